This is an optimization exercise on Yosys and OpenROAD, whose aim is small area, a short achievable clock period and few clock cycles per item, not a production implementation. The RTL was checked by simulation tests, not by an equivalence proof against the original design. Order is by start time. A run may have started before the one above it ended, and the first run may already hold edits. Not every run is shown, and edits may drop behaviour that the tests do not exercise. Power is estimated from default activity; no workload was simulated.

## flow/run.sh

```bash
#!/bin/bash
# synth_recipe.tcl (not shown) runs the flow's synth.tcl, then flattens the netlist and writes it again
# the make line also repeats each setting of config.mk as NAME=value (left out here)
make -C /OpenROAD-flow-scripts/flow DESIGN_CONFIG=/design/flow/config.mk WORK_HOME=/design/flow/orfs CLKGATE_MAP_FILE= SYNTH_SCRIPT=/design/flow/synth_recipe.tcl finish
```

## flow/config.mk

```make
export PLATFORM = sky130hd
export DESIGN_NAME = row_activity_bound_checker
export DESIGN_NICKNAME = row_activity_bound_checker
export VERILOG_FILES = /design/flow/design.v
export SDC_FILE = /design/flow/constraint.sdc
export NUM_CORES = 4
export LEC_CHECK = 0
export CAP_MARGIN = 20
export CORE_MARGIN = 2
export CORE_UTILIZATION = 40
export SLEW_MARGIN = 20
```

## flow/constraint.sdc

```tcl
create_clock -name core_clock -period 10.0 [get_ports {clock}]
set_input_delay 2.0000 -clock core_clock [delete_from_list [all_inputs] [get_ports {clock}]]
set_output_delay 2.0000 -clock core_clock [all_outputs]
set_load 0.01 [all_outputs]
```

## flow/design.v

```verilog
package rabc_pkg;
   localparam int FRACTION_BITS = 16;
   localparam int QUEUE_DEPTH = 4;
   localparam logic [1:0] VERDICT_KEEP       = 2'd0;
   localparam logic [1:0] VERDICT_REDUNDANT  = 2'd1;
   localparam logic [1:0] VERDICT_INFEASIBLE = 2'd2;
   localparam int TERM_W = 197;
endpackage
module rabc_front #(
   parameter int QUEUE_DEPTH = rabc_pkg::QUEUE_DEPTH
) (
   input  logic                             clock,
   input  logic                             reset,
   input  logic                             req_valid,
   output logic                             req_ready,
   input  logic signed [31:0]               req_coefficient,
   input  logic signed [31:0]               req_var_low,
   input  logic                             req_var_low_infinite,
   input  logic signed [31:0]               req_var_high,
   input  logic                             req_var_high_infinite,
   input  logic signed [31:0]               req_row_low,
   input  logic                             req_row_low_infinite,
   input  logic signed [31:0]               req_row_high,
   input  logic                             req_row_high_infinite,
   input  logic                             req_last_term,
   input  logic [15:0]                      tolerance,
   input  logic [$clog2(QUEUE_DEPTH+1)-1:0] queue_count,
   output logic                             push,
   output logic [rabc_pkg::TERM_W-1:0]      push_term
);
   localparam int CNT_W = $clog2(QUEUE_DEPTH + 1);
   logic               s1_valid_ff, s1_valid_in;
   logic signed [31:0] s1_coef_ff, s1_coef_in;
   logic signed [31:0] s1_min_b_ff, s1_min_b_in;
   logic signed [31:0] s1_max_b_ff, s1_max_b_in;
   logic               s1_min_inf_ff, s1_min_inf_in;
   logic               s1_max_inf_ff, s1_max_inf_in;
   logic signed [31:0] s1_row_low_ff;
   logic               s1_row_low_inf_ff;
   logic signed [31:0] s1_row_high_ff;
   logic               s1_row_high_inf_ff;
   logic               s1_last_ff;
   logic               s2_valid_ff;
   logic [rabc_pkg::TERM_W-1:0] s2_term_ff, s2_term_in;
   logic signed [63:0] min_product, max_product;
   logic [32:0]        magnitude;
   logic               significant;
   logic               positive;
   logic [CNT_W+1:0]   occupancy;
   logic               accept;
   assign occupancy = (CNT_W+2)'(queue_count) + (CNT_W+2)'(s1_valid_ff)
                      + (CNT_W+2)'(s2_valid_ff);
   assign req_ready = occupancy < (CNT_W+2)'(QUEUE_DEPTH);
   assign accept = req_valid && req_ready;
   always_comb begin
      magnitude = req_coefficient[31] ? (33'd0 - 33'(req_coefficient))
                                      : 33'(req_coefficient);
      significant = magnitude > 33'(tolerance);
      positive = !req_coefficient[31];
      s1_valid_in = accept;
      s1_coef_in = req_coefficient;
      s1_min_inf_in = significant && (positive ? req_var_low_infinite
                                               : req_var_high_infinite);
      s1_max_inf_in = significant && (positive ? req_var_high_infinite
                                               : req_var_low_infinite);
      s1_min_b_in = '0;
      if (significant && !s1_min_inf_in) begin
         s1_min_b_in = positive ? req_var_low : req_var_high;
      end
      s1_max_b_in = '0;
      if (significant && !s1_max_inf_in) begin
         s1_max_b_in = positive ? req_var_high : req_var_low;
      end
   end
   always_comb begin
      min_product = 64'(s1_coef_ff) * 64'(s1_min_b_ff);
      max_product = 64'(s1_coef_ff) * 64'(s1_max_b_ff);
      s2_term_in  = {min_product, s1_min_inf_ff, max_product, s1_max_inf_ff,
                     s1_row_low_ff, s1_row_low_inf_ff, s1_row_high_ff, s1_row_high_inf_ff,
                     s1_last_ff};
   end
   always_ff @(posedge clock) begin
      if (reset) begin
         s1_valid_ff <= 1'b0;
         s2_valid_ff <= 1'b0;
      end else begin
         s1_valid_ff <= s1_valid_in;
         s2_valid_ff <= s1_valid_ff;
      end
      if (accept) begin
         s1_coef_ff         <= s1_coef_in;
         s1_min_b_ff        <= s1_min_b_in;
         s1_max_b_ff        <= s1_max_b_in;
         s1_min_inf_ff      <= s1_min_inf_in;
         s1_max_inf_ff      <= s1_max_inf_in;
         s1_row_low_ff      <= req_row_low;
         s1_row_low_inf_ff  <= req_row_low_infinite;
         s1_row_high_ff     <= req_row_high;
         s1_row_high_inf_ff <= req_row_high_infinite;
         s1_last_ff         <= req_last_term;
      end
      if (s1_valid_ff) begin
         s2_term_ff <= s2_term_in;
      end
   end
   assign push      = s2_valid_ff;
   assign push_term = s2_term_ff;
endmodule
module rabc_queue #(
   parameter int QUEUE_DEPTH = rabc_pkg::QUEUE_DEPTH
) (
   input  logic                             clock,
   input  logic                             reset,
   input  logic                             push,
   input  logic [rabc_pkg::TERM_W-1:0] push_term,
   input  logic                             pop,
   output logic [rabc_pkg::TERM_W-1:0] head_term,
   output logic                             empty,
   output logic [$clog2(QUEUE_DEPTH+1)-1:0] count
);
   localparam int CNT_W = $clog2(QUEUE_DEPTH + 1);
   localparam int PTR_W = (QUEUE_DEPTH > 1) ? $clog2(QUEUE_DEPTH) : 1;
   logic [rabc_pkg::TERM_W-1:0] entry_ff [QUEUE_DEPTH];
   logic [PTR_W-1:0] wr_ptr_ff, wr_ptr_in;
   logic [PTR_W-1:0] rd_ptr_ff, rd_ptr_in;
   logic [CNT_W-1:0] count_ff, count_in;
   always_comb begin
      wr_ptr_in = wr_ptr_ff;
      rd_ptr_in = rd_ptr_ff;
      count_in  = count_ff;
      if (push) begin
         wr_ptr_in = (wr_ptr_ff == PTR_W'(QUEUE_DEPTH - 1)) ? '0 : wr_ptr_ff + 1'b1;
      end
      if (pop) begin
         rd_ptr_in = (rd_ptr_ff == PTR_W'(QUEUE_DEPTH - 1)) ? '0 : rd_ptr_ff + 1'b1;
      end
      if (push && !pop) begin
         count_in = count_ff + 1'b1;
      end else if (pop && !push) begin
         count_in = count_ff - 1'b1;
      end
   end
   always_ff @(posedge clock) begin
      if (reset) begin
         wr_ptr_ff <= '0;
         rd_ptr_ff <= '0;
         count_ff  <= '0;
      end else begin
         wr_ptr_ff <= wr_ptr_in;
         rd_ptr_ff <= rd_ptr_in;
         count_ff  <= count_in;
      end
      if (push) begin
         entry_ff[wr_ptr_ff] <= push_term;
      end
   end
   assign head_term = entry_ff[rd_ptr_ff];
   assign empty     = (count_ff == '0);
   assign count     = count_ff;
endmodule
module rabc_back (
   input  logic                        clock,
   input  logic                        reset,
   input  logic [rabc_pkg::TERM_W-1:0] head_term,
   input  logic                        empty,
   output logic                        pop,
   input  logic [15:0]                 tolerance,
   output logic                        rsp_valid,
   input  logic                        rsp_ready,
   output logic signed [63:0]          rsp_least_activity,
   output logic                        rsp_min_unbounded,
   output logic signed [63:0]          rsp_greatest_activity,
   output logic                        rsp_max_unbounded,
   output logic [1:0]                  rsp_verdict
);
   logic signed [63:0] head_min_product, head_max_product;
   logic               head_min_infinite, head_max_infinite;
   logic signed [31:0] head_row_low, head_row_high;
   logic               head_row_low_infinite, head_row_high_infinite;
   logic               head_last_term;
   assign {head_min_product, head_min_infinite, head_max_product, head_max_infinite,
           head_row_low, head_row_low_infinite, head_row_high, head_row_high_infinite,
           head_last_term} = head_term;
   logic signed [63:0] min_sum_ff, min_sum_in;
   logic signed [63:0] max_sum_ff, max_sum_in;
   logic               min_unb_ff, min_unb_in;
   logic               max_unb_ff, max_unb_in;
   logic               snap_valid_ff, snap_valid_in;
   logic signed [63:0] snap_least_ff, snap_least_in;
   logic               snap_min_unb_ff;
   logic signed [63:0] snap_greatest_ff, snap_greatest_in;
   logic               snap_max_unb_ff;
   logic signed [31:0] snap_row_low_ff;
   logic               snap_row_low_inf_ff;
   logic signed [31:0] snap_row_high_ff;
   logic               snap_row_high_inf_ff;
   logic               rsp_valid_ff, rsp_valid_in;
   logic signed [63:0] rsp_least_ff;
   logic               rsp_min_unb_ff;
   logic signed [63:0] rsp_greatest_ff;
   logic               rsp_max_unb_ff;
   logic [1:0]         rsp_verdict_ff, rsp_verdict_in;
   logic               snap_move;
   logic               snap_free;
   logic signed [65:0] lo_w, hi_w, eps_w, hi_pe, lo_me, min_w, max_w;
   logic               infeasible, lower_ok, upper_ok;
   function automatic logic signed [63:0] sat_add(input logic signed [63:0] a,
                                                  input logic signed [63:0] b);
      logic signed [63:0] s;
      s = a + b;
      if (a[63] == b[63] && s[63] != a[63]) begin
         s = a[63] ? {1'b1, 63'd0} : {1'b0, {63{1'b1}}};
      end
      sat_add = s;
   endfunction
   assign snap_move = snap_valid_ff && (!rsp_valid_ff || rsp_ready);
   assign snap_free = !snap_valid_ff || snap_move;
   assign pop       = !empty && (!head_last_term || snap_free);
   always_comb begin
      min_unb_in = min_unb_ff || head_min_infinite;
      max_unb_in = max_unb_ff || head_max_infinite;
      min_sum_in = min_unb_in ? min_sum_ff : sat_add(min_sum_ff, head_min_product);
      max_sum_in = max_unb_in ? max_sum_ff : sat_add(max_sum_ff, head_max_product);
      snap_least_in    = min_unb_in ? '0 : min_sum_in;
      snap_greatest_in = max_unb_in ? '0 : max_sum_in;
      snap_valid_in = snap_valid_ff;
      if (snap_move) begin
         snap_valid_in = 1'b0;
      end
      if (pop && head_last_term) begin
         snap_valid_in = 1'b1;
      end
   end
   always_comb begin
      lo_w  = 66'(snap_row_low_ff) <<< rabc_pkg::FRACTION_BITS;
      hi_w  = 66'(snap_row_high_ff) <<< rabc_pkg::FRACTION_BITS;
      eps_w = 66'(tolerance) << rabc_pkg::FRACTION_BITS;
      hi_pe = hi_w + eps_w;
      lo_me = lo_w - eps_w;
      min_w = 66'(snap_least_ff);
      max_w = 66'(snap_greatest_ff);
      infeasible = (!snap_row_low_inf_ff && !snap_row_high_inf_ff && lo_w > hi_pe)
                   || (!snap_min_unb_ff && !snap_row_high_inf_ff && min_w > hi_pe)
                   || (!snap_max_unb_ff && !snap_row_low_inf_ff && max_w < lo_me);
      lower_ok = snap_row_low_inf_ff || (!snap_min_unb_ff && min_w >= lo_me);
      upper_ok = snap_row_high_inf_ff || (!snap_max_unb_ff && max_w <= hi_pe);
      if (infeasible) begin
         rsp_verdict_in = rabc_pkg::VERDICT_INFEASIBLE;
      end else if (lower_ok && upper_ok) begin
         rsp_verdict_in = rabc_pkg::VERDICT_REDUNDANT;
      end else begin
         rsp_verdict_in = rabc_pkg::VERDICT_KEEP;
      end
      rsp_valid_in = rsp_valid_ff;
      if (rsp_valid_ff && rsp_ready) begin
         rsp_valid_in = 1'b0;
      end
      if (snap_move) begin
         rsp_valid_in = 1'b1;
      end
   end
   always_ff @(posedge clock) begin
      if (reset) begin
         min_sum_ff    <= '0;
         max_sum_ff    <= '0;
         min_unb_ff    <= 1'b0;
         max_unb_ff    <= 1'b0;
         snap_valid_ff <= 1'b0;
         rsp_valid_ff  <= 1'b0;
      end else begin
         if (pop) begin
            if (head_last_term) begin
               min_sum_ff <= '0;
               max_sum_ff <= '0;
               min_unb_ff <= 1'b0;
               max_unb_ff <= 1'b0;
            end else begin
               min_sum_ff <= min_sum_in;
               max_sum_ff <= max_sum_in;
               min_unb_ff <= min_unb_in;
               max_unb_ff <= max_unb_in;
            end
         end
         snap_valid_ff <= snap_valid_in;
         rsp_valid_ff  <= rsp_valid_in;
      end
      if (pop && head_last_term) begin
         snap_least_ff        <= snap_least_in;
         snap_min_unb_ff      <= min_unb_in;
         snap_greatest_ff     <= snap_greatest_in;
         snap_max_unb_ff      <= max_unb_in;
         snap_row_low_ff      <= head_row_low;
         snap_row_low_inf_ff  <= head_row_low_infinite;
         snap_row_high_ff     <= head_row_high;
         snap_row_high_inf_ff <= head_row_high_infinite;
      end
      if (snap_move) begin
         rsp_least_ff    <= snap_least_ff;
         rsp_min_unb_ff  <= snap_min_unb_ff;
         rsp_greatest_ff <= snap_greatest_ff;
         rsp_max_unb_ff  <= snap_max_unb_ff;
         rsp_verdict_ff  <= rsp_verdict_in;
      end
   end
   assign rsp_valid             = rsp_valid_ff;
   assign rsp_least_activity    = rsp_least_ff;
   assign rsp_min_unbounded     = rsp_min_unb_ff;
   assign rsp_greatest_activity = rsp_greatest_ff;
   assign rsp_max_unbounded     = rsp_max_unb_ff;
   assign rsp_verdict           = rsp_verdict_ff;
endmodule
module row_activity_bound_checker #(
   parameter int QUEUE_DEPTH = rabc_pkg::QUEUE_DEPTH
) (
   input  logic        clock,
   input  logic        reset,
   input  logic        req_valid,
   output logic        req_ready,
   input  logic [31:0] req_coefficient,
   input  logic [31:0] req_var_low,
   input  logic        req_var_low_infinite,
   input  logic [31:0] req_var_high,
   input  logic        req_var_high_infinite,
   input  logic [31:0] req_row_low,
   input  logic        req_row_low_infinite,
   input  logic [31:0] req_row_high,
   input  logic        req_row_high_infinite,
   input  logic        req_last_term,
   output logic        rsp_valid,
   input  logic        rsp_ready,
   output logic [63:0] rsp_least_activity,
   output logic        rsp_min_unbounded,
   output logic [63:0] rsp_greatest_activity,
   output logic        rsp_max_unbounded,
   output logic [1:0]  rsp_verdict,
   input  logic        csr_write_en,
   input  logic [15:0] csr_write_data
);
   localparam int CNT_W = $clog2(QUEUE_DEPTH + 1);
   logic [15:0]      tolerance_ff;
   logic             push;
   logic [rabc_pkg::TERM_W-1:0] push_term;
   logic [rabc_pkg::TERM_W-1:0] head_term;
   logic             queue_empty;
   logic             pop;
   logic [CNT_W-1:0] queue_count;
   always_ff @(posedge clock) begin
      if (reset) begin
         tolerance_ff <= 16'd1;
      end else if (csr_write_en) begin
         tolerance_ff <= csr_write_data;
      end
   end
   rabc_front #(
      .QUEUE_DEPTH (QUEUE_DEPTH)
   ) u_front (
      .clock       (clock),
      .reset       (reset),
      .req_valid   (req_valid),
      .req_ready   (req_ready),
      .req_coefficient       (req_coefficient),
      .req_var_low           (req_var_low),
      .req_var_low_infinite  (req_var_low_infinite),
      .req_var_high          (req_var_high),
      .req_var_high_infinite (req_var_high_infinite),
      .req_row_low           (req_row_low),
      .req_row_low_infinite  (req_row_low_infinite),
      .req_row_high          (req_row_high),
      .req_row_high_infinite (req_row_high_infinite),
      .req_last_term         (req_last_term),
      .tolerance   (tolerance_ff),
      .queue_count (queue_count),
      .push        (push),
      .push_term   (push_term)
   );
   rabc_queue #(
      .QUEUE_DEPTH (QUEUE_DEPTH)
   ) u_queue (
      .clock     (clock),
      .reset     (reset),
      .push      (push),
      .push_term (push_term),
      .pop       (pop),
      .head_term (head_term),
      .empty     (queue_empty),
      .count     (queue_count)
   );
   rabc_back u_back (
      .clock     (clock),
      .reset     (reset),
      .head_term (head_term),
      .empty     (queue_empty),
      .pop       (pop),
      .tolerance (tolerance_ff),
      .rsp_valid (rsp_valid),
      .rsp_ready (rsp_ready),
      .rsp_least_activity    (rsp_least_activity),
      .rsp_min_unbounded     (rsp_min_unbounded),
      .rsp_greatest_activity (rsp_greatest_activity),
      .rsp_max_unbounded     (rsp_max_unbounded),
      .rsp_verdict           (rsp_verdict)
   );
endmodule
```

==> metrics.md, run 1 <==
| Metric | Value |
|---|---|
| Max-cap violations | `0` |
| Reg area | `47580 um^2` |
| Slew margin rel. | `19.66%` |
| Core Region | `355900 um^2` |
| Maximum fanout along the worst path | `24` |
| RSZ-0062 raised after global routing | `no` |
| Avg Vias per Cell | `5.282` |
| Clk buf depth | `4` |
| Max Fclk | `0.1067 GHz` |
| Hold Vio Cnt, Final | `0` |
| Startpoint types | `register` |
| Synth top area cells | `edfxtp_1 (31%), fa_1 (30%), ha_1 (6.8%), inv_1 (5.2%), and2_1 (4.6%)` |
| WS Path Type | `register to register` |
| Gpl congestion | `0.9581` |
| Synth async-reset ratio | `0%` |
| Mean Syn Cell Area | `11.58 um^2` |
| Max Clock Skew | `109.0 ps` |
| Netlist cell types | `93` |
| Largest net degree at the start of global routing | `131` |
| Clock-pin slew on the worst setup and hold paths | `60 ps` |
| # IOs | `320` |
| CP required | `10590 ps` |
| Die area | `362700 um^2` |
| Sequential fraction of the synthesis area | `33.23%` |
| Post-route ant nets | `0` |
| Multi-input logic area | `85860 um^2` |
| Post-synthesis register bit count | `1637` |
| Post-CTS setup buffers | `0` |
| Setup tns final | `0 ps` |
| Setup crit end kind | `register` |
| Outcome | `complete, no violations` |
| Vias | `91993` |
| Data arrival time of the critical path | `9970 ps` |
| Synth top area share | `31.01%` |
| Post-CTS sizing | `0` |
| Period utilization | `93.76%` |
| Mapped cell area | `143100 um^2` |
| Most used DFF post-synth | `edfxtp_1` |
| FILL cells | `32696` |
| Layout net count | `15632` |
| CTS tree | `done` |
| Vias in the first global route | `96629` |
| Final setup violation count | `0` |
| Grt met1 use | `32.29%` |
| # DRC | `0` |
| Most frequent cells in the layout | `fa_1 (2171), inv_1 (1987), edfxtp_1 (1478)` |
| First-pass DRT Iterations | `5` |
| Clk Latency, worst-skew pair | `920 ps` |
| Cells after Synth | `12359` |
| Fraction of final layout cells sized beyond drive strength 1 | `6.465%` |
| Worst slew pin tran | `1205 ps` |
| 1st-iter DRT viols | `7757` |
| Total CTS buffers | `185` |
| HP Class | `register to register` |
| Commonest non-fill, non-tap cell in the layout | `fa_1` |
| EDFF count, synth | `1478` |
| GR Util met3 | `3.610%` |
| Clock sink count | `1637` |
| Area grow syn2layout | `10.83%` |
| Chip height | `602.2 um` |
| Grt ovf | `0` |
| Starting density of the core | `40.22%` |
| Layer with the highest usage | `met2` |
| Hold-fix buffers, CTS | `0` |
| DRT Wirelength | `411900 um` |
| Met2 usage | `35.84%` |
| Antenna violations before repair | `34` |
| Max-slew violations | `0` |
| Number of buffers inserted by port buffering | `319` |
| Synthesis Warnings | `4` |
| Total Routing Usage GR | `23.04%` |
| Die X | `602.2 um` |
| First-pass GRT wire length | `625700 um` |
| Shortest period the worst path allows | `9376 ps` |
| Clock root cell | `clkbuf_16` |
| Row Count | `219` |
| Final HPWL DP | `315300 um` |
| CTS H-tree lvls | `4` |
| Drt wl/cell | `23.65 um` |
| Largest area contributor in the netlist | `edfxtp_1` |
## per-layer routing
layer	share of wire, %	up-vias
li1	-	40345
met1	43	47740
met3	7.4	616
met5	0	-
met2	45	3292
met4	4.6	0
## cell families after synthesis
family / synth area share (%)
adders and majority gates: 37.14
DFF: 33.23
muxes: 3.745
xor gates and xnor gates: 2.044
AOI/OAI and AO/OA: 5.819
and+or+nand+nor: 11.16
buffers and inverters: 6.871
## metrics by stage
step | hold slack, ps | cell area (um^2) | cells | utilization (%) | setup slack (ps)
floorplan | 400.3 | 143100 | 12359 | - | 1444
global placement | 401.0 | 152200 | 17061 | 42.77 | 840.9
detailed placement | 404.5 | 152200 | 17062 | 42.77 | 841.9
CTS | 352.4 | 158600 | 17402 | 44.54 | 820.3
global route | 363.6 | 158600 | 17415 | 44.57 | 372.6
finish | 349.7 | 158600 | 17417 | 44.57 | 624.5
## worst paths after layout
kind                                   start                 endpoint  slack, ps  cells after the start
setup / recovery     u_front.s1_min_b_ff[10]  u_front.s2_term_ff[195]        620                     25
hold / removal    u_front.s1_row_high_inf_ff    u_front.s2_term_ff[1]        350                      0
setup reg to reg     u_front.s1_min_b_ff[10]  u_front.s2_term_ff[195]        620                     25
hold reg to reg   u_front.s1_row_high_inf_ff    u_front.s2_term_ff[1]        350                      0
## cell usage after synthesis, types with 126 or more instances
library cell,count
o21ai_0,249
dfxtp_1,159
a21o_1,250
clkbuf_1,549
a21oi_1,436
fa_1,2171
edfxtp_1,1478
ha_1,775
nand2_1,1252
mux4_2,197
and2_1,1057
nor2_1,436
xor2_1,126
xnor2_1,208
inv_1,1987
## layout make-up
type	instances	area share, %
multi-input combinational	8120	54.12
sequential	1637	29.99
inverter	1987	4.701
tap	4751	3.747
timing repair buffer	569	3.438
clock buffer	225	3.099
clock inverter	115	0.8802
antenna	13	0.02051
## registers in the layout, summed over array words and instances, names as in the netlist, 64 cells and up, named ones only
signal,flops
u_back.snap_least_ff,64
u_back.max_sum_ff,64
u_back.min_sum_ff,64
u_front.s2_term_ff,197
u_back.snap_greatest_ff,64
u_back.rsp_least_ff,64
u_queue.entry_ff,788
u_back.rsp_greatest_ff,64
## critical path, stage by stage, from the launching register on
cell and delay [ps]:
edfxtp_1 1060, buf_4 330, and2_1 150, fa_1 440, fa_1 620, inv_1 100, fa_1 460, fa_1 540
inv_1 60, fa_1 560, fa_1 430, fa_1 520, fa_1 420, ha_1 350, a21oi_1 270, o21ai_0 150
a221oi_1 710, and3_1 290, o211ai_1 290, and2_1 330, a221oi_1 260, buf_4 160, a21oi_1 80, a21oi_1 210
o21ai_0 140, xor2_1 150
Testbench counts, summed over its fixed seeds: cycles 24,086, terms 24,046.
Power of run 1 is not shown: default switching activity piles up to over one toggle a cycle in this logic, so the estimate is an artifact.
## Run 2: large edit since run 1, in outline
flow/design.v: 403 -> 2766 lines; modules unchanged: 0
  rabc_front: edited, 100 -> 2450 lines, shown in part
  rabc_fa: new, 10 lines
  rabc_queue: edited, 52 -> 26 lines
  rabc_back: edited, 151 -> 135 lines
  rabc_side: new, 22 lines
  rabc_csa: new, 11 lines
  row_activity_bound_checker: edited, 92 -> 107 lines
  code outside the modules changed too, not shown
==> module rabc_front, changes in run 2, first 36 of 2537 lines <==
@@ -1,73 +1,2154 @@
-module rabc_front #(
-   parameter int QUEUE_DEPTH = rabc_pkg::QUEUE_DEPTH
-) (
-   input  logic                             clock,
-   input  logic                             reset,
-   input  logic                             req_valid,
-   output logic                             req_ready,
-   input  logic signed [31:0]               req_coefficient,
-   input  logic signed [31:0]               req_var_low,
-   input  logic                             req_var_low_infinite,
-   input  logic signed [31:0]               req_var_high,
-   input  logic                             req_var_high_infinite,
-   input  logic signed [31:0]               req_row_low,
-   input  logic                             req_row_low_infinite,
-   input  logic signed [31:0]               req_row_high,
-   input  logic                             req_row_high_infinite,
-   input  logic                             req_last_term,
-   input  logic [15:0]                      tolerance,
-   input  logic [$clog2(QUEUE_DEPTH+1)-1:0] queue_count,
-   output logic                             push,
-   output logic [rabc_pkg::TERM_W-1:0]      push_term
+module rabc_front (
+   input  logic               clock,
+   input  logic               reset,
+   input  logic               hold,           
+   input  logic               hold_next,      
+   input  logic               accept,         
+   input  logic [31:0]        req_coefficient,
+   input  logic [31:0]        req_var_low,
+   input  logic               req_var_low_infinite,
+   input  logic [31:0]        req_var_high,
+   input  logic               req_var_high_infinite,
+   input  logic [31:0]        req_row_low,
+   input  logic               req_row_low_infinite,
+   input  logic [31:0]        req_row_high,
==> module rabc_fa as of run 2 <==
module rabc_fa (
   input  logic a,
   input  logic b,
   input  logic c,
   output logic s,
   output logic co
);
   assign s  = a ^ b ^ c;
   assign co = (a & b) | (a & c) | (b & c);
endmodule
==> module rabc_queue as of run 2 <==
module rabc_queue (
   input  logic        clock,
   input  logic        reset,
   input  logic        req_valid,
   output logic        req_ready,
   output logic        accept,
   input  logic        hold_next,
   input  logic        csr_write_en,
   input  logic [15:0] csr_write_data,
   output logic [15:0] tolerance
);
   logic ready_ff;
   always_ff @(posedge clock) begin
      if (reset) begin
         ready_ff  <= 1'b1;
         tolerance <= 16'd1;
      end else begin
         ready_ff <= !hold_next;
         if (csr_write_en) begin
            tolerance <= csr_write_data;
         end
      end
   end
   assign req_ready = ready_ff;
   assign accept    = req_valid && ready_ff;
endmodule
==> module rabc_back as of run 2 <==
module rabc_back (
   input  logic               clock,
   input  logic               reset,
   input  logic               t_valid,
   input  logic               t_fold,
   input  logic               t_min_go,
   input  logic               t_max_go,
   input  logic               t_min_unb,
   input  logic               t_max_unb,
   input  logic [65:0]        t_min_s,
   input  logic [65:0]        t_min_c,
   input  logic [65:0]        t_max_s,
   input  logic [65:0]        t_max_c,
   input  logic signed [32:0] t_hi_eps,
   input  logic signed [32:0] t_lo_eps,
   input  logic               t_row_low_inf,
   input  logic               t_row_high_inf,
   input  logic               t_row_cross,
   input  logic               t_last,
   output logic               hold,           
   output logic               hold_next,      
   output logic               rsp_valid,
   input  logic               rsp_ready,
   output logic [63:0]        rsp_least_activity,
   output logic               rsp_min_unbounded,
   output logic [63:0]        rsp_greatest_activity,
   output logic               rsp_max_unbounded,
   output logic [1:0]         rsp_verdict
);
   logic [65:0] acc_min, acc_max;
   logic        acc_min_unb, acc_max_unb;
   logic [1:0]  acc_verdict;
   logic        acc_done;       
   logic        use_acc;        
   logic [65:0] rsp_min_ff, rsp_max_ff;
   logic        rsp_min_unb_ff, rsp_max_unb_ff, rsp_valid_ff;
   logic [1:0]  rsp_verdict_ff;
   logic        fold, close, rsp_free, load;
   assign hold     = acc_done;
   assign fold     = t_fold;      
   assign close    = fold && t_last;
   assign rsp_free = !rsp_valid_ff || rsp_ready;
   assign load     = (acc_done || close) && rsp_free;
   logic [65:0] hi_not, lo_not;
   assign hi_not = ~{{17{t_hi_eps[32]}}, t_hi_eps, 16'd0};
   assign lo_not = ~{{17{t_lo_eps[32]}}, t_lo_eps, 16'd0};
   function automatic logic [63:0] saturate(input logic [65:0] r);
      if (!r[65] && (r[64] || r[63])) begin
         saturate = {1'b0, {63{1'b1}}};
      end else if (r[65] && !(r[64] && r[63])) begin
         saturate = {1'b1, 63'd0};
      end else begin
         saturate = r[63:0];
      end
   endfunction
   logic [63:0] base_min, base_max;
   logic        min_add, max_add;
   assign base_min = use_acc ? saturate(acc_min) : 64'd0;
   assign base_max = use_acc ? saturate(acc_max) : 64'd0;
   assign min_add  = t_min_go;
   assign max_add  = t_max_go;
   logic [65:0] min_r, max_r;
   logic        min_gt_hi, min_ge_lo, max_gt_hi, max_ge_lo;
   rabc_side u_min (
      .base   (base_min),
      .s      (min_add ? t_min_s : 66'd0),
      .c      (min_add ? t_min_c : 66'd0),
      .hi_not (hi_not),
      .lo_not (lo_not),
      .r      (min_r),
      .gt_hi  (min_gt_hi),
      .ge_lo  (min_ge_lo)
   );
   rabc_side u_max (
      .base   (base_max),
      .s      (max_add ? t_max_s : 66'd0),
      .c      (max_add ? t_max_c : 66'd0),
      .hi_not (hi_not),
      .lo_not (lo_not),
      .r      (max_r),
      .gt_hi  (max_gt_hi),
      .ge_lo  (max_ge_lo)
   );
   logic        min_unb, max_unb;
   logic        infeasible, lower_ok, upper_ok;
   logic [1:0]  verdict;
   always_comb begin
      min_unb = (use_acc && acc_min_unb) || t_min_unb;
      max_unb = (use_acc && acc_max_unb) || t_max_unb;
      infeasible = t_row_cross
                   || (!min_unb && !t_row_high_inf && min_gt_hi)
                   || (!max_unb && !t_row_low_inf && !max_ge_lo);
      lower_ok = t_row_low_inf || (!min_unb && min_ge_lo);
      upper_ok = t_row_high_inf || (!max_unb && !max_gt_hi);
      if (infeasible) begin
         verdict = rabc_pkg::VERDICT_INFEASIBLE;
      end else if (lower_ok && upper_ok) begin
         verdict = rabc_pkg::VERDICT_REDUNDANT;
      end else begin
         verdict = rabc_pkg::VERDICT_KEEP;
      end
   end
   always_ff @(posedge clock) begin
      if (reset) begin
         acc_done     <= 1'b0;
         use_acc      <= 1'b0;
         rsp_valid_ff <= 1'b0;
      end else begin
         acc_done     <= acc_done ? !rsp_free : (close && !rsp_free);
         use_acc      <= acc_done ? !rsp_free : fold ? (!t_last || !rsp_free) : use_acc;
         rsp_valid_ff <= load || (rsp_valid_ff && !rsp_ready);
      end
      if (fold) begin
         acc_min     <= min_r;
         acc_max     <= max_r;
         acc_min_unb <= min_unb;
         acc_max_unb <= max_unb;
         acc_verdict <= verdict;
      end
      if (load) begin
         rsp_min_ff     <= min_r;
         rsp_max_ff     <= max_r;
         rsp_min_unb_ff <= min_unb;
         rsp_max_unb_ff <= max_unb;
         rsp_verdict_ff <= acc_done ? acc_verdict : verdict;
      end
   end
   assign hold_next = reset ? 1'b0 : (acc_done ? !rsp_free : (close && !rsp_free));
   assign rsp_valid             = rsp_valid_ff;
   assign rsp_least_activity    = rsp_min_unb_ff ? 64'd0 : saturate(rsp_min_ff);
   assign rsp_min_unbounded     = rsp_min_unb_ff;
   assign rsp_greatest_activity = rsp_max_unb_ff ? 64'd0 : saturate(rsp_max_ff);
   assign rsp_max_unbounded     = rsp_max_unb_ff;
   assign rsp_verdict           = rsp_verdict_ff;
endmodule
==> module rabc_side as of run 2 <==
module rabc_side (
   input  logic [63:0] base,
   input  logic [65:0] s,
   input  logic [65:0] c,
   input  logic [65:0] hi_not,
   input  logic [65:0] lo_not,
   output logic [65:0] r,
   output logic        gt_hi,
   output logic        ge_lo
);
   logic [65:0] b66, x, y, xh, yh, xl, yl;
   logic [65:0] dh, dl;
   assign b66 = {{2{base[63]}}, base};
   rabc_csa u_csa (.a(b66), .b(s), .c(c), .s(x), .co(y));
   assign r = x + {y[64:0], 1'b0};
   rabc_csa u_hi (.a(x), .b({y[64:0], 1'b0}), .c(hi_not), .s(xh), .co(yh));
   rabc_csa u_lo (.a(x), .b({y[64:0], 1'b0}), .c(lo_not), .s(xl), .co(yl));
   assign dh = xh + {yh[64:0], 1'b0};
   assign dl = xl + {yl[64:0], 1'b1};
   assign gt_hi = !dh[65];
   assign ge_lo = !dl[65];
endmodule
==> module rabc_csa as of run 2 <==
module rabc_csa (
   input  logic [65:0] a,
   input  logic [65:0] b,
   input  logic [65:0] c,
   output logic [65:0] s,
   output logic [65:0] co
);
   for (genvar i = 0; i < 66; i++) begin : g_bit
      rabc_fa u_fa (.a(a[i]), .b(b[i]), .c(c[i]), .s(s[i]), .co(co[i]));
   end
endmodule
==> module row_activity_bound_checker as of run 2 <==
module row_activity_bound_checker (
   input  logic        clock,
   input  logic        reset,
   input  logic        req_valid,
   output logic        req_ready,
   input  logic [31:0] req_coefficient,
   input  logic [31:0] req_var_low,
   input  logic        req_var_low_infinite,
   input  logic [31:0] req_var_high,
   input  logic        req_var_high_infinite,
   input  logic [31:0] req_row_low,
   input  logic        req_row_low_infinite,
   input  logic [31:0] req_row_high,
   input  logic        req_row_high_infinite,
   input  logic        req_last_term,
   output logic        rsp_valid,
   input  logic        rsp_ready,
   output logic [63:0] rsp_least_activity,
   output logic        rsp_min_unbounded,
   output logic [63:0] rsp_greatest_activity,
   output logic        rsp_max_unbounded,
   output logic [1:0]  rsp_verdict,
   input  logic        csr_write_en,
   input  logic [15:0] csr_write_data
);
   logic [15:0]        tolerance;
   logic               accept, hold, hold_next;
   logic               t_valid;
   logic [65:0]        t_min_s, t_min_c, t_max_s, t_max_c;
   logic               t_fold, t_min_go, t_max_go, t_min_unb, t_max_unb;
   logic signed [32:0] t_hi_eps, t_lo_eps;
   logic               t_row_low_inf, t_row_high_inf, t_row_cross, t_last;
   rabc_queue u_ctrl (
      .clock          (clock),
      .reset          (reset),
      .req_valid      (req_valid),
      .req_ready      (req_ready),
      .accept         (accept),
      .hold_next      (hold_next),
      .csr_write_en   (csr_write_en),
      .csr_write_data (csr_write_data),
      .tolerance      (tolerance)
   );
   rabc_front u_front (
      .clock                 (clock),
      .reset                 (reset),
      .hold                  (hold),
      .hold_next             (hold_next),
      .accept                (accept),
      .req_coefficient       (req_coefficient),
      .req_var_low           (req_var_low),
      .req_var_low_infinite  (req_var_low_infinite),
      .req_var_high          (req_var_high),
      .req_var_high_infinite (req_var_high_infinite),
      .req_row_low           (req_row_low),
      .req_row_low_infinite  (req_row_low_infinite),
      .req_row_high          (req_row_high),
      .req_row_high_infinite (req_row_high_infinite),
      .req_last_term         (req_last_term),
      .tolerance             (tolerance),
      .t_valid               (t_valid),
      .t_fold                (t_fold),
      .t_min_go              (t_min_go),
      .t_max_go              (t_max_go),
      .t_min_unb             (t_min_unb),
      .t_max_unb             (t_max_unb),
      .t_min_s               (t_min_s),
      .t_min_c               (t_min_c),
      .t_max_s               (t_max_s),
      .t_max_c               (t_max_c),
      .t_hi_eps              (t_hi_eps),
      .t_lo_eps              (t_lo_eps),
      .t_row_low_inf         (t_row_low_inf),
      .t_row_high_inf        (t_row_high_inf),
      .t_row_cross           (t_row_cross),
      .t_last                (t_last)
   );
   rabc_back u_back (
      .clock                 (clock),
      .reset                 (reset),
      .t_valid               (t_valid),
      .t_fold                (t_fold),
      .t_min_go              (t_min_go),
      .t_max_go              (t_max_go),
      .t_min_unb             (t_min_unb),
      .t_max_unb             (t_max_unb),
      .t_min_s               (t_min_s),
      .t_min_c               (t_min_c),
      .t_max_s               (t_max_s),
      .t_max_c               (t_max_c),
      .t_hi_eps              (t_hi_eps),
      .t_lo_eps              (t_lo_eps),
      .t_row_low_inf         (t_row_low_inf),
      .t_row_high_inf        (t_row_high_inf),
      .t_row_cross           (t_row_cross),
      .t_last                (t_last),
      .hold                  (hold),
      .hold_next             (hold_next),
      .rsp_valid             (rsp_valid),
      .rsp_ready             (rsp_ready),
      .rsp_least_activity    (rsp_least_activity),
      .rsp_min_unbounded     (rsp_min_unbounded),
      .rsp_greatest_activity (rsp_greatest_activity),
      .rsp_max_unbounded     (rsp_max_unbounded),
      .rsp_verdict           (rsp_verdict)
   );
endmodule
--- a/flow/config.mk
+++ b/flow/config.mk
@@ -10,2 +10,5 @@
 export CORE_UTILIZATION = 40
+export SETUP_SLACK_MARGIN = 5
 export SLEW_MARGIN = 20
+export SYNTH_HIERARCHICAL = 1
+export TNS_END_PERCENT = 100
==> run 2 against run 1 <==
Against the previous run:
- largest cell class unchanged
- critical path type unchanged
- critical endpoint is now u_back.rsp_verdict_ff[1]
- highest routed layer is now met5
- design area down 34%
- area after synthesis down 35%
- clock skew shrank 7.2 ps
- maximum frequency is 84% higher
==> metrics.md, run 2 <==
| Metric | Value |
|---|---|
| Data arrival time of the critical path | `5640 ps (-4330 ps)` |
| Grt ovf | `0 (unchanged)` |
| Critical-path top delay cell | `fa_2` |
| Xor/xnor share of the synthesized area | `12.07% (+10 points)` |
| Setup crit end kind | `register` |
| WS Path Type | `register to register` |
| Clock-pin slew on the worst setup and hold paths | `60 ps (about the same)` |
| First-pass DRT Iterations | `9 (+4)` |
| # IOs | `320 (unchanged)` |
| 1st-iter DRT viols | `9701 (+25%)` |
| Cell Chain, Critical Path | `o21ba_4 > buf_12 > buf_12 > nor2_1 > nor2_2 > fa_2 > fa_1 > ha_1 > a21o_1 > a21o_1 > a21o_1 > a21oi_2 > nor2_1 > a211oi_2 > o31ai_4 > a31oi_2 > xnor2_1 > a311o_1 > mux2_4` |
| Reg power frac | `20.3%` |
| Worst r2r src | `u_back.acc_min[65]` |
| Met2 usage | `43.85% (+8.0 points)` |
| Placed cell area | `99120 um^2 (-35%)` |
| Largest net degree at the start of global routing | `139 (+6.1%)` |
| Startpoint types | `register` |
| Most used DFF post-synth | `edfxtp_1` |
| Maximum fanout along the worst path | `8 (-67%)` |
| Max Clock Skew | `101.8 ps (-7.230 ps)` |
| P_leak | `40.80 nW` |
| # DRC | `0 (unchanged)` |
| First-pass GRT wire length | `530800 um (-15%)` |
| Largest family of logic cells by synthesized area | `adder cells` |
| Final setup violation count | `0 (unchanged)` |
| CTS H-tree lvls | `3 (-1)` |
| CTS tree | `done` |
| Largest area contributor in the netlist | `fa_1` |
| Starting density of the core | `40.21% (about the same)` |
| Row Count | `177 (-19%)` |
| Slowest stage delay, CP | `530 ps (-530 ps)` |
| Adder-cell share of the synthesized area | `34.93% (-2.2 points)` |
| Pwr Density | `300.4 nW/um^2` |
| Clk buf depth | `3 (-1)` |
| Most frequent cells in the layout | `fa_1 (1210), xnor2_1 (1128), a22oi_1 (993)` |
| Fraction of final layout cells sized beyond drive strength 1 | `9.774% (+3.3 points)` |
| Vias in the first global route | `72984 (-24%)` |
| RSZ-0062 raised after global routing | `yes` |
| Synthesis Warnings | `21 (+17)` |
| Total CTS buffers | `97 (-48%)` |
| Netlist cell types | `88 (-5.4%)` |
| Die X | `487.2 um (-19%)` |
| Post-synthesis mux area share | `1.044% (-2.7 points)` |
| Hold-fix buffers, CTS | `0 (unchanged)` |
| Max-slew violations | `0 (unchanged)` |
| Outcome | `complete, no violations` |
| Fraction of the mapped netlist area in compound gates | `14.79% (+9.0 points)` |
| Core Region | `232300 um^2 (-35%)` |
| Gpl congestion | `0.9852 (+2.8%)` |
| Period utilization | `51.06% (-43 points)` |
| P_int | `16.36 mW` |
| Synth async-reset ratio | `0% (unchanged)` |
| Final HPWL DP | `257600 um (-18%)` |
| Mean Syn Cell Area | `11.36 um^2 (-1.9%)` |
| Drt wl/cell | `32.58 um (+38%)` |
| Setup tns final | `0 ps (unchanged)` |
| Chip height | `487.2 um (-19%)` |
| Clock sink count | `820 (-50%)` |
| Cells after Synth | `8220 (-33%)` |
| Commonest non-fill, non-tap cell in the layout | `fa_1` |
| DRT Wirelength | `372200 um (-9.6%)` |
| Post-route ant nets | `0 (unchanged)` |
| Sw Ratio | `48.20%` |
| Synth cell count leaders | `fa_1 (1278), xnor2_1 (1132), a22oi_1 (993)` |
| Tot Pwr | `31.59 mW` |
| Vias | `71808 (-22%)` |
| Slew margin rel. | `17.50% (-2.2 points)` |
| Worst Hold Launch | `u_front.s1_last` |
| Clock power frac | `12.2%` |
| Shortest period the worst path allows | `5106 ps (-4269 ps)` |
| Most common cell in the synthesized netlist | `fa_1` |
| Synth top area share | `27.39% (-3.6 points)` |
| Hold Crit Depth | `0 (unchanged)` |
| Layout net count | `10314 (-34%)` |
| Avg Vias per Cell | `6.286 (+19%)` |
| Die area | `237400 um^2 (-35%)` |
| Crit-path most repeated cell | `a21o_1` |
| Number of buffers inserted by port buffering | `319 (unchanged)` |
| Mapped cell area | `93400 um^2 (-35%)` |
| Worst slew pin tran | `1237 ps (+32.34 ps)` |
| GR Util met3 | `8.984% (+5.4 points)` |
| Area grow syn2layout | `12.57%` |
| Synth top area cells | `fa_1 (27%), edfxtp_1 (25%), xnor2_1 (11%), a22oi_1 (8.0%), ha_1 (7.5%)` |
| HP Class | `register to register` |
| EDFF count, synth | `793 (-46%)` |
| Sequential fraction of the synthesis area | `26.07% (-7.2 points)` |
| Crit path from | `u_back.acc_min[65]` |
| Clock root cell | `clkbuf_16` |
| Hold Vio Cnt, Final | `0 (unchanged)` |
| Grt met1 use | `44.02% (+12 points)` |
| Reg2reg path depth | `19 (-24%)` |
| Final non-filler cell total | `11423 (-34%)` |
| Max-cap violations | `0 (unchanged)` |
| CP required | `10540 ps (-50 ps)` |
| Simple-Gate Fraction of Synth Area | `6.966% (-4.2 points)` |
| Total Routing Usage GR | `30.81% (+7.8 points)` |
| Placed cells | `11110 (-35%)` |
| VDD IR max | `0.5016 mV` |
| Layer with the highest usage | `met1` |
| Max Fclk | `0.1958 GHz (+84%)` |
| Comb pwr share | `67.5%` |
| Min Hold Slack | `419.6 ps (+69.88 ps)` |
| Clk Latency, worst-skew pair | `810 ps (-110 ps)` |
| Net switching power | `15.23 mW` |
| Antenna violations before repair | `33 (-2.9%)` |
| Final Cell Area | `105200 um^2 (-34%)` |
| Post-synthesis register bit count | `820 (-50%)` |
[run 2: cell count changes after synthesis, sizes merged, moves of 100 or more]
cell | previous run | this run
inv | 1987 | 220
nand2 | 1254 | 182
a22oi | 30 | 993
xnor2 | 208 | 1132
fa | 2171 | 1278
and2 | 1058 | 281
edfxtp | 1478 | 793
ha | 775 | 563
mux4 | 197 | 0
a21oi | 436 | 285
dfxtp | 159 | 27
o21a | 34 | 142
buf | 64 | 164
[run 2: critical path, delay by kind of cell, from the launching register on]
| family | cells | cell delay, ps |
|---|---|---|
| xor gates and xnor gates | 1 | 100 |
| AOI/OAI and AO/OA | 9 | 2020 |
| buffers and inverters | 2 | 300 |
| and+or+nand+nor | 3 | 350 |
| muxes | 1 | 300 |
| DFF | 1 | 430 |
| adders and majority gates | 3 | 1350 |
[run 2: path summary, 6_finish.rpt]
| path | end | slack [ps] |
|---|---|---|
| min | u_front.t_last | 420 |
| min reg2reg | u_front.t_last | 420 |
| max | u_back.rsp_verdict_ff[1] | 4890 |
| max reg2reg | u_back.rsp_verdict_ff[1] | 4890 |
[run 2: what timing repair did]
| action | CTS | global route |
|---|---|---|
| setup endpoints to repair | 287 | 137 |
| gates cloned | 16 | 0 |
| pin swaps | 76 | 58 |
| setup buffers | 61 | 44 |
| gates resized for setup | 233 | 147 |
[run 2: power by group through the flow]
stage / clock network, mW / logic [mW] / registers [mW]
3_5_place_dp: 0 / 19.7 / 6.46
2_1_floorplan: 0 / 10.1 / 6.06
3_3_place_gp: 0 / 19.3 / 6.45
4_1_cts: 3.92 / 19.9 / 6.38
6_report: 3.84 / 21.3 / 6.41
5_1_grt: 4.03 / 22.4 / 6.44
[run 2: cell families after synthesis]
logic type	count (synthesis)
and+or+nand+nor	1261
muxes	89
xor gates and xnor gates	1287
AOI/OAI and AO/OA	1979
other	5
buffers and inverters	938
adders and majority gates	1841
DFF	820
[run 2: metrics by stage]
stage | worst slack (ps) | utilization (%)
after floorplan | 1234 | -
after global placement | 3343 | 42.66
after detailed placement | 3322 | 42.67
after CTS | 4921 | 44.85
after global routing | 4765 | 45.25
final | 4894 | 45.26
[run 2: cell type report]
type	instances	area, um^2
fill	21283	127200
clock inverter	70	863.3
clock buffer	111	2541
multi-input combinational	6545	66760
inverter	220	829.5
tap	3043	3807
antenna	11	27.53
timing repair buffer	603	5952
sequential	820	24370
[run 2: layer usage]
metal  share of wire, %  vias up
li1                   -    29119
met1                 42    36788
met2                 41     4989
met3                 12      900
met4                4.3       12
met5              0.029        -
[run 2: per-module statistics from Yosys, one instance, submodules excluded, excerpt]
| module | cells | area [um^2] |
|---|---|---|
| rabc_front | 4072 | 41590 |
| rabc_queue | 55 | 615.6 |
| rabc_fa | 1 | 20.02 |
| rabc_back | 1101 | 12570 |
| rabc_side | 859 | 6560 |
Testbench counts for the RTL of run 2, summed over its fixed seeds: cycles 24,070, terms 24,046.
==> run 3: changes to the inputs <==
--- a/flow/design.v
+++ b/flow/design.v
@@ -2523,2 +2523,3 @@
    logic [1:0]  acc_verdict;
+   logic        min_setp, min_setn, min_keep, max_setp, max_setn, max_keep;
    logic        acc_done;       
@@ -2527,3 +2528,6 @@
    logic        rsp_min_unb_ff, rsp_max_unb_ff, rsp_valid_ff;
-   logic [1:0]  rsp_verdict_ff;
+   logic [1:0]  rsp_verdict_fold, rsp_verdict_wait;
+   logic        rsp_verdict_sel;
+   logic        rsp_min_setp, rsp_min_setn, rsp_min_keep;
+   logic        rsp_max_setp, rsp_max_setn, rsp_max_keep;
    logic        fold, close, rsp_free, load;
@@ -2534,13 +2538,15 @@
    assign load     = (acc_done || close) && rsp_free;
-   logic [65:0] hi_not, lo_not;
-   assign hi_not = ~{{17{t_hi_eps[32]}}, t_hi_eps, 16'd0};
-   assign lo_not = ~{{17{t_lo_eps[32]}}, t_lo_eps, 16'd0};
-   function automatic logic [63:0] saturate(input logic [65:0] r);
-      if (!r[65] && (r[64] || r[63])) begin
-         saturate = {1'b0, {63{1'b1}}};
-      end else if (r[65] && !(r[64] && r[63])) begin
-         saturate = {1'b1, 63'd0};
-      end else begin
-         saturate = r[63:0];
-      end
+   logic [49:0] hi_not, lo_not;
+   assign hi_not = ~{{17{t_hi_eps[32]}}, t_hi_eps};
+   assign lo_not = ~{{17{t_lo_eps[32]}}, t_lo_eps};
+   function automatic logic over_high(input logic [65:0] r);
+      over_high = !r[65] && (r[64] || r[63]);
+   endfunction
+   function automatic logic over_low(input logic [65:0] r);
+      over_low = r[65] && !(r[64] && r[63]);
+   endfunction
+   function automatic logic [63:0] read_sum(input logic [65:0] r, input logic setp,
+                                            input logic setn, input logic keep);
+      read_sum[62:0] = {63{setp}} | ({63{keep}} & r[62:0]);
+      read_sum[63]   = setn | (keep && r[63]);
    endfunction
@@ -2548,4 +2554,4 @@
    logic        min_add, max_add;
-   assign base_min = use_acc ? saturate(acc_min) : 64'd0;
-   assign base_max = use_acc ? saturate(acc_max) : 64'd0;
+   assign base_min = read_sum(acc_min, min_setp, min_setn, min_keep);
+   assign base_max = read_sum(acc_max, max_setp, max_setn, max_keep);
    assign min_add  = t_min_go;
@@ -2593,2 +2599,4 @@
    end
+   logic use_acc_next;
+   assign use_acc_next = acc_done ? !rsp_free : fold ? (!t_last || !rsp_free) : use_acc;
    always_ff @(posedge clock) begin
@@ -2598,12 +2606,24 @@
          rsp_valid_ff <= 1'b0;
+         min_setp     <= 1'b0;
+         min_setn     <= 1'b0;
+         min_keep     <= 1'b0;
+         max_setp     <= 1'b0;
+         max_setn     <= 1'b0;
+         max_keep     <= 1'b0;
       end else begin
          acc_done     <= acc_done ? !rsp_free : (close && !rsp_free);
-         use_acc      <= acc_done ? !rsp_free : fold ? (!t_last || !rsp_free) : use_acc;
+         use_acc      <= use_acc_next;
          rsp_valid_ff <= load || (rsp_valid_ff && !rsp_ready);
+         min_setp     <= use_acc_next && over_high(min_r);
+         min_setn     <= use_acc_next && over_low(min_r);
+         min_keep     <= use_acc_next && !over_high(min_r) && !over_low(min_r);
+         max_setp     <= use_acc_next && over_high(max_r);
+         max_setn     <= use_acc_next && over_low(max_r);
+         max_keep     <= use_acc_next && !over_high(max_r) && !over_low(max_r);
       end
+      acc_min     <= min_r;
+      acc_max     <= max_r;
+      acc_min_unb <= min_unb;
+      acc_max_unb <= max_unb;
       if (fold) begin
-         acc_min     <= min_r;
-         acc_max     <= max_r;
-         acc_min_unb <= min_unb;
-         acc_max_unb <= max_unb;
          acc_verdict <= verdict;
@@ -2611,7 +2631,19 @@
       if (load) begin
-         rsp_min_ff     <= min_r;
-         rsp_max_ff     <= max_r;
-         rsp_min_unb_ff <= min_unb;
-         rsp_max_unb_ff <= max_unb;
-         rsp_verdict_ff <= acc_done ? acc_verdict : verdict;
+         rsp_min_ff      <= min_r;
+         rsp_max_ff      <= max_r;
+         rsp_min_unb_ff  <= min_unb;
+         rsp_max_unb_ff  <= max_unb;
+         rsp_min_setp    <= !min_unb && over_high(min_r);
+         rsp_min_setn    <= !min_unb && over_low(min_r);
+         rsp_min_keep    <= !min_unb && !over_high(min_r) && !over_low(min_r);
+         rsp_max_setp    <= !max_unb && over_high(max_r);
+         rsp_max_setn    <= !max_unb && over_low(max_r);
+         rsp_max_keep    <= !max_unb && !over_high(max_r) && !over_low(max_r);
+         rsp_verdict_sel <= acc_done;
+      end
+      if (load && !acc_done) begin
+         rsp_verdict_fold <= verdict;
+      end
+      if (load && acc_done) begin
+         rsp_verdict_wait <= acc_verdict;
       end
@@ -2620,7 +2652,7 @@
    assign rsp_valid             = rsp_valid_ff;
-   assign rsp_least_activity    = rsp_min_unb_ff ? 64'd0 : saturate(rsp_min_ff);
+   assign rsp_least_activity    = read_sum(rsp_min_ff, rsp_min_setp, rsp_min_setn, rsp_min_keep);
    assign rsp_min_unbounded     = rsp_min_unb_ff;
-   assign rsp_greatest_activity = rsp_max_unb_ff ? 64'd0 : saturate(rsp_max_ff);
+   assign rsp_greatest_activity = read_sum(rsp_max_ff, rsp_max_setp, rsp_max_setn, rsp_max_keep);
    assign rsp_max_unbounded     = rsp_max_unb_ff;
-   assign rsp_verdict           = rsp_verdict_ff;
+   assign rsp_verdict           = rsp_verdict_sel ? rsp_verdict_wait : rsp_verdict_fold;
 endmodule
@@ -2630,4 +2662,4 @@
    input  logic [65:0] c,
-   input  logic [65:0] hi_not,
-   input  logic [65:0] lo_not,
+   input  logic [49:0] hi_not,       
+   input  logic [49:0] lo_not,       
    output logic [65:0] r,
@@ -2636,11 +2668,16 @@
 );
-   logic [65:0] b66, x, y, xh, yh, xl, yl;
+   logic [65:0] b66, x, y, z;
+   logic [49:0] xh, yh, xl, yl;
+   logic [15:0] low_s, low_c;
    logic [65:0] dh, dl;
    assign b66 = {{2{base[63]}}, base};
-   rabc_csa u_csa (.a(b66), .b(s), .c(c), .s(x), .co(y));
-   assign r = x + {y[64:0], 1'b0};
-   rabc_csa u_hi (.a(x), .b({y[64:0], 1'b0}), .c(hi_not), .s(xh), .co(yh));
-   rabc_csa u_lo (.a(x), .b({y[64:0], 1'b0}), .c(lo_not), .s(xl), .co(yl));
-   assign dh = xh + {yh[64:0], 1'b0};
-   assign dl = xl + {yl[64:0], 1'b1};
+   rabc_csa #(.W(66)) u_csa (.a(b66), .b(s), .c(c), .s(x), .co(y));
+   assign z = {y[64:0], 1'b0};
+   assign r = x + z;
+   assign low_s = ~(x[15:0] ^ z[15:0]);
+   assign low_c = x[15:0] | z[15:0];
+   rabc_csa #(.W(50)) u_hi (.a(x[65:16]), .b(z[65:16]), .c(hi_not), .s(xh), .co(yh));
+   rabc_csa #(.W(50)) u_lo (.a(x[65:16]), .b(z[65:16]), .c(lo_not), .s(xl), .co(yl));
+   assign dh = {xh, low_s} + {yh[48:0], low_c, 1'b0};
+   assign dl = {xl, low_s} + {yl[48:0], low_c, 1'b1};
    assign gt_hi = !dh[65];
@@ -2648,10 +2685,12 @@
 endmodule
-module rabc_csa (
-   input  logic [65:0] a,
-   input  logic [65:0] b,
-   input  logic [65:0] c,
-   output logic [65:0] s,
-   output logic [65:0] co
+module rabc_csa #(
+   parameter int W = 66
+) (
+   input  logic [W-1:0] a,
+   input  logic [W-1:0] b,
+   input  logic [W-1:0] c,
+   output logic [W-1:0] s,
+   output logic [W-1:0] co
 );
-   for (genvar i = 0; i < 66; i++) begin : g_bit
+   for (genvar i = 0; i < W; i++) begin : g_bit
       rabc_fa u_fa (.a(a[i]), .b(b[i]), .c(c[i]), .s(s[i]), .co(co[i]));
==> run 3 against run 2 <==
Against the previous run:
- still clean
- maximum frequency grew 1.6%
- clock skew fell by 43 ps
- cell count decreased by 2.6%
- synthesized cell count down 1.8%
- design area down 3.2%
- total power decreased by 2.2%
- register-to-register slack improved by 80 ps
- critical endpoint is now u_front.t_min_c[38]
- highest routed layer unchanged
==> metrics.md, run 3 <==
| Metric | Value |
|---|---|
| Outcome | `complete, no violations` |
| Post-route ant nets | `0 (unchanged)` |
| Vias | `69219 (-3.6%)` |
| Period utilization | `50.27% (-0.79 points)` |
| Setup crit end kind | `register` |
| Drt wl/cell | `31.79 um (-2.4%)` |
| Post-synthesis register bit count | `827 (+0.85%)` |
| Hold Crit Depth | `0 (unchanged)` |
| Most common cell in the synthesized netlist | `fa_1` |
| Chip height | `480.2 um (-1.4%)` |
| Worst slew pin tran | `1141 ps (-96.08 ps)` |
| Total Routing Usage GR | `29.90% (-0.92 points)` |
| Max Fclk | `0.1989 GHz (+1.6%)` |
| Most used DFF post-synth | `edfxtp_1` |
| Avg Vias per Cell | `6.224 (-1.0%)` |
| Critical-path top delay cell | `buf_4` |
| Mapped cell area | `90710 um^2 (-2.9%)` |
| Final setup violation count | `0 (unchanged)` |
| # IOs | `320 (unchanged)` |
| Max Clock Skew | `59.13 ps (-42.66 ps)` |
| Clk Latency, worst-skew pair | `810 ps (about the same)` |
| Slowest stage delay, CP | `850 ps (+320 ps)` |
| RSZ-0062 raised after global routing | `yes` |
| Max-cap violations | `0 (unchanged)` |
| Layout net count | `10000 (-3.0%)` |
| Cell Chain, Critical Path | `buf_4 > buf_4 > xnor2_1 > fa_1 > fa_1 > fa_1 > fa_1 > fa_1` |
| Placed cells | `10867 (-2.2%)` |
| Synthesis Warnings | `21 (unchanged)` |
| CTS H-tree lvls | `3 (unchanged)` |
| CTS tree | `done` |
| Total CTS buffers | `100 (+3.1%)` |
| Fraction of final layout cells sized beyond drive strength 1 | `8.272% (-1.5 points)` |
| FF-to-FF End | `u_front.t_min_c[38]` |
| Sequential fraction of the synthesis area | `25.58% (-0.50 points)` |
| Flop2flop setup slack | `4970 ps (+80 ps)` |
| Netlist cell types | `83 (-5.7%)` |
| Pwr Density | `303.6 nW/um^2 (+1.1%)` |
| First-pass GRT wire length | `503200 um (-5.2%)` |
| Max-slew violations | `0 (unchanged)` |
| Tot Pwr | `30.89 mW (-2.2%)` |
| Die X | `480.2 um (-1.4%)` |
| CP required | `10550 ps (about the same)` |
| Setup tns final | `0 ps (unchanged)` |
| Die area | `230600 um^2 (-2.9%)` |
| Synth top area share | `26.79% (-0.60 points)` |
| HP Class | `register to register` |
| Vias in the first global route | `71234 (-2.4%)` |
| Gpl congestion | `0.9844 (about the same)` |
| Worst r2r src | `u_front.s1_coef[17]` |
| First-pass DRT Iterations | `9 (unchanged)` |
| Clock sink count | `827 (+0.85%)` |
| Final HPWL DP | `241800 um (-6.1%)` |
| Antenna violations before repair | `32 (-3.0%)` |
| 1st-iter DRT viols | `9037 (-6.8%)` |
| Synth top area cells | `fa_1 (27%), edfxtp_1 (22%), xnor2_1 (11%), a22oi_1 (8.2%), ha_1 (7.8%)` |
| Min Hold Slack | `427.6 ps (+7.966 ps)` |
| Final non-filler cell total | `11122 (-2.6%)` |
| Worst Hold Launch | `u_back.acc_verdict[1]` |
| Data arrival time of the critical path | `5570 ps (-70 ps)` |
| Hold Path Sink | `u_back.rsp_verdict_wait[1]` |
| Largest net degree at the start of global routing | `156 (+12%)` |
| P_leak | `41.24 nW (+1.1%)` |
| Shortest period the worst path allows | `5027 ps (-79.46 ps)` |
| Most frequent cells in the layout | `fa_1 (1189), xnor2_1 (1146), a22oi_1 (992)` |
| Area grow syn2layout | `12.15%` |
| Core Region | `225100 um^2 (-3.1%)` |
| Clock root cell | `clkbuf_16` |
| Starting density of the core | `40.30% (+0.091 points)` |
| VDD IR max | `0.8972 mV (+79%)` |
| Layout Utilization | `45.20% (-0.067 points)` |
| Hold Vio Cnt, Final | `0 (unchanged)` |
| Clock-pin slew on the worst setup and hold paths | `60 ps (about the same)` |
| Commonest non-fill, non-tap cell in the layout | `fa_1` |
| Grt ovf | `0 (unchanged)` |
| Synth cell count leaders | `fa_1 (1214), xnor2_1 (1150), a22oi_1 (992)` |
| WS Path Type | `register to register` |
| Row Count | `174 (-1.7%)` |
| Synth async-reset ratio | `0% (unchanged)` |
| Maximum fanout along the worst path | `46 (+38)` |
| FILL cells | `20772 (-2.4%)` |
| EDFF count, synth | `664 (-16%)` |
| # DRC | `0 (unchanged)` |
| Crit-path most repeated cell | `fa_1` |
| Largest area contributor in the netlist | `fa_1` |
| DRT Wirelength | `353500 um (-5.0%)` |
| Mean Syn Cell Area | `11.24 um^2 (-1.1%)` |
| Slew margin rel. | `23.91% (+6.4 points)` |
| Reg2reg path depth | `8 (-11)` |
| Clk buf depth | `3 (unchanged)` |
| Number of buffers inserted by port buffering | `319 (unchanged)` |
| Startpoint types | `register` |
| Cells after Synth | `8071 (-1.8%)` |
## run 3: power breakdown
group	switching (mW)	total [mW]	internal, mW
registers	0.625	6.55	5.92
logic	12.3	20.5	8.18
clock network	1.70	3.81	2.11
total	14.7	30.9	16.2
## run 3: worst max path at each step
stage	startpoint	end	slack [ps]	cells past startpoint
floorplan	u_back.acc_done	u_front.s1_b_max[0]	1270	2
finish	u_front.s1_coef[17]	u_front.t_min_c[38]	4970	8
detailed placement	u_front.t_max_go	u_back.acc_verdict[0]	3740	20
global route	u_front.t_min_go	u_back.rsp_min_keep	4900	17
CTS	u_back.min_keep	u_back.rsp_min_keep	5000	17
global placement	u_front.t_max_go	u_back.acc_verdict[0]	3770	20
## run 3: per-module statistics from Yosys (local to each module, per instance), a selection
module      area, um^2  cells
rabc_back        11480    999
rabc_side         6424    878
rabc_front       41550   4051
rabc_fa          20.02      1
rabc_queue       615.6     55
## run 3: worst max-delay path, delay by kind of cell, from the launching register on
kind                       cells  cell delay, ps
xor gates and xnor gates       1             190
DFF                            1             320
adders and majority gates      5            2750
buffers and inverters          2            1490
## run 3: layer usage
| layer | vias up | share of wire [%] | wire length [um] | GRT usage (%) |
|---|---|---|---|---|
| met3 | 959 | 13 | 45130 | 10.14 |
| met1 | 35148 | 42 | 147900 | 41.73 |
| met5 | - | 0.016 | 57 | 0 |
| li1 | 28285 | - | - | - |
| met4 | 10 | 4.5 | 16050 | 12.71 |
| met2 | 4817 | 41 | 144300 | 41.98 |
## run 3: kinds of logic after synthesis
logic type               count (synthesis)  share of synthesized area (%)
XOR/XNOR                              1297                          12.52
adder cells (fa/ha/maj)               1779                          34.58
buffers and inverters                 1028                          4.375
AO/OA/AOI/OAI                         2044                          15.91
flip-flops                             827                          25.58
other                                    2                       0.008279
AND/OR/NAND/NOR                       1009                          5.993
multiplexers                            85                          1.032
## run 3: stage by stage
stage               setup WS [ps]  cell area (um^2)
floorplan                    1269             90770
detailed placement           3737             96320
CTS                          5000            100500
global placement             3772             96320
global route                 4903            101700
finish                       4973            101700
## run 3: final cells by class
type / count / area, um^2 / area share [%]
tap: 2992 / 3744 / 3.680
multi-input combinational: 6224 / 64410 / 63.31
sequential: 827 / 23230 / 22.83
antenna: 6 / 15.01 / 0.01476
clock inverter: 61 / 616.8 / 0.6063
timing repair buffer: 552 / 5699 / 5.602
inverter: 332 / 1250 / 1.229
clock buffer: 128 / 2775 / 2.728
## run 3: timing repair
action	4_1_cts	5_1_grt
gates resized for setup	101	201
gates cloned	6	6
hold buffers	0	0
setup buffers	19	28
endpoints found under the setup margin	197	93
pin swaps	13	36
Testbench counts for the RTL of run 3, summed over its fixed seeds: cycles 24,070, terms 24,046.
==> run 4: changes to the inputs <==
==> flow/flow/run.sh (new file) <==
#!/bin/bash
set -euo pipefail
MARGIN=${RABC_SETUP_MARGIN:-6.3}
if grep -q 'SETUP_SLACK_MARGIN=' standard.sh; then
   sed -e "s/SETUP_SLACK_MARGIN=[^ ]*/SETUP_SLACK_MARGIN=${MARGIN}/" standard.sh > standard_margin.sh
else
   sed -e "s/ \"\${@:-finish}\"/ SETUP_SLACK_MARGIN=${MARGIN} \"\${@:-finish}\"/" standard.sh > standard_margin.sh
fi
bash standard_margin.sh > flow_make.log 2>&1
==> flow/standard.sh (new file) <==
#!/bin/bash
# synth_recipe.tcl (not shown) runs the flow's synth.tcl, then flattens the netlist and writes it again
# the make line also repeats each setting of config.mk as NAME=value (left out here)
make -C /OpenROAD-flow-scripts/flow DESIGN_CONFIG=/design/flow/config.mk WORK_HOME=/design/flow/orfs CLKGATE_MAP_FILE= SYNTH_SCRIPT=/design/flow/synth_recipe.tcl "${@:-finish}"
removed: flow/run.sh
==> run 4 against run 3 <==
Against the previous run:
- worst hold slack better by 19 ps
- sequential power rose by 2%
- design area rose by 16%
- clock-buffer cell count fell by 11
- total power increased by 15%
- largest cell class unchanged
- largest power group unchanged
==> metrics.md, run 4 <==
| Metric | Value |
|---|---|
| Layout net count | `10645 (+6.5%)` |
| # DRC | `0 (unchanged)` |
| Slowest stage delay, CP | `580 ps (-270 ps)` |
| CTS H-tree lvls | `3 (unchanged)` |
| Total Routing Usage GR | `34.55% (+4.7 points)` |
| Avg Vias per Cell | `6.427 (+3.3%)` |
| Final setup violation count | `0 (unchanged)` |
| DRT Wirelength | `409500 um (+16%)` |
| Vias in the first global route | `76611 (+7.5%)` |
| Chip height | `480.2 um (unchanged)` |
| HP Class | `register to register` |
| Starting density of the core | `40.30% (unchanged)` |
| # IOs | `320 (unchanged)` |
| Area grow syn2layout | `30.02%` |
| Shortest period the worst path allows | `5066 ps (+38.97 ps)` |
| Clk Latency, worst-skew pair | `810 ps (about the same)` |
| Reg area | `23230 um^2 (about the same)` |
| Largest area contributor in the netlist | `fa_1` |
| Period utilization | `50.66% (+0.39 points)` |
| Post-synthesis register bit count | `827 (unchanged)` |
| Commonest non-fill, non-tap cell in the layout | `xnor2_1` |
| Number of buffers inserted by port buffering | `319 (unchanged)` |
| Mean Syn Cell Area | `11.24 um^2 (unchanged)` |
| Reg2reg path depth | `19 (+11)` |
| Core Region | `225100 um^2 (unchanged)` |
| WS Path Type | `register to register` |
| Setup crit end kind | `register` |
| Synth async-reset ratio | `0% (unchanged)` |
| Final non-filler cell total | `11768 (+5.8%)` |
| Mapped cell area | `90710 um^2 (unchanged)` |
| First-pass GRT wire length | `569400 um (+13%)` |
| Most frequent cells in the layout | `xnor2_1 (1000), fa_1 (745), a22oi_1 (740)` |
| Sequential fraction of the synthesis area | `25.58% (unchanged)` |
| Max-slew violations | `0 (unchanged)` |
| Slew margin rel. | `29.32% (+5.4 points)` |
| Cells after Synth | `8071 (unchanged)` |
| Worst r2r src | `u_front.t_max_go` |
| Synth top area share | `26.79% (unchanged)` |
| Synth top area cells | `fa_1 (27%), edfxtp_1 (22%), xnor2_1 (11%), a22oi_1 (8.2%), ha_1 (7.8%)` |
| Max Fclk | `0.1974 GHz (-0.77%)` |
| FILL cells | `18977 (-8.6%)` |
| CTS tree | `done` |
| Data arrival time of the critical path | `5590 ps (+20 ps)` |
| Most common cell in the synthesized netlist | `fa_1` |
| Clock-pin slew on the worst setup and hold paths | `70 ps (about the same)` |
| Netlist cell types | `83 (unchanged)` |
| Crit-path most repeated cell | `a21oi_2` |
| Startpoint types | `register` |
| Pwr Density | `300.9 nW/um^2 (-0.89%)` |
| Synth cell count leaders | `fa_1 (1214), xnor2_1 (1150), a22oi_1 (992)` |
| VDD IR max | `0.7072 mV (-21%)` |
| Total CTS buffers | `94 (-6.0%)` |
| Outcome | `complete, no violations` |
| Crit path capture | `u_back.rsp_verdict_fold[1]` |
| Clock sink count | `827 (unchanged)` |
| Clock root cell | `clkbuf_16` |
| Tot Pwr | `35.49 mW (+15%)` |
| P_leak | `47.58 nW (+15%)` |
| CP required | `10530 ps (-20 ps)` |
| 1st-iter DRT viols | `11238 (+24%)` |
| Grt ovf | `0 (unchanged)` |
| Fraction of final layout cells sized beyond drive strength 1 | `29.99% (+22 points)` |
| Gpl congestion | `0.9774 (-0.71%)` |
| Synthesis Warnings | `21 (unchanged)` |
| Max-cap violations | `0 (unchanged)` |
| Most used DFF post-synth | `edfxtp_1` |
| Largest net degree at the start of global routing | `149 (-4.5%)` |
| Row Count | `174 (unchanged)` |
| FF-to-FF End | `u_back.rsp_verdict_fold[1]` |
| Hold Vio Cnt, Final | `0 (unchanged)` |
| Flop2flop setup slack | `4930 ps (-40 ps)` |
| First-pass DRT Iterations | `11 (+2)` |
| Hold-fix buffers, CTS | `0 (unchanged)` |
| Drt wl/cell | `34.80 um (+9.5%)` |
| Die X | `480.2 um (unchanged)` |
| Clk buf depth | `3 (unchanged)` |
| Placed cells | `10868 (+0.0092%)` |
| Vias | `75635 (+9.3%)` |
| EDFF count, synth | `664 (unchanged)` |
| Multi-input logic area | `70850 um^2 (+10%)` |
| Antenna violations before repair | `53 (+66%)` |
| Maximum fanout along the worst path | `8 (-83%)` |
| Crit path from | `u_front.t_max_go` |
| Max Clock Skew | `89.95 ps (+30.82 ps)` |
| Post-route ant nets | `0 (unchanged)` |
| Worst slew pin tran | `1060 ps (-81.22 ps)` |
| Die area | `230600 um^2 (unchanged)` |
| RSZ-0062 raised after global routing | `yes` |
| Final HPWL DP | `244200 um (+1.0%)` |
| Critical-path top delay cell | `xnor2_2` |
| Setup tns final | `0 ps (unchanged)` |
| Cell Chain, Critical Path | `buf_12 > buf_12 > buf_16 > and2_4 > fa_2 > fa_1 > ha_1 > a21o_1 > a21oi_2 > o21ai_2 > a21oi_2 > o31ai_4 > a21o_1 > a21oi_2 > o211ai_1 > xnor2_2 > a2111oi_4 > a311o_1 > buf_4` |
-- run 4: worst min path at each step --
stage               cells past startpoint                   from  slack [ps]                    endpoint
floorplan                               0  u_back.acc_verdict[0]         400  u_back.rsp_verdict_wait[0]
global placement                        0        u_front.s1_last         420              u_front.t_last
detailed placement                      0        u_front.s1_last         420              u_front.t_last
CTS                                     0        u_front.s1_last         440              u_front.t_last
global route                            0        u_front.s1_last         440              u_front.t_last
finish                                  0        u_front.s1_last         450              u_front.t_last
-- run 4: per-layer routing --
metal | wire length [um] | up-vias | GRT usage (%) | part of all wire (%)
met5 | 246 | - | 0.4971 | 0.060
met4 | 31300 | 18 | 20.54 | 7.6
met3 | 59180 | 1594 | 14.36 | 14
met2 | 163300 | 6357 | 47.48 | 40
met1 | 155500 | 37986 | 45.07 | 38
li1 | - | 29680 | - | -
-- run 4: cell families after synthesis --
| kind of cell | Yosys count | share of synthesized area, % |
|---|---|---|
| xor gates and xnor gates | 1297 | 12.52 |
| DFF | 827 | 25.58 |
| adders and majority gates | 1779 | 34.58 |
| muxes | 85 | 1.032 |
| buffers and inverters | 1028 | 4.375 |
| and+or+nand+nor | 1009 | 5.993 |
| other | 2 | 0.008279 |
| AOI/OAI and AO/OA | 2044 | 15.91 |
-- run 4: where the power goes --
group / leakage, nW / switching [mW] / internal, mW
Clock: 1.55 / 1.65 / 2.02
Sequential: 8.21 / 0.759 / 5.93
Combinational: 37.8 / 14.3 / 10.8
-- run 4: modules after synthesis (local to each module, per instance), excerpt --
module / cells inside / cell area (um^2) / times used / flip-flops and latches
rabc_fa: 1 / 20.02 / 1210 / 0
rabc_queue: 55 / 615.6 / 1 / 17
rabc_back: 999 / 11480 / 1 / 282
rabc_side: 878 / 6424 / 2 / 0
rabc_front: 4051 / 41550 / 1 / 528
-- run 4: critical path, delay by kind of cell, from the launching register on --
kind            cells  cell delay [ps]
compound gates     10             1750
xor+xnor            1              580
fa+ha+maj           3             1280
buf+inv             4              630
flops               1              380
simple gates        1              160
-- run 4: area by class of cell --
type	instances	share of cell area [%]
Clock inverter	61	0.5591
Inverter	332	1.064
Multi-Input combinational cell	6224	60.07
Sequential cell	827	19.70
Antenna cell	12	0.02546
Clock buffer	117	2.147
Tap cell	2992	3.174
Timing Repair Buffer	1203	13.26
-- run 4: repair_timing --
action / 4_1_cts / 5_1_grt
endpoints found under the hold margin: 0 / 0
setup buffers: 412 / 172
resized for setup: 2179 / 617
gates cloned: 120 / 6
endpoints found under the setup margin: 608 / 491
pin swaps: 569 / 491
-- run 4: metrics by stage --
step	utilization (%)	hold slack [ps]	worst slack (ps)	area, um^2
2_1_floorplan	-	400.3	1269	91610
3_3_place_gp	42.97	422.0	3776	96730
3_5_place_dp	42.97	417.3	3580	96730
4_1_cts	50.44	440.7	5078	113500
5_1_grt	52.38	442.5	4848	117900
6_report	52.39	446.1	4934	117900
==> run 5: changes to the inputs <==
--- a/flow/design.v
+++ b/flow/design.v
@@ -51,2 +51,3 @@
    logic [15:0]        s1_two;
+   logic [15:0]        s1_one_n, s1_two_n, s1_neg_n;
    logic [31:0]        s1_coef;
@@ -65,2 +66,7 @@
          s1_two          <= d_two;
+         s1_one_n        <= ~d_one;
+         s1_two_n        <= ~d_two;
+         for (int i = 0; i < 16; i++) begin
+            s1_neg_n[i]  <= !req_coefficient[2*i+1];
+         end
          s1_coef         <= req_coefficient;
@@ -91,5 +97,5 @@
       mn_two  = s1_two;
-      mx_one  = mn_one;
-      mx_two  = mn_two;
-      mx_neg  = mn_neg;
+      mx_one  = ~s1_one_n;
+      mx_two  = ~s1_two_n;
+      mx_neg  = ~s1_neg_n;
       hi_eps  = 33'(s1_row_high) + tol_wide;
==> flow/run.sh (new file) <==
#!/bin/bash
# synth_recipe.tcl (not shown) runs the flow's synth.tcl, then flattens the netlist and writes it again
# the make line also repeats each setting of config.mk as NAME=value (left out here)
make -C /OpenROAD-flow-scripts/flow DESIGN_CONFIG=/design/flow/config.mk WORK_HOME=/design/flow/orfs CLKGATE_MAP_FILE= SYNTH_SCRIPT=/design/flow/synth_recipe.tcl finish
removed: flow/flow/run.sh
removed: flow/standard.sh
==> run 5 against run 4 <==
Against the previous run:
- still clean
- core utilization shrank 7.0 points
- maximum frequency is 2.5% higher
- area after synthesis grew 1.3%
- die area is 1.3% higher
- largest power group unchanged
==> metrics.md, run 5 <==
| Metric | Value |
|---|---|
| Outcome | `complete, no violations` |
| Mapped cell area | `91900 um^2 (+1.3%)` |
| Drt wl/cell | `30.44 um (-13%)` |
| CTS tree | `done` |
| Min Hold Slack | `431.6 ps (-14.55 ps)` |
| Crit path from | `u_front.t_max_go` |
| Total Routing Usage GR | `28.70% (-5.8 points)` |
| Max-cap violations | `0 (unchanged)` |
| Avg Vias per Cell | `6.164 (-4.1%)` |
| Netlist cell types | `87 (+4.8%)` |
| First-pass GRT wire length | `497300 um (-13%)` |
| First-pass DRT Iterations | `7 (-4)` |
| Largest area contributor in the netlist | `fa_1` |
| WS Path Type | `register to register` |
| Largest net degree at the start of global routing | `164 (+10%)` |
| Die X | `483.3 um (+0.65%)` |
| Max Fclk | `0.2023 GHz (+2.5%)` |
| RSZ-0062 raised after global routing | `yes` |
| VDD IR max | `0.4241 mV (-40%)` |
| Maximum fanout along the worst path | `8 (unchanged)` |
| EDFF count, synth | `712 (+7.2%)` |
| Setup crit end kind | `register` |
| Worst slew pin tran | `1081 ps (+21.03 ps)` |
| Sequential fraction of the synthesis area | `26.81% (+1.2 points)` |
| Synthesis Warnings | `21 (unchanged)` |
| Hold Vio Cnt, Final | `0 (unchanged)` |
| Period utilization | `49.43% (-1.2 points)` |
| Post-synthesis register bit count | `875 (+5.8%)` |
| Synth async-reset ratio | `0% (unchanged)` |
| Worst Hold Launch | `u_front.s1_last` |
| Commonest non-fill, non-tap cell in the layout | `fa_1` |
| Startpoint types | `register` |
| 1st-iter DRT viols | `8353 (-26%)` |
| Row Count | `175 (+0.57%)` |
| Placed cell area | `97580 um^2 (+0.88%)` |
| Worst r2r src | `u_front.t_max_go` |
| # DRC | `0 (unchanged)` |
| Core Region | `227900 um^2 (+1.3%)` |
| Grt ovf | `0 (unchanged)` |
| HP Class | `register to register` |
| Total CTS buffers | `104 (+11%)` |
| Shortest period the worst path allows | `4943 ps (-122.6 ps)` |
| Vias | `69899 (-7.6%)` |
| Die area | `233600 um^2 (+1.3%)` |
| Clk buf depth | `3 (unchanged)` |
| Max-slew violations | `0 (unchanged)` |
| Slowest stage delay, CP | `650 ps (+70 ps)` |
| CP required | `10620 ps (+90 ps)` |
| Most used DFF post-synth | `edfxtp_1` |
| Vias in the first global route | `71400 (-6.8%)` |
| CTS H-tree lvls | `3 (unchanged)` |
| Synth top area share | `26.44% (-0.35 points)` |
| Layout net count | `10186 (-4.3%)` |
| Final Cell Area | `103400 um^2 (-12%)` |
| Mean Syn Cell Area | `11.17 um^2 (-0.63%)` |
| Max Clock Skew | `101.3 ps (+11.38 ps)` |
| Hold-fix buffers, CTS | `0 (unchanged)` |
| Fraction of final layout cells sized beyond drive strength 1 | `8.697% (-21 points)` |
| DRT Wirelength | `345200 um (-16%)` |
| Area grow syn2layout | `12.51%` |
| Cell Chain, Critical Path | `buf_12 > clkbuf_16 > and2_4 > fa_2 > fa_1 > ha_4 > a21o_1 > a21o_1 > a21oi_2 > o21ai_1 > a21oi_2 > o31ai_4 > a21o_1 > a21oi_2 > o211ai_1 > xnor2_2 > a2111oi_4 > a311o_1 > nor3_2` |
| P_leak | `41.89 nW (-12%)` |
| Number of buffers inserted by port buffering | `319 (unchanged)` |
| Pwr Density | `317.0 nW/um^2 (+5.4%)` |
| Clock sink count | `875 (+5.8%)` |
| Clk Latency, worst-skew pair | `810 ps (about the same)` |
| Clock-pin slew on the worst setup and hold paths | `60 ps (about the same)` |
| Most frequent cells in the layout | `fa_1 (1172), xnor2_1 (1163), edfxtp_1 (712)` |
| Slew margin rel. | `27.92% (-1.4 points)` |
| Data arrival time of the critical path | `5570 ps (-20 ps)` |
| Antenna violations before repair | `35 (-34%)` |
| Gpl congestion | `0.9509 (-2.7%)` |
| Clock root cell | `clkbuf_16` |
| # IOs | `320 (unchanged)` |
| Setup tns final | `0 ps (unchanged)` |
| Cells after Synth | `8229 (+2.0%)` |
| Post-route ant nets | `0 (unchanged)` |
| Most common cell in the synthesized netlist | `fa_1` |
| Synth cell count leaders | `fa_1 (1214), xnor2_1 (1168), edfxtp_1 (712)` |
| Chip height | `483.3 um (+0.65%)` |
| Starting density of the core | `40.32% (about the same)` |
| Critical-path top delay cell | `fa_2` |
| Synth top area cells | `fa_1 (26%), edfxtp_1 (23%), xnor2_1 (11%), ha_1 (7.7%), a22oi_1 (4.1%)` |
| Final HPWL DP | `236200 um (-3.3%)` |
| Final setup violation count | `0 (unchanged)` |
[run 5: kinds of logic after synthesis]
group                      after synthesis  synth area share (%)
xor gates and xnor gates              1297                 12.36
muxes                                   85                 1.018
other                                    2              0.008172
DFF                                    875                 26.81
and+or+nand+nor                       1015                 5.839
AOI/OAI and AO/OA                     2057                 15.14
buffers and inverters                 1119                 4.690
adders and majority gates             1779                 34.13
[run 5: final timing paths]
path	endpoint	slack (ps)	cells past startpoint
max	u_back.rsp_verdict_fold[0]	5060	19
min	u_front.t_last	430	0
max reg2reg	u_back.rsp_verdict_fold[0]	5060	19
min reg2reg	u_front.t_last	430	0
[run 5: power by group]
group	switching [mW]	internal [mW]	total, mW
logic	13.2	8.64	21.9
clock network	1.74	2.40	4.14
registers	0.597	6.19	6.79
[run 5: critical path: cells and delay by family (launching register included)]
kind,cells,cell delay (ps)
AO/OA/AOI/OAI,11,1880
XOR/XNOR,1,400
adder cells (fa/ha/maj),3,1380
buffers and inverters,2,340
flip-flops,1,390
AND/OR/NAND/NOR,2,360
[run 5: area by class of cell]
cell class | count | area [um^2]
clock inverters | 67 | 933.4
fillers | 20794 | 124500
well taps | 3009 | 3765
flip-flops and latches | 875 | 24670
multi-input cells | 6243 | 63940
diodes | 17 | 42.54
inverters | 425 | 1610
repair buffers | 574 | 5689
clock buffers | 129 | 2759
[run 5: stage by stage]
step	total power, mW	instances	setup slack (ps)	util [%]
after floorplan	16.96	8237	516.6	-
after global placement	26.72	11054	3853	42.81
after detailed placement	27.15	11054	3768	42.81
after CTS	31.43	11279	4966	44.83
after global routing	34.33	11330	4924	45.36
final	32.78	11339	5057	45.37
[run 5: what timing repair did]
action                                  CTS  global route
hold endpoints to repair                  0             0
resized for setup                        88           169
setup buffers                            19            36
pin swaps                                18            89
endpoints found under the setup margin  126            73
cloned                                   10             7
[run 5: routing by layer]
| layer | global-route usage (%) | up-vias | wire length, um |
|---|---|---|---|
| li1 | - | 28873 | - |
| met1 | 40.81 | 35416 | 145400 |
| met2 | 40.67 | 4788 | 142400 |
| met3 | 9.527 | 812 | 43840 |
| met4 | 9.844 | 10 | 13380 |
| met5 | 0 | - | 97 |
[run 5: Yosys stat by module, one instance, submodules excluded, a selection]
module | times used | cells | flops+latches
rabc_back | 1 | 999 | 282
rabc_fa | 1210 | 1 | 0
rabc_front | 1 | 4209 | 576
rabc_queue | 1 | 55 | 17
rabc_side | 2 | 878 | 0
Testbench counts for the RTL of run 5, summed over its fixed seeds: cycles 24,070, terms 24,046.
==> run 6: changes to the inputs <==
==> flow/flow/run.sh (new file) <==
#!/bin/bash
set -euo pipefail
MARGIN=${RABC_SETUP_MARGIN:-5.4}
if grep -q 'SETUP_SLACK_MARGIN=' standard.sh; then
   sed -e "s/SETUP_SLACK_MARGIN=[^ ]*/SETUP_SLACK_MARGIN=${MARGIN}/" standard.sh > standard_margin.sh
else
   sed -e "s/ \"\${@:-finish}\"/ SETUP_SLACK_MARGIN=${MARGIN} \"\${@:-finish}\"/" standard.sh > standard_margin.sh
fi
bash standard_margin.sh > flow_make.log 2>&1
==> flow/standard.sh (new file) <==
#!/bin/bash
# synth_recipe.tcl (not shown) runs the flow's synth.tcl, then flattens the netlist and writes it again
# the make line also repeats each setting of config.mk as NAME=value (left out here)
make -C /OpenROAD-flow-scripts/flow DESIGN_CONFIG=/design/flow/config.mk WORK_HOME=/design/flow/orfs CLKGATE_MAP_FILE= SYNTH_SCRIPT=/design/flow/synth_recipe.tcl "${@:-finish}"
--- a/flow/config.mk
+++ b/flow/config.mk
@@ -9,3 +9,3 @@
 export CORE_MARGIN = 2
-export CORE_UTILIZATION = 40
+export CORE_UTILIZATION = 55
 export SETUP_SLACK_MARGIN = 5
removed: flow/run.sh
==> run 6 against run 5 <==
Against the previous run:
- still clean
- worst hold slack got worse by 1.9 ps
- design area about the same
- non-clock buffer count increased by 53
- total power increased by 3.5%
- global-route usage increased by 11 points
- core utilization increased by 17 points
- clock skew decreased by 33 ps
- area after synthesis unchanged
- setup slack got worse by 78 ps
- maximum frequency decreased by 1.6%
- critical endpoint is now u_back.acc_verdict[0]
- largest power group unchanged
==> metrics.md, run 6 <==
| Metric | Value |
|---|---|
| Period utilization | `50.22% (+0.78 points)` |
| Setup tns final | `0 ps (unchanged)` |
| # DRC | `0 (unchanged)` |
| Max-slew violations | `0 (unchanged)` |
| DRT Wirelength | `339200 um (-1.7%)` |
| Most common cell in the synthesized netlist | `fa_1` |
| Largest net degree at the start of global routing | `165 (+0.61%)` |
| Hold-fix buffers, CTS | `0 (unchanged)` |
| Avg Vias per Cell | `6.657 (+8.0%)` |
| Max Fclk | `0.1991 GHz (-1.6%)` |
| Final HPWL DP | `230400 um (-2.4%)` |
| Most used DFF post-synth | `edfxtp_1` |
| Sequential fraction of the synthesis area | `26.81% (unchanged)` |
| Multi-input logic area | `64670 um^2 (+1.1%)` |
| Reg power frac | `20.1% (-0.6 points)` |
| Pwr Density | `327.8 nW/um^2 (+3.4%)` |
| Startpoint types | `register` |
| Synth top area share | `26.44% (unchanged)` |
| Slew margin rel. | `25.25% (-2.7 points)` |
| Data arrival time of the critical path | `5620 ps (+50 ps)` |
| Number of buffers inserted by port buffering | `319 (unchanged)` |
| Cells after Synth | `8229 (unchanged)` |
| Slowest stage delay, CP | `540 ps (-110 ps)` |
| Mapped cell area | `91900 um^2 (unchanged)` |
| Die area | `170400 um^2 (-27%)` |
| Clock root cell | `clkbuf_16` |
| Synth top area cells | `fa_1 (26%), edfxtp_1 (23%), xnor2_1 (11%), ha_1 (7.7%), a22oi_1 (4.1%)` |
| CP required | `10600 ps (-20 ps)` |
| First-pass DRT Iterations | `6 (-1)` |
| EDFF count, synth | `712 (unchanged)` |
| Clock-pin slew on the worst setup and hold paths | `60 ps (about the same)` |
| P_leak | `42.12 nW (+0.55%)` |
| Area grow syn2layout | `12.62% (about the same)` |
| Layout net count | `10236 (+0.49%)` |
| Total CTS buffers | `101 (-2.9%)` |
| Chip height | `412.8 um (-15%)` |
| Synth async-reset ratio | `0% (unchanged)` |
| Row Count | `150 (-14%)` |
| Cell Chain, Critical Path | `buf_12 > buf_16 > and2_4 > fa_1 > inv_2 > ha_4 > inv_2 > ha_4 > a21oi_2 > maj3_2 > o21bai_2 > a221oi_4 > a21bo_4 > o31ai_4 > a21o_1 > a21oi_2 > o211ai_1 > xnor2_2 > a2111oi_2 > a311o_1 > nor3_2` |
| Gpl congestion | `0.9829 (+3.4%)` |
| Shortest period the worst path allows | `5022 ps (+78.32 ps)` |
| Critical-path top delay cell | `fa_1` |
| Synth cell count leaders | `fa_1 (1214), xnor2_1 (1168), edfxtp_1 (712)` |
| Most frequent cells in the layout | `fa_1 (1159), xnor2_1 (1156), edfxtp_1 (712)` |
| WS Path Type | `register to register` |
| Hold Vio Cnt, Final | `0 (unchanged)` |
| Post-route ant nets | `0 (unchanged)` |
| Layout Utilization | `62.18% (+17 points)` |
| CTS tree | `done` |
| Worst slew pin tran | `1121 ps (+40.02 ps)` |
| Clock sink count | `875 (unchanged)` |
| Netlist cell types | `87 (unchanged)` |
| CTS H-tree lvls | `3 (unchanged)` |
| Outcome | `complete, no violations` |
| Sw Ratio | `48.96% (+1.5 points)` |
| Maximum fanout along the worst path | `5 (-3)` |
| FILL cells | `13405 (-36%)` |
| Fraction of final layout cells sized beyond drive strength 1 | `10.49% (+1.8 points)` |
| Setup crit end kind | `register` |
| Clk buf depth | `3 (unchanged)` |
| Comb pwr share | `68.6% (+1.9 points)` |
| Commonest non-fill, non-tap cell in the layout | `fa_1` |
| HP Class | `register to register` |
| Largest area contributor in the netlist | `fa_1` |
| 1st-iter DRT viols | `8653 (+3.6%)` |
| Starting density of the core | `55.21% (+15 points)` |
| Die X | `412.8 um (-15%)` |
| Post-synthesis register bit count | `875 (unchanged)` |
| Max-cap violations | `0 (unchanged)` |
| Max Clock Skew | `68.79 ps (-32.53 ps)` |
| Total Routing Usage GR | `39.26% (+11 points)` |
| Synthesis Warnings | `21 (unchanged)` |
| Reg area | `24670 um^2 (unchanged)` |
| Core Region | `166500 um^2 (-27%)` |
| Drt wl/cell | `32.06 um (+5.3%)` |
| Tot Pwr | `33.93 mW (+3.5%)` |
| Antenna violations before repair | `26 (-26%)` |
| P_int | `17.32 mW (+0.51%)` |
| Final setup violation count | `0 (unchanged)` |
| Placed cells | `10244 (-7.3%)` |
| RSZ-0062 raised after global routing | `yes` |
| Vias in the first global route | `70480 (-1.3%)` |
| Clock power frac | `11.3% (-1.3 points)` |
| Grt ovf | `0 (unchanged)` |
| VDD IR max | `0.6193 mV (+46%)` |
| Mean Syn Cell Area | `11.17 um^2 (unchanged)` |
| Min Hold Slack | `429.7 ps (-1.903 ps)` |
| Clk Latency, worst-skew pair | `790 ps (-20 ps)` |
| Vias | `70413 (+0.74%)` |
| Final non-filler cell total | `10578 (-6.7%)` |
| Net switching power | `16.61 mW (+6.8%)` |
| # IOs | `320 (unchanged)` |
| First-pass GRT wire length | `486100 um (-2.2%)` |
run 6: cell count changes in the layout (fill, tap and decap cells not counted), sizes merged:
cell / change
diode: -5
inv: -7
clkbuf: -6
bufinv: -9
clkinv: +9
buf: +57
clkinvlp: +5
run 6: per-layer routing:
| metal | vias up | share of wire, % | global-route usage [%] |
|---|---|---|---|
| met5 | - | 0.017 | 0 |
| met4 | 8 | 4.7 | 16.03 |
| met2 | 4946 | 42 | 55.36 |
| met3 | 930 | 13 | 11.86 |
| met1 | 35576 | 40 | 56.36 |
| li1 | 28953 | - | - |
run 6: final cells by class:
cell class / instances / share of cell area [%]
multi-input cells: 6243 / 62.48
flip-flops and latches: 875 / 23.83
repair buffers: 627 / 6.063
clock buffers: 127 / 2.665
well taps: 2204 / 2.664
inverters: 425 / 1.600
clock inverters: 65 / 0.6649
diodes: 12 / 0.02901
run 6: per-stage QoR:
| step | setup WS [ps] | instance area [um^2] |
|---|---|---|
| after detailed placement | 3947 | 96540 |
| final | 4978 | 103500 |
| after global placement | 4057 | 96540 |
| after floorplan | 516.6 | 91960 |
| after global routing | 4908 | 103500 |
| after CTS | 5037 | 102400 |
run 6: final timing paths:
path,slack [ps],to,start,cells after the start
min reg2reg,430,u_front.t_last,u_front.s1_last,0
max reg2reg,4980,u_back.acc_verdict[0],u_front.t_max_go,21
min,430,u_front.t_last,u_front.s1_last,0
max,4980,u_back.acc_verdict[0],u_front.t_max_go,21
run 6: kinds of logic (layout without fill, tap and decap cells):
group                      after synthesis  count (layout)  synth area share, %
AOI/OAI and AO/OA                     2057            2057                15.14
adders and majority gates             1779            1779                34.13
xor gates and xnor gates              1297            1297                12.36
buffers and inverters                 1119            1244                4.690
and+or+nand+nor                       1015            1015                5.839
DFF                                    875             875                26.81
muxes                                   85              85                1.018
other                                    2              22             0.008172
run 6: Yosys stat by module, one instance, submodules excluded, a selection:
module,flops+latches,area [um^2],times used,cells
rabc_front,576,42740,1,4209
rabc_back,282,11480,1,999
rabc_side,0,6424,2,878
rabc_queue,17,615.6,1,55
rabc_fa,0,20.02,1210,1
run 6: what timing repair did:
action / 4_1_cts / 5_1_grt
setup endpoints to repair: 253 / 107
gates cloned: 16 / 2
setup buffers: 66 / 46
gates resized for setup: 284 / 171
pin swaps: 81 / 80
endpoints found under the hold margin: 0 / 0
run 6: power by group through the flow:
stage / Sequential [mW] / Clock, mW / Combinational (mW)
3_3_place_gp: 6.84 / 0 / 21.0
6_report: 6.82 / 3.84 / 23.3
3_5_place_dp: 6.83 / 0 / 21.3
4_1_cts: 6.76 / 3.90 / 21.6
2_1_floorplan: 6.35 / 0 / 10.6
5_1_grt: 6.85 / 4.03 / 24.2
run 6: worst max-delay path: cells and delay by family, from the launching register on:
family,cells,cell delay [ps]
compound gates,10,2060
fa+ha+maj,4,1360
buf+inv,4,410
simple gates,2,370
flops,1,360
xor+xnor,1,230
==> run 7: changes to the inputs <==
--- a/flow/design.v
+++ b/flow/design.v
@@ -89,2 +89,12 @@
    assign tol_wide = {17'd0, tolerance};
+   logic [33:0] cross_s, cross_c;
+   logic        cross_neg;
+   rabc_csa #(.W(34)) u_cross_csa (
+      .a  ({{2{s1_row_low[31]}}, s1_row_low}),
+      .b  (~{{2{s1_row_high[31]}}, s1_row_high}),
+      .c  (~{18'd0, tolerance}),
+      .s  (cross_s),
+      .co (cross_c)
+   );
+   rabc_sign #(.W(34)) u_cross_sign (.a(cross_s), .b({cross_c[32:0], 1'b1}), .s(cross_neg));
    always_comb begin
@@ -2443,4 +2453,3 @@
          t_row_high_inf <= s1_row_high_inf;
-         t_row_cross    <= !s1_row_low_inf && !s1_row_high_inf
-                           && 33'(s1_row_low) > hi_eps;
+         t_row_cross    <= !s1_row_low_inf && !s1_row_high_inf && !cross_neg;
          t_last         <= s1_last;
@@ -2677,3 +2686,2 @@
    logic [15:0] low_s, low_c;
-   logic [65:0] dh, dl;
    assign b66 = {{2{base[63]}}, base};
@@ -2686,6 +2694,7 @@
    rabc_csa #(.W(50)) u_lo (.a(x[65:16]), .b(z[65:16]), .c(lo_not), .s(xl), .co(yl));
-   assign dh = {xh, low_s} + {yh[48:0], low_c, 1'b0};
-   assign dl = {xl, low_s} + {yl[48:0], low_c, 1'b1};
-   assign gt_hi = !dh[65];
-   assign ge_lo = !dl[65];
+   logic sh, sl;
+   rabc_sign #(.W(66)) u_sh (.a({xh, low_s}), .b({yh[48:0], low_c, 1'b0}), .s(sh));
+   rabc_sign #(.W(66)) u_sl (.a({xl, low_s}), .b({yl[48:0], low_c, 1'b1}), .s(sl));
+   assign gt_hi = !sh;
+   assign ge_lo = !sl;
 endmodule
@@ -2704,2 +2713,69 @@
 endmodule
+module rabc_sign #(
+   parameter int W = 66
+) (
+   input  logic [W-1:0] a,
+   input  logic [W-1:0] b,
+   output logic         s
+);
+   localparam int N = W - 1;             
+   localparam int L = $clog2(N);
+   logic [W-1:0] p0, g0;
+   logic [N-1:0] g [0:L];
+   logic [N-1:0] p [0:L];
+   for (genvar i = 0; i < W; i++) begin : g_in
+      rabc_ha u_ha (.a(a[i]), .b(b[i]), .s(p0[i]), .co(g0[i]));
+   end
+   assign g[0] = g0[N-1:0];
+   assign p[0] = p0[N-1:0];
+   for (genvar l = 0; l < L; l++) begin : g_lvl
+      localparam int NL = (N + (1 << l) - 1) >> l;
+      localparam int NN = (NL + 1) >> 1;
+      for (genvar k = 0; k < NN; k++) begin : g_node
+         if (2 * k + 1 >= NL) begin : g_pass
+            assign g[l+1][k] = g[l][2*k];
+            assign p[l+1][k] = p[l][2*k];
+         end else if (k == 0) begin : g_low
+            rabc_g u_g (.gh(g[l][1]), .ph(p[l][1]), .gl(g[l][0]), .g(g[l+1][0]));
+            assign p[l+1][0] = 1'b0;
+         end else begin : g_mid
+            rabc_gp u_gp (.gh(g[l][2*k+1]), .ph(p[l][2*k+1]), .gl(g[l][2*k]),
+                          .pl(p[l][2*k]), .g(g[l+1][k]), .p(p[l+1][k]));
+         end
+      end
+      for (genvar k = NN; k < N; k++) begin : g_unused
+         assign g[l+1][k] = 1'b0;
+         assign p[l+1][k] = 1'b0;
+      end
+   end
+   assign s = p0[W-1] ^ g[L][0];
+endmodule
+module rabc_gp (
+   input  logic gh,
+   input  logic ph,
+   input  logic gl,
+   input  logic pl,
+   output logic g,
+   output logic p
+);
+   assign g = gh | (ph & gl);
+   assign p = ph & pl;
+endmodule
+module rabc_g (
+   input  logic gh,
+   input  logic ph,
+   input  logic gl,
+   output logic g
+);
+   assign g = gh | (ph & gl);
+endmodule
+module rabc_ha (
+   input  logic a,
+   input  logic b,
+   output logic s,
+   output logic co
+);
+   assign s  = a ^ b;
+   assign co = a & b;
+endmodule
 module row_activity_bound_checker (
==> flow/run.sh (new file) <==
#!/bin/bash
# synth_recipe.tcl (not shown) runs the flow's synth.tcl, then flattens the netlist and writes it again
# the make line also repeats each setting of config.mk as NAME=value (left out here)
make -C /OpenROAD-flow-scripts/flow DESIGN_CONFIG=/design/flow/config.mk WORK_HOME=/design/flow/orfs CLKGATE_MAP_FILE= SYNTH_SCRIPT=/design/flow/synth_recipe.tcl finish
--- a/flow/config.mk
+++ b/flow/config.mk
@@ -9,3 +9,3 @@
 export CORE_MARGIN = 2
-export CORE_UTILIZATION = 55
+export CORE_UTILIZATION = 40
 export SETUP_SLACK_MARGIN = 5
removed: flow/flow/run.sh
removed: flow/standard.sh
==> run 7 against run 6 <==
Against the previous run:
- critical path depth shrank 5
- critical path type unchanged
- largest power group unchanged
- maximum frequency increased by 1.5%
- non-clock buffer count is 90 lower
- first-iteration DRC count up 1.5%
- highest routed layer unchanged
- critical endpoint unchanged
==> metrics.md, run 7 <==
| Metric | Value |
|---|---|
| Post-synthesis mux area share | `0.9828% (-0.036 points)` |
| Flop2flop setup slack | `5050 ps (+80 ps)` |
| Area grow syn2layout | `10.92%` |
| Adder-cell share of the synthesized area | `34.17% (+0.040 points)` |
| Grt ovf | `0 (unchanged)` |
| Clk Latency, worst-skew pair | `800 ps (about the same)` |
| Hold-fix buffers, CTS | `0 (unchanged)` |
| Slew margin rel. | `24.77% (-0.48 points)` |
| Hold Path Sink | `u_back.rsp_verdict_wait[0]` |
| Max Clock Skew | `69.03 ps (+0.2331 ps)` |
| Row Count | `179 (+19%)` |
| Setup tns final | `0 ps (unchanged)` |
| Crit-path most repeated cell | `a21o_1` |
| Largest family of logic cells by synthesized area | `adder cells` |
| EDFF count, synth | `712 (unchanged)` |
| Most used DFF post-synth | `edfxtp_1` |
| Largest area contributor in the netlist | `fa_1` |
| Xor/xnor share of the synthesized area | `11.66% (-0.70 points)` |
| Layout net count | `10571 (+3.3%)` |
| Final setup margin | `5055 ps (+76.07 ps)` |
| Cells after Synth | `8585 (+4.3%)` |
| Worst path top cell family by delay | `compound AO/OA/AOI/OAI gates` |
| Mapped cell area | `95230 um^2 (+3.6%)` |
| Clock sink count | `875 (unchanged)` |
| Max Fclk | `0.2022 GHz (+1.5%)` |
| Synth async-reset ratio | `0% (unchanged)` |
| Simple-Gate Fraction of Synth Area | `6.413% (+0.57 points)` |
| Min Hold Slack | `419.8 ps (-9.889 ps)` |
| Worst slew pin tran | `1125 ps (+3.631 ps)` |
| Clk buf depth | `3 (unchanged)` |
| Avg Vias per Cell | `6.073 (-8.8%)` |
| # IOs | `320 (unchanged)` |
| Reg2reg path depth | `16 (-24%)` |
| Die area | `242000 um^2 (+42%)` |
| Synth cell count leaders | `fa_1 (1248), xnor2_1 (1151), edfxtp_1 (712)` |
| Max-cap violations | `0 (unchanged)` |
| Hold Vio Cnt, Final | `0 (unchanged)` |
| Fraction of the mapped netlist area in compound gates | `16.02% (+0.88 points)` |
| Cell Chain, Critical Path | `buf_8 > and2_1 > fa_1 > fa_1 > ha_1 > a21o_1 > a21o_1 > a21o_1 > a21o_1 > a21o_1 > a21o_1 > a21o_1 > xor2_2 > inv_1 > a311o_1 > nor3_2` |
| Core Region | `237400 um^2 (+43%)` |
| Mean Syn Cell Area | `11.09 um^2 (-0.68%)` |
| WS Path Type | `register to register` |
| Total CTS buffers | `107 (+5.9%)` |
| CTS tree | `done` |
| Sequential fraction of the synthesis area | `25.88% (-0.94 points)` |
| Synth top area cells | `fa_1 (26%), edfxtp_1 (22%), xnor2_1 (11%), ha_1 (7.9%), a21o_1 (4.9%)` |
| Slowest stage delay, CP | `570 ps (+30 ps)` |
| Post-synthesis register bit count | `875 (unchanged)` |
| Maximum fanout along the worst path | `68 (+63)` |
| Synthesis Warnings | `31 (+48%)` |
| Chip height | `491.9 um (+19%)` |
| Buf/Inv on CP | `2 (-2)` |
| Worst Hold Launch | `u_back.acc_verdict[0]` |
| 1st-iter DRT viols | `8785 (+1.5%)` |
| CTS H-tree lvls | `3 (unchanged)` |
| Final HPWL DP | `243500 um (+5.7%)` |
| Period utilization | `49.45% (-0.76 points)` |
| HP Class | `register to register` |
| Placed cell area | `101100 um^2 (+4.7%)` |
| Die X | `491.9 um (+19%)` |
| Vias in the first global route | `72979 (+3.5%)` |
| Drt wl/cell | `29.61 um (-7.7%)` |
| Setup crit end kind | `register` |
| Critical-path top delay cell | `fa_1` |
| Clock-pin slew on the worst setup and hold paths | `60 ps (about the same)` |
| Pwr Density | `305.4 nW/um^2 (-6.9%)` |
| Hold Crit Depth | `0 (unchanged)` |
| Fraction of final layout cells sized beyond drive strength 1 | `6.433% (-4.1 points)` |
| Post-route ant nets | `0 (unchanged)` |
| Number of buffers inserted by port buffering | `319 (unchanged)` |
| Largest net degree at the start of global routing | `167 (+1.2%)` |
| DRT Wirelength | `349400 um (+3.0%)` |
| FF-to-FF End | `u_back.acc_verdict[0]` |
| Final setup violation count | `0 (unchanged)` |
| First-pass GRT wire length | `503300 um (+3.5%)` |
| Clock root cell | `clkbuf_16` |
| Shortest period the worst path allows | `4945 ps (-76.07 ps)` |
| Multi-input logic area | `66320 um^2 (+2.5%)` |
| Commonest non-fill, non-tap cell in the layout | `fa_1` |
| Worst r2r src | `u_front.t_min_go` |
| FILL cells | `22024 (+64%)` |
| First-pass DRT Iterations | `8 (+2)` |
| Most frequent cells in the layout | `fa_1 (1245), xnor2_1 (1151), edfxtp_1 (712)` |
| Dpl ws | `3986 ps (+38.98 ps)` |
| Final Cell Area | `105600 um^2 (+2.1%)` |
| Max-slew violations | `0 (unchanged)` |
| Starting density of the core | `40.11% (-15 points)` |
| Outcome | `complete, no violations` |
| Vias | `71670 (+1.8%)` |
| Startpoint types | `register` |
| CP required | `10630 ps (+30 ps)` |
| Reg area | `24660 um^2 (about the same)` |
| # DRC | `0 (unchanged)` |
| Netlist cell types | `85 (-2.3%)` |
| P_leak | `44.58 nW (+5.8%)` |
| Most common cell in the synthesized netlist | `fa_1` |
| VDD IR max | `0.5529 mV (-11%)` |
| Synth top area share | `26.24% (-0.21 points)` |
| Antenna violations before repair | `38 (+46%)` |
| Total Routing Usage GR | `28.01% (-11 points)` |
| Data arrival time of the critical path | `5570 ps (-50 ps)` |
| RSZ-0062 raised after global routing | `yes` |
| Gpl congestion | `0.9709 (-1.2%)` |
[run 7: cell count changes in the layout (fill, tap and decap cells not counted), sizes merged, moves of 23 or more]
cell   change
ha        +41
a21o     +201
inv       +59
nand2     -41
nand4     -32
nor2      -35
o21ai     -28
buf       -87
and2     +256
fa        +34
conb      +23
a21oi     -60
[run 7: how the worst max path moves through the flow]
stage / start / to / slack (ps) / cells past startpoint
after floorplan: u_back.acc_done / u_front.s1_b_max[0] / 520 / 2
after global placement: u_front.t_max_go / u_back.acc_verdict[0] / 4110 / 17
after detailed placement: u_front.t_max_go / u_back.rsp_verdict_fold[0] / 3990 / 17
after CTS: u_front.t_max_go / u_back.acc_verdict[0] / 4970 / 17
after global routing: u_front.t_min_go / u_back.rsp_min_keep / 4940 / 18
final: u_front.t_min_go / u_back.acc_verdict[0] / 5050 / 16
[run 7: area by class of cell]
cell class              count  share of cell area (%)
diodes                      6                 0.01421
multi-input cells        6535                   62.78
clock inverters            73                  0.8919
repair buffers            537                   4.842
flip-flops and latches    875                   23.35
well taps                3167                   3.751
inverters                 477                   1.701
clock buffers             131                   2.669
[run 7: report_power, final]
part	switching (mW)	total [mW]	internal (mW)
combinational	12.8	21.3	8.51
sequential	0.568	6.73	6.16
clock	1.75	4.20	2.45
total	15.1	32.3	17.1
[run 7: cells by family after synthesis]
| logic type | count (synthesis) |
|---|---|
| AOI/OAI and AO/OA | 2201 |
| xor gates and xnor gates | 1268 |
| adders and majority gates | 1852 |
| buffers and inverters | 1202 |
| DFF | 875 |
| muxes | 85 |
| other | 6 |
| and+or+nand+nor | 1096 |
[run 7: repair_timing]
| action | CTS | global route |
|---|---|---|
| resized for setup | 45 | 40 |
| setup buffers | 15 | 15 |
| setup endpoints to repair | 170 | 69 |
| pin swaps | 14 | 24 |
| gates cloned | 1 | 3 |
[run 7: per-stage QoR]
step	power [mW]	std cells	utilization [%]
after floorplan	16.86	8612	-
after global routing	33.80	11796	44.49
after detailed placement	26.95	11556	42.57
final	32.26	11801	44.50
after global placement	26.57	11556	42.57
after CTS	31.22	11776	44.33
[run 7: Yosys stat by module (local to each module, per instance), a selection]
module	flip-flops and latches	cell area (um^2)	times used	cells
rabc_back	282	11480	1	999
rabc_gp	0	13.76	254	2
rabc_queue	17	615.6	1	55
rabc_front	576	41780	1	4082
rabc_fa	0	20.02	1244	1
rabc_g	0	7.507	34	1
rabc_side	0	4462	2	680
rabc_ha	0	12.51	298	1
[run 7: layer usage]
metal / track usage (%) / up-vias / routed length, um
met4: 9.457 / 24 / 13490
li1: - / 29825 / -
met3: 8.346 / 810 / 41480
met1: 39.45 / 36324 / 146400
met2: 40.94 / 4687 / 147900
met5: 0 / - / 172
Testbench counts for the RTL of run 7, summed over its fixed seeds: cycles 24,070, terms 24,046.
==> run 8: changes to the inputs <==
==> flow/flow/run.sh (new file) <==
#!/bin/bash
set -euo pipefail
MARGIN=${RABC_SETUP_MARGIN:-5.6}
if grep -q 'SETUP_SLACK_MARGIN=' standard.sh; then
   sed -e "s/SETUP_SLACK_MARGIN=[^ ]*/SETUP_SLACK_MARGIN=${MARGIN}/" standard.sh > standard_margin.sh
else
   sed -e "s/ \"\${@:-finish}\"/ SETUP_SLACK_MARGIN=${MARGIN} \"\${@:-finish}\"/" standard.sh > standard_margin.sh
fi
bash standard_margin.sh > flow_make.log 2>&1
==> flow/standard.sh (new file) <==
#!/bin/bash
# synth_recipe.tcl (not shown) runs the flow's synth.tcl, then flattens the netlist and writes it again
# the make line also repeats each setting of config.mk as NAME=value (left out here)
make -C /OpenROAD-flow-scripts/flow DESIGN_CONFIG=/design/flow/config.mk WORK_HOME=/design/flow/orfs CLKGATE_MAP_FILE= SYNTH_SCRIPT=/design/flow/synth_recipe.tcl "${@:-finish}"
removed: flow/run.sh
==> run 8 against run 7 <==
Against the previous run:
- core utilization rose by 1.9 points
- clock skew rose by 13 ps
- non-clock buffer count rose by 169
- setup slack got worse by 19 ps
- synthesized cell count did not move
- critical path depth rose by 2
- die area did not move
- sequential share of layout area fell by 0.97 points
- cell count rose by 1.4%
- largest cell class unchanged
==> metrics.md, run 8 <==
| Metric | Value |
|---|---|
| Period utilization | `49.64% (+0.19 points)` |
| Largest net degree at the start of global routing | `171 (+2.4%)` |
| Mean Syn Cell Area | `11.09 um^2 (unchanged)` |
| Drt wl/cell | `30.45 um (+2.8%)` |
| Starting density of the core | `40.11% (unchanged)` |
| DRT Wirelength | `364400 um (+4.3%)` |
| Clock power frac | `12.0% (-1.0 points)` |
| # DRC | `0 (unchanged)` |
| Max Clock Skew | `82.08 ps (+13.05 ps)` |
| Vias in the first global route | `75131 (+2.9%)` |
| WS Path Type | `register to register` |
| Fraction of final layout cells sized beyond drive strength 1 | `11.97% (+5.5 points)` |
| Netlist cell types | `85 (unchanged)` |
| Synth top area share | `26.24% (unchanged)` |
| Total CTS buffers | `104 (-2.8%)` |
| P_int | `17.24 mW (+0.71%)` |
| RSZ-0062 raised after global routing | `yes` |
| Max-slew violations | `0 (unchanged)` |
| Clk buf depth | `3 (unchanged)` |
| Synth cell count leaders | `fa_1 (1248), xnor2_1 (1151), edfxtp_1 (712)` |
| Total Routing Usage GR | `29.11% (+1.1 points)` |
| Gpl congestion | `0.9637 (-0.74%)` |
| Net switching power | `15.48 mW (+2.2%)` |
| Layout net count | `10740 (+1.6%)` |
| VDD IR max | `0.4221 mV (-24%)` |
| Post-route ant nets | `0 (unchanged)` |
| Comb pwr share | `67.5% (+1.4 points)` |
| Hold Path Sink | `u_front.t_last` |
| Max Fclk | `0.2015 GHz (-0.37%)` |
| Hold Crit Depth | `0 (unchanged)` |
| Worst r2r src | `u_front.t_max_go` |
| FILL cells | `21682 (-1.6%)` |
| Reg2reg path depth | `18 (+2)` |
| CTS tree | `done` |
| Sw Ratio | `47.31% (+0.37 points)` |
| Die area | `242000 um^2 (unchanged)` |
| Synthesis Warnings | `31 (unchanged)` |
| Reg area | `24660 um^2 (about the same)` |
| Pwr Density | `296.8 nW/um^2 (-2.8%)` |
| Data arrival time of the critical path | `5470 ps (-100 ps)` |
| Setup crit end kind | `register` |
| EDFF count, synth | `712 (unchanged)` |
| Startpoint types | `register` |
| Synth async-reset ratio | `0% (unchanged)` |
| CP required | `10510 ps (-120 ps)` |
| Core Region | `237400 um^2 (unchanged)` |
| # IOs | `320 (unchanged)` |
| Dpl ws | `4157 ps (+170.9 ps)` |
| Clk Latency, worst-skew pair | `830 ps (+30 ps)` |
| First-pass GRT wire length | `519900 um (+3.3%)` |
| Number of buffers inserted by port buffering | `319 (unchanged)` |
| Clock sink count | `875 (unchanged)` |
| Commonest non-fill, non-tap cell in the layout | `fa_1` |
| Maximum fanout along the worst path | `8 (-88%)` |
| HP Class | `register to register` |
| Area grow syn2layout | `15.73%` |
| Largest area contributor in the netlist | `fa_1` |
| Setup tns final | `0 ps (unchanged)` |
| Worst slew pin tran | `1229 ps (+104.5 ps)` |
| Vias | `73478 (+2.5%)` |
| Antenna violations before repair | `41 (+7.9%)` |
| Most used DFF post-synth | `edfxtp_1` |
| Final HPWL DP | `244400 um (+0.39%)` |
| Flop2flop setup slack | `5040 ps (-20 ps)` |
| Chip height | `491.9 um (unchanged)` |
| Mapped cell area | `95230 um^2 (unchanged)` |
| Multi-input logic area | `68320 um^2 (+3.0%)` |
| Final setup violation count | `0 (unchanged)` |
| Clock-pin slew on the worst setup and hold paths | `60 ps (about the same)` |
| Clock root cell | `clkbuf_16` |
| Most common cell in the synthesized netlist | `fa_1` |
| Slew margin rel. | `17.74% (-7.0 points)` |
| Sequential fraction of the synthesis area | `25.88% (unchanged)` |
| Post-synthesis register bit count | `875 (unchanged)` |
| P_leak | `46.00 nW (+3.2%)` |
| Avg Vias per Cell | `6.141 (+1.1%)` |
| Cells after Synth | `8585 (unchanged)` |
| Reg power frac | `20.5% (-0.4 points)` |
| Shortest period the worst path allows | `4964 ps (+18.51 ps)` |
| Grt ovf | `0 (unchanged)` |
| Hold Vio Cnt, Final | `0 (unchanged)` |
| Most frequent cells in the layout | `fa_1 (1157), xnor2_1 (1131), edfxtp_1 (712)` |
| Final setup margin | `5036 ps (-18.51 ps)` |
| CTS H-tree lvls | `3 (unchanged)` |
| Synth top area cells | `fa_1 (26%), edfxtp_1 (22%), xnor2_1 (11%), ha_1 (7.9%), a21o_1 (4.9%)` |
| Max-cap violations | `0 (unchanged)` |
| Outcome | `complete, no violations` |
| Row Count | `179 (unchanged)` |
| FF-to-FF End | `u_back.rsp_max_keep` |
| Worst Hold Launch | `u_front.s1_last` |
| First-pass DRT Iterations | `7 (-1)` |
| Die X | `491.9 um (unchanged)` |
| 1st-iter DRT viols | `9188 (+4.6%)` |
run 8: cell count changes in the layout (fill, tap and decap cells not counted), sizes merged:
cell	previous run	this run
clkbuf	134	144
inv	481	476
diode	6	7
clkinv	43	41
bufinv	16	10
buf	215	357
clkinvlp	10	20
bufbuf	1	15
clkdlybuf4s50	318	272
dlygate4sd2	0	46
run 8: what timing repair did:
item | 4_1_cts | 5_1_grt
gates resized for setup | 424 | 388
hold buffers | 0 | 0
pin swaps | 82 | 148
endpoints found under the setup margin | 394 | 172
setup buffers | 98 | 75
gates cloned | 24 | 12
run 8: cells by family after synthesis:
family,after synthesis,share of synthesized area (%)
other,6,0.02365
XOR/XNOR,1268,11.66
multiplexers,85,0.9828
AND/OR/NAND/NOR,1096,6.413
adder cells (fa/ha/maj),1852,34.17
buffers and inverters,1202,4.855
AO/OA/AOI/OAI,2201,16.02
flip-flops,875,25.88
run 8: area by class of cell:
type | instances | area share [%]
diodes | 7 | 0.01589
clock buffers | 128 | 2.498
clock inverters | 67 | 0.6562
inverters | 477 | 1.748
multi-input cells | 6535 | 61.99
flip-flops and latches | 875 | 22.38
well taps | 3167 | 3.595
repair buffers | 706 | 7.098
repair inverters | 3 | 0.02384
run 8: Yosys stat by module (local to each module, per instance), excerpt:
module | area, um^2 | cells | copies in the design | flops+latches
rabc_ha | 12.51 | 1 | 298 | 0
rabc_queue | 615.6 | 55 | 1 | 17
rabc_side | 4462 | 680 | 2 | 0
rabc_front | 41780 | 4082 | 1 | 576
rabc_fa | 20.02 | 1 | 1244 | 0
rabc_gp | 13.76 | 2 | 254 | 0
rabc_g | 7.507 | 1 | 34 | 0
rabc_back | 11480 | 999 | 1 | 282
run 8: per-layer routing:
layer,global-route usage [%],wire length (um)
met2,41.76,151800
met4,11.66,17300
met3,9.445,45870
met1,40.46,149100
met5,0.01984,271
run 8: worst max-delay path by stage:
stage	to	cells past startpoint	start	slack, ps
2_1_floorplan	u_front.s1_b_max[0]	2	u_back.acc_done	520
3_3_place_gp	u_back.rsp_min_keep	16	u_front.t_min_go	4250
3_5_place_dp	u_back.rsp_min_keep	16	u_front.t_min_go	4160
4_1_cts	u_back.rsp_max_keep	18	u_front.t_max_go	5030
5_1_grt	u_back.rsp_max_keep	19	u_front.t_max_go	4920
6_report	u_back.rsp_max_keep	18	u_front.t_max_go	5040
run 8: power groups by stage:
| stage | clock network [mW] | logic (mW) | registers, mW |
|---|---|---|---|
| after floorplan | 0 | 10.5 | 6.31 |
| after global placement | 0 | 19.6 | 6.74 |
| after detailed placement | 0 | 20.1 | 6.72 |
| after CTS | 4.01 | 20.4 | 6.64 |
| after global routing | 4.12 | 23.2 | 6.73 |
| final | 3.92 | 22.1 | 6.70 |
run 8: per-stage QoR:
step	hold WS, ps	utilization, %	cells	power [mW]	instance area [um^2]
after global placement	407.6	42.60	11554	26.36	101100
final	421.4	46.42	11965	32.71	110200
after detailed placement	412.3	42.60	11554	26.87	101100
after CTS	424.5	45.40	11871	31.08	107800
after floorplan	400.3	-	8612	16.86	95450
after global routing	438.0	46.42	11963	34.07	110200
run 8: worst max-delay path, stage by stage (launching register included):
cell and delay (ps):
dfxtp_4 420, buf_16 170, and2_4 140, fa_1 530, ha_2 200, inv_2 40
fa_2 340, nand2b_4 150, a211o_1 270, a21o_1 200, a31oi_4 240, a41oi_4 190
a2111o_1 490, o31ai_4 370, a21oi_2 130, o311ai_4 430, nor3_2 110, nor2_4 140
nor2_1 50
==> run 9: changes to the inputs <==
--- a/flow/design.v
+++ b/flow/design.v
@@ -26,2 +26,4 @@
    output logic               t_max_go,
+   output logic               t_min_stop,     
+   output logic               t_max_stop,
    output logic               t_min_unb,      
@@ -2181,2 +2183,4 @@
          t_max_go  <= 1'b0;
+         t_min_stop <= 1'b1;
+         t_max_stop <= 1'b1;
          t_min_unb <= 1'b0;
@@ -2188,2 +2192,4 @@
          t_max_go  <= n_fold && n_max_add;
+         t_min_stop <= !(n_fold && n_min_add);
+         t_max_stop <= !(n_fold && n_max_add);
          t_min_unb <= n_fold && n_min_inf;
@@ -2513,2 +2519,4 @@
    input  logic               t_max_go,
+   input  logic               t_min_stop,
+   input  logic               t_max_stop,
    input  logic               t_min_unb,
@@ -2578,3 +2586,3 @@
       .s      (min_add ? t_min_s : 66'd0),
-      .c      (min_add ? t_min_c : 66'd0),
+      .c      (t_min_stop ? 66'd0 : t_min_c),
       .hi_not (hi_not),
@@ -2588,3 +2596,3 @@
       .s      (max_add ? t_max_s : 66'd0),
-      .c      (max_add ? t_max_c : 66'd0),
+      .c      (t_max_stop ? 66'd0 : t_max_c),
       .hi_not (hi_not),
@@ -2689,3 +2697,3 @@
    assign z = {y[64:0], 1'b0};
-   assign r = x + z;
+   rabc_add #(.W(66)) u_add (.a(x), .b(z), .s(r));
    assign low_s = ~(x[15:0] ^ z[15:0]);
@@ -2713,2 +2721,36 @@
 endmodule
+module rabc_add #(
+   parameter int W = 66
+) (
+   input  logic [W-1:0] a,
+   input  logic [W-1:0] b,
+   output logic [W-1:0] s
+);
+   localparam int L = $clog2(W);
+   logic [W-1:0] p0;
+   logic [W-1:0] g [0:L];
+   logic [W-1:0] p [0:L];
+   for (genvar i = 0; i < W; i++) begin : g_in
+      rabc_ha u_ha (.a(a[i]), .b(b[i]), .s(p0[i]), .co(g[0][i]));
+   end
+   assign p[0] = p0;
+   for (genvar l = 0; l < L; l++) begin : g_lvl
+      for (genvar i = 0; i < W; i++) begin : g_node
+         if (i < (1 << l)) begin : g_pass
+            assign g[l+1][i] = g[l][i];
+            assign p[l+1][i] = p[l][i];
+         end else if (i < (2 << l)) begin : g_low
+            rabc_g u_g (.gh(g[l][i]), .ph(p[l][i]), .gl(g[l][i-(1<<l)]), .g(g[l+1][i]));
+            assign p[l+1][i] = 1'b0;
+         end else begin : g_mid
+            rabc_gp u_gp (.gh(g[l][i]), .ph(p[l][i]), .gl(g[l][i-(1<<l)]),
+                          .pl(p[l][i-(1<<l)]), .g(g[l+1][i]), .p(p[l+1][i]));
+         end
+      end
+   end
+   assign s[0] = p0[0];
+   for (genvar i = 1; i < W; i++) begin : g_sum
+      assign s[i] = p0[i] ^ g[L][i-1];
+   end
+endmodule
 module rabc_sign #(
@@ -2809,3 +2851,3 @@
    logic [65:0]        t_min_s, t_min_c, t_max_s, t_max_c;
-   logic               t_fold, t_min_go, t_max_go, t_min_unb, t_max_unb;
+   logic               t_fold, t_min_go, t_max_go, t_min_stop, t_max_stop, t_min_unb, t_max_unb;
    logic signed [32:0] t_hi_eps, t_lo_eps;
@@ -2844,2 +2886,4 @@
       .t_max_go              (t_max_go),
+      .t_min_stop            (t_min_stop),
+      .t_max_stop            (t_max_stop),
       .t_min_unb             (t_min_unb),
@@ -2864,2 +2908,4 @@
       .t_max_go              (t_max_go),
+      .t_min_stop            (t_min_stop),
+      .t_max_stop            (t_max_stop),
       .t_min_unb             (t_min_unb),
==> run 9 against run 8 <==
Against the previous run:
- total power is 2.2% higher
- clock-buffer cell count is 2 higher
- core utilization is 1.2 points lower
- clock power is 7.7% higher
- critical endpoint is now u_back.acc_verdict[1]
- combinational power hardly changed
- highest routed layer unchanged
- synthesized cell count is 4.1% higher
- still clean
- non-clock buffer count is 153 lower
==> metrics.md, run 9 <==
| Metric | Value |
|---|---|
| CTS H-tree lvls | `3 (unchanged)` |
| Grt ovf | `0 (unchanged)` |
| Max-slew violations | `0 (unchanged)` |
| Cells after Synth | `8939 (+4.1%)` |
| Simple-Gate Fraction of Synth Area | `8.104% (+1.7 points)` |
| DRT Wirelength | `389500 um (+6.9%)` |
| WS Path Type | `register to register` |
| Sw Ratio | `47.39% (+0.078 points)` |
| Clock-pin slew on the worst setup and hold paths | `60 ps (about the same)` |
| Dpl ws | `4743 ps (+585.9 ps)` |
| # IOs | `320 (unchanged)` |
| Synth async-reset ratio | `0% (unchanged)` |
| Netlist cell types | `69 (-19%)` |
| Post-route ant nets | `0 (unchanged)` |
| Synth cell count leaders | `fa_1 (1246), a21o_1 (1209), xnor2_1 (1072)` |
| Final HPWL DP | `271800 um (+11%)` |
| P_leak | `52.51 nW (+14%)` |
| Die X | `500.8 um (+1.8%)` |
| Reg power frac | `20.4% (about the same)` |
| Clock power frac | `12.6% (+0.6 points)` |
| FILL cells | `22499 (+3.8%)` |
| Die area | `250800 um^2 (+3.6%)` |
| CP required | `10560 ps (+50 ps)` |
| Adder-cell share of the synthesized area | `32.97% (-1.2 points)` |
| Most common cell in the synthesized netlist | `fa_1` |
| Tot Pwr | `33.42 mW (+2.2%)` |
| Largest family of logic cells by synthesized area | `adder cells` |
| Final Cell Area | `111000 um^2 (+0.75%)` |
| Avg Vias per Cell | `6.137 (about the same)` |
| # DRC | `0 (unchanged)` |
| EDFF count, synth | `712 (unchanged)` |
| Antenna violations before repair | `56 (+37%)` |
| Worst slew pin tran | `1042 ps (-187.5 ps)` |
| Mapped cell area | `98730 um^2 (+3.7%)` |
| First-pass GRT wire length | `552000 um (+6.2%)` |
| Comb pwr share | `66.9% (-0.6 points)` |
| VDD IR max | `0.6523 mV (+55%)` |
| Fraction of final layout cells sized beyond drive strength 1 | `7.245% (-4.7 points)` |
| Gpl congestion | `0.9848 (+2.2%)` |
| Vias | `75394 (+2.6%)` |
| Largest area contributor in the netlist | `fa_1` |
| Shortest period the worst path allows | `4636 ps (-328.2 ps)` |
| Vias in the first global route | `77445 (+3.1%)` |
| Synth top area share | `25.26% (-0.97 points)` |
| Layout net count | `11004 (+2.5%)` |
| Final setup violation count | `0 (unchanged)` |
| Fraction of the mapped netlist area in compound gates | `17.37% (+1.4 points)` |
| Post-synthesis register bit count | `877 (+0.23%)` |
| First-pass DRT Iterations | `7 (unchanged)` |
| Most used DFF post-synth | `edfxtp_1` |
| Row Count | `182 (+1.7%)` |
| Setup crit end kind | `register` |
| Period utilization | `46.36% (-3.3 points)` |
| Post-synthesis mux area share | `0.9910% (+0.0082 points)` |
| Slew margin rel. | `30.54% (+13 points)` |
| Setup tns final | `0 ps (unchanged)` |
| 1st-iter DRT viols | `9330 (+1.5%)` |
| Mean Syn Cell Area | `11.05 um^2 (-0.43%)` |
| Clock sink count | `877 (+0.23%)` |
| Starting density of the core | `40.18% (+0.069 points)` |
| P_int | `17.58 mW (+2.0%)` |
| Clk buf depth | `3 (unchanged)` |
| Number of buffers inserted by port buffering | `319 (unchanged)` |
| Chip height | `500.8 um (+1.8%)` |
| Total CTS buffers | `107 (+2.9%)` |
| Most frequent cells in the layout | `a21o_1 (1203), fa_1 (1189), xnor2_1 (1068)` |
| Synth top area cells | `fa_1 (25%), edfxtp_1 (22%), xnor2_1 (9.5%), a21o_1 (9.2%), ha_1 (7.7%)` |
| Commonest non-fill, non-tap cell in the layout | `a21o_1` |
| Placed cell area | `104800 um^2 (+3.6%)` |
| CTS tree | `done` |
| Final setup margin | `5364 ps (+328.2 ps)` |
| Data arrival time of the critical path | `5190 ps (-280 ps)` |
| Layout Utilization | `45.19% (-1.2 points)` |
| Maximum fanout along the worst path | `8 (unchanged)` |
| Pwr Density | `301.0 nW/um^2 (+1.4%)` |
| Max Fclk | `0.2157 GHz (+7.1%)` |
| Clock root cell | `clkbuf_16` |
| Max-cap violations | `0 (unchanged)` |
| Sequential fraction of the synthesis area | `25.00% (-0.88 points)` |
| Hold Vio Cnt, Final | `0 (unchanged)` |
| Hold-fix buffers, CTS | `0 (unchanged)` |
| Outcome | `complete, no violations` |
| Clk Latency, worst-skew pair | `830 ps (about the same)` |
| Net switching power | `15.84 mW (+2.3%)` |
| Core Region | `245700 um^2 (+3.5%)` |
| Largest net degree at the start of global routing | `154 (-9.9%)` |
| Max Clock Skew | `86.00 ps (+3.929 ps)` |
| Total Routing Usage GR | `30.11% (+0.99 points)` |
| RSZ-0062 raised after global routing | `yes` |
| Drt wl/cell | `31.71 um (+4.1%)` |
| HP Class | `register to register` |
| Area grow syn2layout | `12.46%` |
| Synthesis Warnings | `36 (+16%)` |
| Startpoint types | `register` |
| Xor/xnor share of the synthesized area | `11.24% (-0.42 points)` |
## run 9: per-module statistics from Yosys (local to each module, per instance), a selection
module / cell area (um^2) / cells / flip-flops and latches / copies in the design
rabc_queue: 615.6 / 55 / 17 / 1
rabc_g: 7.507 / 1 / 0 / 162
rabc_back: 11480 / 999 / 282 / 1
rabc_ha: 12.51 / 1 / 0 / 430
rabc_fa: 20.02 / 1 / 0 / 1244
rabc_side: 431.7 / 80 / 0 / 2
rabc_front: 42310 / 4188 / 578 / 1
rabc_gp: 13.76 / 2 / 0 / 782
## run 9: cells by family after synthesis
group                      after synthesis
AOI/OAI and AO/OA                     2401
DFF                                    877
buffers and inverters                 1102
adders and majority gates             1854
xor gates and xnor gates              1267
and+or+nand+nor                       1343
muxes                                   89
other                                    6
## run 9: stage by stage
stage          hold WS [ps]  cells
2_1_floorplan         400.3   8968
3_3_place_gp          408.2  12007
3_5_place_dp          406.8  12007
4_1_cts               428.9  12240
5_1_grt               434.8  12276
6_report              422.7  12285
## run 9: worst paths after layout
kind / start / endpoint / slack, ps / depth (start not counted)
setup / recovery: u_back.max_keep / u_back.acc_verdict[1] / 5360 / 17
hold / removal: u_front.s1_row_low_inf / u_front.t_row_low_inf / 420 / 0
setup reg to reg: u_back.max_keep / u_back.acc_verdict[1] / 5360 / 17
hold reg to reg: u_front.s1_row_low_inf / u_front.t_row_low_inf / 420 / 0
## run 9: power by group through the flow
stage	Clock [mW]	Combinational, mW	Sequential, mW
final	4.22	22.4	6.83
after CTS	4.31	20.7	6.77
after detailed placement	0	20.5	6.83
after global placement	0	20.0	6.86
after floorplan	0	10.6	6.33
after global routing	4.41	23.5	6.85
## run 9: layout make-up
cell class / count / area [um^2] / share of cell area [%]
Clock inverter: 70 / 850.8 / 0.7662
Multi-Input combinational cell: 6989 / 70410 / 63.41
Tap cell: 3220 / 4029 / 3.628
Inverter: 431 / 1862 / 1.677
Antenna cell: 10 / 25.02 / 0.02254
Timing Repair Buffer: 553 / 6198 / 5.582
Clock buffer: 130 / 2908 / 2.619
Sequential cell: 877 / 24710 / 22.25
Timing Repair inverter: 5 / 43.79 / 0.03944
## run 9: per-layer routing
layer  up-vias  wire (um)  GRT usage, %
met5         -        380       0.05788
met4        36      18160         12.30
met3       976      47940         9.712
met2      5114     161200         43.09
met1     38186     161800         41.78
li1      31082          -             -
## run 9: worst max-delay path, stage by stage, from the launching register on
cell and delay (ps):
dfxtp_4 550, clkbuf_16 260, a21o_1 160, fa_2 470, fa_1 490, ha_1 330, a21o_1 170, a21o_1 180
a21o_1 190, a21o_1 230, a21o_1 170, a21o_1 150, a21o_1 180, xor2_2 210, inv_2 90, a2111oi_4 40
a311o_1 360, buf_4 140
## run 9: what timing repair did
item                                    in CTS  in global routing
setup buffers                               24                 21
pin swaps                                   11                 34
gates resized for setup                    209                244
gates cloned                                 9                 13
endpoints found under the setup margin     211                 83
Testbench counts for the RTL of run 9, summed over its fixed seeds: cycles 24,070, terms 24,046.
==> run 10: changes to the inputs <==
--- a/flow/flow/run.sh
+++ b/flow/flow/run.sh
@@ -2,3 +2,3 @@
 set -euo pipefail
-MARGIN=${RABC_SETUP_MARGIN:-5.6}
+MARGIN=${RABC_SETUP_MARGIN:-6.0}
 if grep -q 'SETUP_SLACK_MARGIN=' standard.sh; then
==> run 10 against run 9 <==
Against the previous run:
- still clean
- critical path depth increased by 2
- register-to-register slack about the same
- clock power down 2%
- design area rose by 7.0%
- non-clock buffer count is 348 higher
- total power up 7.2%
- die area unchanged
- wire length increased by 6.2%
==> metrics.md, run 10 <==
| Metric | Value |
|---|---|
| Outcome | `complete, no violations` |
| Cells after Synth | `8939 (unchanged)` |
| Synthesis Warnings | `36 (unchanged)` |
| Pwr Density | `301.6 nW/um^2 (+0.23%)` |
| Largest area contributor in the netlist | `fa_1` |
| Clk buf depth | `3 (unchanged)` |
| Data arrival time of the critical path | `5280 ps (+90 ps)` |
| Layout Utilization | `48.33% (+3.1 points)` |
| Final HPWL DP | `271700 um (about the same)` |
| Synth cell count leaders | `fa_1 (1246), a21o_1 (1209), xnor2_1 (1072)` |
| Drt wl/cell | `32.73 um (+3.2%)` |
| DRT Wirelength | `413700 um (+6.2%)` |
| Most common cell in the synthesized netlist | `fa_1` |
| Shortest period the worst path allows | `4627 ps (-9.000 ps)` |
| P_leak | `55.22 nW (+5.2%)` |
| Synth async-reset ratio | `0% (unchanged)` |
| Final setup violation count | `0 (unchanged)` |
| Final setup margin | `5373 ps (+9.000 ps)` |
| Max-cap violations | `0 (unchanged)` |
| Crit path depth | `19 (+2)` |
| Vias | `78571 (+4.2%)` |
| Vias in the first global route | `78697 (+1.6%)` |
| Total CTS buffers | `103 (-3.7%)` |
| Grt ovf | `0 (unchanged)` |
| Post-route ant nets | `0 (unchanged)` |
| Setup tns final | `0 ps (unchanged)` |
| HP Class | `register to register` |
| Number of buffers inserted by port buffering | `319 (unchanged)` |
| Post-synthesis register bit count | `877 (unchanged)` |
| Clock-pin slew on the worst setup and hold paths | `70 ps (about the same)` |
| Buf/Inv on CP | `5 (+2)` |
| Core Region | `245700 um^2 (unchanged)` |
| Chip height | `500.8 um (unchanged)` |
| Antenna violations before repair | `57 (+1.8%)` |
| Avg Vias per Cell | `6.217 (+1.3%)` |
| Gpl congestion | `1.009 (+2.4%)` |
| Slew margin rel. | `27.92% (-2.6 points)` |
| Layout net count | `11356 (+3.2%)` |
| RSZ-0062 raised after global routing | `yes` |
| Most frequent cells in the layout | `a21o_1 (1195), xnor2_1 (1007), and2_1 (872)` |
| Worst slew pin tran | `1078 ps (+36.07 ps)` |
| Critical-path top delay cell | `fa_1` |
| Netlist cell types | `69 (unchanged)` |
| Area grow syn2layout | `20.28%` |
| CP required | `10650 ps (+90 ps)` |
| Worst path top cell family by delay | `compound AO/OA/AOI/OAI gates` |
| Die X | `500.8 um (unchanged)` |
| Synth top area cells | `fa_1 (25%), edfxtp_1 (22%), xnor2_1 (9.5%), a21o_1 (9.2%), ha_1 (7.7%)` |
| Max Fclk | `0.2161 GHz (+0.19%)` |
| First-pass DRT Iterations | `6 (-1)` |
| CTS tree | `done` |
| WS Path Type | `register to register` |
| Clk Latency, worst-skew pair | `860 ps (+30 ps)` |
| FILL cells | `21806 (-3.1%)` |
| Fraction of final layout cells sized beyond drive strength 1 | `18.85% (+12 points)` |
| Die area | `250800 um^2 (unchanged)` |
| 1st-iter DRT viols | `10359 (+11%)` |
| Crit-path most repeated cell | `a21o_1` |
| Synth top area share | `25.26% (unchanged)` |
| Most used DFF post-synth | `edfxtp_1` |
| Startpoint types | `register` |
| Clock root cell | `clkbuf_16` |
| Period utilization | `46.27% (-0.090 points)` |
| Setup crit end kind | `register` |
| Slowest stage delay, CP | `610 ps (+60 ps)` |
| Sequential fraction of the synthesis area | `25.00% (unchanged)` |
| Dpl ws | `4758 ps (+15.67 ps)` |
| VDD IR max | `0.7520 mV (+15%)` |
| Maximum fanout along the worst path | `8 (unchanged)` |
| Min Hold Slack | `434.7 ps (+12.02 ps)` |
| Row Count | `182 (unchanged)` |
| # DRC | `0 (unchanged)` |
| Reg2reg path depth | `19 (+2)` |
| Mapped cell area | `98730 um^2 (unchanged)` |
| Hold-fix buffers, CTS | `0 (unchanged)` |
| CTS H-tree lvls | `3 (unchanged)` |
| First-pass GRT wire length | `571400 um (+3.5%)` |
| Max-slew violations | `0 (unchanged)` |
| Total Routing Usage GR | `31.42% (+1.3 points)` |
| Hold Crit Depth | `0 (unchanged)` |
| Largest net degree at the start of global routing | `107 (-31%)` |
| Clock sink count | `877 (unchanged)` |
| Starting density of the core | `40.18% (unchanged)` |
| Mean Syn Cell Area | `11.05 um^2 (unchanged)` |
| Max Clock Skew | `139.0 ps (+53.02 ps)` |
| Hold Vio Cnt, Final | `0 (unchanged)` |
| Tot Pwr | `35.82 mW (+7.2%)` |
| # IOs | `320 (unchanged)` |
| Cell Chain, Critical Path | `buf_8 > buf_16 > a21o_1 > fa_1 > inv_2 > ha_4 > inv_2 > ha_1 > and2_4 > a21o_1 > a21o_1 > a21o_1 > a21o_1 > a21o_1 > a21o_1 > xor2_2 > inv_1 > a311o_1 > nor3_2` |
| EDFF count, synth | `712 (unchanged)` |
| Commonest non-fill, non-tap cell in the layout | `a21o_1` |
## run 10: report_power, final
group          switching [mW]  total (mW)  internal, mW  leakage (nW)
Combinational            14.2        24.8          10.6          44.9
Sequential              0.715        6.89          6.18          8.61
Clock                    1.81        4.12          2.31          1.75
Total                    16.8        35.8          19.1          55.2
## run 10: Yosys stat by module, one instance, submodules excluded, a selection
module | area (um^2) | copies in the design
rabc_fa | 20.02 | 1244
rabc_front | 42310 | 1
rabc_side | 431.7 | 2
rabc_queue | 615.6 | 1
rabc_g | 7.507 | 162
rabc_ha | 12.51 | 430
rabc_back | 11480 | 1
## run 10: path summary, 6_finish.rpt
check / start / to / slack (ps)
max: u_back.min_setp / u_back.acc_verdict[0] / 5370
min: u_back.acc_verdict[1] / u_back.rsp_verdict_wait[1] / 430
max reg2reg: u_back.min_setp / u_back.acc_verdict[0] / 5370
min reg2reg: u_back.acc_verdict[1] / u_back.rsp_verdict_wait[1] / 430
## run 10: cells by family after synthesis
family / count (synthesis) / synth area share [%]
xor gates and xnor gates: 1267 / 11.24
buffers and inverters: 1102 / 4.302
DFF: 877 / 25.00
AOI/OAI and AO/OA: 2401 / 17.37
adders and majority gates: 1854 / 32.97
and+or+nand+nor: 1343 / 8.104
muxes: 89 / 0.9910
other: 6 / 0.02281
## run 10: routing by layer
layer	GRT usage, %	vias up	part of all wire [%]
met4	12.91	28	5.2
met5	0.5981	-	0.082
met1	43.80	39850	41
li1	-	31829	-
met3	10.09	1164	13
met2	44.68	5700	41
## run 10: final cells by class
cell class / count / area, um^2 / share of cell area (%)
Multi-Input combinational cell: 6989 / 73300 / 61.72
Sequential cell: 877 / 24720 / 20.81
Timing Repair Buffer: 901 / 10920 / 9.195
Tap cell: 3220 / 4029 / 3.392
Clock buffer: 113 / 2635 / 2.219
Inverter: 431 / 1941 / 1.634
Clock inverter: 82 / 1045 / 0.8797
Timing Repair inverter: 13 / 143.9 / 0.1212
Antenna cell: 13 / 32.53 / 0.02739
## run 10: repair_timing
action,4_1_cts,5_1_grt
setup buffers,203,121
setup endpoints to repair,343,273
gates resized for setup,1291,594
pin swaps,206,352
gates cloned,69,29
## run 10: stage by stage
stage	std cells	instance area [um^2]
finish	12639	118800
global placement	12008	104900
floorplan	8968	99290
global route	12627	118700
detailed placement	12008	104900
CTS	12475	114600
==> run 11: changes to the inputs <==
==> flow/design.v: back to that of run 5 <==
==> flow/run.sh (new file) <==
#!/bin/bash
# synth_recipe.tcl (not shown) runs the flow's synth.tcl, then flattens the netlist and writes it again
# the make line also repeats each setting of config.mk as NAME=value (left out here)
make -C /OpenROAD-flow-scripts/flow DESIGN_CONFIG=/design/flow/config.mk WORK_HOME=/design/flow/orfs CLKGATE_MAP_FILE= SYNTH_SCRIPT=/design/flow/synth_recipe.tcl finish
--- a/flow/config.mk
+++ b/flow/config.mk
@@ -7,3 +7,3 @@
 export LEC_CHECK = 0
-export CAP_MARGIN = 20
+export CAP_MARGIN = 10
 export CORE_MARGIN = 2
@@ -11,4 +11,4 @@
 export SETUP_SLACK_MARGIN = 5
-export SLEW_MARGIN = 20
+export SLEW_MARGIN = 10
 export SYNTH_HIERARCHICAL = 1
-export TNS_END_PERCENT = 100
+export TNS_END_PERCENT = 10
removed: flow/flow/run.sh
removed: flow/standard.sh
==> run 11 against run 10 <==
Against the previous run:
- via count fell by 11%
- design area fell by 13%
- first-iteration DRC count decreased by 15%
- critical endpoint is now u_back.acc_verdict[1]
- combinational power fell by 14%
- sequential power about the same
- critical path depth is 3 lower
- area after synthesis shrank 6.9%
- die area decreased by 6.9%
- maximum frequency fell by 6.8%
==> metrics.md, run 11 <==
| Metric | Value |
|---|---|
| Outcome | `complete, no violations` |
| Placed cell area | `97590 um^2 (-7.0%)` |
| Largest area contributor in the netlist | `fa_1` |
| Reg2reg path depth | `16 (-3)` |
| Commonest non-fill, non-tap cell in the layout | `fa_1` |
| Setup tns final | `0 ps (unchanged)` |
| Clock power frac | `12.4% (+0.9 points)` |
| Most frequent cells in the layout | `fa_1 (1185), xnor2_1 (1162), edfxtp_1 (712)` |
| Worst Hold Launch | `u_front.s1_last` |
| Min Hold Slack | `450.4 ps (+15.72 ps)` |
| Shortest period the worst path allows | `4963 ps (+336.5 ps)` |
| Max-cap violations | `0 (unchanged)` |
| Cell Chain, Critical Path | `buf_12 > buf_4 > clkbuf_16 > and2_1 > fa_2 > fa_1 > ha_4 > nand4_1 > nor2_2 > nand4_1 > or4_4 > buf_4 > o41ai_4 > xnor2_2 > a311o_1 > buf_4` |
| EDFF count, synth | `712 (unchanged)` |
| Most used DFF post-synth | `edfxtp_1` |
| Post-synthesis register bit count | `875 (-0.23%)` |
| Period utilization | `49.63% (+3.4 points)` |
| Hold-fix buffers, CTS | `0 (unchanged)` |
| Sequential fraction of the synthesis area | `26.81% (+1.8 points)` |
| Critical-path top delay cell | `fa_2` |
| RSZ-0062 raised after global routing | `yes` |
| Worst r2r src | `u_front.t_min_go` |
| Gpl congestion | `0.9712 (-3.7%)` |
| Clk buf depth | `3 (unchanged)` |
| FILL cells | `20783 (-4.7%)` |
| Post-route ant nets | `0 (unchanged)` |
| Clock sink count | `875 (-0.23%)` |
| Synthesis Warnings | `21 (-42%)` |
| Die X | `483.3 um (-3.5%)` |
| First-pass GRT wire length | `495600 um (-13%)` |
| 1st-iter DRT viols | `8852 (-15%)` |
| Final HPWL DP | `235000 um (-14%)` |
| WS Path Type | `register to register` |
| CTS tree | `done` |
| Core Region | `227900 um^2 (-7.2%)` |
| Max Fclk | `0.2015 GHz (-6.8%)` |
| Clock-pin slew on the worst setup and hold paths | `60 ps (about the same)` |
| Clock root cell | `clkbuf_16` |
| Netlist cell types | `87 (+26%)` |
| First-pass DRT Iterations | `7 (+1)` |
| DRT Wirelength | `344400 um (-17%)` |
| HP Class | `register to register` |
| Maximum fanout along the worst path | `17 (+9)` |
| Synth top area share | `26.44% (+1.2 points)` |
| Final setup violation count | `0 (unchanged)` |
| Max Clock Skew | `84.31 ps (-54.72 ps)` |
| Drt wl/cell | `30.43 um (-7.0%)` |
| Multi-input logic area | `63840 um^2 (-13%)` |
| Fraction of final layout cells sized beyond drive strength 1 | `8.160% (-11 points)` |
| Slowest stage delay, CP | `600 ps (about the same)` |
| Clk Latency, worst-skew pair | `820 ps (-40 ps)` |
| Flop2flop setup slack | `5040 ps (-340 ps)` |
| Synth cell count leaders | `fa_1 (1214), xnor2_1 (1168), edfxtp_1 (712)` |
| Worst slew pin tran | `1097 ps (+18.93 ps)` |
| Cells after Synth | `8229 (-7.9%)` |
| Crit-path most repeated cell | `buf_4` |
| Tot Pwr | `32.14 mW (-10%)` |
| Hold Vio Cnt, Final | `0 (unchanged)` |
| Mapped cell area | `91900 um^2 (-6.9%)` |
| Hold Path Sink | `u_front.t_last` |
| Slew margin rel. | `26.77% (-1.2 points)` |
| Row Count | `175 (-3.8%)` |
| Data arrival time of the critical path | `5500 ps (+220 ps)` |
| CTS H-tree lvls | `3 (unchanged)` |
| Number of buffers inserted by port buffering | `319 (unchanged)` |
| Pwr Density | `312.6 nW/um^2 (+3.6%)` |
| Most common cell in the synthesized netlist | `fa_1` |
| # IOs | `320 (unchanged)` |
| FF-to-FF End | `u_back.acc_verdict[1]` |
| Total Routing Usage GR | `28.58% (-2.8 points)` |
| Largest net degree at the start of global routing | `156 (+46%)` |
| Max-slew violations | `0 (unchanged)` |
| Final Cell Area | `102800 um^2 (-13%)` |
| Avg Vias per Cell | `6.189 (-0.44%)` |
| Starting density of the core | `40.32% (+0.14 points)` |
| Grt ovf | `0 (unchanged)` |
| Layout Utilization | `45.11% (-3.2 points)` |
| Buf/Inv on CP | `5 (unchanged)` |
| P_int | `16.92 mW (-11%)` |
| Setup crit end kind | `register` |
| Net switching power | `15.22 mW (-9.1%)` |
| CP required | `10540 ps (-110 ps)` |
| Comb pwr share | `66.3% (-3.0 points)` |
| Antenna violations before repair | `35 (-39%)` |
| Vias | `70059 (-11%)` |
| Reg power frac | `21.3% (+2.1 points)` |
| Reg area | `24670 um^2 (-0.20%)` |
| Worst path top cell family by delay | `adder cells` |
| Die area | `233600 um^2 (-6.9%)` |
| Mean Syn Cell Area | `11.17 um^2 (+1.1%)` |
| Sw Ratio | `47.35% (+0.59 points)` |
| Layout net count | `10168 (-10%)` |
| Synth top area cells | `fa_1 (26%), edfxtp_1 (23%), xnor2_1 (11%), ha_1 (7.7%), a22oi_1 (4.1%)` |
| Startpoint types | `register` |
| Vias in the first global route | `71808 (-8.8%)` |
| Total CTS buffers | `105 (+1.9%)` |
| # DRC | `0 (unchanged)` |
| Chip height | `483.3 um (-3.5%)` |
| VDD IR max | `0.5316 mV (-29%)` |
| Hold Crit Depth | `0 (unchanged)` |
| P_leak | `41.69 nW (-24%)` |
| Area grow syn2layout | `11.88%` |
| Synth async-reset ratio | `0% (unchanged)` |
## run 11: changes by cell type after synthesis, sizes merged, moves of 58 or more
cell / before / now
a21oi: 68 / 268
xnor2: 1072 / 1168
and2: 919 / 272
nor2: 89 / 165
nand4: 24 / 82
xor2: 195 / 129
a21o: 1209 / 418
nor2b: 141 / 35
o21ai: 52 / 164
nand2: 71 / 211
## run 11: Yosys stat by module, one instance, submodules excluded, a selection
| module | cells inside | flops+latches | copies in the design |
|---|---|---|---|
| rabc_queue | 55 | 17 | 1 |
| rabc_back | 999 | 282 | 1 |
| rabc_front | 4209 | 576 | 1 |
| rabc_side | 878 | 0 | 2 |
| rabc_fa | 1 | 0 | 1210 |
## run 11: final cells by class
type / instances / share of cell area [%]
diodes: 14 / 0.03407
clock buffers: 136 / 2.749
clock inverters: 63 / 0.6887
inverters: 425 / 1.559
multi-input cells: 6243 / 62.09
flip-flops and latches: 875 / 23.99
well taps: 3009 / 3.661
repair buffers: 555 / 5.231
## run 11: stage by stage
stage	setup WS, ps	instances
after floorplan	516.6	8237
after global placement	4100	11054
after detailed placement	3967	11054
after CTS	4989	11281
after global routing	4868	11314
final	5037	11320
## run 11: timing repair
action                                  CTS  global route
endpoints found under the setup margin  117            83
gates cloned                              7             3
setup buffers                            21            22
resized for setup                        65           140
pin swaps                                12            44
## run 11: worst max path at each step
stage                               from                    end  depth (start not counted)
CTS                 u_front.s1_b_max[31]    u_front.t_max_c[32]                         10
detailed placement      u_front.t_min_go    u_back.rsp_min_keep                         19
floorplan                u_back.acc_done    u_front.s1_b_max[0]                          2
global placement        u_front.t_min_go    u_back.rsp_min_keep                         17
global route            u_front.t_max_go    u_back.rsp_max_keep                         19
finish                  u_front.t_min_go  u_back.acc_verdict[1]                         16
## run 11: cells by family (layout without fill, tap and decap cells)
group | count (synthesis) | after routing | synth area share, %
xor+xnor | 1297 | 1297 | 12.36
simple gates | 1015 | 1015 | 5.839
fa+ha+maj | 1779 | 1779 | 34.13
flops | 875 | 875 | 26.81
mux | 85 | 85 | 1.018
buf+inv | 1119 | 1179 | 4.690
other cells | 2 | 24 | 0.008172
compound gates | 2057 | 2057 | 15.14
## run 11: metal layers
metal / vias up / track usage, % / share of wire, %
met5: - / 0.1837 / 0.075
met4: 22 / 11.69 / 4.6
met3: 945 / 9.478 / 13
met2: 4848 / 40.75 / 41
met1: 35414 / 39.66 / 41
li1: 28830 / - / -
## run 11: power by group through the flow
stage | Combinational (mW) | Clock [mW] | Sequential [mW]
final | 21.3 | 3.98 | 6.86
after detailed placement | 19.8 | 0 | 6.87
after CTS | 19.9 | 4.06 | 6.79
after global routing | 22.5 | 4.17 | 6.88
after floorplan | 10.6 | 0 | 6.35
after global placement | 19.4 | 0 | 6.89
Testbench counts for the RTL of run 11, summed over its fixed seeds: cycles 24,070, terms 24,046.
==> run 12: changes to the inputs <==
--- a/flow/config.mk
+++ b/flow/config.mk
@@ -7,3 +7,3 @@
 export LEC_CHECK = 0
-export CAP_MARGIN = 10
+export CAP_MARGIN = 5
 export CORE_MARGIN = 2
@@ -11,4 +11,4 @@
 export SETUP_SLACK_MARGIN = 5
-export SLEW_MARGIN = 10
+export SLEW_MARGIN = 5
 export SYNTH_HIERARCHICAL = 1
-export TNS_END_PERCENT = 10
+export TNS_END_PERCENT = 100
==> run 12 against run 11 <==
Against the previous run:
- still clean on timing, DRC and antenna
- global-route usage grew 0.12 points
- combinational power grew 3%
- design area grew 0.56%
- wire length grew 0.18%
- register-to-register slack is essentially flat
- cell count grew 0.18%
- setup slack gained 8.8 ps
- die area is the same
- first-iteration DRC count shrank 5.6%
- via count shrank 0.26%
- highest routed layer unchanged
==> metrics.md, run 12 <==
| Metric | Value |
|---|---|
| Synth top area cells | `fa_1 (26%), edfxtp_1 (23%), xnor2_1 (11%), ha_1 (7.7%), a22oi_1 (4.1%)` |
| Chip height | `483.3 um (unchanged)` |
| CTS H-tree lvls | `3 (unchanged)` |
| HP Class | `register to register` |
| # IOs | `320 (unchanged)` |
| Final HPWL DP | `236200 um (+0.50%)` |
| Layer with the highest usage | `met1` |
| Row Count | `175 (unchanged)` |
| Cells after Synth | `8229 (unchanged)` |
| Multi-input logic area | `63940 um^2 (+0.15%)` |
| Startpoint types | `register` |
| # DRC | `0 (unchanged)` |
| Hold-fix buffers, CTS | `0 (unchanged)` |
| Max-cap violations | `0 (unchanged)` |
| Period utilization | `49.55% (-0.088 points)` |
| Most common cell in the synthesized netlist | `fa_1` |
| Synth cell count leaders | `fa_1 (1214), xnor2_1 (1168), edfxtp_1 (712)` |
| RSZ-0062 raised after global routing | `yes` |
| Final setup violation count | `0 (unchanged)` |
| Layout Utilization | `45.36% (+0.25 points)` |
| Largest net degree at the start of global routing | `164 (+5.1%)` |
| Clk buf depth | `3 (unchanged)` |
| Setup crit end kind | `register` |
| Post-synthesis register bit count | `875 (unchanged)` |
| WS Path Type | `register to register` |
| Fraction of final layout cells sized beyond drive strength 1 | `8.697% (+0.54 points)` |
| Layout net count | `10186 (+0.18%)` |
| Slew margin rel. | `24.06% (-2.7 points)` |
| Hold Vio Cnt, Final | `0 (unchanged)` |
| 1st-iter DRT viols | `8355 (-5.6%)` |
| DRT Wirelength | `345000 um (+0.18%)` |
| CTS tree | `done` |
| Maximum fanout along the worst path | `8 (-9)` |
| Die area | `233600 um^2 (unchanged)` |
| VDD IR max | `0.4337 mV (-18%)` |
| Shortest period the worst path allows | `4955 ps (-8.750 ps)` |
| GR Util met3 | `9.527% (+0.049 points)` |
| Max-slew violations | `0 (unchanged)` |
| First-pass DRT Iterations | `7 (unchanged)` |
| Max Fclk | `0.2018 GHz (+0.18%)` |
| Pwr Density | `317.8 nW/um^2 (+1.7%)` |
| Met2 usage | `40.67% (-0.075 points)` |
| Max Clock Skew | `101.5 ps (+17.22 ps)` |
| Starting density of the core | `40.32% (unchanged)` |
| Grt ovf | `0 (unchanged)` |
| Antenna violations before repair | `35 (unchanged)` |
| Drt wl/cell | `30.43 um (about the same)` |
| Netlist cell types | `87 (unchanged)` |
| CP required | `10620 ps (+80 ps)` |
| Synth async-reset ratio | `0% (unchanged)` |
| Mapped cell area | `91900 um^2 (unchanged)` |
| Total Routing Usage GR | `28.70% (+0.12 points)` |
| Commonest non-fill, non-tap cell in the layout | `fa_1` |
| Clk Latency, worst-skew pair | `810 ps (about the same)` |
| Total CTS buffers | `104 (-0.95%)` |
| Vias in the first global route | `71400 (-0.57%)` |
| Outcome | `complete, no violations` |
| First-pass GRT wire length | `497300 um (+0.34%)` |
| Synth top area share | `26.44% (unchanged)` |
| Clock sink count | `875 (unchanged)` |
| Most frequent cells in the layout | `fa_1 (1172), xnor2_1 (1163), edfxtp_1 (712)` |
| Post-route ant nets | `0 (unchanged)` |
| Data arrival time of the critical path | `5580 ps (+80 ps)` |
| Vias | `69878 (-0.26%)` |
| Clock-pin slew on the worst setup and hold paths | `60 ps (about the same)` |
| Avg Vias per Cell | `6.162 (-0.43%)` |
| Worst slew pin tran | `1139 ps (+42.27 ps)` |
| Synthesis Warnings | `21 (unchanged)` |
| Largest area contributor in the netlist | `fa_1` |
| Clock root cell | `clkbuf_16` |
| Core Region | `227900 um^2 (unchanged)` |
| Sequential fraction of the synthesis area | `26.81% (unchanged)` |
| Gpl congestion | `0.9509 (-2.1%)` |
| Number of buffers inserted by port buffering | `319 (unchanged)` |
| Setup tns final | `0 ps (unchanged)` |
| Most used DFF post-synth | `edfxtp_1` |
| FILL cells | `20793 (+0.048%)` |
| Area grow syn2layout | `12.51%` |
| Die X | `483.3 um (unchanged)` |
| EDFF count, synth | `712 (unchanged)` |
| Reg area | `24670 um^2 (unchanged)` |
| Mean Syn Cell Area | `11.17 um^2 (unchanged)` |
| Grt met1 use | `40.81% (+1.1 points)` |
| P_leak | `41.89 nW (+0.47%)` |
-- run 12: cell counts after synthesis --
Identical to the previous run, type by type.
-- run 12: through the flow --
step / hold WS (ps) / instances / setup WS (ps) / total power [mW] / area [um^2]
after global routing: 456.0 / 11330 / 4924 / 34.33 / 103400
final: 431.6 / 11340 / 5045 / 32.86 / 103400
after global placement: 412.3 / 11054 / 3853 / 26.72 / 97580
after CTS: 436.3 / 11279 / 4966 / 31.43 / 102200
after floorplan: 400.3 / 8237 / 516.6 / 16.96 / 91960
after detailed placement: 421.7 / 11054 / 3768 / 27.15 / 97580
-- run 12: worst paths after layout --
path                                  startpoint  cells after the start  slack [ps]                         end
worst max-delay path            u_front.t_max_go                     19        5050  u_back.rsp_verdict_fold[0]
worst min-delay path             u_front.s1_last                      0         430              u_front.t_last
worst max register to register  u_front.t_max_go                     19        5050  u_back.rsp_verdict_fold[0]
worst min register to register   u_front.s1_last                      0         430              u_front.t_last
-- run 12: timing repair --
item | in CTS | in global routing
setup endpoints to repair | 126 | 74
cloned | 10 | 7
gates resized for setup | 88 | 170
pin swaps | 18 | 89
setup buffers | 19 | 36
-- run 12: critical path, cell delays in order (launching register included) --
cell and delay (ps):
dfxtp_4 420, buf_12 200, buf_16 150, and2_1 190
fa_2 540, fa_1 500, ha_4 260, a21o_1 140
a21o_1 180, a21oi_2 170, o21ai_1 110, a21oi_2 170
o31ai_4 120, a21o_1 220, a21oi_2 160, o211ai_1 210
xnor2_2 400, a2111oi_4 80, a311o_1 320, nor3_2 220
-- run 12: cell families (layout without fill, tap and decap cells) --
family | count (synthesis) | after routing | share of synthesized area, %
multiplexers | 85 | 85 | 1.018
adder cells (fa/ha/maj) | 1779 | 1779 | 34.13
flip-flops | 875 | 875 | 26.81
XOR/XNOR | 1297 | 1297 | 12.36
AND/OR/NAND/NOR | 1015 | 1015 | 5.839
buffers and inverters | 1119 | 1195 | 4.690
AO/OA/AOI/OAI | 2057 | 2057 | 15.14
other | 2 | 28 | 0.008172
-- run 12: power breakdown --
group | total [mW] | internal, mW | switching [mW]
sequential | 6.79 | 6.19 | 0.599
clock | 4.14 | 2.40 | 1.74
combinational | 21.9 | 8.64 | 13.3
-- run 12: per-layer routing --
| metal | up-vias | wire length (um) |
|---|---|---|
| met5 | - | 97 |
| met4 | 10 | 13500 |
| met3 | 812 | 43910 |
| met2 | 4815 | 142200 |
| met1 | 35366 | 145300 |
| li1 | 28875 | - |
-- run 12: area by class of cell --
type	count	share of cell area [%]
Antenna cell	18	0.04356
Clock buffer	129	2.668
Clock inverter	67	0.9027
Inverter	425	1.557
Multi-Input combinational cell	6243	61.84
Sequential cell	875	23.86
Tap cell	3009	3.641
Timing Repair Buffer	574	5.495
-- run 12: modules after synthesis (local to each module, per instance), excerpt --
module | flip-flops and latches | cells inside
rabc_back | 282 | 999
rabc_fa | 0 | 1
rabc_front | 576 | 4209
rabc_queue | 17 | 55
rabc_side | 0 | 878
==> run 13: changes to the inputs <==
==> flow/design.v: back to that of run 9 <==
==> flow/flow/run.sh (new file) <==
#!/bin/bash
set -euo pipefail
MARGIN=${RABC_SETUP_MARGIN:-5.6}
if grep -q 'SETUP_SLACK_MARGIN=' standard.sh; then
   sed -e "s/SETUP_SLACK_MARGIN=[^ ]*/SETUP_SLACK_MARGIN=${MARGIN}/" standard.sh > standard_margin.sh
else
   sed -e "s/ \"\${@:-finish}\"/ SETUP_SLACK_MARGIN=${MARGIN} \"\${@:-finish}\"/" standard.sh > standard_margin.sh
fi
bash standard_margin.sh > flow_make.log 2>&1
==> flow/standard.sh (new file) <==
#!/bin/bash
# synth_recipe.tcl (not shown) runs the flow's synth.tcl, then flattens the netlist and writes it again
# the make line also repeats each setting of config.mk as NAME=value (left out here)
make -C /OpenROAD-flow-scripts/flow DESIGN_CONFIG=/design/flow/config.mk WORK_HOME=/design/flow/orfs CLKGATE_MAP_FILE= SYNTH_SCRIPT=/design/flow/synth_recipe.tcl "${@:-finish}"
--- a/flow/config.mk
+++ b/flow/config.mk
@@ -7,3 +7,3 @@
 export LEC_CHECK = 0
-export CAP_MARGIN = 5
+export CAP_MARGIN = 10
 export CORE_MARGIN = 2
@@ -11,4 +11,4 @@
 export SETUP_SLACK_MARGIN = 5
-export SLEW_MARGIN = 5
+export SLEW_MARGIN = 10
 export SYNTH_HIERARCHICAL = 1
-export TNS_END_PERCENT = 100
+export TNS_END_PERCENT = 10
removed: flow/run.sh
==> run 13 against run 12 <==
Against the previous run:
- still clean on timing, DRC and antenna
- worst hold slack improved by 9.5 ps
- global-route usage is 1.6 points higher
- maximum frequency rose by 4.8%
- via count up 7.5%
- sequential cell count up 2
- die area grew 7.4%
- setup slack improved by 220 ps
- first-iteration DRC count is 9.7% higher
- critical path type unchanged
- largest cell class unchanged
- largest power group unchanged
==> metrics.md, run 13 <==
| Metric | Value |
|---|---|
| Outcome | `complete, no violations` |
| Commonest non-fill, non-tap cell in the layout | `a21o_1` |
| First-pass DRT Iterations | `7 (unchanged)` |
| Setup crit end kind | `register` |
| Synth async-reset ratio | `0% (unchanged)` |
| Most frequent cells in the layout | `a21o_1 (1204), fa_1 (1188), xnor2_1 (1071)` |
| # IOs | `320 (unchanged)` |
| # DRC | `0 (unchanged)` |
| Final Cell Area | `110400 um^2 (+6.7%)` |
| VDD IR max | `0.5655 mV (+30%)` |
| Chip height | `500.8 um (+3.6%)` |
| Placed cells | `12005 (+8.6%)` |
| Fraction of final layout cells sized beyond drive strength 1 | `7.073% (-1.6 points)` |
| Synthesis Warnings | `36 (+71%)` |
| Clock-pin slew on the worst setup and hold paths | `60 ps (about the same)` |
| Post-synthesis register bit count | `877 (+0.23%)` |
| Total Routing Usage GR | `30.27% (+1.6 points)` |
| Most used DFF post-synth | `edfxtp_1` |
| HP Class | `register to register` |
| FILL cells | `22734 (+9.3%)` |
| Starting density of the core | `40.18% (-0.14 points)` |
| Hold Crit Depth | `0 (unchanged)` |
| Core Region | `245700 um^2 (+7.8%)` |
| Vias in the first global route | `77831 (+9.0%)` |
| Mapped cell area | `98730 um^2 (+7.4%)` |
| Largest area contributor in the netlist | `fa_1` |
| Total CTS buffers | `107 (+2.9%)` |
| RSZ-0062 raised after global routing | `yes` |
| Setup tns final | `0 ps (unchanged)` |
| Clk buf depth | `3 (unchanged)` |
| Row Count | `182 (+4.0%)` |
| Worst path top cell family by delay | `adder cells` |
| First-pass GRT wire length | `555500 um (+12%)` |
| Max-cap violations | `0 (unchanged)` |
| Cell Chain, Critical Path | `buf_4 > a22oi_1 > xnor2_1 > fa_1 > fa_1 > fa_1 > fa_1 > fa_1 > fa_1` |
| CTS tree | `done` |
| Die area | `250800 um^2 (+7.4%)` |
| Crit-path most repeated cell | `fa_1` |
| Synth cell count leaders | `fa_1 (1246), a21o_1 (1209), xnor2_1 (1072)` |
| Final setup violation count | `0 (unchanged)` |
| Clk Latency, worst-skew pair | `790 ps (-20 ps)` |
| Netlist cell types | `69 (-21%)` |
| Area grow syn2layout | `11.80%` |
| CP required | `10430 ps (-190 ps)` |
| Buf/Inv on CP | `1 (-1)` |
| Startpoint types | `register` |
| Worst slew pin tran | `1013 ps (-125.9 ps)` |
| Synth top area share | `25.26% (-1.2 points)` |
| Number of buffers inserted by port buffering | `319 (unchanged)` |
| Data arrival time of the critical path | `5160 ps (-420 ps)` |
| Sequential fraction of the synthesis area | `25.00% (-1.8 points)` |
| Antenna violations before repair | `44 (+26%)` |
| Vias | `75124 (+7.5%)` |
| Pwr Density | `302.1 nW/um^2 (-4.9%)` |
| Reg2reg path depth | `9 (-10)` |
| Layout net count | `11001 (+8.0%)` |
| Die X | `500.8 um (+3.6%)` |
| Critical-path top delay cell | `fa_1` |
| Slew margin rel. | `32.45% (+8.4 points)` |
| Hold Vio Cnt, Final | `0 (unchanged)` |
| Final HPWL DP | `275500 um (+17%)` |
| Max Fclk | `0.2114 GHz (+4.8%)` |
| Hold-fix buffers, CTS | `0 (unchanged)` |
| 1st-iter DRT viols | `9169 (+9.7%)` |
| Cells after Synth | `8939 (+8.6%)` |
| Maximum fanout along the worst path | `32 (+24)` |
| WS Path Type | `register to register` |
| Crit path depth | `9 (-10)` |
| Drt wl/cell | `31.70 um (+4.2%)` |
| Max-slew violations | `0 (unchanged)` |
| Synth top area cells | `fa_1 (25%), edfxtp_1 (22%), xnor2_1 (9.5%), a21o_1 (9.2%), ha_1 (7.7%)` |
| Gpl congestion | `0.9742 (+2.5%)` |
| Post-route ant nets | `0 (unchanged)` |
| Shortest period the worst path allows | `4730 ps (-224.9 ps)` |
| CTS H-tree lvls | `3 (unchanged)` |
| EDFF count, synth | `712 (unchanged)` |
| Clock root cell | `clkbuf_16` |
| Grt ovf | `0 (unchanged)` |
| Final non-filler cell total | `12287 (+8.4%)` |
| Clock sink count | `877 (+0.23%)` |
| Avg Vias per Cell | `6.114 (-0.78%)` |
| Period utilization | `47.30% (-2.2 points)` |
| Max Clock Skew | `66.75 ps (-34.78 ps)` |
| Placed cell area | `104800 um^2 (+7.4%)` |
| Largest net degree at the start of global routing | `155 (-5.5%)` |
| DRT Wirelength | `389500 um (+13%)` |
| Slowest stage delay, CP | `550 ps (about the same)` |
| P_leak | `52.27 nW (+25%)` |
| Mean Syn Cell Area | `11.05 um^2 (-1.1%)` |
| Most common cell in the synthesized netlist | `fa_1` |
| Flop2flop setup slack | `5270 ps (+220 ps)` |
[run 13: cell types whose count changed in the layout (fill, tap and decap cells not counted), moves of 99 or more]
cell / delta
a21o_1: +790
and2_1: +639
a21oi_1: -175
nand2_1: -140
o21ai_0: -104
nor2b_1: +99
[run 13: worst reg2reg max path, stage by stage, from the launching register on]
cell and delay (ps):
edfxtp_1 320, buf_4 410, a22oi_1 210, xnor2_1 410
fa_1 510, fa_1 550, fa_1 480, fa_1 440
fa_1 530, fa_1 530
[run 13: cell type report]
| class | count | area, um^2 | area share (%) |
|---|---|---|---|
| clock buffers | 125 | 2828 | 2.562 |
| repair buffers | 547 | 5708 | 5.171 |
| flip-flops and latches | 877 | 24710 | 22.39 |
| well taps | 3220 | 4029 | 3.650 |
| clock inverters | 72 | 802.0 | 0.7266 |
| inverters | 431 | 1914 | 1.734 |
| multi-input cells | 6989 | 70270 | 63.67 |
| repair inverters | 8 | 70.07 | 0.06348 |
| diodes | 18 | 45.04 | 0.04081 |
[run 13: timing repair]
action | 4_1_cts | 5_1_grt
cloned | 7 | 12
endpoints found under the setup margin | 236 | 100
gates resized for setup | 143 | 199
setup buffers | 33 | 15
pin swaps | 37 | 14
endpoints found under the hold margin | 0 | 0
[run 13: cells by family (layout without fill, tap and decap cells)]
logic type | count (synthesis) | after routing | synth area share, %
fa+ha+maj | 1854 | 1854 | 32.97
compound gates | 2401 | 2401 | 17.37
mux | 89 | 89 | 0.9910
flops | 877 | 877 | 25.00
simple gates | 1343 | 1343 | 8.104
buf+inv | 1102 | 1183 | 4.302
xor+xnor | 1267 | 1267 | 11.24
other cells | 6 | 53 | 0.02281
[run 13: worst paths after layout]
| path | startpoint | end |
|---|---|---|
| min reg2reg | u_back.acc_verdict[0] | u_back.rsp_verdict_wait[0] |
| max | u_front.s1_b_min[30] | u_front.t_min_c[34] |
| min | u_back.acc_verdict[0] | u_back.rsp_verdict_wait[0] |
| max reg2reg | u_front.s1_b_min[30] | u_front.t_min_c[34] |
[run 13: through the flow]
| step | hold slack (ps) | setup slack (ps) | util, % | power (mW) |
|---|---|---|---|---|
| finish | 441.1 | 5270 | 44.92 | 33.34 |
| global route | 447.3 | 5273 | 44.91 | 34.89 |
| CTS | 434.2 | 5203 | 44.52 | 31.71 |
| detailed placement | 405.6 | 4311 | 42.64 | 27.49 |
| global placement | 407.5 | 4443 | 42.64 | 27.04 |
| floorplan | 400.3 | 531.8 | - | 16.92 |
[run 13: modules after synthesis (local to each module, per instance), a selection]
module,cells,area [um^2],copies in the design,flip-flops and latches
rabc_back,999,11480,1,282
rabc_fa,1,20.02,1244,0
rabc_front,4188,42310,1,578
rabc_g,1,7.507,162,0
rabc_gp,2,13.76,782,0
rabc_ha,1,12.51,430,0
rabc_queue,55,615.6,1,17
rabc_side,80,431.7,2,0
[run 13: report_power, final]
part / internal, mW / leakage [nW] / total, mW / switching [mW]
combinational: 8.91 / 41.9 / 22.4 / 13.5
clock: 2.35 / 1.74 / 4.09 / 1.74
sequential: 6.18 / 8.60 / 6.82 / 0.643
[run 13: per-layer routing]
metal / vias to the layer above / track usage [%] / wire, um
met5: - / 0.07718 / 142
met1: 38293 / 42.95 / 166400
li1: 31070 / - / -
met2: 4830 / 43.23 / 161200
met4: 22 / 11.97 / 16550
met3: 909 / 8.677 / 45200
Testbench counts for the RTL of run 13, summed over its fixed seeds: cycles 24,070, terms 24,046.
==> run 14: changes to the inputs <==
--- a/flow/flow/run.sh
+++ b/flow/flow/run.sh
@@ -2,3 +2,3 @@
 set -euo pipefail
-MARGIN=${RABC_SETUP_MARGIN:-5.6}
+MARGIN=${RABC_SETUP_MARGIN:-5.8}
 if grep -q 'SETUP_SLACK_MARGIN=' standard.sh; then
==> run 14 against run 13 <==
Against the previous run:
- global-route usage increased by 0.095 points
- design area increased by 3.5%
- maximum frequency increased by 2.6%
- sequential cell count unchanged
- total power increased by 2.4%
- core utilization increased by 1.6 points
- still clean on timing, DRC and antenna
- worst hold slack got worse by 1.6 ps
- sequential power about the same
- wire length increased by 3.5%
- register-to-register slack improved by 120 ps
- clock power about the same
- synthesized cell count unchanged
- largest cell class unchanged
==> metrics.md, run 14 <==
| Metric | Value |
|---|---|
| FILL cells | `22346 (-1.7%)` |
| Period utilization | `46.09% (-1.2 points)` |
| Critical-path top delay cell | `fa_2` |
| Shortest period the worst path allows | `4609 ps (-120.3 ps)` |
| Cells after Synth | `8939 (unchanged)` |
| Drt wl/cell | `32.37 um (+2.1%)` |
| Most used DFF post-synth | `edfxtp_1` |
| Synth cell count leaders | `fa_1 (1246), a21o_1 (1209), xnor2_1 (1072)` |
| Largest area contributor in the netlist | `fa_1` |
| Crit-path most repeated cell | `a21o_1` |
| Antenna violations before repair | `45 (+2.3%)` |
| Core Region | `245700 um^2 (unchanged)` |
| Post-route ant nets | `0 (unchanged)` |
| Gpl congestion | `0.9742 (unchanged)` |
| Buf/Inv on CP | `3 (+2)` |
| Layout net count | `11170 (+1.5%)` |
| Starting density of the core | `40.18% (unchanged)` |
| Final setup margin | `5391 ps (+120.3 ps)` |
| Data arrival time of the critical path | `5190 ps (+30 ps)` |
| RSZ-0062 raised after global routing | `yes` |
| Clk buf depth | `3 (unchanged)` |
| Largest net degree at the start of global routing | `155 (unchanged)` |
| Avg Vias per Cell | `6.140 (+0.42%)` |
| Multi-input logic area | `71110 um^2 (+1.2%)` |
| Die X | `500.8 um (unchanged)` |
| Netlist cell types | `69 (unchanged)` |
| Clock sink count | `877 (unchanged)` |
| Worst path top cell family by delay | `compound AO/OA/AOI/OAI gates` |
| Setup tns final | `0 ps (unchanged)` |
| Clock-pin slew on the worst setup and hold paths | `60 ps (about the same)` |
| VDD IR max | `0.6290 mV (+11%)` |
| Dpl ws | `4311 ps (unchanged)` |
| First-pass GRT wire length | `557100 um (+0.29%)` |
| Hold Vio Cnt, Final | `0 (unchanged)` |
| Slew margin rel. | `32.25% (-0.20 points)` |
| DRT Wirelength | `403100 um (+3.5%)` |
| CTS tree | `done` |
| Max Fclk | `0.2170 GHz (+2.6%)` |
| Chip height | `500.8 um (unchanged)` |
| Total CTS buffers | `107 (unchanged)` |
| Total Routing Usage GR | `30.37% (+0.095 points)` |
| Sequential fraction of the synthesis area | `25.00% (unchanged)` |
| Synthesis Warnings | `36 (unchanged)` |
| HP Class | `register to register` |
| Max-slew violations | `0 (unchanged)` |
| # DRC | `0 (unchanged)` |
| WS Path Type | `register to register` |
| Clock root cell | `clkbuf_16` |
| Final HPWL DP | `275500 um (unchanged)` |
| Reg area | `24710 um^2 (unchanged)` |
| Worst slew pin tran | `1016 ps (+3.023 ps)` |
| Max Clock Skew | `69.89 ps (+3.140 ps)` |
| Hold-fix buffers, CTS | `0 (unchanged)` |
| Area grow syn2layout | `15.66%` |
| 1st-iter DRT viols | `10042 (+9.5%)` |
| Commonest non-fill, non-tap cell in the layout | `a21o_1` |
| Number of buffers inserted by port buffering | `319 (unchanged)` |
| Most common cell in the synthesized netlist | `fa_1` |
| Vias in the first global route | `77816 (-0.019%)` |
| Final setup violation count | `0 (unchanged)` |
| Setup crit end kind | `register` |
| Vias | `76448 (+1.8%)` |
| Synth top area share | `25.26% (unchanged)` |
| Max-cap violations | `0 (unchanged)` |
| Mapped cell area | `98730 um^2 (unchanged)` |
| # IOs | `320 (unchanged)` |
| Grt ovf | `0 (unchanged)` |
| CTS H-tree lvls | `3 (unchanged)` |
| CP required | `10580 ps (+150 ps)` |
| First-pass DRT Iterations | `7 (unchanged)` |
| Cell Chain, Critical Path | `buf_12 > buf_16 > a21o_1 > fa_2 > fa_1 > ha_1 > a21o_1 > a21o_1 > a21o_1 > a21o_1 > a21o_1 > a21o_1 > a21o_1 > xor2_2 > inv_2 > a2111oi_4 > a311o_1 > nor3_2` |
| Layout Utilization | `46.47% (+1.6 points)` |
| Synth async-reset ratio | `0% (unchanged)` |
| Startpoint types | `register` |
| Fraction of final layout cells sized beyond drive strength 1 | `10.77% (+3.7 points)` |
| Most frequent cells in the layout | `a21o_1 (1203), fa_1 (1114), xnor2_1 (1042)` |
| Slowest stage delay, CP | `610 ps (+60 ps)` |
| Pwr Density | `299.0 nW/um^2 (-1.0%)` |
| Outcome | `complete, no violations` |
| EDFF count, synth | `712 (unchanged)` |
| Die area | `250800 um^2 (unchanged)` |
| Clk Latency, worst-skew pair | `790 ps (about the same)` |
| Row Count | `182 (unchanged)` |
| Maximum fanout along the worst path | `6 (-81%)` |
| Synth top area cells | `fa_1 (25%), edfxtp_1 (22%), xnor2_1 (9.5%), a21o_1 (9.2%), ha_1 (7.7%)` |
| P_leak | `53.80 nW (+2.9%)` |
| Min Hold Slack | `439.4 ps (-1.646 ps)` |
| Mean Syn Cell Area | `11.05 um^2 (unchanged)` |
| Post-synthesis register bit count | `877 (unchanged)` |
==> run 14: cell counts after synthesis <==
Identical to the previous run, type by type.
==> run 14: worst reg2reg max path, cell delays in order, from the launching register on <==
cell and delay (ps):
dfxtp_4 350, buf_12 160, buf_16 170, a21o_1 200, fa_2 610, fa_1 430, ha_1 330, a21o_1 170
a21o_1 180, a21o_1 180, a21o_1 150, a21o_1 220, a21o_1 180, a21o_1 180, xor2_2 190, inv_2 100
a2111oi_4 40, a311o_1 370, nor3_2 230
==> run 14: stage by stage <==
stage | area (um^2) | cells | power (mW)
floorplan | 98860 | 8968 | 16.92
global placement | 104800 | 12005 | 27.04
detailed placement | 104800 | 12005 | 27.49
CTS | 109600 | 12249 | 31.75
global route | 114200 | 12440 | 35.60
finish | 114200 | 12451 | 34.14
==> run 14: final cells by class <==
type | instances | share of cell area, %
timing repair buffer | 713 | 7.519
tap | 3220 | 3.528
multi-input combinational | 6989 | 62.28
inverter | 431 | 1.745
timing repair inverter | 11 | 0.08437
sequential | 877 | 21.64
antenna | 13 | 0.02849
clock buffer | 125 | 2.476
clock inverter | 72 | 0.7024
==> run 14: metal layers <==
| layer | track usage [%] | up-vias | routed length (um) |
|---|---|---|---|
| li1 | - | 31403 | - |
| met1 | 43.05 | 38795 | 168100 |
| met2 | 43.53 | 5206 | 165700 |
| met3 | 8.695 | 1022 | 49470 |
| met4 | 11.78 | 22 | 19450 |
| met5 | 0.07718 | - | 337 |
==> run 14: modules after synthesis, one instance, submodules excluded, excerpt <==
module	cell area [um^2]	cells inside	flip-flops and latches	copies in the design
rabc_front	42310	4188	578	1
rabc_back	11480	999	282	1
rabc_queue	615.6	55	17	1
rabc_side	431.7	80	0	2
rabc_fa	20.02	1	0	1244
rabc_gp	13.76	2	0	782
rabc_ha	12.51	1	0	430
rabc_g	7.507	1	0	162
==> run 14: kinds of logic after synthesis <==
logic type	Yosys count	synth area share [%]
AND/OR/NAND/NOR	1343	8.104
flip-flops	877	25.00
other	6	0.02281
XOR/XNOR	1267	11.24
multiplexers	89	0.9910
buffers and inverters	1102	4.302
adder cells (fa/ha/maj)	1854	32.97
AO/OA/AOI/OAI	2401	17.37
==> run 14: power breakdown <==
group / internal [mW] / switching (mW) / total (mW) / leakage (nW)
Clock: 2.35 / 1.75 / 4.09 / 1.74
Sequential: 6.18 / 0.660 / 6.84 / 8.60
Combinational: 9.41 / 13.8 / 23.2 / 43.5
Total: 17.9 / 16.2 / 34.1 / 53.8
==> run 14: worst paths after layout <==
kind	start	endpoint	slack, ps	cells after the start
setup / recovery	u_back.max_keep	u_back.rsp_verdict_fold[0]	5390	18
hold / removal	u_back.acc_verdict[0]	u_back.rsp_verdict_wait[0]	440	0
setup reg to reg	u_back.max_keep	u_back.rsp_verdict_fold[0]	5390	18
hold reg to reg	u_back.acc_verdict[0]	u_back.rsp_verdict_wait[0]	440	0
==> run 14: repair_timing <==
item | in CTS | in global routing
setup endpoints to repair | 351 | 223
gates resized for setup | 211 | 661
setup buffers | 38 | 139
cloned | 9 | 50
pin swaps | 36 | 98
==> run 15: changes to the inputs <==
==> flow/design.v: back to that of run 5 <==
==> flow/run.sh (new file) <==
#!/bin/bash
# synth_recipe.tcl (not shown) runs the flow's synth.tcl, then flattens the netlist and writes it again
# the make line also repeats each setting of config.mk as NAME=value (left out here)
make -C /OpenROAD-flow-scripts/flow DESIGN_CONFIG=/design/flow/config.mk WORK_HOME=/design/flow/orfs CLKGATE_MAP_FILE= SYNTH_SCRIPT=/design/flow/synth_recipe.tcl finish
--- a/flow/config.mk
+++ b/flow/config.mk
@@ -12,3 +12,2 @@
 export SLEW_MARGIN = 10
-export SYNTH_HIERARCHICAL = 1
 export TNS_END_PERCENT = 10
removed: flow/flow/run.sh
removed: flow/standard.sh
==> run 15 against run 14 <==
Against the previous run:
- core utilization down 1.9 points
- global-route usage shrank 0.97 points
- clock power rose by 1%
- clock-buffer cell count rose by 1
- critical path depth fell by 6
- sequential share of layout area is 1.6 points higher
- non-clock buffer count decreased by 185
- die area down 2.9%
- clock skew barely moved
- sequential cell count is 2 lower
- setup slack got worse by 390 ps
- critical path type unchanged
- critical endpoint is now u_front.t_max_c[35]
==> metrics.md, run 15 <==
| Metric | Value |
|---|---|
| Post-route ant nets | `0 (unchanged)` |
| Xor/xnor share of the synthesized area | `11.73% (+0.49 points)` |
| Mapped cell area | `95830 um^2 (-2.9%)` |
| FILL cells | `22378 (+0.14%)` |
| Simple-Gate Fraction of Synth Area | `5.153% (-3.0 points)` |
| Max-cap violations | `0 (unchanged)` |
| Clk Latency, worst-skew pair | `800 ps (about the same)` |
| Setup tns final | `0 ps (unchanged)` |
| CTS H-tree lvls | `3 (unchanged)` |
| Total CTS buffers | `104 (-2.8%)` |
| Avg Vias per Cell | `5.833 (-5.0%)` |
| Most used DFF post-synth | `edfxtp_1` |
| Chip height | `493.5 um (-1.5%)` |
| Synth async-reset ratio | `0% (unchanged)` |
| Clock root cell | `clkbuf_16` |
| Synth top area cells | `fa_1 (25%), edfxtp_1 (22%), ha_1 (7.5%), xnor2_1 (7.2%), inv_1 (6.6%)` |
| # DRC | `0 (unchanged)` |
| Data arrival time of the critical path | `5480 ps (+290 ps)` |
| Max Fclk | `0.1999 GHz (-7.8%)` |
| First-pass GRT wire length | `526500 um (-5.5%)` |
| Die X | `493.5 um (-1.5%)` |
| Row Count | `179 (-1.6%)` |
| Antenna violations before repair | `32 (-29%)` |
| Layout net count | `11376 (+1.8%)` |
| Most frequent cells in the layout | `inv_1 (1673), fa_1 (1198), xnor2_1 (784)` |
| # IOs | `320 (unchanged)` |
| Starting density of the core | `40.25% (+0.070 points)` |
| Clock sink count | `875 (-0.23%)` |
| Area grow syn2layout | `10.79%` |
| Drt wl/cell | `28.59 um (-12%)` |
| Period utilization | `50.02% (+3.9 points)` |
| Final HPWL DP | `258300 um (-6.2%)` |
| Max Clock Skew | `69.81 ps (-0.08430 ps)` |
| Vias | `73962 (-3.3%)` |
| Synthesis Warnings | `15 (-58%)` |
| Die area | `243500 um^2 (-2.9%)` |
| Netlist cell types | `81 (+17%)` |
| Hold Vio Cnt, Final | `0 (unchanged)` |
| Synth cell count leaders | `inv_1 (1691), fa_1 (1198), xnor2_1 (784)` |
| Largest family of logic cells by synthesized area | `adder cells` |
| Gpl congestion | `0.9765 (+0.24%)` |
| Final setup violation count | `0 (unchanged)` |
| Startpoint types | `register` |
| Post-synthesis mux area share | `1.031% (+0.040 points)` |
| Reg area | `24660 um^2 (-0.18%)` |
| Multi-input logic area | `62430 um^2 (-12%)` |
| EDFF count, synth | `712 (unchanged)` |
| Final non-filler cell total | `12679 (+1.8%)` |
| Hold-fix buffers, CTS | `0 (unchanged)` |
| Total Routing Usage GR | `29.40% (-0.97 points)` |
| Clk buf depth | `3 (unchanged)` |
| Cell Chain, Critical Path | `inv_2 > o22ai_1 > xnor2_1 > fa_1 > fa_1 > fa_1 > inv_1 > fa_1 > inv_1 > fa_1 > inv_1 > fa_1` |
| Vias in the first global route | `76456 (-1.7%)` |
| Worst slew pin tran | `1300 ps (+283.9 ps)` |
| CTS tree | `done` |
| Synth top area share | `25.03% (-0.24 points)` |
| 1st-iter DRT viols | `8804 (-12%)` |
| Largest net degree at the start of global routing | `163 (+5.2%)` |
| Placed cells | `12454 (+3.7%)` |
| WS Path Type | `register to register` |
| CP required | `10470 ps (-110 ps)` |
| Commonest non-fill, non-tap cell in the layout | `inv_1` |
| Shortest period the worst path allows | `5002 ps (+392.4 ps)` |
| Max-slew violations | `0 (unchanged)` |
| Core Region | `238100 um^2 (-3.1%)` |
| Grt ovf | `0 (unchanged)` |
| Crit-path most repeated cell | `fa_1` |
| Post-synthesis register bit count | `875 (-0.23%)` |
| VDD IR max | `0.6325 mV (+0.56%)` |
| Outcome | `complete, no violations` |
| HP Class | `register to register` |
| Maximum fanout along the worst path | `32 (+26)` |
| First-pass DRT Iterations | `6 (-1)` |
| Fraction of final layout cells sized beyond drive strength 1 | `5.523% (-5.2 points)` |
| Cells after Synth | `9464 (+5.9%)` |
| P_leak | `47.84 nW (-11%)` |
| Number of buffers inserted by port buffering | `319 (unchanged)` |
| Slowest stage delay, CP | `730 ps (+120 ps)` |
| Critical-path top delay cell | `inv_2` |
| Largest area contributor in the netlist | `fa_1` |
| Fraction of the mapped netlist area in compound gates | `14.47% (-2.9 points)` |
| DRT Wirelength | `362400 um (-10%)` |
| Dpl ws | `3842 ps (-469.2 ps)` |
| Slew margin rel. | `13.32% (-19 points)` |
| Most common cell in the synthesized netlist | `inv_1` |
| Pwr Density | `303.4 nW/um^2 (+1.5%)` |
| Final setup margin | `4998 ps (-392.4 ps)` |
| Clock-pin slew on the worst setup and hold paths | `60 ps (about the same)` |
| Setup crit end kind | `register` |
| Mean Syn Cell Area | `10.13 um^2 (-8.3%)` |
| RSZ-0062 raised after global routing | `yes` |
| Adder-cell share of the synthesized area | `32.56% (-0.41 points)` |
| Sequential fraction of the synthesis area | `25.72% (+0.71 points)` |
run 15: cell count changes after synthesis, sizes merged, moves of 103 or more:
cell / delta
and2: -770
nor2b: -109
xnor2: -288
nand2: +227
o21ai: +103
a21o: -842
inv: +1268
xor2: +304
a21oi: +261
run 15: cell families (layout without fill, tap and decap cells):
| family | after synthesis | count (layout) |
|---|---|---|
| adder cells (fa/ha/maj) | 1775 | 1775 |
| XOR/XNOR | 1283 | 1283 |
| multiplexers | 90 | 90 |
| buffers and inverters | 2385 | 2427 |
| AO/OA/AOI/OAI | 2073 | 2073 |
| flip-flops | 875 | 875 |
| other | 0 | 6 |
| AND/OR/NAND/NOR | 983 | 983 |
run 15: through the flow:
stage,util (%),hold slack [ps],power [mW],cell area [um^2]
after global routing,44.59,436.8,34.24,106200
after floorplan,-,400.3,16.79,95840
after global placement,42.79,408.5,26.59,101900
final,44.60,422.3,32.21,106200
after CTS,44.49,421.1,31.21,105900
after detailed placement,42.79,405.6,26.97,101900
run 15: metal layers:
layer / part of all wire [%] / GRT usage [%]
met5: 0.044 / 0.03914
met4: 5.6 / 14.02
met3: 12 / 8.519
met2: 41 / 42.31
met1: 41 / 40.47
run 15: final cells by class:
class                      instances  share of cell area [%]
antenna                            6                 0.01414
clock buffer                     126                   2.643
clock inverter                    71                  0.8709
inverter                        1702                   6.029
multi-input combinational       6204                   58.80
sequential                       875                   23.23
tap                             3167                   3.732
timing repair buffer             528                   4.677
run 15: path summary, 6_finish.rpt:
kind / from / end / slack, ps / cells past startpoint
max: u_front.s1_b_max[10] / u_front.t_max_c[35] / 5000 / 12
min reg2reg: u_front.s1_last / u_front.t_last / 420 / 0
max reg2reg: u_front.s1_b_max[10] / u_front.t_max_c[35] / 5000 / 12
min: u_front.s1_last / u_front.t_last / 420 / 0
run 15: where the power goes:
part | switching [mW] | internal, mW | total, mW
clock | 1.73 | 2.42 | 4.14
sequential | 0.758 | 6.13 | 6.89
combinational | 13.4 | 7.76 | 21.2
total | 15.9 | 16.3 | 32.2
run 15: critical path, delay by kind of cell (launching register included):
kind | cells | cell delay, ps
XOR/XNOR | 1 | 200
flip-flops | 1 | 410
AO/OA/AOI/OAI | 1 | 250
adder cells (fa/ha/maj) | 6 | 2860
buffers and inverters | 4 | 960
run 15: what timing repair did:
| action | 4_1_cts | 5_1_grt |
|---|---|---|
| resized for setup | 37 | 34 |
| pin swaps | 0 | 3 |
| endpoints found under the setup margin | 183 | 121 |
| setup buffers | 14 | 8 |
Testbench counts for the RTL of run 15, summed over its fixed seeds: cycles 24,070, terms 24,046.
==> run 16: changes to the inputs <==
--- a/flow/config.mk
+++ b/flow/config.mk
@@ -9,5 +9,6 @@
 export CORE_MARGIN = 2
-export CORE_UTILIZATION = 40
+export CORE_UTILIZATION = 55
 export SETUP_SLACK_MARGIN = 5
 export SLEW_MARGIN = 10
+export SYNTH_HIERARCHICAL = 1
 export TNS_END_PERCENT = 10
==> run 16 against run 15 <==
Against the previous run:
- still clean on timing, DRC and antenna
- core utilization increased by 16 points
- sequential cell count stayed put
- global-route usage increased by 9.6 points
- combinational power rose by 7%
- first-iteration DRC count decreased by 3.1%
- critical path depth rose by 5
- maximum frequency shrank 0.82%
- synthesized cell count shrank 13%
- register-to-register slack worse by 40 ps
- setup slack lost 42 ps
- wire length is 7.1% lower
- non-clock buffer count up 7
- largest cell class unchanged
==> metrics.md, run 16 <==
| Metric | Value |
|---|---|
| Outcome | `complete, no violations` |
| Setup crit end kind | `register` |
| Total CTS buffers | `100 (-3.8%)` |
| Maximum fanout along the worst path | `16 (-50%)` |
| FILL cells | `13634 (-39%)` |
| FF-to-FF End | `u_back.acc_verdict[0]` |
| 1st-iter DRT viols | `8527 (-3.1%)` |
| Max-cap violations | `0 (unchanged)` |
| Placed cells | `10245 (-18%)` |
| Period utilization | `50.43% (+0.42 points)` |
| Vias in the first global route | `70458 (-7.8%)` |
| Crit path capture | `u_back.acc_verdict[0]` |
| Drt wl/cell | `32.12 um (+12%)` |
| # IOs | `320 (unchanged)` |
| # DRC | `0 (unchanged)` |
| Worst path top cell family by delay | `compound AO/OA/AOI/OAI gates` |
| Gpl congestion | `0.9784 (+0.19%)` |
| Row Count | `150 (-16%)` |
| Synth async-reset ratio | `0% (unchanged)` |
| First-pass GRT wire length | `484400 um (-8.0%)` |
| Grt ovf | `0 (unchanged)` |
| Post-synthesis register bit count | `875 (unchanged)` |
| Net switching power | `16.27 mW (+2.3%)` |
| Reg power frac | `20.5% (-0.9 points)` |
| Clock-pin slew on the worst setup and hold paths | `60 ps (about the same)` |
| Slew margin rel. | `13.73% (+0.41 points)` |
| Critical-path top delay cell | `fa_2` |
| Final non-filler cell total | `10484 (-17%)` |
| Synth cell count leaders | `fa_1 (1214), xnor2_1 (1168), edfxtp_1 (712)` |
| Tot Pwr | `33.47 mW (+3.9%)` |
| Synth top area cells | `fa_1 (26%), edfxtp_1 (23%), xnor2_1 (11%), ha_1 (7.7%), a22oi_1 (4.1%)` |
| Mapped cell area | `91900 um^2 (-4.1%)` |
| P_int | `17.20 mW (+5.5%)` |
| RSZ-0062 raised after global routing | `yes` |
| Crit path depth | `17 (+5)` |
| Reg2reg path depth | `17 (+5)` |
| HP Class | `register to register` |
| Buf/Inv on CP | `2 (-2)` |
| Largest area contributor in the netlist | `fa_1` |
| Synth top area share | `26.44% (+1.4 points)` |
| Number of buffers inserted by port buffering | `319 (unchanged)` |
| Worst r2r src | `u_front.t_max_go` |
| Worst slew pin tran | `1292 ps (-8.580 ps)` |
| Shortest period the worst path allows | `5043 ps (+41.57 ps)` |
| Crit path from | `u_front.t_max_go` |
| Starting density of the core | `55.21% (+15 points)` |
| Setup tns final | `0 ps (unchanged)` |
| Max Clock Skew | `54.40 ps (-15.40 ps)` |
| P_leak | `41.45 nW (-13%)` |
| Layout net count | `10143 (-11%)` |
| Startpoint types | `register` |
| Area grow syn2layout | `9.998%` |
| Netlist cell types | `87 (+7.4%)` |
| Max-slew violations | `0 (unchanged)` |
| Slowest stage delay, CP | `530 ps (-200 ps)` |
| Most frequent cells in the layout | `fa_1 (1199), xnor2_1 (1163), edfxtp_1 (712)` |
| Most used DFF post-synth | `edfxtp_1` |
| Clk Latency, worst-skew pair | `770 ps (-30 ps)` |
| Comb pwr share | `67.9% (+2.2 points)` |
| Hold Vio Cnt, Final | `0 (unchanged)` |
| Sequential fraction of the synthesis area | `26.81% (+1.1 points)` |
| Total Routing Usage GR | `39.01% (+9.6 points)` |
| Cell Chain, Critical Path | `buf_4 > buf_6 > and2_1 > fa_2 > fa_1 > ha_1 > nand4_1 > nor2_4 > o211ai_1 > o31ai_4 > a21o_1 > a21oi_1 > o211ai_1 > xnor2_2 > a2111oi_2 > a311o_1 > nor3_2` |
| Post-route ant nets | `0 (unchanged)` |
| Hold-fix buffers, CTS | `0 (unchanged)` |
| Synthesis Warnings | `21 (+6)` |
| EDFF count, synth | `712 (unchanged)` |
| Avg Vias per Cell | `6.680 (+15%)` |
| Clock root cell | `clkbuf_16` |
| Reg area | `24660 um^2 (unchanged)` |
| CP required | `10510 ps (+40 ps)` |
| Die X | `412.8 um (-16%)` |
| Sw Ratio | `48.60% (-0.78 points)` |
| VDD IR max | `0.6234 mV (-1.4%)` |
| Mean Syn Cell Area | `11.17 um^2 (+10%)` |
| CTS H-tree lvls | `3 (unchanged)` |
| First-pass DRT Iterations | `8 (+2)` |
| Core Region | `166500 um^2 (-30%)` |
| Clock power frac | `11.7% (-1.2 points)` |
| Flop2flop setup slack | `4960 ps (-40 ps)` |
| Antenna violations before repair | `32 (unchanged)` |
| Clk buf depth | `3 (unchanged)` |
| Max Fclk | `0.1983 GHz (-0.82%)` |
| Cells after Synth | `8229 (-13%)` |
| Clock sink count | `875 (unchanged)` |
| Crit-path most repeated cell | `o211ai_1` |
| Vias | `70028 (-5.3%)` |
| Multi-input logic area | `63550 um^2 (+1.8%)` |
| Most common cell in the synthesized netlist | `fa_1` |
| Commonest non-fill, non-tap cell in the layout | `fa_1` |
| Final setup violation count | `0 (unchanged)` |
| WS Path Type | `register to register` |
| CTS tree | `done` |
| Fraction of final layout cells sized beyond drive strength 1 | `7.285% (+1.8 points)` |
| Die area | `170400 um^2 (-30%)` |
| DRT Wirelength | `336800 um (-7.1%)` |
| Final HPWL DP | `232400 um (-10%)` |
| Chip height | `412.8 um (-16%)` |
| Data arrival time of the critical path | `5550 ps (+70 ps)` |
| Largest net degree at the start of global routing | `147 (-9.8%)` |
| Pwr Density | `331.0 nW/um^2 (+9.1%)` |
## run 16: cell count changes in the layout (fill, tap and decap cells not counted), sizes merged, moves of 12 or more
cell and delta:
and2 +123, ha -14, nand4 -20, a21o +51
a21oi -61, xor2 -370, fa +16, nor3 +20
xnor2 +384, inv -1279, nand2 -87, o21bai -12
## run 16: layer usage
layer / global-route usage, % / routed length (um) / up-vias
li1: - / - / 28755
met1: 55.79 / 138700 / 35489
met2: 55.27 / 140400 / 4852
met3: 11.89 / 41990 / 916
met4: 15.62 / 15500 / 16
met5: 0.2261 / 144 / -
## run 16: worst min-delay path by stage
stage | start | end | slack (ps) | cells past startpoint
2_1_floorplan | u_back.acc_verdict[0] | u_back.rsp_verdict_wait[0] | 400 | 0
3_3_place_gp | u_back.acc_verdict[1] | u_back.rsp_verdict_wait[1] | 410 | 0
3_5_place_dp | u_front.s1_last | u_front.t_last | 410 | 0
4_1_cts | u_back.acc_verdict[0] | u_back.rsp_verdict_wait[0] | 430 | 0
5_1_grt | u_back.acc_verdict[0] | u_back.rsp_verdict_wait[0] | 440 | 0
6_report | u_back.acc_verdict[0] | u_back.rsp_verdict_wait[0] | 430 | 0
## run 16: what timing repair did
item,4_1_cts,5_1_grt
setup buffers,18,14
endpoints found under the setup margin,100,60
pin swaps,14,24
gates resized for setup,87,64
gates cloned,3,2
## run 16: Yosys stat by module, one instance, submodules excluded, a selection
| module | copies in the design | flops+latches | area (um^2) |
|---|---|---|---|
| rabc_back | 1 | 282 | 11480 |
| rabc_fa | 1210 | 0 | 20.02 |
| rabc_front | 1 | 576 | 42740 |
| rabc_queue | 1 | 17 | 615.6 |
| rabc_side | 2 | 0 | 6424 |
## run 16: final cells by class
type                            count  area share, %
Clock inverter                     67         0.7698
Timing Repair Buffer              535          5.016
Antenna cell                       16        0.03961
Tap cell                         2204          2.728
Multi-Input combinational cell   6243          62.86
Clock buffer                      119          2.607
Sequential cell                   875          24.40
Inverter                          425          1.582
## run 16: cell families after synthesis
logic type,Yosys count,synth area share (%)
flip-flops,875,26.81
AO/OA/AOI/OAI,2057,15.14
XOR/XNOR,1297,12.36
adder cells (fa/ha/maj),1779,34.13
other,2,0.008172
multiplexers,85,1.018
AND/OR/NAND/NOR,1015,5.839
buffers and inverters,1119,4.690
## run 16: power groups by stage
| stage | registers, mW | clock network, mW | logic [mW] |
|---|---|---|---|
| after detailed placement | 6.86 | 0 | 21.2 |
| after global routing | 6.87 | 4.08 | 23.8 |
| after floorplan | 6.35 | 0 | 10.6 |
| after global placement | 6.87 | 0 | 20.7 |
| final | 6.85 | 3.90 | 22.7 |
| after CTS | 6.79 | 3.96 | 21.3 |
## run 16: through the flow
stage,setup slack [ps],utilization (%),cell area (um^2),hold WS (ps)
global route,4844,60.72,101100,438.3
detailed placement,3698,58.00,96550,413.5
global placement,3947,58.00,96550,407.8
floorplan,516.6,-,91950,400.3
finish,4957,60.73,101100,430.3
CTS,4989,60.45,100600,434.4

-- static timing again, ports no longer ideal --
How much do the figures lean on ideal ports? The routed layouts below were timed once more, with nothing changed but the port constraints. Step 1 (the two cells are an assumption about what drives the block):
set clk [get_ports {clock}]
set_driving_cell -lib_cell sky130_fd_sc_hd__clkbuf_16 $clk
set_driving_cell -lib_cell sky130_fd_sc_hd__buf_2 [delete_from_list [all_inputs] $clk]
Step 2 adds t to the input delays and takes it off the output delays; t is the mean of the earliest and latest rising clock arrival at the registers after step 1. Input paths then give back, and output paths get back, about the clock's delay inside the block. Three values: ideal ports, drivers, drivers and shift; two values: the first two.
| run | t (ns) | setup slack, ns | worst setup path at the end |
|---|---|---|---|
| run 1 | 0.970 | 0.624 / 0.624 / 0.624 | register to register |
| run 2 | 0.844 | 4.894 / 4.894 / 4.894 | register to register |
| run 3 | 0.868 | 4.973 / 4.973 / 4.973 | register to register |
| run 4 | 0.849 | 4.934 / 4.934 / 4.934 | register to register |
| run 5 | 0.854 | 5.057 / 5.057 / 5.057 | register to register |
| run 6 | 0.849 | 4.978 / 4.978 / 4.875 | input to register |
| run 7 | 0.861 | 5.055 / 5.016 / 5.055 | register to register |
| run 8 | 0.891 | 5.036 / 5.036 / 5.036 | register to register |
| run 9 | 0.886 | 5.364 / 5.364 / 5.364 | register to register |
| run 10 | 0.890 | 5.373 / 5.373 / 5.373 | register to register |
| run 11 | 0.880 | 5.037 / 5.037 / 5.037 | register to register |
| run 12 | 0.853 | 5.045 / 5.045 / 5.045 | register to register |
| run 13 | 0.849 | 5.270 / 5.270 / 5.270 | register to register |
| run 14 | 0.849 | 5.391 / 5.391 / 5.391 | register to register |
| run 15 | 0.852 | 4.998 / 4.998 / 4.998 | register to register |
| run 16 | 0.839 | 4.957 / 4.957 / 4.749 | input to register |
After both steps setup and hold are still met in every run listed. For run 16, which loses most, drivers alone change the setup slack by 0.000 ns; drivers and shift together by -0.208 ns.
